Context: an optimization exercise on an open-source flow, tuned for small area, a short achievable clock period and few clock cycles per item. The choices shown serve that exercise and are no tape-out recipe. At most, simulation tests tie the RTL to the original design; equivalence was not proved. Runs are listed by start time; runs that overlapped did not see each other's results, and the first one shown may already differ from the original design. Not every run is shown, and edits may drop behaviour that the tests do not exercise. For run 3, only the layout was checked, not whether the RTL still works.

===== design/flow/constraint.sdc =====
create_clock -name core_clock -period 6.5 [get_ports {clk}]
set_input_delay 1.3000 -clock core_clock [delete_from_list [all_inputs] [get_ports {clk}]]
set_output_delay 1.3000 -clock core_clock [all_outputs]
set_load 0.01 [all_outputs]

===== design/flow/run.sh =====
#!/bin/bash
# synth_recipe.tcl (not shown) runs the flow's synth.tcl, then flattens the netlist and writes it again
# the make line also repeats each setting of config.mk as NAME=value (left out here)
make -C /OpenROAD-flow-scripts/flow DESIGN_CONFIG=/design/flow/config.mk WORK_HOME=/design/flow/orfs CLKGATE_MAP_FILE= SYNTH_SCRIPT=/design/flow/synth_recipe.tcl finish

===== design/flow/config.mk =====
export PLATFORM = sky130hd
export DESIGN_NAME = queue_cmd_front
export DESIGN_NICKNAME = queue_cmd_front
export VERILOG_FILES = /design/flow/design.v
export SDC_FILE = /design/flow/constraint.sdc
export NUM_CORES = 4
export LEC_CHECK = 0
export CAP_MARGIN = 20
export CORE_MARGIN = 2
export CORE_UTILIZATION = 40
export SLEW_MARGIN = 20

===== design/flow/design.v =====
module queue_cmd_front #(
    parameter int PAYLOAD_SIZE = 24,
    parameter int ID_WIDTH     = 8,
    parameter int FIFO_SIZE    = 1024,
    parameter int PTR_WIDTH    = $clog2(FIFO_SIZE),
    parameter int QDATA_SIZE   = PAYLOAD_SIZE + ID_WIDTH
) (
    input  logic                    clk,
    input  logic                    reset,
    input  logic                    cmd_valid,
    output logic                    cmd_ready,
    input  logic [1:0]              cmd_op,
    input  logic [ID_WIDTH-1:0]     cmd_id,
    input  logic [PAYLOAD_SIZE-1:0] cmd_payload,
    output logic                    q_push_flag,
    output logic [QDATA_SIZE-1:0]   q_push_data,
    output logic                    q_pop_flag,
    input  logic [QDATA_SIZE-1:0]   q_pop_data,
    output logic                    q_remove_flag,
    output logic [PTR_WIDTH-1:0]    q_remove_index,
    input  logic                    q_full,
    input  logic                    q_empty,
    input  logic                    q_error_reg,
    input  logic                    q_error_rem,
    input  logic                    q_error_time,
    output logic                    rsp_valid,
    input  logic                    rsp_ready,
    output logic [2:0]              rsp_status,
    output logic [ID_WIDTH-1:0]     rsp_id,
    output logic [PAYLOAD_SIZE-1:0] rsp_payload
);
    localparam int DEPTH = 2 ** ID_WIDTH;
    localparam logic [1:0] OP_ADD    = 2'd0;
    localparam logic [1:0] OP_CANCEL = 2'd1;
    localparam logic [1:0] OP_POP    = 2'd2;
    localparam logic [2:0] ST_OK    = 3'd0;
    localparam logic [2:0] ST_DUP   = 3'd1;
    localparam logic [2:0] ST_NF    = 3'd2;
    localparam logic [2:0] ST_FULL  = 3'd3;
    localparam logic [2:0] ST_EMPTY = 3'd4;
    localparam logic [2:0] ST_QERR  = 3'd5;
    typedef enum logic [1:0] {IDLE, EXEC, CHECK, RESP} state_t;
    state_t                  state, state_nx;
    logic [1:0]              op;
    logic [ID_WIDTH-1:0]     id;
    logic [PAYLOAD_SIZE-1:0] payload;
    logic [DEPTH-1:0]        live;
    logic [PTR_WIDTH-1:0]    slot_mem [DEPTH];
    logic [PTR_WIDTH-1:0]    tail;
    logic [2:0]              exec_status;
    logic                    hit;
    logic                    q_err;
    assign hit            = live[id];
    assign q_err          = q_error_reg | q_error_rem | q_error_time;
    assign cmd_ready      = (state == IDLE) && reset;
    assign rsp_valid      = (state == RESP);
    assign q_push_data    = {payload, id};
    assign q_remove_index = slot_mem[id];
    always_comb begin
        state_nx      = state;
        q_push_flag   = 1'b0;
        q_pop_flag    = 1'b0;
        q_remove_flag = 1'b0;
        exec_status   = ST_OK;
        unique case (state)
            IDLE:  if (cmd_valid) state_nx = EXEC;
            EXEC: begin
                state_nx = CHECK;
                unique case (op)
                    OP_ADD: begin
                        if (hit)         exec_status = ST_DUP;
                        else if (q_full) exec_status = ST_FULL;
                        else             q_push_flag = 1'b1;
                    end
                    OP_CANCEL: begin
                        if (!hit) exec_status   = ST_NF;
                        else      q_remove_flag = 1'b1;
                    end
                    OP_POP: begin
                        if (q_empty) exec_status = ST_EMPTY;
                        else         q_pop_flag  = 1'b1;
                    end
                    default: exec_status = ST_NF;
                endcase
            end
            CHECK: state_nx = RESP;
            RESP:  if (rsp_ready) state_nx = IDLE;
            default: state_nx = IDLE;
        endcase
    end
    always_ff @(posedge clk or negedge reset) begin
        if (!reset) begin
            state       <= IDLE;
            op          <= OP_ADD;
            id          <= '0;
            payload     <= '0;
            live        <= '0;
            tail        <= '0;
            rsp_status  <= ST_OK;
            rsp_id      <= '0;
            rsp_payload <= '0;
        end else begin
            state <= state_nx;
            if (state == IDLE && cmd_valid) begin
                op      <= cmd_op;
                id      <= cmd_id;
                payload <= cmd_payload;
            end
            if (state == EXEC) begin
                rsp_status <= exec_status;
                if (q_push_flag) begin
                    live[id] <= 1'b1;
                    tail     <= tail + 1'b1;
                end
                if (q_remove_flag) live[id] <= 1'b0;
                if (op == OP_POP) begin
                    rsp_id      <= q_pop_flag ? q_pop_data[ID_WIDTH-1:0] : '0;
                    rsp_payload <= q_pop_flag ? q_pop_data[QDATA_SIZE-1:ID_WIDTH] : '0;
                end else begin
                    rsp_id      <= id;
                    rsp_payload <= '0;
                end
            end
            if (state == CHECK) begin
                if (q_err)
                    rsp_status <= ST_QERR;
                else if (op == OP_POP && rsp_status == ST_OK)
                    live[rsp_id] <= 1'b0;
            end
        end
    end
    always_ff @(posedge clk) begin
        if (q_push_flag) slot_mem[id] <= tail;
    end
endmodule

==> results of run 1 <==
-- area by class of cell --
cell class                 instances  share of cell area [%]
antenna                            4                 0.00729
clock buffer                     371                    5.92
clock inverter                   184                    1.40
inverter                          39                   0.109
multi-input combinational       2855                    22.5
sequential                      2897                    62.1
tap                             3919                    3.57
timing repair buffer             620                    4.31
-- flip-flops by register name, summed over array words and instances, names as in the netlist --
name / count
rsp_status: 3
payload: 24
tail: 10
rsp_payload: 24
state: 2
rsp_id: 8
id: 8
op: 2
live: 256
slot_mem: 2560
-- routing by layer --
metal	up-vias	wire [microns]	part of all wire, %	global-route usage (%)
met1	34610	133000	40	30.0
met3	577	28100	8.5	4.31
met4	0	10900	3.3	6.77
met2	3194	159000	48	34.8
met5	-	0	0	0
li1	26420	-	-	-
-- worst register-to-register path, stage by stage (launching register included) --
cell      delay (ns)
dfrtp_4         0.44
buf_12          0.17
buf_12          0.22
buf_12          0.29
mux4_2          0.56
mux4_2          0.47
o211ai_1        0.55
a41oi_2         0.56
nand3b_4        0.86
nor2_1          0.75
buf_4           0.32
-- final timing paths --
kind / startpoint / end / slack [ns] / cells after the start
worst max-delay path: id[0] / q_remove_index[1] / 0.03 / 9
worst min-delay path: reset / id[6] / 0.48 / 1
worst max register to register: id[1] / slot_mem[169][8] / 1.00 / 10
worst min register to register: payload[23] / payload[23] / 0.50 / 1
max in group asynchronous: reset / tail[2] / 4.46 / 2
min in group core_clock: payload[23] / payload[23] / 0.50 / 1
-- layout by cell type (no fill, tap or decap), types with 16 or more instances in the layout --
cell type,n
edfxtp_1,2560
mux4_2,873
a21oi_1,434
buf_4,395
nor2_1,331
o21ai_0,322
dfrtp_1,319
clkbuf_16,313
nand2_1,221
o21a_1,179
clkdlybuf4s50_1,155
clkinv_2,69
a2bb2oi_1,64
buf_12,60
a22oi_1,54
clkinv_1,50
clkbuf_1,50
mux2_2,40
inv_1,37
and2_1,32
bufinv_16,24
and3_1,21
nor2_2,20
nand3_1,18
mux2i_1,17
nor3_1,16
a31oi_1,16
-- stage by stage --
stage	setup WS (ns)	utilization [%]	std cells	area [sq um]
2_1_floorplan	1.75	-	6221	118000
3_3_place_gp	0.362	43.1	10310	127000
3_5_place_dp	0.385	43.2	10311	127000
4_1_cts	0.0104	46.6	10877	137000
5_1_grt	0.000286	46.7	10886	137000
6_report	0.0300	46.7	10889	137000
-- repair_timing --
item	CTS	global route
gates cloned	1	0
setup buffers	10	4
pin swaps	2	0
gates resized for setup	11	5
setup endpoints to repair	12	7
-- logic make-up after synthesis --
group / count (synthesis) / synth area share, %
AOI/OAI and AO/OA: 1126 / 5.63
and+or+nand+nor: 761 / 2.90
DFF: 2897 / 72.1
buffers and inverters: 470 / 1.92
xor gates and xnor gates: 20 / 0.148
adders and majority gates: 14 / 0.148
muxes: 933 / 17.2
==> results.txt, run 1 <==
status finished clean; syn nets 6310; Synth area leader edfxtp_1; GRT Util Overall 21.7%; Worst setup EP type output port; vias in the first global route 64521; hold_ws approximately 0.48 ns; largest net degree at the start of global routing 227; Tcrit/Tclk final 99.5%; CTS sink count 2897; Final Critical Period 6.47 ns; Crit path max-delay family buffers and inverters; Hold Vio Cnt, Final 0; Initial Util 40.2%; initial antenna violation count 4; worst slew pin tran 1.27 ns; Detailed Place HPWL 199000 microns; Yosys reg bits 2897; Yosys cell types 60; core region area 294000 sq um; Synth Flop Type edfxtp_1; Syn Inst Count about 6200; Pins Over Slew Limit 0; WP buf/inv 4; Slew Limit Headroom 15.0%; Die Y roughly 550 microns; most used cell, CP buf_12; sequential fraction of the synthesis area just over 70%; DIE AREA 300000 sq um; YS warnings 1; Post-synth top cells 2560 x edfxtp_1, 873 x mux4_2, 434 x a21oi_1; total wire length 331000 microns; CTS tree built; worst-case clock buffer depth 4; Vias 64801; critical path peak fanout 28; drt first pass iters 6; count leader, synth edfxtp_1; clock buffer count from CTS 310; antenna-violating nets left 0; EDFF count, synth around 2600; FFs w/ async S/R, synth a little under an eighth; drt wl/cell 30.4 microns; Die W 548 microns; area grow syn2layout 16.1%; Overflow after GRT 0; first-pass GRT wire length approximately 470000 microns; Worst Path Arrival 5.17 ns; share of layout cells above drive strength 1 27.5%; vias per cell ~6.0; area of the multi-input gates between 30000 and 40000 sq um; # hold bufs at CTS 0; Worst Hold Class input pin to async pin; H-tree lvl count 5; GPL Wtd Cong 0.890; Worst Skew just under 0.09 ns; Setup violations, final 0; crit-path cells buf_12, buf_12, buf_12, mux4_2, mux4_2, a22oi_2, o211ai_1, or4_4, clkdlybuf4s50_1; DRC 0; Filler cells 24376; Top Ports about 160; MaxCap Viol Count 0; Worst path slowest cell or4_4; PortBufs 156; setup tns final 0 ns; slowest stage delay, CP just over 0.7 ns; initial DRC count 8303; syn_area_per_cell 19.0 sq um; cell area after synthesis ~120000 sq um; Nets 6812; critical path startpoint category register; RSZ-0062 raised after global routing no; cell row count approximately 200; crit path kind register to output port; largest cells by area after synthesis edfxtp_1 65%, mux4_2 17%, dfrtp_1 7.1%, a21oi_1 1.8%, o21ai_0 1.4%; fmax ~150 MHz; post-synth top area share 65.0%; Sequential Area 85400 sq um; Root Buffer clkbuf_16; clk slew on worst S/H paths 0.06 ns; clk latency of the worst-skew pair 0.94 ns; Crit path required time 5.20 ns
Testbench counts, summed over its fixed seeds: cycles 64,000, commands 16,000.
Power of run 1 is not shown: the default activity estimate is doubtful for this run.
==> run 2, diff against run 1 <==
==> design/flow/design.v (replaced) <==
module queue_cmd_front #(
    parameter int PAYLOAD_SIZE = 24,
    parameter int ID_WIDTH     = 8,
    parameter int FIFO_SIZE    = 1024,
    parameter int PTR_WIDTH    = $clog2(FIFO_SIZE),
    parameter int QDATA_SIZE   = PAYLOAD_SIZE + ID_WIDTH
) (
    input  logic                    clk,
    input  logic                    reset,
    input  logic                    cmd_valid,
    output logic                    cmd_ready,
    input  logic [1:0]              cmd_op,
    input  logic [ID_WIDTH-1:0]     cmd_id,
    input  logic [PAYLOAD_SIZE-1:0] cmd_payload,
    output logic                    q_push_flag,
    output logic [QDATA_SIZE-1:0]   q_push_data,
    output logic                    q_pop_flag,
    input  logic [QDATA_SIZE-1:0]   q_pop_data,
    output logic                    q_remove_flag,
    output logic [PTR_WIDTH-1:0]    q_remove_index,
    input  logic                    q_full,
    input  logic                    q_empty,
    input  logic                    q_error_reg,
    input  logic                    q_error_rem,
    input  logic                    q_error_time,
    output logic                    rsp_valid,
    input  logic                    rsp_ready,
    output logic [2:0]              rsp_status,
    output logic [ID_WIDTH-1:0]     rsp_id,
    output logic [PAYLOAD_SIZE-1:0] rsp_payload
);
    localparam int DEPTH = 2 ** ID_WIDTH;
    localparam logic [1:0] OP_ADD    = 2'd0;
    localparam logic [1:0] OP_CANCEL = 2'd1;
    localparam logic [1:0] OP_POP    = 2'd2;
    localparam logic [2:0] ST_OK    = 3'd0;
    localparam logic [2:0] ST_DUP   = 3'd1;
    localparam logic [2:0] ST_NF    = 3'd2;
    localparam logic [2:0] ST_FULL  = 3'd3;
    localparam logic [2:0] ST_EMPTY = 3'd4;
    localparam logic [2:0] ST_QERR  = 3'd5;
    logic [DEPTH-1:0]        live;
    logic [PTR_WIDTH-1:0]    slot_mem [DEPTH];
    logic [PTR_WIDTH-1:0]    tail;
    logic                    d_v;
    logic [1:0]              d_op;
    logic [ID_WIDTH-1:0]     d_id;
    logic [PAYLOAD_SIZE-1:0] d_pl;
    logic                    d_live;    
    logic                    d_pm;      
    logic [PTR_WIDTH-1:0]    d_slot;
    logic                    p_v;
    logic [ID_WIDTH-1:0]     p_id;
    logic                    r_v;
    logic                    r_fresh;   
    logic [2:0]              r_st;
    logic [ID_WIDTH-1:0]     r_id;
    logic [PAYLOAD_SIZE-1:0] r_pl;
    logic q_err, hit, go, act, push, rem, pop, acc, p_clr;
    logic [2:0] d_st, fin_st;
    logic f_live;
    logic [PTR_WIDTH-1:0] f_slot;
    assign q_err  = q_error_reg | q_error_rem | q_error_time;
    assign hit    = d_live & ~(d_pm & ~q_err);
    assign go     = ~r_v | rsp_ready;
    assign act    = d_v & go;
    assign push   = act & (d_op == OP_ADD) & ~hit & ~q_full;
    assign rem    = act & (d_op == OP_CANCEL) & hit;
    assign pop    = act & (d_op == OP_POP) & ~q_empty;
    assign p_clr  = p_v & ~q_err;
    assign cmd_ready = reset & (~d_v | go);
    assign acc       = cmd_valid & cmd_ready;
    assign q_push_flag    = push;
    assign q_pop_flag     = pop;
    assign q_remove_flag  = rem;
    assign q_push_data    = {d_pl, d_id};
    assign q_remove_index = d_slot;
    assign fin_st      = (r_fresh & q_err) ? ST_QERR : r_st;
    assign rsp_valid   = r_v;
    assign rsp_status  = fin_st;
    assign rsp_id      = r_id;
    assign rsp_payload = r_pl;
    always_comb begin
        unique case (d_op)
            OP_ADD:    d_st = hit ? ST_DUP : (q_full ? ST_FULL : ST_OK);
            OP_CANCEL: d_st = hit ? ST_OK : ST_NF;
            OP_POP:    d_st = q_empty ? ST_EMPTY : ST_OK;
            default:   d_st = ST_NF;
        endcase
    end
    always_comb begin
        if (d_v && (d_op == OP_ADD || d_op == OP_CANCEL) && d_id == cmd_id)
            f_live = (d_op == OP_ADD) & (hit | ~q_full);
        else
            f_live = live[cmd_id] & ~(p_clr && p_id == cmd_id);
        f_slot = (push && d_id == cmd_id) ? tail : slot_mem[cmd_id];
    end
    always_ff @(posedge clk or negedge reset) begin
        if (!reset) begin
            d_v     <= 1'b0;
            p_v     <= 1'b0;
            r_v     <= 1'b0;
            r_fresh <= 1'b0;
            live    <= '0;
            tail    <= '0;
        end else begin
            if (acc) begin
                d_v    <= 1'b1;
                d_live <= f_live;
                d_pm   <= pop && q_pop_data[ID_WIDTH-1:0] == cmd_id;
            end else if (act) begin
                d_v    <= 1'b0;
            end else begin
                d_live <= hit;
                d_pm   <= 1'b0;
            end
            p_v <= pop;
            if (act) begin
                r_v     <= 1'b1;
                r_fresh <= push | rem | pop;
            end else begin
                if (rsp_ready) r_v <= 1'b0;
                r_fresh <= 1'b0;
            end
            if (p_clr) live[p_id] <= 1'b0;
            if (push)  live[d_id] <= 1'b1;
            if (rem)   live[d_id] <= 1'b0;
            if (push)  tail <= tail + 1'b1;
        end
    end
    always_ff @(posedge clk) begin
        if (acc) begin
            d_op   <= cmd_op;
            d_id   <= cmd_id;
            d_pl   <= cmd_payload;
            d_slot <= f_slot;
        end
        if (pop) p_id <= q_pop_data[ID_WIDTH-1:0];
        if (act) begin
            r_st <= d_st;
            if (d_op == OP_POP) begin
                r_id <= q_empty ? '0 : q_pop_data[ID_WIDTH-1:0];
                r_pl <= q_empty ? '0 : q_pop_data[QDATA_SIZE-1:ID_WIDTH];
            end else begin
                r_id <= d_id;
                r_pl <= '0;
            end
        end else begin
            r_st <= fin_st;
        end
        if (push) slot_mem[d_id] <= tail;
    end
endmodule
==> results.txt, run 2 <==
Detailed Place HPWL 220000 microns (+11%); count leader, synth edfxtp_1; crit-path cells clkdlybuf4s50_1, or4b_1, a21oi_1, nand3_1, clkinv_1, clkdlybuf4s50_1; Biggest register slot_mem; Slew Limit Headroom 19.2% (+4.1 points); slowest stage delay, CP 0.75 ns (+0.03 ns); YS warnings 1 (unchanged); clk slew on worst S/H paths 0.06 ns (about the same); DRC 0 (unchanged); first-pass GRT wire length 498000 microns (+5.2%); Placed Area 124000 sq um (-2.1%); Yosys reg bits 2919 (+0.76%); post-synth top area share 67.7% (+2.7 points); Filler cells 24480 (+0.43%); syn_area_per_cell 18.2 sq um (-4.4%); clock buffer count from CTS 311 (+0.32%); GPL Wtd Cong 0.897 (+0.73%); max FFs per register 2560 (unchanged); Top Ports 157 (unchanged); Setup violations, final 0 (unchanged); sequential fraction of the synthesis area 73.5% (+1.4 points); RSZ-0062 raised after global routing no; Vias 66354 (+2.4%); Worst Path Arrival 4.07 ns (-1.10 ns); fmax 186 MHz (+21%); cell area after synthesis 117000 sq um (-0.79%); total wire length 353000 microns (+6.6%); Hold Vio Cnt, Final 0 (unchanged); DIE AREA 298000 sq um (-0.78%); Pins Over Slew Limit 0 (unchanged); Die Y 546 microns (-0.39%); initial DRC count 9150 (+10%); Sequential Area 86300 sq um (+1.1%); vias in the first global route 65099 (+0.90%); area grow syn2layout 14.3%; Synth Flop Type edfxtp_1; most common cell after layout, fill and taps aside edfxtp_1; area of the multi-input gates 28800 sq um (-7.1%); worst slew pin tran 1.21 ns (-0.0620 ns); crit path kind input pin to output port; setup tns final 0 ns (unchanged); critical path peak fanout 18 (-36%); FFs w/ async S/R, synth 9.25% (-2.4 points); largest net degree at the start of global routing 192 (-15%); initial antenna violation count 16 (+12); RR Endpoint live[19]; status finished clean; clk latency of the worst-skew pair 0.89 ns (-0.05 ns); GRT Util Overall 23.2% (+1.5 points); cell row count 198 (-0.50%); worst reg2reg path startpoint d_id[1]; worst-case clock buffer depth 4 (unchanged); EDFF count, synth 2646 (+3.4%); Die W 546 microns (-0.39%); Synth area leader edfxtp_1; Worst setup EP type output port; # hold bufs at CTS 0 (unchanged); Post-synth top cells 2646 x edfxtp_1, 566 x mux4_2, 410 x a22oi_1; PortBufs 156 (unchanged); critical path startpoint category input pin; most used cell, CP clkdlybuf4s50_1; # Post-CTS Setup Buffers 0 (-10); CTS tree built; registers with the most flip-flops slot_mem: 2560 flops, live: 256 flops; MaxCap Viol Count 0 (unchanged); largest cells by area after synthesis edfxtp_1 68%, mux4_2 11%, dfrtp_1 5.8%, a22oi_1 2.6%, mux2i_1 1.9%; Worst Hold Class input pin to async pin; drt wl/cell 32.3 microns (+6.1%); post-route cell area 134000 sq um (-2.3%); vias per cell 6.07 (+1.9%); drt first pass iters 6 (unchanged); share of layout cells above drive strength 1 20.5% (-7.1 points); Worst Skew 0.0655 ns (-0.0233 ns); syn nets 6544 (+3.7%); Syn Inst Count 6459 (+3.8%); Final Critical Period 5.37 ns (-1.10 ns); Root Buffer clkbuf_16; commonest non-fill, non-tap cells in the layout 2646 x edfxtp_1, 566 x mux4_2, 410 x a22oi_1; Reg2Reg Setup Slack 1.80 ns (+0.80 ns); Tcrit/Tclk final 82.5% (-17 points); H-tree lvl count 5 (unchanged); R2R depth 10 (unchanged); PostCTS Resize Cnt 0 (-11); Crit path required time 5.20 ns (about the same); CTS sink count 2919 (+0.76%); antenna-violating nets left 0 (unchanged); core region area 292000 sq um (-0.84%); Initial Util 40.3% (about the same); Overflow after GRT 0 (unchanged); Yosys cell types 78 (+30%); Nets 6871 (+0.87%); Worst path slowest cell clkdlybuf4s50_1
-- run 2: cell count changes after synthesis, sizes merged, moves of 58 or more --
cell,before,now
a21oi,434,123
a2bb2oi,64,2
o21a,179,1
a22oi,57,410
o221ai,2,60
dfrtp,337,270
mux4,873,587
nand2,224,406
edfxtp,2560,2646
mux2i,20,220
-- run 2: logic make-up (layout without fill, tap and decap cells) --
family,count (synthesis),in the layout,share of synthesized area (%)
simple gates,1040,1040,3.91
compound gates,1121,1121,6.39
fa+ha+maj,10,10,0.107
mux,851,851,13.6
other cells,0,9,0
flops,2919,2919,73.5
xor+xnor,45,45,0.336
buf+inv,473,1045,2.14
-- run 2: cell type report --
| type | instances | area share [%] |
|---|---|---|
| antenna | 9 | 0.0168 |
| clock buffer | 379 | 6.12 |
| clock inverter | 179 | 1.21 |
| inverter | 17 | 0.0475 |
| multi-input combinational | 3067 | 21.4 |
| sequential | 2919 | 64.3 |
| tap | 3900 | 3.64 |
| timing repair buffer | 470 | 3.24 |
-- run 2: worst max path at each step --
stage | from | endpoint | slack, ns | cells past startpoint
5_1_grt | q_error_rem | q_push_flag | 1.09 | 6
3_5_place_dp | q_error_rem | slot_mem[165][4] | 0.81 | 8
4_1_cts | q_error_rem | q_push_flag | 1.17 | 6
3_3_place_gp | q_error_rem | slot_mem[164][1] | 0.83 | 8
2_1_floorplan | tail[2] | tail[9] | 1.76 | 5
6_report | q_error_rem | q_push_flag | 1.13 | 6
-- run 2: worst max-delay path, delay by kind of cell --
kind,cells,cell delay (ns)
compound gates,1,0.27
simple gates,2,0.77
buf+inv,3,1.72
-- run 2: metal layers --
metal  routed length, microns  vias up  GRT usage (%)
met5                       41        -              0
met4                    15600        6           9.38
met3                    34300      719           4.87
met2                   165000     3840           36.6
met1                   137000    34880           31.5
li1                         -    26909              -
-- run 2: per-stage QoR --
step	utilization [%]	setup WS (ns)	cells	hold slack [ns]
2_1_floorplan	-	1.76	6459	0.479
3_5_place_dp	42.6	0.806	10367	0.535
4_1_cts	46.0	1.17	10925	0.447
3_3_place_gp	42.6	0.831	10366	0.526
5_1_grt	46.0	1.09	10936	0.470
6_report	46.0	1.13	10940	0.419
Testbench counts for the RTL of run 2, summed over its fixed seeds: cycles 16,016, commands 16,000.
Power of run 2 is not shown: the default activity estimate is doubtful for this run.
==> run 3, diff against run 2 <==
--- a/design/flow/design.v
+++ b/design/flow/design.v
@@ -93,6 +93,6 @@
             f_live = (d_op == OP_ADD) & (hit | ~q_full);
         else
-            f_live = live[cmd_id] & ~(p_clr && p_id == cmd_id);
-        f_slot = (push && d_id == cmd_id) ? tail : slot_mem[cmd_id];
+            f_live = live_rd & ~(p_clr && p_id == cmd_id);
+        f_slot = (push && d_id == cmd_id) ? tail : slot_rd;
     end
     always_ff @(posedge clk or negedge reset) begin
@@ -123,7 +123,5 @@
                 r_fresh <= 1'b0;
             end
-            if (p_clr) live[p_id] <= 1'b0;
-            if (push)  live[d_id] <= 1'b1;
-            if (rem)   live[d_id] <= 1'b0;
+            live <= live_nx;
             if (push)  tail <= tail + 1'b1;
         end
@@ -149,5 +147,25 @@
             r_st <= fin_st;
         end
-        if (push) slot_mem[d_id] <= tail;
+    end
+    logic [DEPTH-1:0] r_sel, w_sel, p_sel, live_nx;
+    logic live_rd;
+    logic [PTR_WIDTH-1:0] slot_rd;
+    always_comb begin
+        live_rd = 1'b0;
+        slot_rd = '0;
+        for (int i = 0; i < DEPTH; i++) begin
+            r_sel[i] = (cmd_id == ID_WIDTH'(i));
+            w_sel[i] = (d_id == ID_WIDTH'(i));
+            p_sel[i] = (p_id == ID_WIDTH'(i));
+            live_rd  = live_rd | (r_sel[i] & live[i]);
+            slot_rd  = slot_rd | ({PTR_WIDTH{r_sel[i]}} & slot_mem[i]);
+            live_nx[i] = (push & w_sel[i]) |
+                         (live[i] & ~(rem & w_sel[i]) & ~(p_clr & p_sel[i]));
+        end
+    end
+    for (genvar i = 0; i < DEPTH; i++) begin : g_slot
+        always_ff @(posedge clk) begin
+            if (push & w_sel[i]) slot_mem[i] <= tail;
+        end
     end
 endmodule
--- a/design/flow/config.mk
+++ b/design/flow/config.mk
@@ -9,3 +9,4 @@
 export CORE_MARGIN = 2
 export CORE_UTILIZATION = 40
+export SETUP_SLACK_MARGIN = 3.3
 export SLEW_MARGIN = 20
==> results.txt, run 3 <==
clock buffer count from CTS 319 (+2.6%); sequential fraction of the synthesis area 77.6% (+4.1 points); GRT Util Overall 64.0%; Die W 531 microns (-2.6%); Tool Error [ERROR GRT-0232] Routing congestion too high. Check the congestion heatmap in the GUI.; Synth Flop Type edfxtp_1; EDFF count, synth 2646 (unchanged); Root Buffer clkbuf_16; Yosys cell types 73 (-6.4%); syn_area_per_cell 16.1 sq um (-11%); Halt Stage 5_1_grt; worst-case clock buffer depth 4 (unchanged); PortBufs 156 (unchanged); syn nets 6980 (+6.7%); Yosys reg bits 2919 (unchanged); Die Y 531 microns (-2.6%); # hold bufs at CTS 0 (unchanged); Post-synth top cells 2646 x edfxtp_1, 966 x a22oi_1, 531 x nor2_1; status stopped before the end; Post-Place Cells 11216 (+8.2%); H-tree lvl count 5 (unchanged); largest cells by area after synthesis edfxtp_1 71%, a22oi_1 6.5%, dfrtp_1 6.1%, o221ai_1 2.0%, nor2_1 1.8%; Initial Util 40.2% (about the same); cell row count 193 (-2.5%); FFs w/ async S/R, synth 9.25% (unchanged); YS warnings 2 (+1); GPL Wtd Cong 1.25 (+40%); Detailed Place HPWL 579000 microns (+160%); CTS sink count 2919 (unchanged); Top Ports 157 (unchanged); Overflow after GRT 3; largest net degree at the start of global routing 146; cell area after synthesis 111000 sq um (-5.2%); Synth area leader edfxtp_1; Syn Inst Count 6904 (+6.9%); post-synth top area share 71.4% (+3.7 points); count leader, synth edfxtp_1; Placed Area 127000 sq um (+2.0%)
## run 3: per-stage QoR
step	utilization, %	hold slack, ns	setup WS [ns]
global placement	45.8	0.540	-0.489
detailed placement	45.9	0.542	-0.0230
floorplan	-	0.483	2.84
CTS	53.1	0.195	2.46
## run 3: logic make-up after synthesis
kind of cell,Yosys count,synth area share (%)
compound gates,2193,14.7
buf+inv,497,2.00
flops,2919,77.6
fa+ha+maj,1,0.0112
simple gates,1255,5.45
mux,6,0.0540
xor+xnor,33,0.260
## run 3: metal layers
metal / overflow / track usage [%]
met1: 0 / 62.7
met2: 3 / 75.4
met3: 0 / 55.3
met4: 0 / 62.4
met5: 0 / 38.5
## run 3: worst min-delay path by stage
stage	to	cells after the start	slack (ns)	start
CTS	d_v	1	0.20	reset
detailed placement	live[211]	2	0.54	live[211]
global placement	live[7]	2	0.54	live[7]
floorplan	live[10]	2	0.48	live[10]
## run 3: what timing repair did
action | CTS
setup buffers | 497
resized for setup | 814
gates cloned | 47
setup endpoints to repair | 2837
pin swaps | 274
==> run 4, diff against run 3 <==
--- a/design/flow/design.v
+++ b/design/flow/design.v
@@ -43,6 +43,5 @@
     logic [PTR_WIDTH-1:0]    slot_mem [DEPTH];
     logic [PTR_WIDTH-1:0]    tail;
-    logic                    d_v;
-    logic [1:0]              d_op;
+    logic                    d_add, d_can, d_pop, d_rsv;
     logic [ID_WIDTH-1:0]     d_id;
     logic [PAYLOAD_SIZE-1:0] d_pl;
@@ -50,6 +49,7 @@
     logic                    d_pm;      
     logic [PTR_WIDTH-1:0]    d_slot;
-    logic                    p_v;
-    logic [ID_WIDTH-1:0]     p_id;
+    logic                    w_push, w_rem, w_pop;
+    logic [ID_WIDTH-1:0]     w_id;
+    logic [PTR_WIDTH-1:0]    w_slot;
     logic                    r_v;
     logic                    r_fresh;   
@@ -57,17 +57,17 @@
     logic [ID_WIDTH-1:0]     r_id;
     logic [PAYLOAD_SIZE-1:0] r_pl;
-    logic q_err, hit, go, act, push, rem, pop, acc, p_clr;
+    logic q_err, d_v, amb, go, act, push, rem, pop, acc, w_en, w_val;
     logic [2:0] d_st, fin_st;
-    logic f_live;
+    logic f_live, f_pm;
     logic [PTR_WIDTH-1:0] f_slot;
     assign q_err  = q_error_reg | q_error_rem | q_error_time;
-    assign hit    = d_live & ~(d_pm & ~q_err);
+    assign d_v    = d_add | d_can | d_pop | d_rsv;
+    assign amb    = d_live & d_pm & (d_add | d_can);
     assign go     = ~r_v | rsp_ready;
-    assign act    = d_v & go;
-    assign push   = act & (d_op == OP_ADD) & ~hit & ~q_full;
-    assign rem    = act & (d_op == OP_CANCEL) & hit;
-    assign pop    = act & (d_op == OP_POP) & ~q_empty;
-    assign p_clr  = p_v & ~q_err;
-    assign cmd_ready = reset & (~d_v | go);
+    assign act    = d_v & go & ~amb;
+    assign push   = d_add & go & ~d_live & ~q_full;
+    assign rem    = d_can & go & d_live & ~d_pm;
+    assign pop    = d_pop & go & ~q_empty;
+    assign cmd_ready = reset & (~d_v | (go & ~amb));
     assign acc       = cmd_valid & cmd_ready;
     assign q_push_flag    = push;
@@ -82,22 +82,38 @@
     assign rsp_payload = r_pl;
     always_comb begin
-        unique case (d_op)
-            OP_ADD:    d_st = hit ? ST_DUP : (q_full ? ST_FULL : ST_OK);
-            OP_CANCEL: d_st = hit ? ST_OK : ST_NF;
-            OP_POP:    d_st = q_empty ? ST_EMPTY : ST_OK;
-            default:   d_st = ST_NF;
-        endcase
+        d_st = ST_OK;
+        if (d_add)      d_st = d_live ? ST_DUP : (q_full ? ST_FULL : ST_OK);
+        else if (d_can) d_st = d_live ? ST_OK : ST_NF;
+        else if (d_pop) d_st = q_empty ? ST_EMPTY : ST_OK;
+        else            d_st = ST_NF;
     end
+    assign w_en  = w_push | w_rem | (w_pop & ~q_err);
+    assign w_val = w_push;
+    logic live_rd;
+    logic [PTR_WIDTH-1:0] slot_rd;
     always_comb begin
-        if (d_v && (d_op == OP_ADD || d_op == OP_CANCEL) && d_id == cmd_id)
-            f_live = (d_op == OP_ADD) & (hit | ~q_full);
+        if ((d_add | d_can) && d_id == cmd_id)
+            f_live = d_add & (d_live | ~q_full);
+        else if ((w_push | w_rem | w_pop) && w_id == cmd_id)
+            f_live = w_pop ? (live_rd & q_err) : w_push;
         else
-            f_live = live_rd & ~(p_clr && p_id == cmd_id);
-        f_slot = (push && d_id == cmd_id) ? tail : slot_rd;
+            f_live = live_rd;
+        f_pm = pop && q_pop_data[ID_WIDTH-1:0] == cmd_id;
+        if (push && d_id == cmd_id)
+            f_slot = tail;
+        else if (w_push && w_id == cmd_id)
+            f_slot = w_slot;
+        else
+            f_slot = slot_rd;
     end
     always_ff @(posedge clk or negedge reset) begin
         if (!reset) begin
-            d_v     <= 1'b0;
-            p_v     <= 1'b0;
+            d_add   <= 1'b0;
+            d_can   <= 1'b0;
+            d_pop   <= 1'b0;
+            d_rsv   <= 1'b0;
+            w_push  <= 1'b0;
+            w_rem   <= 1'b0;
+            w_pop   <= 1'b0;
             r_v     <= 1'b0;
             r_fresh <= 1'b0;
@@ -106,14 +122,17 @@
         end else begin
             if (acc) begin
-                d_v    <= 1'b1;
-                d_live <= f_live;
-                d_pm   <= pop && q_pop_data[ID_WIDTH-1:0] == cmd_id;
+                d_add <= cmd_op == OP_ADD;
+                d_can <= cmd_op == OP_CANCEL;
+                d_pop <= cmd_op == OP_POP;
+                d_rsv <= cmd_op == 2'd3;
             end else if (act) begin
-                d_v    <= 1'b0;
-            end else begin
-                d_live <= hit;
-                d_pm   <= 1'b0;
+                d_add <= 1'b0;
+                d_can <= 1'b0;
+                d_pop <= 1'b0;
+                d_rsv <= 1'b0;
             end
-            p_v <= pop;
+            w_push <= push;
+            w_rem  <= rem;
+            w_pop  <= pop;
             if (act) begin
                 r_v     <= 1'b1;
@@ -124,18 +143,24 @@
             end
             live <= live_nx;
-            if (push)  tail <= tail + 1'b1;
+            if (push) tail <= tail + 1'b1;
         end
     end
     always_ff @(posedge clk) begin
         if (acc) begin
-            d_op   <= cmd_op;
             d_id   <= cmd_id;
             d_pl   <= cmd_payload;
             d_slot <= f_slot;
+            d_live <= f_live;
+            d_pm   <= f_pm;
+        end else if (!act) begin
+            d_live <= d_live & ~(d_pm & ~q_err);
+            d_pm   <= 1'b0;
         end
-        if (pop) p_id <= q_pop_data[ID_WIDTH-1:0];
+        if (push | rem) w_id <= d_id;
+        if (pop)        w_id <= q_pop_data[ID_WIDTH-1:0];
+        if (push)       w_slot <= tail;
         if (act) begin
             r_st <= d_st;
-            if (d_op == OP_POP) begin
+            if (d_pop) begin
                 r_id <= q_empty ? '0 : q_pop_data[ID_WIDTH-1:0];
                 r_pl <= q_empty ? '0 : q_pop_data[QDATA_SIZE-1:ID_WIDTH];
@@ -148,23 +173,19 @@
         end
     end
-    logic [DEPTH-1:0] r_sel, w_sel, p_sel, live_nx;
-    logic live_rd;
-    logic [PTR_WIDTH-1:0] slot_rd;
+    logic [DEPTH-1:0] r_sel, w_sel, live_nx;
     always_comb begin
         live_rd = 1'b0;
         slot_rd = '0;
         for (int i = 0; i < DEPTH; i++) begin
-            r_sel[i] = (cmd_id == ID_WIDTH'(i));
-            w_sel[i] = (d_id == ID_WIDTH'(i));
-            p_sel[i] = (p_id == ID_WIDTH'(i));
-            live_rd  = live_rd | (r_sel[i] & live[i]);
-            slot_rd  = slot_rd | ({PTR_WIDTH{r_sel[i]}} & slot_mem[i]);
-            live_nx[i] = (push & w_sel[i]) |
-                         (live[i] & ~(rem & w_sel[i]) & ~(p_clr & p_sel[i]));
+            r_sel[i]   = (cmd_id == ID_WIDTH'(i));
+            w_sel[i]   = (w_id == ID_WIDTH'(i));
+            live_rd    = live_rd | (r_sel[i] & live[i]);
+            slot_rd    = slot_rd | ({PTR_WIDTH{r_sel[i]}} & slot_mem[i]);
+            live_nx[i] = (w_en & w_sel[i]) ? w_val : live[i];
         end
     end
     for (genvar i = 0; i < DEPTH; i++) begin : g_slot
         always_ff @(posedge clk) begin
-            if (push & w_sel[i]) slot_mem[i] <= tail;
+            if (w_push & w_sel[i]) slot_mem[i] <= w_slot;
         end
     end
--- a/design/flow/config.mk
+++ b/design/flow/config.mk
@@ -8,5 +8,7 @@
 export CAP_MARGIN = 20
 export CORE_MARGIN = 2
-export CORE_UTILIZATION = 40
+export CORE_UTILIZATION = 45
+export CTS_BUF_LIST = sky130_fd_sc_hd__clkbuf_8
+export CTS_CLUSTER_SIZE = 30
 export SETUP_SLACK_MARGIN = 3.3
 export SLEW_MARGIN = 20
==> results.txt, run 4 <==
Synth Flop Type edfxtp_1; clock buffer count from CTS 490 (+54%); Synth area leader edfxtp_1; Root Buffer clkbuf_8; PortBufs 156 (unchanged); syn_area_per_cell 16.2 sq um (+0.56%); Overflow after GRT 3; GPL Wtd Cong 1.26 (+0.48%); Post-Place Cells 10740 (-4.2%); worst-case clock buffer depth 4 (unchanged); cell area after synthesis 111000 sq um (-0.43%); H-tree lvl count 5 (unchanged); Die W 500 microns (-5.9%); Tool Error [ERROR GRT-0232] Routing congestion too high. Check the congestion heatmap in the GUI.; post-synth top area share 72.0% (+0.52 points); Halt Stage 5_1_grt; GRT Util Overall 73.6%; status stopped before the end; EDFF count, synth 2654 (+0.30%); Top Ports 157 (unchanged); Post-synth top cells 2654 x edfxtp_1, 743 x a22oi_1, 563 x o21ai_0; FFs w/ async S/R, synth 9.38% (+0.13 points); syn nets 6912 (-0.97%); cell row count 182 (-5.7%); Yosys reg bits 2932 (+0.45%); CTS sink count 2932 (+0.45%); Initial Util 45.2% (+4.9 points); Die Y 500 microns (-5.9%); largest cells by area after synthesis edfxtp_1 72%, dfrtp_1 6.2%, a22oi_1 5.0%, o21ai_0 2.5%, a32oi_1 1.9%; largest net degree at the start of global routing 172; Yosys cell types 73 (unchanged); sequential fraction of the synthesis area 78.2% (+0.66 points); YS warnings 2 (unchanged); count leader, synth edfxtp_1; Detailed Place HPWL 577000 microns (-0.23%); Syn Inst Count 6836 (-0.98%)
run 4: repair_timing:
| action | CTS |
|---|---|
| resized for setup | 772 |
| hold buffers | 0 |
| setup buffers | 277 |
| setup endpoints to repair | 823 |
| gates cloned | 36 |
| pin swaps | 181 |
run 4: stage by stage:
step | util [%] | setup slack, ns | cell area [sq um] | setup TNS, ns | hold WS, ns
after floorplan | - | 2.44 | 111000 | 0 | 0.462
after global placement | 50.5 | -0.367 | 124000 | -1.13 | 0.490
after detailed placement | 50.7 | -0.335 | 124000 | -0.754 | 0.498
after CTS | 57.1 | 2.69 | 140000 | 0 | 0.219
run 4: kinds of logic after synthesis:
| family | Yosys count | share of synthesized area, % |
|---|---|---|
| AO/OA/AOI/OAI | 2125 | 13.7 |
| XOR/XNOR | 33 | 0.261 |
| adder cells (fa/ha/maj) | 1 | 0.0113 |
| buffers and inverters | 478 | 1.93 |
| flip-flops | 2932 | 78.2 |
| multiplexers | 4 | 0.0384 |
| AND/OR/NAND/NOR | 1263 | 5.82 |
run 4: how the worst min path moves through the flow:
stage	endpoint	slack, ns	cells past startpoint
after floorplan	tail[9]	0.46	1
after global placement	live[10]	0.49	2
after detailed placement	live[137]	0.50	2
after CTS	tail[0]	0.22	1
run 4: routing by layer:
layer | overflow | GRT usage, %
met5 | 0 | 50.1
met4 | 0 | 69.3
met3 | 0 | 65.3
met2 | 0 | 82.4
met1 | 3 | 75.3
Testbench counts for the RTL of run 4, summed over its fixed seeds: cycles 16,081, commands 16,000.
==> run 5, diff against run 4 <==
--- a/design/flow/design.v
+++ b/design/flow/design.v
@@ -48,5 +48,7 @@
     logic                    d_live;    
     logic                    d_pm;      
-    logic [PTR_WIDTH-1:0]    d_slot;
+    logic [PTR_WIDTH-1:0]    d_slot;    
+    logic                    d_fsel;    
+    logic [PTR_WIDTH-1:0]    d_fval;    
     logic                    w_push, w_rem, w_pop;
     logic [ID_WIDTH-1:0]     w_id;
@@ -59,6 +61,6 @@
     logic q_err, d_v, amb, go, act, push, rem, pop, acc, w_en, w_val;
     logic [2:0] d_st, fin_st;
-    logic f_live, f_pm;
-    logic [PTR_WIDTH-1:0] f_slot;
+    logic f_live, f_pm, f_fsel;
+    logic [PTR_WIDTH-1:0] f_fval;
     assign q_err  = q_error_reg | q_error_rem | q_error_time;
     assign d_v    = d_add | d_can | d_pop | d_rsv;
@@ -75,5 +77,5 @@
     assign q_remove_flag  = rem;
     assign q_push_data    = {d_pl, d_id};
-    assign q_remove_index = d_slot;
+    assign q_remove_index = d_fsel ? d_fval : d_slot;
     assign fin_st      = (r_fresh & q_err) ? ST_QERR : r_st;
     assign rsp_valid   = r_v;
@@ -100,10 +102,6 @@
             f_live = live_rd;
         f_pm = pop && q_pop_data[ID_WIDTH-1:0] == cmd_id;
-        if (push && d_id == cmd_id)
-            f_slot = tail;
-        else if (w_push && w_id == cmd_id)
-            f_slot = w_slot;
-        else
-            f_slot = slot_rd;
+        f_fsel = (push && d_id == cmd_id) || (w_push && w_id == cmd_id);
+        f_fval = (push && d_id == cmd_id) ? tail : w_slot;
     end
     always_ff @(posedge clk or negedge reset) begin
@@ -150,5 +148,7 @@
             d_id   <= cmd_id;
             d_pl   <= cmd_payload;
-            d_slot <= f_slot;
+            d_slot <= slot_rd;
+            d_fsel <= f_fsel;
+            d_fval <= f_fval;
             d_live <= f_live;
             d_pm   <= f_pm;
@@ -173,13 +173,19 @@
         end
     end
-    logic [DEPTH-1:0] r_sel, w_sel, live_nx;
+    for (genvar l = 0; l <= ID_WIDTH; l++) begin : g_rd
+        logic [PTR_WIDTH:0] n [2 ** (ID_WIDTH - l)];
+        for (genvar j = 0; j < 2 ** (ID_WIDTH - l); j++) begin : g_n
+            if (l == 0) begin : g_leaf
+                assign n[j] = {live[j], slot_mem[j]};
+            end else begin : g_mux
+                assign n[j] = cmd_id[l-1] ? g_rd[l-1].n[2*j+1] : g_rd[l-1].n[2*j];
+            end
+        end
+    end
+    assign {live_rd, slot_rd} = g_rd[ID_WIDTH].n[0];
+    logic [DEPTH-1:0] w_sel, live_nx;
     always_comb begin
-        live_rd = 1'b0;
-        slot_rd = '0;
         for (int i = 0; i < DEPTH; i++) begin
-            r_sel[i]   = (cmd_id == ID_WIDTH'(i));
             w_sel[i]   = (w_id == ID_WIDTH'(i));
-            live_rd    = live_rd | (r_sel[i] & live[i]);
-            slot_rd    = slot_rd | ({PTR_WIDTH{r_sel[i]}} & slot_mem[i]);
             live_nx[i] = (w_en & w_sel[i]) ? w_val : live[i];
         end
--- a/design/flow/config.mk
+++ b/design/flow/config.mk
@@ -8,5 +8,5 @@
 export CAP_MARGIN = 20
 export CORE_MARGIN = 2
-export CORE_UTILIZATION = 45
+export CORE_UTILIZATION = 50
 export CTS_BUF_LIST = sky130_fd_sc_hd__clkbuf_8
 export CTS_CLUSTER_SIZE = 30
==> results.txt, run 5 <==
status finished clean; vias per cell 6.23; RR Endpoint slot_mem[235][5]; YS warnings 11 (+9); largest cells by area after synthesis edfxtp_1 70%, mux4_2 17%, dfrtp_1 6.0%, o21ai_0 2.4%, nor2_1 0.90%; drt first pass iters 8; Nets 6104; setup tns final 0 ns; clk latency of the worst-skew pair ~1.1 ns; share of layout cells above drive strength 1 32.7%; Adder-Cell Fraction of Synth Area 0.0109% (-0.00040 points); max FFs per register 2560; fmax 280 MHz; post-synth top area share 69.7% (-2.2 points); Initial Util 50.4% (+5.2 points); worst-case clock buffer depth 4 (unchanged); Worst setup EP type output port; Crit path required time 5.20 ns; Vias 58585; largest family of logic cells by synthesized area multiplexers; Worst path slowest cell edfxtp_1; Pins Over Slew Limit 0; cell row count 175 (-3.8%); GPL Wtd Cong 0.835 (-34%); drt wl/cell between 30 and 40 microns; met2 wire len 145000 microns; largest net degree at the start of global routing 240; routed length on met3 26900 microns; crit-path cells nand2_2, o21a_1, o21a_4, buf_6; Yosys cell types 53 (-27%); R2R depth 3; Worst Skew 0.0852 ns; Yosys reg bits 2943 (+0.38%); crit path kind register to output port; Reg2Reg Setup Slack 3.30 ns; syn nets 5553 (-20%); vias in the first global route 58728; clock buffer count from CTS 470 (-4.1%); Hold Vio Cnt, Final 0; worst slew pin tran about 1.4 ns; RSZ-0062 raised after global routing yes; Worst Path Arrival 2.27 ns; XOR/XNOR share of the synthesized area 0.252% (-0.0091 points); count leader, synth edfxtp_1; met1 WL roughly 130000 microns; Syn Inst Count 5477 (-20%); Post-synth top cells 2665 x edfxtp_1, 859 x mux4_2, 540 x o21ai_0; # hold bufs at CTS 0 (unchanged); CTS tree built; Detailed Place HPWL 165000 microns (-71%); antenna-violating nets left 0; first-pass GRT wire length about 440000 microns; Worst Hold Class input pin to async pin; Tcrit/Tclk final roughly 55%; Synth area leader edfxtp_1; critical path startpoint category register; DR top layer met5; FFs w/ async S/R, synth 9.34% (-0.035 points); PortBufs 156 (unchanged); core region area 228000 sq um; Compound-Gate Fraction of Synth Area 3.32% (-10 points); GRT Util Overall 26.1%; H-tree lvl count 5 (unchanged); post-route setup slack 2.93 ns; total wire length 307000 microns; registers with the most flip-flops slot_mem: 2560 flops, live: 256 flops; MaxCap Viol Count 0; slowest stage delay, CP 0.45 ns; Non-Filler Instances 9402; critical path peak fanout 6; EDFF count, synth 2665 (+0.41%); cell area after synthesis 115000 sq um (+3.6%); simple-gate share of the synthesized area 1.84% (-4.0 points); most common cell after layout, fill and taps aside edfxtp_1; Post-Place Cells 8412 (-22%); commonest non-fill, non-tap cells in the layout 2665 x edfxtp_1, 859 x mux4_2, 539 x o21ai_0; clk slew on worst S/H paths around 0.070 ns; mux share of post-synthesis cell area 17.3% (+17 points); initial DRC count 6859; CTS sink count 2943 (+0.38%); Synth Flop Type edfxtp_1; Top Ports 157 (unchanged); Final Critical Period between 3 and 4 ns; Root Buffer clkbuf_8; initial antenna violation count 13; DRC 0; worst reg2reg path startpoint w_id[5]; Die W 483 microns (-3.4%); sequential fraction of the synthesis area 75.8% (-2.5 points); Setup violations, final 0; area grow syn2layout 15.4%; Slew Limit Headroom 9.84%; syn_area_per_cell 21.0 sq um (+29%); Biggest register slot_mem; post-place setup slack 0.939 ns (+1.27 ns); Overflow after GRT 0; Die Y 483 microns (-3.4%); DIE AREA 233000 sq um
## run 5: changes by cell type after synthesis, moves of 39 or more
cell / previous run / this run
mux4_2: 0 / 859
a22oi_1: 743 / 85
a32oi_1: 240 / 1
nor2_1: 478 / 276
o22ai_1: 144 / 2
nand3_1: 150 / 22
nand4_1: 124 / 3
a222oi_1: 100 / 0
a22o_1: 91 / 1
nand2_1: 174 / 93
nor4_1: 80 / 7
a221oi_1: 68 / 2
buf_2: 129 / 80
a32o_1: 41 / 2
## run 5: how the worst max path moves through the flow
stage,cells after the start,to,startpoint,slack [ns]
finish,4,cmd_ready,d_live,2.93
global route,4,cmd_ready,d_live,2.83
CTS,4,cmd_ready,d_live,2.86
detailed placement,7,d_slot[5],cmd_id[0],0.94
global placement,7,d_slot[7],cmd_id[0],0.91
floorplan,0,slot_mem[0][0],w_slot[0],2.44
## run 5: per-layer routing
layer  GRT usage, %  up-vias
li1               -    23902
met1           37.6    31422
met2           40.3     2768
met3           5.81      483
met4           7.62       10
met5              0        -
## run 5: through the flow
step	instance area [sq um]	hold slack [ns]	util (%)
3_5_place_dp	120000	0.493	52.9
2_1_floorplan	115000	0.453	-
5_1_grt	132000	0.175	58.2
4_1_cts	131000	0.0949	57.5
6_report	132000	0.175	58.2
3_3_place_gp	120000	0.483	52.8
## run 5: cell type report
cell class	count	area, sq um
Antenna cell	4	10.0
Clock buffer	499	6870
Clock inverter	334	1460
Fill cell	16744	95300
Inverter	15	63.8
Multi-Input combinational cell	2135	27400
Sequential cell	2943	87000
Tap cell	3009	3760
Timing Repair Buffer	463	5940
## run 5: kinds of logic after synthesis
logic type,after synthesis
adder cells (fa/ha/maj),1
multiplexers,909
XOR/XNOR,33
buffers and inverters,402
flip-flops,2943
AND/OR/NAND/NOR,488
AO/OA/AOI/OAI,701
## run 5: critical path, delay by kind of cell (launching register included)
kind	cells	cell delay, ns
compound gates	2	0.48
buf+inv	1	0.12
flops	1	0.45
simple gates	1	0.09
## run 5: repair_timing
action	in CTS	in global routing
pin swaps	23	42
gates cloned	39	14
resized for setup	414	104
setup endpoints to repair	839	811
hold endpoints to repair	0	0
setup buffers	48	45
Testbench counts for the RTL of run 5, summed over its fixed seeds: cycles 16,081, commands 16,000.
Power of run 5 is not shown: the default activity estimate is doubtful for this run.
==> run 6, diff against run 5 <==
--- a/design/flow/design.v
+++ b/design/flow/design.v
@@ -54,22 +54,25 @@
     logic [ID_WIDTH-1:0]     w_id;
     logic [PTR_WIDTH-1:0]    w_slot;
-    logic                    r_v;
-    logic                    r_fresh;   
-    logic [2:0]              r_st;
-    logic [ID_WIDTH-1:0]     r_id;
-    logic [PAYLOAD_SIZE-1:0] r_pl;
-    logic q_err, d_v, amb, go, act, push, rem, pop, acc, w_en, w_val;
-    logic [2:0] d_st, fin_st;
+    logic                    r_v, r_fresh, s_v, s_fresh;
+    logic [2:0]              r_st, s_st;
+    logic [ID_WIDTH-1:0]     r_id, s_id;
+    logic [PAYLOAD_SIZE-1:0] r_pl, s_pl;
+    logic [1:0]              n_out;
+    logic q_err, d_v, hit, push, rem, pop, acc, take, w_en, w_val;
+    logic [2:0] d_st, r_fin, s_fin;
+    logic [ID_WIDTH-1:0] d_rid;
+    logic [PAYLOAD_SIZE-1:0] d_rpl;
     logic f_live, f_pm, f_fsel;
     logic [PTR_WIDTH-1:0] f_fval;
+    logic live_rd;
+    logic [PTR_WIDTH-1:0] slot_rd;
     assign q_err  = q_error_reg | q_error_rem | q_error_time;
     assign d_v    = d_add | d_can | d_pop | d_rsv;
-    assign amb    = d_live & d_pm & (d_add | d_can);
-    assign go     = ~r_v | rsp_ready;
-    assign act    = d_v & go & ~amb;
-    assign push   = d_add & go & ~d_live & ~q_full;
-    assign rem    = d_can & go & d_live & ~d_pm;
-    assign pop    = d_pop & go & ~q_empty;
-    assign cmd_ready = reset & (~d_v | (go & ~amb));
+    assign hit    = d_live & ~(d_pm & ~q_err);
+    assign push   = d_add & ~hit & ~q_full;
+    assign rem    = d_can & hit;
+    assign pop    = d_pop & ~q_empty;
+    assign take      = r_v & rsp_ready;
+    assign cmd_ready = reset & (~n_out[1] | (~n_out[0] & rsp_ready));
     assign acc       = cmd_valid & cmd_ready;
     assign q_push_flag    = push;
@@ -78,28 +81,33 @@
     assign q_push_data    = {d_pl, d_id};
     assign q_remove_index = d_fsel ? d_fval : d_slot;
-    assign fin_st      = (r_fresh & q_err) ? ST_QERR : r_st;
+    assign r_fin       = (r_fresh & q_err) ? ST_QERR : r_st;
+    assign s_fin       = (s_fresh & q_err) ? ST_QERR : s_st;
     assign rsp_valid   = r_v;
-    assign rsp_status  = fin_st;
+    assign rsp_status  = r_fin;
     assign rsp_id      = r_id;
     assign rsp_payload = r_pl;
     always_comb begin
-        d_st = ST_OK;
-        if (d_add)      d_st = d_live ? ST_DUP : (q_full ? ST_FULL : ST_OK);
-        else if (d_can) d_st = d_live ? ST_OK : ST_NF;
+        if (d_add)      d_st = hit ? ST_DUP : (q_full ? ST_FULL : ST_OK);
+        else if (d_can) d_st = hit ? ST_OK : ST_NF;
         else if (d_pop) d_st = q_empty ? ST_EMPTY : ST_OK;
         else            d_st = ST_NF;
+        if (d_pop) begin
+            d_rid = q_empty ? '0 : q_pop_data[ID_WIDTH-1:0];
+            d_rpl = q_empty ? '0 : q_pop_data[QDATA_SIZE-1:ID_WIDTH];
+        end else begin
+            d_rid = d_id;
+            d_rpl = '0;
+        end
     end
     assign w_en  = w_push | w_rem | (w_pop & ~q_err);
     assign w_val = w_push;
-    logic live_rd;
-    logic [PTR_WIDTH-1:0] slot_rd;
     always_comb begin
         if ((d_add | d_can) && d_id == cmd_id)
-            f_live = d_add & (d_live | ~q_full);
+            f_live = d_add & (hit | ~q_full);
         else if ((w_push | w_rem | w_pop) && w_id == cmd_id)
             f_live = w_pop ? (live_rd & q_err) : w_push;
         else
             f_live = live_rd;
-        f_pm = pop && q_pop_data[ID_WIDTH-1:0] == cmd_id;
+        f_pm   = pop && q_pop_data[ID_WIDTH-1:0] == cmd_id;
         f_fsel = (push && d_id == cmd_id) || (w_push && w_id == cmd_id);
         f_fval = (push && d_id == cmd_id) ? tail : w_slot;
@@ -116,27 +124,27 @@
             r_v     <= 1'b0;
             r_fresh <= 1'b0;
+            s_v     <= 1'b0;
+            s_fresh <= 1'b0;
+            n_out   <= '0;
             live    <= '0;
             tail    <= '0;
         end else begin
-            if (acc) begin
-                d_add <= cmd_op == OP_ADD;
-                d_can <= cmd_op == OP_CANCEL;
-                d_pop <= cmd_op == OP_POP;
-                d_rsv <= cmd_op == 2'd3;
-            end else if (act) begin
-                d_add <= 1'b0;
-                d_can <= 1'b0;
-                d_pop <= 1'b0;
-                d_rsv <= 1'b0;
-            end
+            d_add <= acc && cmd_op == OP_ADD;
+            d_can <= acc && cmd_op == OP_CANCEL;
+            d_pop <= acc && cmd_op == OP_POP;
+            d_rsv <= acc && cmd_op == 2'd3;
             w_push <= push;
             w_rem  <= rem;
             w_pop  <= pop;
-            if (act) begin
-                r_v     <= 1'b1;
-                r_fresh <= push | rem | pop;
+            n_out <= n_out + 2'(acc) - 2'(take);
+            if (!r_v || take) begin
+                r_v     <= s_v | d_v;
+                r_fresh <= ~s_v & (push | rem | pop);
+                s_v     <= s_v & d_v;
+                s_fresh <= s_v & (push | rem | pop);
             end else begin
-                if (rsp_ready) r_v <= 1'b0;
                 r_fresh <= 1'b0;
+                s_v     <= s_v | d_v;
+                s_fresh <= ~s_v & (push | rem | pop);
             end
             live <= live_nx;
@@ -145,30 +153,36 @@
     end
     always_ff @(posedge clk) begin
-        if (acc) begin
-            d_id   <= cmd_id;
-            d_pl   <= cmd_payload;
-            d_slot <= slot_rd;
-            d_fsel <= f_fsel;
-            d_fval <= f_fval;
-            d_live <= f_live;
-            d_pm   <= f_pm;
-        end else if (!act) begin
-            d_live <= d_live & ~(d_pm & ~q_err);
-            d_pm   <= 1'b0;
-        end
+        d_id   <= cmd_id;
+        d_pl   <= cmd_payload;
+        d_slot <= slot_rd;
+        d_fsel <= f_fsel;
+        d_fval <= f_fval;
+        d_live <= f_live;
+        d_pm   <= f_pm;
         if (push | rem) w_id <= d_id;
         if (pop)        w_id <= q_pop_data[ID_WIDTH-1:0];
         if (push)       w_slot <= tail;
-        if (act) begin
-            r_st <= d_st;
-            if (d_pop) begin
-                r_id <= q_empty ? '0 : q_pop_data[ID_WIDTH-1:0];
-                r_pl <= q_empty ? '0 : q_pop_data[QDATA_SIZE-1:ID_WIDTH];
+        if (!r_v || take) begin
+            if (s_v) begin
+                r_st <= s_fin;
+                r_id <= s_id;
+                r_pl <= s_pl;
+                s_st <= d_st;
+                s_id <= d_rid;
+                s_pl <= d_rpl;
             end else begin
-                r_id <= d_id;
-                r_pl <= '0;
+                r_st <= d_st;
+                r_id <= d_rid;
+                r_pl <= d_rpl;
             end
         end else begin
-            r_st <= fin_st;
+            r_st <= r_fin;
+            if (s_v) begin
+                s_st <= s_fin;
+            end else begin
+                s_st <= d_st;
+                s_id <= d_rid;
+                s_pl <= d_rpl;
+            end
         end
     end
--- a/design/flow/config.mk
+++ b/design/flow/config.mk
@@ -9,6 +9,4 @@
 export CORE_MARGIN = 2
 export CORE_UTILIZATION = 50
-export CTS_BUF_LIST = sky130_fd_sc_hd__clkbuf_8
-export CTS_CLUSTER_SIZE = 30
 export SETUP_SLACK_MARGIN = 3.3
 export SLEW_MARGIN = 20
==> results.txt, run 6 <==
status finished clean; EDFF count, synth 2645 (-0.75%); worst slew pin tran 1.14 ns (-0.212 ns); Reg2Reg Setup Slack 3.29 ns (about the same); Detailed Place HPWL 171000 microns (+3.7%); GRT Util Overall 25.7% (-0.34 points); Overflow after GRT 0 (unchanged); MaxCap Viol Count 0 (unchanged); sequential fraction of the synthesis area 75.4% (-0.32 points); Worst Path Arrival 2.26 ns (about the same); cell row count 176 (+0.57%); largest net degree at the start of global routing 234 (-2.5%); Post-synth top cells 2645 x edfxtp_1, 855 x mux4_2, 588 x o21ai_0; H-tree lvl count 5 (unchanged); DIE AREA 236000 sq um (+1.1%); RSZ-0062 raised after global routing yes; registers with the most flip-flops slot_mem: 2560 flops, live: 256 flops; count leader, synth edfxtp_1; Vias 59195 (+1.0%); vias per cell 6.30 (+1.1%); critical path peak fanout 2 (-4); R2R depth 5 (+2); DRC 0 (unchanged); crit path kind input pin to output port; Yosys reg bits 2982 (+1.3%); Syn Inst Count 5665 (+3.4%); Slew Limit Headroom 23.7% (+14 points); met1 WL 126000 microns (-0.85%); CTS sink count 2982 (+1.3%); Die W 486 microns (+0.55%); largest cells by area after synthesis edfxtp_1 68%, mux4_2 17%, dfrtp_1 6.0%, o21ai_0 2.5%, dfxtp_1 1.0%; max FFs per register 2560 (unchanged); area grow syn2layout 16.7%; routed length on met3 24400 microns (-9.3%); Worst Skew 0.0643 ns (-0.0209 ns); YS warnings 11 (unchanged); Top Ports 157 (unchanged); post-synth top area share 68.4% (-1.3 points); GPL Wtd Cong 0.822 (-1.6%); Die Y 486 microns (+0.55%); drt wl/cell 32.4 microns (-0.73%); worst-case clock buffer depth 4 (unchanged); Initial Util 50.4% (about the same); PortBufs 156 (unchanged); Nets 6210 (+1.7%); met2 wire len 145000 microns (about the same); share of layout cells above drive strength 1 31.4% (-1.3 points); Worst setup EP type output port; Yosys cell types 54 (+1.9%); Synth area leader edfxtp_1; antenna-violating nets left 0 (unchanged); syn nets 5743 (+3.4%); most common cell after layout, fill and taps aside edfxtp_1; worst reg2reg path startpoint w_id[1]; Worst Hold Class input pin to async pin; setup tns final 0 ns (unchanged); CTS tree built; total wire length 304000 microns (-0.77%); Pins Over Slew Limit 0 (unchanged); fmax 281 MHz (+0.26%); core region area 230000 sq um (+1.2%); # hold bufs at CTS 0 (unchanged); vias in the first global route 59153 (+0.72%); Biggest register slot_mem; Crit path required time 5.20 ns (about the same); clk slew on worst S/H paths 0.06 ns (about the same); first-pass GRT wire length 436000 microns (+0.11%); clock buffer count from CTS 320 (-32%); Hold Vio Cnt, Final 0 (unchanged); Setup violations, final 0 (unchanged); initial DRC count 7069 (+3.1%); commonest non-fill, non-tap cells in the layout 2645 x edfxtp_1, 855 x mux4_2, 588 x o21ai_0; DR top layer met5; clk latency of the worst-skew pair 0.93 ns (-0.21 ns); hold_ws 0.199 ns (+0.0245 ns); syn_area_per_cell 20.5 sq um (-2.2%); drt first pass iters 7 (-1); Synth Flop Type edfxtp_1; critical path startpoint category input pin; initial antenna violation count 15 (+2); Final Critical Period 3.56 ns (-0.00921 ns); Root Buffer clkbuf_16; RR Endpoint slot_mem[90][0]; FFs w/ async S/R, synth 9.36% (+0.012 points); Tcrit/Tclk final 54.8% (-0.14 points); cell area after synthesis 116000 sq um (+1.1%)
-- run 6: through the flow --
| step | setup WS, ns | instance area [sq um] | util, % | cells |
|---|---|---|---|---|
| global route | 2.92 | 135000 | 58.8 | 9398 |
| global placement | 1.21 | 122000 | 53.0 | 8675 |
| floorplan | 2.44 | 117000 | - | 5665 |
| detailed placement | 1.22 | 122000 | 53.0 | 8679 |
| CTS | 2.98 | 134000 | 58.4 | 9339 |
| finish | 2.94 | 135000 | 58.8 | 9398 |
-- run 6: area by class of cell --
class / instances / area (sq um)
diodes: 2 / 5.00
repair buffers: 543 / 6410
repair inverters: 2 / 17.5
inverters: 18 / 91.3
flip-flops and latches: 2982 / 87600
clock inverters: 143 / 1250
clock buffers: 417 / 8610
multi-input cells: 2265 / 27700
well taps: 3026 / 3790
fillers: 16578 / 94800
-- run 6: per-layer routing --
layer | GRT usage (%) | vias up
li1 | - | 24266
met1 | 37.5 | 31857
met2 | 40.2 | 2613
met3 | 4.41 | 457
met4 | 7.87 | 2
met5 | 0 | -
-- run 6: timing repair --
item | 4_1_cts | 5_1_grt
pin swaps | 48 | 29
gates cloned | 36 | 11
resized for setup | 352 | 89
endpoints found under the setup margin | 526 | 748
setup buffers | 64 | 42
-- run 6: cells by family after synthesis --
| logic type | count (synthesis) | synth area share [%] |
|---|---|---|
| mux | 920 | 17.2 |
| fa+ha+maj | 4 | 0.0410 |
| compound gates | 760 | 3.54 |
| buf+inv | 420 | 1.51 |
| flops | 2982 | 75.4 |
| xor+xnor | 36 | 0.272 |
| simple gates | 543 | 1.99 |
-- run 6: critical path: stages --
cell and delay [ns]:
buf_8 0.10, nor3_4 0.25, a21boi_2 0.11, nor3b_2 0.25, buf_6 0.16, buf_6 0.09
-- run 6: how the worst max path moves through the flow --
stage	to	slack, ns	start	depth (start not counted)
2_1_floorplan	slot_mem[0][0]	2.44	w_slot[0]	0
4_1_cts	q_push_flag	2.98	q_error_time	6
6_report	q_push_flag	2.94	q_error_reg	6
5_1_grt	q_push_flag	2.92	q_error_reg	6
3_5_place_dp	d_slot[3]	1.22	cmd_id[0]	8
3_3_place_gp	d_slot[5]	1.21	cmd_id[1]	7
Testbench counts for the RTL of run 6, summed over its fixed seeds: cycles 16,016, commands 16,000.
Power of run 6 is not shown: the default activity estimate is doubtful for this run.
==> run 7, diff against run 6 <==
--- a/design/flow/design.v
+++ b/design/flow/design.v
@@ -48,10 +48,9 @@
     logic                    d_live;    
     logic                    d_pm;      
-    logic [PTR_WIDTH-1:0]    d_slot;    
-    logic                    d_fsel;    
-    logic [PTR_WIDTH-1:0]    d_fval;    
+    logic [PTR_WIDTH-1:0]    d_slot;
     logic                    w_push, w_rem, w_pop;
     logic [ID_WIDTH-1:0]     w_id;
-    logic [PTR_WIDTH-1:0]    w_slot;
+    localparam int NBANK = 4;
+    logic [PTR_WIDTH-1:0]    w_slot [NBANK];
     logic                    r_v, r_fresh, s_v, s_fresh;
     logic [2:0]              r_st, s_st;
@@ -63,6 +62,6 @@
     logic [ID_WIDTH-1:0] d_rid;
     logic [PAYLOAD_SIZE-1:0] d_rpl;
-    logic f_live, f_pm, f_fsel;
-    logic [PTR_WIDTH-1:0] f_fval;
+    logic f_live, f_pm;
+    logic [PTR_WIDTH-1:0] f_slot;
     logic live_rd;
     logic [PTR_WIDTH-1:0] slot_rd;
@@ -80,5 +79,5 @@
     assign q_remove_flag  = rem;
     assign q_push_data    = {d_pl, d_id};
-    assign q_remove_index = d_fsel ? d_fval : d_slot;
+    assign q_remove_index = d_slot;
     assign r_fin       = (r_fresh & q_err) ? ST_QERR : r_st;
     assign s_fin       = (s_fresh & q_err) ? ST_QERR : s_st;
@@ -110,6 +109,10 @@
             f_live = live_rd;
         f_pm   = pop && q_pop_data[ID_WIDTH-1:0] == cmd_id;
-        f_fsel = (push && d_id == cmd_id) || (w_push && w_id == cmd_id);
-        f_fval = (push && d_id == cmd_id) ? tail : w_slot;
+        if (push && d_id == cmd_id)
+            f_slot = tail;
+        else if (w_push && w_id == cmd_id)
+            f_slot = tail - 1'b1;
+        else
+            f_slot = slot_rd;
     end
     always_ff @(posedge clk or negedge reset) begin
@@ -155,12 +158,11 @@
         d_id   <= cmd_id;
         d_pl   <= cmd_payload;
-        d_slot <= slot_rd;
-        d_fsel <= f_fsel;
-        d_fval <= f_fval;
+        d_slot <= f_slot;
         d_live <= f_live;
         d_pm   <= f_pm;
         if (push | rem) w_id <= d_id;
         if (pop)        w_id <= q_pop_data[ID_WIDTH-1:0];
-        if (push)       w_slot <= tail;
+        for (int b = 0; b < NBANK; b++)
+            if (push && d_id[ID_WIDTH-1 -: 2] == 2'(b)) w_slot[b] <= tail;
         if (!r_v || take) begin
             if (s_v) begin
@@ -207,5 +209,5 @@
     for (genvar i = 0; i < DEPTH; i++) begin : g_slot
         always_ff @(posedge clk) begin
-            if (w_push & w_sel[i]) slot_mem[i] <= w_slot;
+            if (w_push & w_sel[i]) slot_mem[i] <= w_slot[i / (DEPTH / NBANK)];
         end
     end
--- a/design/flow/config.mk
+++ b/design/flow/config.mk
@@ -9,4 +9,6 @@
 export CORE_MARGIN = 2
 export CORE_UTILIZATION = 50
+export CTS_BUF_LIST = sky130_fd_sc_hd__clkbuf_8
+export CTS_CLUSTER_SIZE = 30
 export SETUP_SLACK_MARGIN = 3.3
 export SLEW_MARGIN = 20
==> results.txt, run 7 <==
status finished clean; Setup violations, final 0 (unchanged); Reg2Reg Setup Slack 3.29 ns (about the same); WP buf/inv 3 (unchanged); slowest stage delay, CP 0.54 ns (+0.29 ns); Worst Skew 0.111 ns (+0.0467 ns); fmax 257 MHz (-8.4%); hold_ws 0.198 ns (-0.00120 ns); MaxCap Viol Count 0 (unchanged); critical path peak fanout 2 (unchanged); initial antenna violation count 14 (-1); crit-path cells buf_6, or4b_4, and2_4, or2_4, inv_8, buf_6; count leader, synth edfxtp_1; Biggest register slot_mem; Worst setup EP type output port; DIE AREA 240000 sq um (+1.8%); Pins Over Slew Limit 0 (unchanged); Worst Hold Class input pin to async pin; Root Buffer clkbuf_8; vias per cell 6.34 (+0.61%); syn_area_per_cell 19.0 sq um (-7.2%); Tcrit/Tclk final 59.8% (+5.0 points); syn nets 6294 (+9.6%); Crit path required time 5.20 ns (about the same); cell area after synthesis 118000 sq um (+1.9%); Top Ports 157 (unchanged); Compound-Gate Fraction of Synth Area 5.16% (+1.6 points); Vias 65402 (+10%); final core occ 57.1% (-1.7 points); Hold Vio Cnt, Final 0 (unchanged); Slew Limit Headroom 12.1% (-12 points); simple-gate share of the synthesized area 2.95% (+0.96 points); PortBufs 156 (unchanged); largest net degree at the start of global routing 90 (-62%); EDFF count, synth 2675 (+1.1%); registers with the most flip-flops slot_mem: 2560 flops, live: 256 flops, w_slot: 40 flops; first-pass GRT wire length 492000 microns (+13%); Filler cells 17999 (+8.6%); Overflow after GRT 0 (unchanged); CTS tree built; Final Critical Period 3.89 ns (+0.325 ns); core region area 235000 sq um (+2.1%); critical path startpoint category input pin; GPL Wtd Cong 0.929 (+13%); DRC 0 (unchanged); Syn Inst Count 6215 (+9.7%); Detailed Place HPWL 214000 microns (+25%); Post-synth top cells 2675 x edfxtp_1, 641 x mux4_2, 609 x o21ai_0; largest cells by area after synthesis edfxtp_1 68%, mux4_2 12%, dfrtp_1 5.9%, o21ai_0 2.6%, mux2i_1 1.6%; post-synth top area share 67.9% (-0.48 points); setup tns final 0 ns (unchanged); FFs w/ async S/R, synth 9.30% (-0.059 points); XOR/XNOR share of the synthesized area 0.267% (-0.0049 points); Placed Area 124000 sq um (+1.5%); most used cell, CP buf_6; worst slew pin tran 1.31 ns (+0.174 ns); Synth Flop Type edfxtp_1; clk slew on worst S/H paths 0.06 ns (about the same); Yosys reg bits 3001 (+0.64%); Synth area leader edfxtp_1; initial DRC count 8483 (+20%); Worst Path Arrival 2.59 ns (+0.33 ns); cell row count 178 (+1.1%); antenna-violating nets left 0 (unchanged); vias in the first global route 64231 (+8.6%); post-route cell area 134000 sq um (-0.87%); max FFs per register 2560 (unchanged); CTS sink count 3001 (+0.64%); largest family of logic cells by synthesized area multiplexers; drt wl/cell 34.3 microns (+5.9%); YS warnings 12 (+1); share of layout cells above drive strength 1 27.1% (-4.3 points); sequential fraction of the synthesis area 74.6% (-0.80 points); Adder-Cell Fraction of Synth Area 0.0423% (+0.0014 points); area grow syn2layout 13.6%; RSZ-0062 raised after global routing yes; crit path kind input pin to output port; GRT Util Overall 29.0% (+3.3 points); Die Y 490 microns (+0.91%); drt first pass iters 6 (-1); Yosys cell types 76 (+41%); clock buffer count from CTS 490 (+53%); most common cell after layout, fill and taps aside edfxtp_1; H-tree lvl count 5 (unchanged); Initial Util 50.3% (-0.12 points); commonest non-fill, non-tap cells in the layout 2675 x edfxtp_1, 641 x mux4_2, 605 x o21ai_0; mux share of post-synthesis cell area 14.6% (-2.6 points); worst-case clock buffer depth 4 (unchanged); Worst path slowest cell or4b_4; Nets 6863 (+11%); Crit path max-delay family simple AND/OR/NAND/NOR gates; Die W 490 microns (+0.91%); clk latency of the worst-skew pair 1.14 ns (+0.21 ns); total wire length 354000 microns (+16%)
-- run 7: cell count changes after synthesis, sizes merged, moves of 27 or more --
cell    change
a221oi     +35
a22o       +30
buf        +82
clkbuf     -51
edfxtp     +30
mux2i     +171
mux4      -197
nand2      +88
nand3      +32
nor2       +50
nor3       +27
o22ai      +55
-- run 7: routing by layer --
layer	vias to the layer above	share of wire, %	GRT usage (%)
li1	26450	-	-
met1	34466	39	40.2
met2	3651	46	44.0
met3	827	10	7.29
met4	8	4.9	12.6
met5	-	0.015	0
-- run 7: timing repair --
item | in CTS | in global routing
resized for setup | 336 | 107
endpoints found under the hold margin | 10 | 0
pin swaps | 9 | 7
hold buffers | 3 | 0
cloned | 5 | 6
setup buffers | 29 | 6
endpoints found under the setup margin | 1049 | 1047
-- run 7: worst register-to-register path, stage by stage (launching register included) --
cell and delay [ns]:
edfxtp_1 0.76, nor2b_1 0.53, nand2_2 0.29, buf_4 0.48, nor2_2 0.78
-- run 7: cells by family (layout without fill, tap and decap cells) --
family / count (synthesis) / after routing
DFF: 3001 / 3001
AOI/OAI and AO/OA: 1026 / 1026
muxes: 895 / 895
and+or+nand+nor: 793 / 794
buffers and inverters: 460 / 1405
xor gates and xnor gates: 36 / 36
adders and majority gates: 4 / 4
other: 0 / 9
-- run 7: worst paths after layout --
check,from,end,cells past startpoint
worst max-delay path,q_error_time,q_push_flag,6
worst min-delay path,reset,live[192],2
worst max register to register,w_id[1],slot_mem[42][8],4
worst min register to register,d_rsv,r_v,2
max in group asynchronous,reset,live[71],3
min in group core_clock,d_rsv,r_v,2
-- run 7: stage by stage --
stage	instances	setup WS (ns)
2_1_floorplan	6215	2.82
3_3_place_gp	9387	1.36
6_report	10320	2.61
3_5_place_dp	9390	1.31
4_1_cts	10296	2.59
5_1_grt	10316	2.60
-- run 7: area by class of cell --
| cell class | instances | area [sq um] | area share, % |
|---|---|---|---|
| Antenna cell | 9 | 22.5 | 0.0168 |
| Timing Repair Buffer | 509 | 4920 | 3.66 |
| Multi-Input combinational cell | 2755 | 28400 | 21.1 |
| Tap cell | 3150 | 3940 | 2.93 |
| Clock buffer | 514 | 7070 | 5.27 |
| Inverter | 27 | 123 | 0.0913 |
| Sequential cell | 3001 | 88300 | 65.7 |
| Clock inverter | 355 | 1550 | 1.15 |
Testbench counts for the RTL of run 7, summed over its fixed seeds: cycles 16,016, commands 16,000.
Power of run 7 is not shown: the default activity estimate is doubtful for this run.
==> run 8, diff against run 7 <==
--- a/design/flow/config.mk
+++ b/design/flow/config.mk
@@ -8,5 +8,5 @@
 export CAP_MARGIN = 20
 export CORE_MARGIN = 2
-export CORE_UTILIZATION = 50
+export CORE_UTILIZATION = 60
 export CTS_BUF_LIST = sky130_fd_sc_hd__clkbuf_8
 export CTS_CLUSTER_SIZE = 30
==> results.txt, run 8 <==
XOR/XNOR share of the synthesized area 0.267% (unchanged); Synth area leader edfxtp_1; worst slew pin tran 1.28 ns (-0.0383 ns); Syn Inst Count 6215 (unchanged); Synth Flop Type edfxtp_1; DRC 0 (unchanged); critical path peak fanout 2 (unchanged); YS warnings 12 (unchanged); Overflow after GRT 0 (unchanged); antenna-violating nets left 0 (unchanged); Crit path required time 5.20 ns (about the same); mux share of post-synthesis cell area 14.6% (unchanged); Setup violations, final 0 (unchanged); final core occ 68.3% (+11 points); # hold bufs at CTS 0 (-3); Slew Limit Headroom 14.3% (+2.2 points); drt first pass iters 6 (unchanged); FFs w/ async S/R, synth 9.30% (unchanged); Post-Place Cells 8867 (-5.6%); Tcrit/Tclk final 59.4% (-0.36 points); simple-gate share of the synthesized area 2.95% (unchanged); critical path startpoint category input pin; CTS sink count 3001 (unchanged); Vias 65655 (+0.39%); setup tns final 0 ns (unchanged); met1 WL 133000 microns (-4.3%); met2 wire len 162000 microns (-0.35%); DR top layer met5; vias in the first global route 64295 (+0.10%); core region area 195000 sq um (-17%); drt wl/cell 36.1 microns (+5.1%); Worst Skew 0.0610 ns (-0.0500 ns); PortBufs 156 (unchanged); worst-case clock buffer depth 4 (unchanged); Worst Path Arrival 2.56 ns (-0.03 ns); Pins Over Slew Limit 0 (unchanged); Worst setup EP type output port; largest family of logic cells by synthesized area multiplexers; first-pass GRT wire length 489000 microns (-0.79%); RSZ-0062 raised after global routing yes; area grow syn2layout 12.9%; Root Buffer clkbuf_8; clock buffer count from CTS 483 (-1.4%); cell row count 162 (-9.0%); Post-synth top cells 2675 x edfxtp_1, 641 x mux4_2, 609 x o21ai_0; initial antenna violation count 27 (+13); registers with the most flip-flops slot_mem: 2560 flops, live: 256 flops, w_slot: 40 flops; H-tree lvl count 5 (unchanged); Die W 448 microns (-8.6%); Biggest register slot_mem; max FFs per register 2560 (unchanged); commonest non-fill, non-tap cells in the layout 2675 x edfxtp_1, 641 x mux4_2, 606 x o21ai_0; Adder-Cell Fraction of Synth Area 0.0423% (unchanged); clk latency of the worst-skew pair 1.15 ns (about the same); Initial Util 60.5% (+10 points); Yosys reg bits 3001 (unchanged); total wire length 352000 microns (-0.58%); post-synth top area share 67.9% (unchanged); sequential fraction of the synthesis area 74.6% (unchanged); Detailed Place HPWL 211000 microns (-1.2%); count leader, synth edfxtp_1; EDFF count, synth 2675 (unchanged); cell area after synthesis 118000 sq um (unchanged); largest net degree at the start of global routing 87 (-3.3%); initial DRC count 8945 (+5.4%); hold_ws 0.0434 ns (-0.155 ns); Die Y 448 microns (-8.6%); crit path kind input pin to output port; share of layout cells above drive strength 1 26.6% (-0.48 points); syn nets 6294 (unchanged); Final Critical Period 3.86 ns (-0.0234 ns); Yosys cell types 76 (unchanged); DIE AREA 201000 sq um (-17%); clk slew on worst S/H paths 0.07 ns (about the same); Top Ports 157 (unchanged); vias per cell 6.73 (+6.2%); fmax 259 MHz (+0.61%); largest cells by area after synthesis edfxtp_1 68%, mux4_2 12%, dfrtp_1 5.9%, o21ai_0 2.6%, mux2i_1 1.6%; Worst Hold Class input pin to async pin; Compound-Gate Fraction of Synth Area 5.16% (unchanged); Hold Vio Cnt, Final 0 (unchanged); status finished clean; GRT Util Overall 35.3% (+6.3 points); most common cell after layout, fill and taps aside edfxtp_1; MaxCap Viol Count 0 (unchanged); Nets 6847 (-0.23%); syn_area_per_cell 19.0 sq um (unchanged); CTS tree built; routed length on met3 36500 microns (+1.7%); GPL Wtd Cong 0.946 (+1.9%); Non-Filler Instances 9759 (-5.4%)
-- run 8: final timing paths --
check,cells past startpoint,from,slack [ns],endpoint
setup / recovery,6,q_error_time,2.64,q_push_flag
hold / removal,1,reset,0.04,live[29]
setup reg to reg,6,w_id[3],3.24,slot_mem[97][5]
hold reg to reg,2,d_rsv,0.49,r_v
max in group asynchronous,3,reset,4.72,live[85]
min in group core_clock,1,cmd_id[5],0.41,d_id[5]
-- run 8: worst max-delay path: stages --
cell    delay, ns
buf_6        0.09
or4b_4       0.54
and2_4       0.16
or2_4        0.27
inv_8        0.09
buf_6        0.10
-- run 8: area by class of cell --
| cell class | count | area [sq um] |
|---|---|---|
| flip-flops and latches | 3001 | 88300 |
| fillers | 12986 | 62000 |
| multi-input cells | 2754 | 28500 |
| clock buffers | 501 | 6900 |
| repair buffers | 501 | 4900 |
| well taps | 2624 | 3280 |
| clock inverters | 337 | 1430 |
| inverters | 27 | 115 |
| diodes | 14 | 35.0 |
-- run 8: repair_timing --
item	in CTS	in global routing
setup buffers	12	8
resized for setup	306	99
pin swaps	8	7
endpoints found under the setup margin	1089	668
gates cloned	9	7
-- run 8: per-stage QoR --
stage / cell area [sq um] / setup WS, ns
floorplan: 118000 / 2.82
global placement: 123000 / 1.45
detailed placement: 123000 / 1.41
CTS: 133000 / 2.55
global route: 133000 / 2.55
finish: 133000 / 2.64
-- run 8: per-layer routing --
metal,global-route usage (%),up-vias
met5,0,-
met4,19.0,18
met3,8.59,923
met2,52.8,3901
met1,48.6,34399
li1,-,26414
-- run 8: cell families after synthesis --
kind of cell             after synthesis
AO/OA/AOI/OAI                       1026
XOR/XNOR                              36
adder cells (fa/ha/maj)                4
buffers and inverters                460
flip-flops                          3001
multiplexers                         895
AND/OR/NAND/NOR                      793
Power of run 8 is not shown: the default activity estimate is doubtful for this run.
==> run 9, diff against run 8 <==
--- a/design/flow/design.v
+++ b/design/flow/design.v
@@ -49,29 +49,27 @@
     logic                    d_pm;      
     logic [PTR_WIDTH-1:0]    d_slot;
+    logic                    d_pa, d_pr, d_amb;
     logic                    w_push, w_rem, w_pop;
     logic [ID_WIDTH-1:0]     w_id;
     localparam int NBANK = 4;
     logic [PTR_WIDTH-1:0]    w_slot [NBANK];
-    logic                    r_v, r_fresh, s_v, s_fresh;
-    logic [2:0]              r_st, s_st;
-    logic [ID_WIDTH-1:0]     r_id, s_id;
-    logic [PAYLOAD_SIZE-1:0] r_pl, s_pl;
-    logic [1:0]              n_out;
-    logic q_err, d_v, hit, push, rem, pop, acc, take, w_en, w_val;
-    logic [2:0] d_st, r_fin, s_fin;
-    logic [ID_WIDTH-1:0] d_rid;
-    logic [PAYLOAD_SIZE-1:0] d_rpl;
-    logic f_live, f_pm;
+    logic                    r_v;
+    logic                    r_fresh;   
+    logic [2:0]              r_st;
+    logic [ID_WIDTH-1:0]     r_id;
+    logic [PAYLOAD_SIZE-1:0] r_pl;
+    logic q_err, d_v, go, act, push, rem, pop, acc, w_en, w_val, h_live;
+    logic [2:0] d_st, fin_st;
+    logic f_live, f_pm, f_add, f_can;
     logic [PTR_WIDTH-1:0] f_slot;
-    logic live_rd;
-    logic [PTR_WIDTH-1:0] slot_rd;
     assign q_err  = q_error_reg | q_error_rem | q_error_time;
     assign d_v    = d_add | d_can | d_pop | d_rsv;
-    assign hit    = d_live & ~(d_pm & ~q_err);
-    assign push   = d_add & ~hit & ~q_full;
-    assign rem    = d_can & hit;
-    assign pop    = d_pop & ~q_empty;
-    assign take      = r_v & rsp_ready;
-    assign cmd_ready = reset & (~n_out[1] | (~n_out[0] & rsp_ready));
+    assign go     = ~r_v | rsp_ready;
+    assign act    = d_v & go & ~d_amb;
+    assign push   = d_pa & go & ~q_full;
+    assign rem    = d_pr & go;
+    assign pop    = d_pop & go & ~q_empty;
+    assign h_live = d_live & ~(d_pm & ~q_err);
+    assign cmd_ready = reset & (~d_v | (go & ~d_amb));
     assign acc       = cmd_valid & cmd_ready;
     assign q_push_flag    = push;
@@ -80,33 +78,28 @@
     assign q_push_data    = {d_pl, d_id};
     assign q_remove_index = d_slot;
-    assign r_fin       = (r_fresh & q_err) ? ST_QERR : r_st;
-    assign s_fin       = (s_fresh & q_err) ? ST_QERR : s_st;
+    assign fin_st      = (r_fresh & q_err) ? ST_QERR : r_st;
     assign rsp_valid   = r_v;
-    assign rsp_status  = r_fin;
+    assign rsp_status  = fin_st;
     assign rsp_id      = r_id;
     assign rsp_payload = r_pl;
     always_comb begin
-        if (d_add)      d_st = hit ? ST_DUP : (q_full ? ST_FULL : ST_OK);
-        else if (d_can) d_st = hit ? ST_OK : ST_NF;
+        d_st = ST_OK;
+        if (d_add)      d_st = d_live ? ST_DUP : (q_full ? ST_FULL : ST_OK);
+        else if (d_can) d_st = d_live ? ST_OK : ST_NF;
         else if (d_pop) d_st = q_empty ? ST_EMPTY : ST_OK;
         else            d_st = ST_NF;
-        if (d_pop) begin
-            d_rid = q_empty ? '0 : q_pop_data[ID_WIDTH-1:0];
-            d_rpl = q_empty ? '0 : q_pop_data[QDATA_SIZE-1:ID_WIDTH];
-        end else begin
-            d_rid = d_id;
-            d_rpl = '0;
-        end
     end
     assign w_en  = w_push | w_rem | (w_pop & ~q_err);
     assign w_val = w_push;
+    logic live_rd;
+    logic [PTR_WIDTH-1:0] slot_rd;
     always_comb begin
         if ((d_add | d_can) && d_id == cmd_id)
-            f_live = d_add & (hit | ~q_full);
+            f_live = d_add & (d_live | ~q_full);
         else if ((w_push | w_rem | w_pop) && w_id == cmd_id)
             f_live = w_pop ? (live_rd & q_err) : w_push;
         else
             f_live = live_rd;
-        f_pm   = pop && q_pop_data[ID_WIDTH-1:0] == cmd_id;
+        f_pm = pop && q_pop_data[ID_WIDTH-1:0] == cmd_id;
         if (push && d_id == cmd_id)
             f_slot = tail;
@@ -115,4 +108,6 @@
         else
             f_slot = slot_rd;
+        f_add = cmd_op == OP_ADD;
+        f_can = cmd_op == OP_CANCEL;
     end
     always_ff @(posedge clk or negedge reset) begin
@@ -122,4 +117,7 @@
             d_pop   <= 1'b0;
             d_rsv   <= 1'b0;
+            d_pa    <= 1'b0;
+            d_pr    <= 1'b0;
+            d_amb   <= 1'b0;
             w_push  <= 1'b0;
             w_rem   <= 1'b0;
@@ -127,27 +125,37 @@
             r_v     <= 1'b0;
             r_fresh <= 1'b0;
-            s_v     <= 1'b0;
-            s_fresh <= 1'b0;
-            n_out   <= '0;
             live    <= '0;
             tail    <= '0;
         end else begin
-            d_add <= acc && cmd_op == OP_ADD;
-            d_can <= acc && cmd_op == OP_CANCEL;
-            d_pop <= acc && cmd_op == OP_POP;
-            d_rsv <= acc && cmd_op == 2'd3;
+            if (acc) begin
+                d_add <= cmd_op == OP_ADD;
+                d_can <= cmd_op == OP_CANCEL;
+                d_pop <= cmd_op == OP_POP;
+                d_rsv <= cmd_op == 2'd3;
+                d_pa  <= f_add & ~f_live;
+                d_pr  <= f_can & f_live & ~f_pm;
+                d_amb <= (f_add | f_can) & f_live & f_pm;
+            end else if (act) begin
+                d_add <= 1'b0;
+                d_can <= 1'b0;
+                d_pop <= 1'b0;
+                d_rsv <= 1'b0;
+                d_pa  <= 1'b0;
+                d_pr  <= 1'b0;
+                d_amb <= 1'b0;
+            end else begin
+                d_pa  <= d_add & ~h_live;
+                d_pr  <= d_can & h_live;
+                d_amb <= 1'b0;
+            end
             w_push <= push;
             w_rem  <= rem;
             w_pop  <= pop;
-            n_out <= n_out + 2'(acc) - 2'(take);
-            if (!r_v || take) begin
-                r_v     <= s_v | d_v;
-                r_fresh <= ~s_v & (push | rem | pop);
-                s_v     <= s_v & d_v;
-                s_fresh <= s_v & (push | rem | pop);
+            if (act) begin
+                r_v     <= 1'b1;
+                r_fresh <= push | rem | pop;
             end else begin
+                if (rsp_ready) r_v <= 1'b0;
                 r_fresh <= 1'b0;
-                s_v     <= s_v | d_v;
-                s_fresh <= ~s_v & (push | rem | pop);
             end
             live <= live_nx;
@@ -156,35 +164,29 @@
     end
     always_ff @(posedge clk) begin
-        d_id   <= cmd_id;
-        d_pl   <= cmd_payload;
-        d_slot <= f_slot;
-        d_live <= f_live;
-        d_pm   <= f_pm;
+        if (acc) begin
+            d_id   <= cmd_id;
+            d_pl   <= cmd_payload;
+            d_slot <= f_slot;
+            d_live <= f_live;
+            d_pm   <= f_pm;
+        end else if (!act) begin
+            d_live <= h_live;
+            d_pm   <= 1'b0;
+        end
         if (push | rem) w_id <= d_id;
         if (pop)        w_id <= q_pop_data[ID_WIDTH-1:0];
         for (int b = 0; b < NBANK; b++)
             if (push && d_id[ID_WIDTH-1 -: 2] == 2'(b)) w_slot[b] <= tail;
-        if (!r_v || take) begin
-            if (s_v) begin
-                r_st <= s_fin;
-                r_id <= s_id;
-                r_pl <= s_pl;
-                s_st <= d_st;
-                s_id <= d_rid;
-                s_pl <= d_rpl;
+        if (act) begin
+            r_st <= d_st;
+            if (d_pop) begin
+                r_id <= q_empty ? '0 : q_pop_data[ID_WIDTH-1:0];
+                r_pl <= q_empty ? '0 : q_pop_data[QDATA_SIZE-1:ID_WIDTH];
             end else begin
-                r_st <= d_st;
-                r_id <= d_rid;
-                r_pl <= d_rpl;
+                r_id <= d_id;
+                r_pl <= '0;
             end
         end else begin
-            r_st <= r_fin;
-            if (s_v) begin
-                s_st <= s_fin;
-            end else begin
-                s_st <= d_st;
-                s_id <= d_rid;
-                s_pl <= d_rpl;
-            end
+            r_st <= fin_st;
         end
     end
--- a/design/flow/config.mk
+++ b/design/flow/config.mk
@@ -8,6 +8,7 @@
 export CAP_MARGIN = 20
 export CORE_MARGIN = 2
-export CORE_UTILIZATION = 60
-export CTS_BUF_LIST = sky130_fd_sc_hd__clkbuf_8
+export CORE_UTILIZATION = 55
+export CTS_BUF_LIST = sky130_fd_sc_hd__clkbuf_16
+export CTS_CLUSTER_DIAMETER = 60
 export CTS_CLUSTER_SIZE = 30
 export SETUP_SLACK_MARGIN = 3.3
==> results.txt, run 9 <==
YS warnings 12 (unchanged); Root Buffer clkbuf_16; DRC 0 (unchanged); Synth Flop Type edfxtp_1; Syn Inst Count 5881 (-5.4%); CTS tree built; syn_area_per_cell 19.7 sq um (+3.4%); area grow syn2layout 14.2%; max FFs per register 2560 (unchanged); Filler cells 14559 (+12%); sequential fraction of the synthesis area 75.7% (+1.1 points); Nets 6271 (-8.4%); vias in the first global route 60204 (-6.4%); Overflow after GRT 0 (unchanged); critical path startpoint category input pin; fmax 284 MHz (+9.6%); clock buffer count from CTS 178 (-63%); GRT Util Overall 32.2% (-3.1 points); most common cell after layout, fill and taps aside edfxtp_1; registers with the most flip-flops slot_mem: 2560 flops, live: 256 flops, w_slot: 40 flops; Vias 62138 (-5.4%); CTS sink count 2965 (-1.2%); Die W 463 microns (+3.3%); area of the multi-input gates 28100 sq um (-1.2%); largest cells by area after synthesis edfxtp_1 70%, mux4_2 14%, dfrtp_1 6.0%, o21ai_0 2.4%, nor2_1 1.0%; post-synth top area share 69.6% (+1.7 points); Yosys reg bits 2965 (-1.2%); Initial Util 55.3% (-5.2 points); Die Y 463 microns (+3.3%); Biggest register slot_mem; cell row count 168 (+3.7%); count leader, synth edfxtp_1; share of layout cells above drive strength 1 29.3% (+2.7 points); MaxCap Viol Count 0 (unchanged); worst-case clock buffer depth 3 (-1); H-tree lvl count 4 (-1); vias per cell 6.79 (+0.85%); critical path peak fanout 16 (+14); core region area 209000 sq um (+7.1%); total wire length 345000 microns (-2.0%); Detailed Place HPWL 204000 microns (-3.5%); initial antenna violation count 17 (-37%); Worst Path Arrival 4.26 ns (+1.70 ns); Synth area leader edfxtp_1; Sequential Area 87600 sq um (-0.77%); largest net degree at the start of global routing 181 (+110%); RSZ-0062 raised after global routing yes; commonest non-fill, non-tap cells in the layout 2684 x edfxtp_1, 719 x mux4_2, 550 x o21ai_0; DIE AREA 214000 sq um (+6.7%); clk latency of the worst-skew pair 0.88 ns (-0.27 ns); Crit path required time 7.23 ns (+2.03 ns); antenna-violating nets left 0 (unchanged); crit path kind input pin to register; Worst setup EP type register; Worst Hold Class input pin to async pin; status finished clean; drt first pass iters 8 (+2); worst slew pin tran 1.18 ns (-0.101 ns); Worst Skew 0.0323 ns (-0.0287 ns); Tcrit/Tclk final 54.2% (-5.2 points); Setup violations, final 0 (unchanged); setup tns final 0 ns (unchanged); Top Ports 157 (unchanged); EDFF count, synth 2684 (+0.34%); FFs w/ async S/R, synth 9.38% (+0.079 points); Post-synth top cells 2684 x edfxtp_1, 719 x mux4_2, 564 x o21ai_0; PortBufs 156 (unchanged); Hold Vio Cnt, Final 0 (unchanged); crit path from q_error_rem; Yosys cell types 68 (-11%); first-pass GRT wire length 481000 microns (-1.6%); worst reg2reg path startpoint w_id[0]; GPL Wtd Cong 0.889 (-6.1%); initial DRC count 8987 (+0.47%); syn nets 5958 (-5.3%); Pins Over Slew Limit 0 (unchanged); Slew Limit Headroom 20.9% (+6.6 points); drt wl/cell 37.7 microns (+4.5%); clk slew on worst S/H paths 0.10 ns (+0.03 ns); Final Critical Period 3.53 ns (-0.337 ns); cell area after synthesis 116000 sq um (-2.1%)
[run 9: cell count changes in the layout (fill, tap and decap cells not counted), sizes merged, moves of 41 or more]
cell / change
clkbuf: -320
inv: -110
mux2i: -105
clkinv: -93
mux4: +61
clkdlybuf4s50: +57
dlygate4sd2: -57
nand2: -54
o21ai: -50
dfxtp: -44
buf: +41
[run 9: path summary, 6_finish.rpt]
path / end / slack, ns / cells after the start
hold / removal: live[98] / 0.26 / 1
max in group asynchronous: live[199] / 4.17 / 3
setup / recovery: live[177] / 2.97 / 7
hold reg to reg: live[166] / 0.51 / 2
setup reg to reg: slot_mem[149][9] / 3.21 / 5
min in group core_clock: live[166] / 0.51 / 2
[run 9: timing repair]
action                                  in CTS  in global routing
resized for setup                          451                175
setup buffers                               78                 31
hold buffers                                 0                  0
endpoints found under the setup margin    1842               1217
pin swaps                                   34                 51
gates cloned                                33                  6
[run 9: final cells by class]
cell class              instances  area share [%]
flip-flops and latches       2965            66.3
multi-input cells            2484            21.3
repair buffers                543            4.76
clock buffers                 183            3.47
well taps                    2805            2.66
clock inverters               152            1.42
inverters                      22          0.0833
diodes                          4         0.00758
[run 9: worst max-delay path, stage by stage]
cell,delay [ns]
buf_2,0.10
nor3_1,0.56
a211oi_1,0.39
nor3_1,0.50
nand2_1,0.79
o21ai_0,0.46
o21ai_0,0.15
[run 9: metal layers]
metal	global-route usage, %	vias up	wire (microns)
li1	-	24730	-
met1	47.5	33471	139000
met2	48.2	3393	160000
met3	6.90	532	34300
met4	11.4	12	12600
met5	0	-	80
[run 9: cell families (layout without fill, tap and decap cells)]
logic type | count (synthesis) | after routing | share of synthesized area [%]
AOI/OAI and AO/OA | 918 | 918 | 4.73
adders and majority gates | 2 | 2 | 0.0216
and+or+nand+nor | 710 | 714 | 2.70
xor gates and xnor gates | 33 | 33 | 0.250
buffers and inverters | 436 | 900 | 1.73
other | 0 | 4 | 0
muxes | 817 | 817 | 14.9
DFF | 2965 | 2965 | 75.7
[run 9: metrics by stage]
stage | util, % | cells | worst slack (ns) | instance area [sq um] | hold WS, ns
after floorplan | - | 5881 | 2.86 | 116000 | 0.453
final | 63.1 | 9158 | 2.97 | 132000 | 0.261
after CTS | 62.5 | 9110 | 3.01 | 131000 | 0.234
after global placement | 57.9 | 8660 | 0.827 | 121000 | 0.479
after detailed placement | 57.9 | 8664 | 1.26 | 121000 | 0.487
after global routing | 63.1 | 9156 | 3.00 | 132000 | 0.262
Testbench counts for the RTL of run 9, summed over its fixed seeds: cycles 16,081, commands 16,000.
Power of run 9 is not shown: the default activity estimate is doubtful for this run.
==> run 10, diff against run 9 <==
--- a/design/flow/config.mk
+++ b/design/flow/config.mk
@@ -9,7 +9,4 @@
 export CORE_MARGIN = 2
 export CORE_UTILIZATION = 55
-export CTS_BUF_LIST = sky130_fd_sc_hd__clkbuf_16
-export CTS_CLUSTER_DIAMETER = 60
-export CTS_CLUSTER_SIZE = 30
 export SETUP_SLACK_MARGIN = 3.3
 export SLEW_MARGIN = 20
==> results.txt, run 10 <==
largest cells by area after synthesis edfxtp_1 70%, mux4_2 14%, dfrtp_1 6.0%, o21ai_0 2.4%, nor2_1 1.0%; clk latency of the worst-skew pair 0.97 ns (+0.09 ns); GPL Wtd Cong 0.889 (unchanged); crit path kind input pin to output port; worst slew pin tran 1.14 ns (-0.0316 ns); CTS tree built; PortBufs 156 (unchanged); Worst setup EP type output port; most used cell, CP buf_6; YS warnings 12 (unchanged); Worst path slowest cell or3_4; fmax 291 MHz (+2.6%); hold_ws 0.223 ns (-0.0387 ns); Slew Limit Headroom 23.5% (+2.5 points); syn_area_per_cell 19.7 sq um (unchanged); clock buffer count from CTS 317 (+78%); largest net degree at the start of global routing 181 (unchanged); total wire length 348000 microns (+0.98%); Yosys reg bits 2965 (unchanged); sequential fraction of the synthesis area 75.7% (unchanged); GRT Util Overall 32.5% (+0.31 points); Die W 463 microns (unchanged); vias in the first global route 61705 (+2.5%); Tcrit/Tclk final 52.9% (-1.4 points); Yosys cell types 68 (unchanged); core region area 209000 sq um (unchanged); RSZ-0062 raised after global routing yes; DRC 0 (unchanged); syn nets 5958 (unchanged); post-synth top area share 69.6% (unchanged); Root Buffer clkbuf_16; clk slew on worst S/H paths 0.06 ns (-0.04 ns); area grow syn2layout 16.7%; cell row count 168 (unchanged); antenna-violating nets left 0 (unchanged); final core occ 64.5% (+1.4 points); Worst Skew 0.0500 ns (+0.0177 ns); EDFF count, synth 2684 (unchanged); Top Ports 157 (unchanged); count leader, synth edfxtp_1; Vias 62941 (+1.3%); most common cell after layout, fill and taps aside edfxtp_1; Sequential Area 87600 sq um (unchanged); Worst Hold Class input pin to async pin; vias per cell 6.72 (-0.99%); Post-synth top cells 2684 x edfxtp_1, 719 x mux4_2, 564 x o21ai_0; drt first pass iters 5 (-3); Hold Vio Cnt, Final 0 (unchanged); Syn Inst Count 5881 (unchanged); Crit path required time 5.20 ns (-2.03 ns); Final Critical Period 3.44 ns (-0.0892 ns); Overflow after GRT 0 (unchanged); Worst Path Arrival 2.14 ns (-2.12 ns); commonest non-fill, non-tap cells in the layout 2684 x edfxtp_1, 719 x mux4_2, 549 x o21ai_0; share of layout cells above drive strength 1 29.3% (+0.060 points); crit-path cells buf_6, or3_4, nand2_2, and2_4, buf_6; area of the multi-input gates 28000 sq um (-0.63%); Synth area leader edfxtp_1; Die Y 463 microns (unchanged); initial antenna violation count 17 (unchanged); cell area after synthesis 116000 sq um (unchanged); Setup violations, final 0 (unchanged); MaxCap Viol Count 0 (unchanged); registers with the most flip-flops slot_mem: 2560 flops, live: 256 flops, w_slot: 40 flops; worst-case clock buffer depth 4 (+1); slowest stage delay, CP 0.41 ns (-0.38 ns); DIE AREA 214000 sq um (unchanged); H-tree lvl count 5 (+1); status finished clean; FFs w/ async S/R, synth 9.38% (unchanged); setup tns final 0 ns (unchanged); critical path startpoint category input pin; drt wl/cell 37.2 microns (-1.3%); initial DRC count 8706 (-3.1%); Synth Flop Type edfxtp_1; Biggest register slot_mem; Initial Util 55.3% (unchanged); Pins Over Slew Limit 0 (unchanged); first-pass GRT wire length 487000 microns (+1.3%); CTS sink count 2965 (unchanged); Detailed Place HPWL 204000 microns (unchanged); critical path peak fanout 3 (-13); max FFs per register 2560 (unchanged); Nets 6419 (+2.4%); Filler cells 14353 (-1.4%)
==> run 10: cell counts after synthesis <==
No cell type changed its count.
==> run 10: per-layer routing <==
metal	wire (microns)	GRT usage, %	vias to the layer above
met3	35500	6.91	715
met5	43	0	-
met4	15000	12.5	6
met2	159000	48.4	3573
met1	139000	47.8	33599
li1	-	-	25048
==> run 10: final timing paths <==
| kind | start | cells past startpoint | to | slack [ns] |
|---|---|---|---|---|
| worst min-delay path | reset | 1 | live[85] | 0.22 |
| min in group core_clock | live[178] | 2 | live[178] | 0.51 |
| worst max-delay path | q_error_time | 5 | rsp_status[1] | 3.06 |
| max in group asynchronous | reset | 3 | live[253] | 4.17 |
| worst min register to register | live[178] | 2 | live[178] | 0.51 |
| worst max register to register | w_id[0] | 4 | slot_mem[49][3] | 3.18 |
==> run 10: kinds of logic (layout without fill, tap and decap cells) <==
| family | count (synthesis) | count (layout) | share of synthesized area, % |
|---|---|---|---|
| and+or+nand+nor | 710 | 714 | 2.70 |
| adders and majority gates | 2 | 2 | 0.0216 |
| AOI/OAI and AO/OA | 918 | 918 | 4.73 |
| other | 0 | 3 | 0 |
| DFF | 2965 | 2965 | 75.7 |
| buffers and inverters | 436 | 1112 | 1.73 |
| xor gates and xnor gates | 33 | 33 | 0.250 |
| muxes | 817 | 817 | 14.9 |
==> run 10: cell type report <==
class	instances	area share, %
flip-flops and latches	2965	64.9
multi-input cells	2484	20.7
clock buffers	431	6.36
repair buffers	552	4.73
well taps	2805	2.60
clock inverters	107	0.627
inverters	22	0.0816
diodes	3	0.00556
==> run 10: worst max-delay path: cells and delay by family <==
| kind | cells | cell delay [ns] |
|---|---|---|
| buf+inv | 2 | 0.19 |
| simple gates | 3 | 0.65 |
==> run 10: repair_timing <==
| action | in CTS | in global routing |
|---|---|---|
| gates resized for setup | 461 | 127 |
| cloned | 34 | 6 |
| endpoints found under the hold margin | 0 | 0 |
| endpoints found under the setup margin | 1768 | 717 |
| pin swaps | 36 | 48 |
| hold buffers | 0 | 0 |
| setup buffers | 75 | 45 |
==> run 10: stage by stage <==
step                setup WS [ns]  instances  area [sq um]
global route                 3.04       9368        135000
detailed placement           1.26       8664        121000
floorplan                    2.86       5881        116000
finish                       3.06       9369        135000
CTS                          2.98       9311        134000
global placement            0.827       8660        121000
Power of run 10 is not shown: the default activity estimate is doubtful for this run.
==> run 11, diff against run 10 <==
--- a/design/flow/design.v
+++ b/design/flow/design.v
@@ -43,5 +43,5 @@
     logic [PTR_WIDTH-1:0]    slot_mem [DEPTH];
     logic [PTR_WIDTH-1:0]    tail;
-    logic                    d_add, d_can, d_pop, d_rsv;
+    logic                    d_v, d_add, d_can, d_pop, d_rsv;
     logic [ID_WIDTH-1:0]     d_id;
     logic [PAYLOAD_SIZE-1:0] d_pl;
@@ -52,17 +52,16 @@
     logic                    w_push, w_rem, w_pop;
     logic [ID_WIDTH-1:0]     w_id;
+    logic [15:0]             w_lo, w_hi;    
     localparam int NBANK = 4;
     logic [PTR_WIDTH-1:0]    w_slot [NBANK];
     logic                    r_v;
-    logic                    r_fresh;   
     logic [2:0]              r_st;
     logic [ID_WIDTH-1:0]     r_id;
     logic [PAYLOAD_SIZE-1:0] r_pl;
-    logic q_err, d_v, go, act, push, rem, pop, acc, w_en, w_val, h_live;
+    logic q_err, r_err, go, act, push, rem, pop, acc, w_en, w_val, h_live;
     logic [2:0] d_st, fin_st;
     logic f_live, f_pm, f_add, f_can;
     logic [PTR_WIDTH-1:0] f_slot;
     assign q_err  = q_error_reg | q_error_rem | q_error_time;
-    assign d_v    = d_add | d_can | d_pop | d_rsv;
     assign go     = ~r_v | rsp_ready;
     assign act    = d_v & go & ~d_amb;
@@ -78,5 +77,6 @@
     assign q_push_data    = {d_pl, d_id};
     assign q_remove_index = d_slot;
-    assign fin_st      = (r_fresh & q_err) ? ST_QERR : r_st;
+    assign r_err       = q_err;
+    assign fin_st      = r_st | (r_err ? ST_QERR : ST_OK);
     assign rsp_valid   = r_v;
     assign rsp_status  = fin_st;
@@ -113,4 +113,5 @@
     always_ff @(posedge clk or negedge reset) begin
         if (!reset) begin
+            d_v     <= 1'b0;
             d_add   <= 1'b0;
             d_can   <= 1'b0;
@@ -124,9 +125,9 @@
             w_pop   <= 1'b0;
             r_v     <= 1'b0;
-            r_fresh <= 1'b0;
             live    <= '0;
             tail    <= '0;
         end else begin
             if (acc) begin
+                d_v   <= 1'b1;
                 d_add <= cmd_op == OP_ADD;
                 d_can <= cmd_op == OP_CANCEL;
@@ -137,4 +138,5 @@
                 d_amb <= (f_add | f_can) & f_live & f_pm;
             end else if (act) begin
+                d_v   <= 1'b0;
                 d_add <= 1'b0;
                 d_can <= 1'b0;
@@ -154,8 +156,6 @@
             if (act) begin
                 r_v     <= 1'b1;
-                r_fresh <= push | rem | pop;
             end else begin
                 if (rsp_ready) r_v <= 1'b0;
-                r_fresh <= 1'b0;
             end
             live <= live_nx;
@@ -174,6 +174,7 @@
             d_pm   <= 1'b0;
         end
-        if (push | rem) w_id <= d_id;
-        if (pop)        w_id <= q_pop_data[ID_WIDTH-1:0];
+        w_id <= pop ? q_pop_data[ID_WIDTH-1:0] : d_id;
+        w_lo <= 16'(1) << (pop ? q_pop_data[3:0] : d_id[3:0]);
+        w_hi <= 16'(1) << (pop ? q_pop_data[7:4] : d_id[7:4]);
         for (int b = 0; b < NBANK; b++)
             if (push && d_id[ID_WIDTH-1 -: 2] == 2'(b)) w_slot[b] <= tail;
@@ -205,5 +206,5 @@
     always_comb begin
         for (int i = 0; i < DEPTH; i++) begin
-            w_sel[i]   = (w_id == ID_WIDTH'(i));
+            w_sel[i]   = w_lo[i % 16] & w_hi[i / 16];
             live_nx[i] = (w_en & w_sel[i]) ? w_val : live[i];
         end
--- a/design/flow/config.mk
+++ b/design/flow/config.mk
@@ -9,4 +9,7 @@
 export CORE_MARGIN = 2
 export CORE_UTILIZATION = 55
+export CTS_BUF_LIST = sky130_fd_sc_hd__clkbuf_16
+export CTS_CLUSTER_DIAMETER = 60
+export CTS_CLUSTER_SIZE = 30
 export SETUP_SLACK_MARGIN = 3.3
 export SLEW_MARGIN = 20
==> results.txt, run 11 <==
status finished clean; Die W 467 microns (+0.89%); sequential fraction of the synthesis area 74.8% (-0.88 points); Adder-Cell Fraction of Synth Area 0.0212% (-0.00038 points); Compound-Gate Fraction of Synth Area 3.02% (-1.7 points); drt wl/cell 37.8 microns (+1.7%); Yosys cell types 63 (-7.4%); Tcrit/Tclk final 52.6% (-0.26 points); Overflow after GRT 0 (unchanged); syn nets 5837 (-2.0%); Biggest register slot_mem; Hold Vio Cnt, Final 0 (unchanged); first-pass GRT wire length 478000 microns (-1.9%); PortBufs 156 (unchanged); cell area after synthesis 118000 sq um (+1.8%); clk slew on worst S/H paths 0.10 ns (+0.04 ns); count leader, synth edfxtp_1; Initial Util 55.4% (+0.16 points); Post-synth top cells 2677 x edfxtp_1, 788 x mux4_2, 349 x nand2_1; Final Critical Period 3.42 ns (-0.0170 ns); DRC 0 (unchanged); MaxCap Viol Count 0 (unchanged); EDFF count, synth 2677 (-0.26%); Setup violations, final 0 (unchanged); mux share of post-synthesis cell area 16.5% (+1.6 points); simple-gate share of the synthesized area 3.67% (+0.97 points); Pins Over Slew Limit 0 (unchanged); Worst Skew 0.0332 ns (-0.0167 ns); initial DRC count 8628 (-0.90%); most common cell after layout, fill and taps aside edfxtp_1; Die Y 467 microns (+0.89%); # hold bufs at CTS 0 (unchanged); Crit path required time 7.14 ns (+1.94 ns); CTS sink count 2996 (+1.0%); clk latency of the worst-skew pair 0.90 ns (-0.07 ns); Slew Limit Headroom 23.8% (+0.34 points); RSZ-0062 raised after global routing yes; share of layout cells above drive strength 1 26.9% (-2.4 points); YS warnings 12 (unchanged); critical path startpoint category input pin; FFs w/ async S/R, synth 9.25% (-0.13 points); antenna-violating nets left 0 (unchanged); Worst setup EP type register; core region area 213000 sq um (+1.5%); vias in the first global route 59636 (-3.4%); registers with the most flip-flops slot_mem: 2560 flops, live: 256 flops, w_slot: 40 flops; syn_area_per_cell 20.5 sq um (+3.9%); post-synth top area share 68.2% (-1.4 points); worst slew pin tran 1.14 ns (-0.00245 ns); DIE AREA 218000 sq um (+1.8%); clock buffer count from CTS 183 (-42%); GPL Wtd Cong 0.931 (+4.7%); crit path kind input pin to register; max FFs per register 2560 (unchanged); Vias 61173 (-2.8%); H-tree lvl count 4 (-1); worst-case clock buffer depth 3 (-1); vias per cell 6.72 (about the same); critical path peak fanout 8 (+5); Root Buffer clkbuf_16; cell row count 169 (+0.60%); Detailed Place HPWL 202000 microns (-1.1%); total wire length 344000 microns (-1.2%); Worst Path Arrival 4.06 ns (+1.92 ns); commonest non-fill, non-tap cells in the layout 2677 x edfxtp_1, 788 x mux4_2, 344 x nand2_1; Synth area leader edfxtp_1; fmax 292 MHz (+0.50%); CTS tree built; Nets 6185 (-3.6%); initial antenna violation count 24 (+7); Synth Flop Type edfxtp_1; Worst Hold Class input pin to async pin; XOR/XNOR share of the synthesized area 0.245% (-0.0044 points); largest cells by area after synthesis edfxtp_1 68%, mux4_2 15%, dfrtp_1 5.9%, a21o_1 1.7%, and3_1 1.4%; Syn Inst Count 5760 (-2.1%); GRT Util Overall 31.8% (-0.72 points); Top Ports 157 (unchanged); largest net degree at the start of global routing 129 (-29%); largest family of logic cells by synthesized area multiplexers; Yosys reg bits 2996 (+1.0%); drt first pass iters 6 (+1); area grow syn2layout 13.6%; setup tns final 0 ns (unchanged)
==> run 11: logic make-up (layout without fill, tap and decap cells) <==
| family | count (synthesis) | after routing |
|---|---|---|
| AOI/OAI and AO/OA | 501 | 501 |
| xor gates and xnor gates | 33 | 33 |
| adders and majority gates | 2 | 2 |
| buffers and inverters | 406 | 915 |
| DFF | 2996 | 2996 |
| muxes | 952 | 952 |
| other | 0 | 7 |
| and+or+nand+nor | 870 | 870 |
==> run 11: layout make-up <==
class | instances | area [sq um]
Fill cell | 14630 | 78700
Timing Repair Buffer | 541 | 6720
Clock buffer | 190 | 4750
Inverter | 28 | 121
Clock inverter | 156 | 2040
Sequential cell | 2996 | 88200
Multi-Input combinational cell | 2358 | 28500
Antenna cell | 7 | 17.5
Tap cell | 2821 | 3530
==> run 11: repair_timing <==
action / CTS / global route
endpoints found under the setup margin: 1566 / 27
pin swaps: 28 / 33
gates resized for setup: 311 / 72
gates cloned: 37 / 5
setup buffers: 90 / 56
==> run 11: per-layer routing <==
layer  vias to the layer above  global-route usage (%)  routed length [microns]
met2                      3163                    47.9                   159000
met3                       614                    5.79                    31000
li1                      24272                       -                        -
met4                        10                    14.3                    17300
met1                     33114                    46.0                   136000
met5                         -                       0                       60
==> run 11: worst paths after layout <==
path	startpoint	end	slack, ns	cells after the start
worst min-delay path	reset	live[28]	0.25	1
max in group asynchronous	reset	live[138]	4.28	3
worst max register to register	w_push	slot_mem[175][1]	3.32	2
min in group core_clock	live[57]	live[57]	0.48	1
worst min register to register	live[57]	live[57]	0.48	1
worst max-delay path	cmd_id[1]	d_slot[8]	3.08	11
==> run 11: per-stage QoR <==
step | cell area, sq um | worst slack, ns | cells | hold slack, ns | util [%]
after floorplan | 118000 | 2.80 | 5760 | 0.442 | -
after global placement | 123000 | 0.669 | 8554 | 0.453 | 57.8
after detailed placement | 123000 | 1.01 | 8554 | 0.460 | 57.8
after CTS | 133000 | 3.05 | 9027 | 0.220 | 62.5
after global routing | 134000 | 3.07 | 9094 | 0.237 | 63.0
final | 134000 | 3.08 | 9097 | 0.250 | 63.0
==> run 11: worst max-delay path, stage by stage <==
cell and delay (ns):
buf_16 0.17, buf_16 0.19, buf_12 0.15, buf_4 0.20, mux4_2 0.33, nand2_1 0.13, o21ai_0 0.19, a2111oi_1 0.86
nor3_1 0.29, nand3_2 0.13, nand2_1 0.05
Testbench counts for the RTL of run 11, summed over its fixed seeds: cycles 16,081, commands 16,000.
Power of run 11 is not shown: the default activity estimate is doubtful for this run.
==> run 12, diff against run 11 <==
--- a/design/flow/config.mk
+++ b/design/flow/config.mk
@@ -8,5 +8,5 @@
 export CAP_MARGIN = 20
 export CORE_MARGIN = 2
-export CORE_UTILIZATION = 55
+export CORE_UTILIZATION = 60
 export CTS_BUF_LIST = sky130_fd_sc_hd__clkbuf_16
 export CTS_CLUSTER_DIAMETER = 60
==> results.txt, run 12 <==
status finished clean; Synth Flop Type edfxtp_1; GRT Util Overall 34.2% (+2.4 points); Initial Util 60.4% (+5.0 points); crit path kind register to output port; initial antenna violation count 25 (+4.2%); H-tree lvl count 4 (unchanged); clock buffer count from CTS 178 (-2.7%); registers with the most flip-flops slot_mem: 2560 flops, live: 256 flops, w_slot: 40 flops; Placed Area 123000 sq um (-0.33%); worst slew pin tran 1.15 ns (+0.00520 ns); Die Y 447 microns (-4.2%); CTS sink count 2996 (unchanged); RSZ-0062 raised after global routing yes; critical path startpoint category register; Tcrit/Tclk final 55.3% (+2.7 points); Biggest register slot_mem; most common cell after layout, fill and taps aside edfxtp_1; Syn Inst Count 5760 (unchanged); Yosys cell types 63 (unchanged); count leader, synth edfxtp_1; largest cells by area after synthesis edfxtp_1 68%, mux4_2 15%, dfrtp_1 5.9%, a21o_1 1.7%, and3_1 1.4%; vias in the first global route 59640 (+0.0067%); syn nets 5837 (unchanged); PortBufs 156 (unchanged); Worst Path Arrival 2.29 ns (-1.77 ns); core region area 195000 sq um (-8.2%); CTS tree built; Worst Skew 0.0431 ns (+0.00984 ns); DIE AREA 200000 sq um (-8.3%); FFs w/ async S/R, synth 9.25% (unchanged); critical path peak fanout 4 (-4); Root Buffer clkbuf_16; largest net degree at the start of global routing 188 (+46%); EDFF count, synth 2677 (unchanged); drt first pass iters 6 (unchanged); Hold Vio Cnt, Final 0 (unchanged); fmax 278 MHz (-4.8%); setup tns final 0 ns (unchanged); cell row count 162 (-4.1%); Worst setup EP type output port; first-pass GRT wire length 469000 microns (-1.7%); final core occ 68.3% (+5.3 points); clk slew on worst S/H paths 0.09 ns (about the same); drt wl/cell 37.8 microns (-0.12%); commonest non-fill, non-tap cells in the layout 2677 x edfxtp_1, 788 x mux4_2, 344 x nand2_1; Worst Hold Class input pin to async pin; sequential fraction of the synthesis area 74.8% (unchanged); Nets 6190 (+0.081%); MaxCap Viol Count 0 (unchanged); Detailed Place HPWL 197000 microns (-2.1%); Top Ports 157 (unchanged); Synth area leader edfxtp_1; Pins Over Slew Limit 0 (unchanged); area grow syn2layout 13.0%; Overflow after GRT 0 (unchanged); cell area after synthesis 118000 sq um (unchanged); max FFs per register 2560 (unchanged); Post-synth top cells 2677 x edfxtp_1, 788 x mux4_2, 349 x nand2_1; Vias 61223 (+0.082%); clk latency of the worst-skew pair 0.87 ns (-0.03 ns); syn_area_per_cell 20.5 sq um (unchanged); post-route cell area 133000 sq um (-0.47%); DRC 0 (unchanged); vias per cell 6.87 (+2.1%); Setup violations, final 0 (unchanged); Die W 447 microns (-4.2%); antenna-violating nets left 0 (unchanged); initial DRC count 8433 (-2.3%); GPL Wtd Cong 0.936 (+0.58%); Final Critical Period 3.59 ns (+0.172 ns); # hold bufs at CTS 0 (unchanged); Crit path required time 5.20 ns (-1.94 ns); post-synth top area share 68.2% (unchanged); share of layout cells above drive strength 1 27.0% (+0.12 points); Slew Limit Headroom 23.5% (-0.35 points); worst-case clock buffer depth 3 (unchanged); Yosys reg bits 2996 (unchanged); total wire length 337000 microns (-2.1%); YS warnings 12 (unchanged); hold_ws 0.360 ns (+0.110 ns)
## run 12: cell counts after synthesis
No cell type changed its count.
## run 12: repair_timing
action | 4_1_cts | 5_1_grt
pin swaps | 30 | 43
gates resized for setup | 327 | 80
setup buffers | 117 | 54
cloned | 33 | 8
endpoints found under the setup margin | 173 | 91
## run 12: metrics by stage
stage / setup WS, ns / cells
detailed placement: 0.923 / 8344
global route: 2.92 / 8904
global placement: 0.914 / 8344
finish: 2.91 / 8917
CTS: 2.91 / 8827
floorplan: 2.80 / 5760
## run 12: path summary, 6_finish.rpt
path	start	to	slack, ns	cells past startpoint
max in group asynchronous	reset	live[151]	4.29	3
min reg2reg	live[204]	live[204]	0.48	1
min	reset	live[47]	0.36	1
max reg2reg	r_v	d_pl[23]	3.32	7
max	r_v	q_push_flag	2.91	6
min in group core_clock	live[204]	live[204]	0.48	1
## run 12: layer usage
metal | up-vias | global-route usage [%] | routed length [microns]
met5 | - | 0 | 84
met4 | 12 | 16.8 | 18700
met3 | 684 | 6.59 | 30900
met2 | 3339 | 53.1 | 162000
met1 | 32877 | 47.4 | 125000
li1 | 24311 | - | -
## run 12: cell type report
class / instances / area (sq um)
multi-input cells: 2358 / 28500
repair inverters: 2 / 13.8
diodes: 27 / 67.6
clock buffers: 187 / 4680
repair buffers: 549 / 6700
clock inverters: 146 / 1650
inverters: 28 / 129
fillers: 12511 / 61800
flip-flops and latches: 2996 / 88200
well taps: 2624 / 3280
## run 12: cell families after synthesis
group	count (synthesis)	share of synthesized area, %
buffers and inverters	406	1.73
xor gates and xnor gates	33	0.245
adders and majority gates	2	0.0212
and+or+nand+nor	870	3.67
muxes	952	16.5
DFF	2996	74.8
AOI/OAI and AO/OA	501	3.02
## run 12: worst max-delay path: stages, from the launching register on
cell and delay [ns]:
dfrtp_2 0.50, nor2b_4 0.17, buf_12 0.14, buf_6 0.12, nor3b_4 0.20, buf_6 0.19, buf_6 0.11
Power of run 12 is not shown: the default activity estimate is doubtful for this run.
==> run 13, diff against run 12 <==
==> design/flow/design.v: back to that of run 9 <==
--- a/design/flow/config.mk
+++ b/design/flow/config.mk
@@ -8,8 +8,8 @@
 export CAP_MARGIN = 20
 export CORE_MARGIN = 2
-export CORE_UTILIZATION = 60
+export CORE_UTILIZATION = 55
 export CTS_BUF_LIST = sky130_fd_sc_hd__clkbuf_16
 export CTS_CLUSTER_DIAMETER = 60
 export CTS_CLUSTER_SIZE = 30
-export SETUP_SLACK_MARGIN = 3.3
+export SETUP_SLACK_MARGIN = 3.0
 export SLEW_MARGIN = 20
==> results.txt, run 13 <==
worst-case clock buffer depth 3 (unchanged); Worst setup EP type register; FFs w/ async S/R, synth 9.38% (+0.13 points); RSZ-0062 raised after global routing yes; critical path peak fanout 28 (+24); Die Y 463 microns (+3.5%); vias in the first global route 60151 (+0.86%); setup tns final 0 ns (unchanged); area of the multi-input gates 27000 sq um (-5.1%); largest net degree at the start of global routing 78 (-59%); cell area after synthesis 116000 sq um (-1.8%); Compound-Gate Fraction of Synth Area 4.73% (+1.7 points); Nets 6311 (+2.0%); Initial Util 55.3% (-5.1 points); Post-synth top cells 2684 x edfxtp_1, 719 x mux4_2, 564 x o21ai_0; Die W 463 microns (+3.5%); Adder-Cell Fraction of Synth Area 0.0216% (+0.00038 points); initial DRC count 8654 (+2.6%); met1 WL 136000 microns (+8.4%); Sequential Area 87600 sq um (-0.63%); commonest non-fill, non-tap cells in the layout 2684 x edfxtp_1, 719 x mux4_2, 557 x o21ai_0; Syn Inst Count 5881 (+2.1%); Yosys cell types 68 (+7.9%); simple-gate share of the synthesized area 2.70% (-0.97 points); Final Critical Period 3.66 ns (+0.0697 ns); clk latency of the worst-skew pair 0.86 ns (about the same); max FFs per register 2560 (unchanged); Non-Filler Instances 9199 (+3.2%); Worst Path Arrival 4.26 ns (+1.97 ns); crit path kind input pin to register; fmax 273 MHz (-1.9%); total wire length 339000 microns (+0.74%); initial antenna violation count 14 (-44%); count leader, synth edfxtp_1; Setup violations, final 0 (unchanged); share of layout cells above drive strength 1 27.1% (+0.12 points); # hold bufs at CTS 0 (unchanged); antenna-violating nets left 0 (unchanged); CTS sink count 2965 (-1.0%); largest cells by area after synthesis edfxtp_1 70%, mux4_2 14%, dfrtp_1 6.0%, o21ai_0 2.4%, nor2_1 1.0%; most common cell after layout, fill and taps aside edfxtp_1; post-synth top area share 69.6% (+1.4 points); met2 wire len 157000 microns (-3.1%); clock buffer count from CTS 179 (+0.56%); Crit path required time 7.10 ns (+1.90 ns); syn nets 5958 (+2.1%); cell row count 168 (+3.7%); Vias 61971 (+1.2%); core region area 209000 sq um (+7.4%); Synth Flop Type edfxtp_1; GPL Wtd Cong 0.885 (-5.5%); mux share of post-synthesis cell area 14.9% (-1.6 points); vias per cell 6.74 (-1.9%); H-tree lvl count 4 (unchanged); CTS tree built; drt wl/cell 36.9 microns (-2.3%); Post-Place Cells 8701 (+4.3%); status finished clean; DR top layer met5; Worst Skew 0.0413 ns (-0.00176 ns); GRT Util Overall 31.6% (-2.7 points); critical path startpoint category input pin; Yosys reg bits 2965 (-1.0%); registers with the most flip-flops slot_mem: 2560 flops, live: 256 flops, w_slot: 40 flops; Tcrit/Tclk final 56.3% (+1.1 points); Pins Over Slew Limit 0 (unchanged); EDFF count, synth 2684 (+0.26%); Hold Vio Cnt, Final 0 (unchanged); DIE AREA 214000 sq um (+7.1%); Synth area leader edfxtp_1; XOR/XNOR share of the synthesized area 0.250% (+0.0044 points); Detailed Place HPWL 202000 microns (+2.2%); largest family of logic cells by synthesized area multiplexers; first-pass GRT wire length 473000 microns (+0.65%); Slew Limit Headroom 18.8% (-4.7 points); worst slew pin tran 1.22 ns (+0.0687 ns); PortBufs 156 (unchanged); sequential fraction of the synthesis area 75.7% (+0.88 points); Worst Hold Class input pin to async pin; clk slew on worst S/H paths 0.10 ns (about the same); drt first pass iters 8 (+2); Root Buffer clkbuf_16; DRC 0 (unchanged); Biggest register slot_mem; MaxCap Viol Count 0 (unchanged); Overflow after GRT 0 (unchanged); routed length on met3 33100 microns (+7.1%); area grow syn2layout 13.0% (about the same); syn_area_per_cell 19.7 sq um (-3.8%); YS warnings 12 (unchanged); Filler cells 14761 (+18%); Top Ports 157 (unchanged)
run 13: cell type report:
class	instances	share of cell area, %
timing repair buffer	583	4.66
sequential	2965	67.0
tap	2805	2.68
clock buffer	184	3.52
multi-input combinational	2483	20.7
antenna	8	0.0153
clock inverter	149	1.39
inverter	22	0.0727
run 13: kinds of logic (layout without fill, tap and decap cells):
kind of cell    count (synthesis)  in the layout
flops                        2965           2965
compound gates                918            918
mux                           817            817
simple gates                  710            713
buf+inv                       436            938
xor+xnor                       33             33
fa+ha+maj                       2              2
other cells                     0              8
run 13: repair_timing:
| action | in CTS | in global routing |
|---|---|---|
| cloned | 19 | 7 |
| gates resized for setup | 166 | 86 |
| setup buffers | 33 | 90 |
| pin swaps | 15 | 14 |
| endpoints found under the setup margin | 531 | 623 |
run 13: final timing paths:
path                           start              end  slack [ns]  cells past startpoint
min in group core_clock     live[47]         live[47]        0.51                      2
max reg2reg                  w_id[2]  slot_mem[23][3]        3.06                      5
max                        cmd_id[4]        d_slot[2]        2.84                      8
min reg2reg                 live[47]         live[47]        0.51                      2
min                            reset          r_fresh        0.38                      1
max in group asynchronous      reset        live[147]        4.62                      2
run 13: worst max-delay path, stage by stage:
cell and delay [ns]:
clkbuf_8 0.39, buf_4 0.42, or3_1 0.62, a21oi_1 0.16, a21oi_1 0.55, nand4_1 0.39
nand4_1 0.21, o211ai_1 0.10
run 13: per-layer routing:
layer	track usage (%)	vias up
li1	-	24766
met1	46.2	33341
met2	47.9	3286
met3	6.70	574
met4	10.8	4
met5	0	-
run 13: metrics by stage:
stage	worst slack (ns)	util, %	area [sq um]	hold slack, ns
after floorplan	2.86	-	116000	0.454
after global placement	0.313	58.0	121000	0.481
after detailed placement	1.10	58.1	122000	0.486
after CTS	2.82	61.8	129000	0.350
after global routing	2.86	62.5	131000	0.373
final	2.84	62.5	131000	0.379
Testbench counts for the RTL of run 13, summed over its fixed seeds: cycles 16,081, commands 16,000.
Power of run 13 is not shown: the default activity estimate is doubtful for this run.
==> run 14, diff against run 13 <==
==> design/flow/design.v: back to that of run 5 <==
==> results.txt, run 14 <==
status finished clean; post-synth top area share 69.7% (about the same); Reg2Reg Setup Slack 3.00 ns (-0.06 ns); Die W 461 microns (-0.40%); Syn Inst Count 5477 (-6.9%); Worst path slowest cell mux4_2; vias per cell 6.57 (-2.5%); most used cell, CP buf_16; Crit path required time 7.10 ns (about the same); Setup violations, final 0 (unchanged); FFs w/ async S/R, synth 9.34% (-0.032 points); Slew Limit Headroom 24.1% (+5.4 points); Top Ports 157 (unchanged); syn nets 5553 (-6.8%); met2 Use GR 43.5% (-4.3 points); setup tns final 0 ns (unchanged); GR Util met3 4.51% (-2.2 points); drt wl/cell 34.1 microns (-7.7%); busiest grt layer met2; Adder-Cell Fraction of Synth Area 0.0109% (-0.011 points); PortBufs 156 (unchanged); mux share of post-synthesis cell area 17.3% (+2.5 points); first-pass GRT wire length 423000 microns (-11%); DIE AREA 212000 sq um (-0.80%); H-tree lvl count 4 (unchanged); GPL Wtd Cong 0.822 (-7.1%); largest cells by area after synthesis edfxtp_1 70%, mux4_2 17%, dfrtp_1 6.0%, o21ai_0 2.4%, nor2_1 0.90%; # hold bufs at CTS 0 (unchanged); vias in the first global route 56146 (-6.7%); Worst Path Arrival 4.20 ns (-0.06 ns); Tcrit/Tclk final 55.4% (-0.96 points); DRC 0 (unchanged); Die Y 461 microns (-0.40%); Overflow after GRT 0 (unchanged); simple-gate share of the synthesized area 1.84% (-0.86 points); sequential fraction of the synthesis area 75.8% (about the same); Post-synth top cells 2665 x edfxtp_1, 859 x mux4_2, 540 x o21ai_0; Root Buffer clkbuf_16; initial antenna violation count 11 (-3); EDFF count, synth 2665 (-0.71%); Compound-Gate Fraction of Synth Area 3.32% (-1.4 points); Detailed Place HPWL 170000 microns (-16%); largest net degree at the start of global routing 198 (+150%); drt first pass iters 5 (-3); Final Critical Period 3.60 ns (-0.0625 ns); cell row count 167 (-0.60%); Synth Flop Type edfxtp_1; Yosys cell types 53 (-22%); commonest non-fill, non-tap cells in the layout 2665 x edfxtp_1, 859 x mux4_2, 540 x o21ai_0; met1 global-route usage 42.9% (-3.3 points); crit path kind input pin to register; Vias 56995 (-8.0%); Hold Vio Cnt, Final 0 (unchanged); critical path startpoint category input pin; Yosys reg bits 2943 (-0.74%); MaxCap Viol Count 0 (unchanged); antenna-violating nets left 0 (unchanged); Initial Util 55.4% (+0.11 points); registers with the most flip-flops slot_mem: 2560 flops, live: 256 flops; most common cell after layout, fill and taps aside edfxtp_1; Synth area leader edfxtp_1; worst-case clock buffer depth 3 (unchanged); area grow syn2layout 12.8%; hold_ws 0.364 ns (-0.0151 ns); slowest stage delay, CP 0.55 ns (-0.07 ns); Biggest register slot_mem; crit-path cells buf_16, buf_12, buf_16, buf_16, mux4_2, mux4_2, a22oi_2, a21oi_2, buf_4, or4_1; total wire length 296000 microns (-13%); Worst Skew 0.0432 ns (+0.00183 ns); clock buffer count from CTS 181 (+1.1%); clk slew on worst S/H paths 0.09 ns (about the same); CTS tree built; GRT Util Overall 28.2% (-3.3 points); share of layout cells above drive strength 1 29.4% (+2.3 points); syn_area_per_cell 21.0 sq um (+6.5%); CTS sink count 2943 (-0.74%); cell area after synthesis 115000 sq um (-0.81%); XOR/XNOR share of the synthesized area 0.252% (+0.0020 points); largest family of logic cells by synthesized area multiplexers; R2R depth 4 (-1); count leader, synth edfxtp_1; fmax 278 MHz (+1.7%); worst slew pin tran 1.14 ns (-0.0803 ns); core region area 207000 sq um (-0.99%); Worst setup EP type register; YS warnings 11 (-1); Worst Hold Class input pin to async pin; Nets 5806 (-8.0%); clk latency of the worst-skew pair 0.88 ns (+0.02 ns); max FFs per register 2560 (unchanged); RSZ-0062 raised after global routing yes; initial DRC count 6674 (-23%); critical path peak fanout 12 (-57%); Pins Over Slew Limit 0 (unchanged)
-- run 14: changes by cell type after synthesis, moves of 22 or more --
| cell | delta |
|---|---|
| nor2_1 | -31 |
| a22o_1 | -24 |
| a221oi_1 | -29 |
| o22ai_1 | -35 |
| buf_4 | -38 |
| a22oi_1 | -40 |
| a211oi_1 | -22 |
| mux4_2 | +140 |
| nand4_1 | -31 |
| nand2_1 | -94 |
| mux2i_1 | -65 |
| o21ai_0 | -24 |
| nand3_1 | -37 |
-- run 14: logic make-up after synthesis --
logic type	after synthesis
muxes	909
adders and majority gates	1
xor gates and xnor gates	33
and+or+nand+nor	488
AOI/OAI and AO/OA	701
buffers and inverters	402
DFF	2943
-- run 14: worst paths after layout --
path	start	endpoint
max in group asynchronous	reset	live[5]
worst max-delay path	cmd_id[0]	d_slot[2]
min in group core_clock	tail[9]	tail[9]
worst min register to register	tail[9]	tail[9]
worst min-delay path	reset	r_v
worst max register to register	w_id[3]	slot_mem[134][4]
-- run 14: per-stage QoR --
stage                     instance area [sq um]  worst slack (ns)  instances  util, %
final                                    130000              2.90       8675     62.5
after global routing                     130000              2.93       8674     62.5
after CTS                                129000              2.91       8637     62.2
after detailed placement                 121000              1.00       8250     58.2
after global placement                   120000             0.958       8245     58.1
after floorplan                          115000              2.44       5477        -
-- run 14: area by class of cell --
type                            count  area, sq um
Sequential cell                  2943        87000
Fill cell                       14401        77700
Multi-Input combinational cell   2132        26900
Timing Repair Buffer              457         5490
Clock buffer                      191         4780
Tap cell                         2788         3490
Clock inverter                    147         1850
Inverter                           15         60.1
Antenna cell                        2         5.00
-- run 14: worst max-delay path, delay by kind of cell --
kind	cells	cell delay, ns
multiplexers	2	1.03
buffers and inverters	5	0.83
AO/OA/AOI/OAI	2	0.58
AND/OR/NAND/NOR	1	0.40
-- run 14: per-layer routing --
metal | wire length [microns] | vias up
li1 | - | 23153
met1 | 124000 | 31085
met2 | 142000 | 2415
met3 | 22900 | 338
met4 | 6620 | 4
met5 | 24 | -
-- run 14: what timing repair did --
item,CTS,global route
endpoints found under the setup margin,235,218
cloned,25,5
pin swaps,29,21
gates resized for setup,201,54
setup buffers,24,21
Testbench counts for the RTL of run 14, summed over its fixed seeds: cycles 16,081, commands 16,000.
Power of run 14 is not shown: the default activity estimate is doubtful for this run.
==> run 15, diff against run 14 <==
--- a/design/flow/config.mk
+++ b/design/flow/config.mk
@@ -12,4 +12,4 @@
 export CTS_CLUSTER_DIAMETER = 60
 export CTS_CLUSTER_SIZE = 30
-export SETUP_SLACK_MARGIN = 3.0
+export SETUP_SLACK_MARGIN = 3.3
 export SLEW_MARGIN = 20
==> results.txt, run 15 <==
XOR/XNOR share of the synthesized area 0.252% (unchanged); crit-path cells buf_16, buf_16, buf_16, buf_16, mux4_2, mux4_2, a22oi_2, a21oi_4, or4_1; simple-gate share of the synthesized area 1.84% (unchanged); count leader, synth edfxtp_1; Initial Util 55.4% (unchanged); crit path kind input pin to register; EDFF count, synth 2665 (unchanged); Worst setup EP type register; registers with the most flip-flops slot_mem: 2560 flops, live: 256 flops; share of layout cells above drive strength 1 31.7% (+2.3 points); clk slew on worst S/H paths 0.09 ns (about the same); CTS tree built; DRC 0 (unchanged); worst-case clock buffer depth 3 (unchanged); largest family of logic cells by synthesized area multiplexers; Worst Skew 0.0340 ns (-0.00921 ns); commonest non-fill, non-tap cells in the layout 2665 x edfxtp_1, 859 x mux4_2, 539 x o21ai_0; initial antenna violation count 12 (+1); crit path from cmd_id[0]; CP Capture Point d_slot[5]; fmax 278 MHz (about the same); Crit path depth 9 (-1); total wire length 302000 microns (+2.2%); vias per cell 6.53 (-0.60%); cell row count 167 (unchanged); Compound-Gate Fraction of Synth Area 3.32% (unchanged); RSZ-0062 raised after global routing yes; Crit path required time 7.09 ns (about the same); Die W 461 microns (unchanged); largest cells by area after synthesis edfxtp_1 70%, mux4_2 17%, dfrtp_1 6.0%, o21ai_0 2.4%, nor2_1 0.90%; Synth area leader edfxtp_1; vias in the first global route 56713 (+1.0%); Root Buffer clkbuf_16; Setup violations, final 0 (unchanged); critical path peak fanout 7 (-5); Syn Inst Count 5477 (unchanged); GRT Util Overall 28.8% (+0.63 points); Nets 5935 (+2.2%); Final Critical Period 3.60 ns (+0.00152 ns); clk latency of the worst-skew pair 0.86 ns (-0.02 ns); slowest stage delay, CP 0.56 ns (about the same); MaxCap Viol Count 0 (unchanged); clock buffer count from CTS 179 (-1.1%); DIE AREA 212000 sq um (unchanged); drt wl/cell 34.3 microns (+0.66%); cell area after synthesis 115000 sq um (unchanged); most used cell, CP buf_16; syn nets 5553 (unchanged); GPL Wtd Cong 0.826 (+0.50%); CTS sink count 2943 (unchanged); Worst Path Arrival 4.19 ns (about the same); Overflow after GRT 0 (unchanged); Filler cells 14205 (-1.4%); setup tns final 0 ns (unchanged); PortBufs 156 (unchanged); drt first pass iters 5 (unchanged); Reg2Reg Setup Slack 3.32 ns (+0.32 ns); Die Y 461 microns (unchanged); RR Endpoint slot_mem[79][1]; Worst path slowest cell mux4_2; antenna-violating nets left 0 (unchanged); Slew Limit Headroom 17.6% (-6.5 points); Pins Over Slew Limit 0 (unchanged); Vias 57495 (+0.88%); core region area 207000 sq um (unchanged); mux share of post-synthesis cell area 17.3% (unchanged); sequential fraction of the synthesis area 75.8% (unchanged); Post-synth top cells 2665 x edfxtp_1, 859 x mux4_2, 540 x o21ai_0; YS warnings 11 (unchanged); syn_area_per_cell 21.0 sq um (unchanged); Detailed Place HPWL 170000 microns (-0.15%); FFs w/ async S/R, synth 9.34% (unchanged); R2R depth 4 (unchanged); worst reg2reg path startpoint w_id[2]; initial DRC count 7402 (+11%); area grow syn2layout 14.4%; Crit path max-delay family multiplexers; critical path startpoint category input pin; worst slew pin tran 1.24 ns (+0.100 ns); Adder-Cell Fraction of Synth Area 0.0109% (unchanged); Yosys cell types 53 (unchanged); largest net degree at the start of global routing 197 (-0.51%); Top Ports 157 (unchanged); Synth Flop Type edfxtp_1; first-pass GRT wire length 430000 microns (+1.8%); max FFs per register 2560 (unchanged); Hold Vio Cnt, Final 0 (unchanged); Yosys reg bits 2943 (unchanged); Worst Hold Class input pin to async pin; Biggest register slot_mem; status finished clean; H-tree lvl count 4 (unchanged); Tcrit/Tclk final 55.4% (about the same); post-synth top area share 69.7% (unchanged); most common cell after layout, fill and taps aside edfxtp_1; WP buf/inv 4 (-1)
-- run 15: cell counts after synthesis --
Identical to the previous run, type by type.
-- run 15: layer usage --
layer | GRT usage [%] | wire length, microns | part of all wire, %
met2 | 45.0 | 144000 | 48
met5 | 0 | 52 | 0.017
met3 | 4.33 | 23000 | 7.6
met4 | 7.87 | 9470 | 3.1
met1 | 43.3 | 125000 | 42
-- run 15: timing repair --
item                       CTS  global route
setup endpoints to repair  528           319
gates cloned                54             1
pin swaps                   66            27
resized for setup          398            54
hold buffers                 0             0
setup buffers              105            28
-- run 15: worst min path at each step --
stage | from | end
3_3_place_gp | live[176] | live[176]
6_report | reset | r_v
5_1_grt | reset | r_v
4_1_cts | reset | live[179]
2_1_floorplan | tail[9] | tail[9]
3_5_place_dp | live[242] | live[242]
-- run 15: logic make-up after synthesis --
group                      count (synthesis)
buffers and inverters                    402
adders and majority gates                  1
DFF                                     2943
and+or+nand+nor                          488
AOI/OAI and AO/OA                        701
muxes                                    909
xor gates and xnor gates                  33
-- run 15: metrics by stage --
stage	area, sq um	hold WS (ns)	setup slack, ns	utilization (%)	std cells
3_5_place_dp	121000	0.492	0.970	58.2	8271
6_report	131000	0.351	2.90	63.3	8804
5_1_grt	131000	0.341	2.97	63.3	8800
4_1_cts	131000	0.313	3.00	63.1	8763
2_1_floorplan	115000	0.453	2.44	-	5477
3_3_place_gp	121000	0.483	0.920	58.2	8270
-- run 15: layout make-up --
type	count	area (sq um)	area share, %
sequential	2943	87000	66.3
multi-input combinational	2135	27200	20.7
timing repair buffer	585	7220	5.50
clock buffer	186	4650	3.55
tap	2788	3490	2.66
clock inverter	147	1670	1.27
inverter	15	67.6	0.0515
antenna	5	12.5	0.00953
Power of run 15 is not shown: the default activity estimate is doubtful for this run.
==> run 16, diff against run 15 <==
--- a/design/flow/design.v
+++ b/design/flow/design.v
@@ -48,10 +48,12 @@
     logic                    d_live;    
     logic                    d_pm;      
-    logic [PTR_WIDTH-1:0]    d_slot;    
+    logic [1:0][PTR_WIDTH-1:0] d_slot;  
     logic                    d_fsel;    
     logic [PTR_WIDTH-1:0]    d_fval;    
     logic                    w_push, w_rem, w_pop;
     logic [ID_WIDTH-1:0]     w_id;
-    logic [PTR_WIDTH-1:0]    w_slot;
+    logic [15:0]             w_lo, w_hi;    
+    localparam int NBANK = 4;
+    logic [PTR_WIDTH-1:0]    w_slot [NBANK];
     logic                    r_v;
     logic                    r_fresh;   
@@ -77,5 +79,5 @@
     assign q_remove_flag  = rem;
     assign q_push_data    = {d_pl, d_id};
-    assign q_remove_index = d_fsel ? d_fval : d_slot;
+    assign q_remove_index = d_fsel ? d_fval : d_slot[d_id[ID_WIDTH-1]];
     assign fin_st      = (r_fresh & q_err) ? ST_QERR : r_st;
     assign rsp_valid   = r_v;
@@ -93,5 +95,5 @@
     assign w_val = w_push;
     logic live_rd;
-    logic [PTR_WIDTH-1:0] slot_rd;
+    logic [1:0][PTR_WIDTH-1:0] slot_rd2;
     always_comb begin
         if ((d_add | d_can) && d_id == cmd_id)
@@ -103,5 +105,5 @@
         f_pm = pop && q_pop_data[ID_WIDTH-1:0] == cmd_id;
         f_fsel = (push && d_id == cmd_id) || (w_push && w_id == cmd_id);
-        f_fval = (push && d_id == cmd_id) ? tail : w_slot;
+        f_fval = (push && d_id == cmd_id) ? tail : tail - 1'b1;
     end
     always_ff @(posedge clk or negedge reset) begin
@@ -148,5 +150,5 @@
             d_id   <= cmd_id;
             d_pl   <= cmd_payload;
-            d_slot <= slot_rd;
+            d_slot <= slot_rd2;
             d_fsel <= f_fsel;
             d_fval <= f_fval;
@@ -157,7 +159,9 @@
             d_pm   <= 1'b0;
         end
-        if (push | rem) w_id <= d_id;
-        if (pop)        w_id <= q_pop_data[ID_WIDTH-1:0];
-        if (push)       w_slot <= tail;
+        w_id <= pop ? q_pop_data[ID_WIDTH-1:0] : d_id;
+        w_lo <= 16'(1) << (pop ? q_pop_data[3:0] : d_id[3:0]);
+        w_hi <= 16'(1) << (pop ? q_pop_data[7:4] : d_id[7:4]);
+        for (int b = 0; b < NBANK; b++)
+            if (push && d_id[ID_WIDTH-1 -: 2] == 2'(b)) w_slot[b] <= tail;
         if (act) begin
             r_st <= d_st;
@@ -183,9 +187,11 @@
         end
     end
-    assign {live_rd, slot_rd} = g_rd[ID_WIDTH].n[0];
+    assign live_rd     = g_rd[ID_WIDTH].n[0][PTR_WIDTH];
+    assign slot_rd2[0] = g_rd[ID_WIDTH-1].n[0][PTR_WIDTH-1:0];
+    assign slot_rd2[1] = g_rd[ID_WIDTH-1].n[1][PTR_WIDTH-1:0];
     logic [DEPTH-1:0] w_sel, live_nx;
     always_comb begin
         for (int i = 0; i < DEPTH; i++) begin
-            w_sel[i]   = (w_id == ID_WIDTH'(i));
+            w_sel[i]   = w_lo[i % 16] & w_hi[i / 16];
             live_nx[i] = (w_en & w_sel[i]) ? w_val : live[i];
         end
@@ -193,5 +199,5 @@
     for (genvar i = 0; i < DEPTH; i++) begin : g_slot
         always_ff @(posedge clk) begin
-            if (w_push & w_sel[i]) slot_mem[i] <= w_slot;
+            if (w_push & w_sel[i]) slot_mem[i] <= w_slot[i / (DEPTH / NBANK)];
         end
     end
==> results.txt, run 16 <==
status finished clean; Sequential Area 88800 sq um (+2.0%); total wire length 317000 microns (+4.9%); drt first pass iters 6 (+1); commonest non-fill, non-tap cells in the layout 2697 x edfxtp_1, 894 x mux4_2, 315 x nand2_1; Setup violations, final 0 (unchanged); syn_area_per_cell 21.4 sq um (+2.2%); Detailed Place HPWL 184000 microns (+8.1%); Die W 467 microns (+1.2%); Worst setup EP type output port; clock buffer count from CTS 184 (+2.8%); Worst Path Arrival 2.19 ns (-2.00 ns); Yosys reg bits 3015 (+2.4%); largest cells by area after synthesis edfxtp_1 69%, mux4_2 17%, dfrtp_1 5.8%, a21o_1 1.6%, and3_1 1.4%; antenna-violating nets left 0 (unchanged); core region area 212000 sq um (+2.4%); clk slew on worst S/H paths 0.10 ns (about the same); area of the multi-input gates 27900 sq um (+2.4%); CTS tree built; GPL Wtd Cong 0.873 (+5.6%); Crit path required time 5.20 ns (-1.89 ns); worst reg2reg path startpoint w_push; Reg2Reg Setup Slack 3.41 ns (+0.09 ns); vias per cell 6.60 (+1.1%); sequential fraction of the synthesis area 75.4% (-0.37 points); share of layout cells above drive strength 1 27.8% (-3.9 points); largest net degree at the start of global routing 137 (-30%); initial antenna violation count 15 (+3); post-synth top area share 68.8% (-0.90 points); clk latency of the worst-skew pair 0.90 ns (+0.04 ns); RR Endpoint slot_mem[61][3]; registers with the most flip-flops slot_mem: 2560 flops, live: 256 flops, w_slot: 40 flops; Hold Vio Cnt, Final 0 (unchanged); Slew Limit Headroom 22.4% (+4.7 points); Root Buffer clkbuf_16; GRT Util Overall 29.5% (+0.61 points); Initial Util 55.4% (about the same); FFs w/ async S/R, synth 9.12% (-0.22 points); Nets 5844 (-1.5%); cell row count 169 (+1.2%); R2R depth 2 (-2); YS warnings 12 (+1); setup tns final 0 ns (unchanged); Final Critical Period 3.49 ns (-0.106 ns); RSZ-0062 raised after global routing yes; count leader, synth edfxtp_1; area grow syn2layout 12.8%; vias in the first global route 57185 (+0.83%); Synth Flop Type edfxtp_1; critical path startpoint category register; Biggest register slot_mem; Pins Over Slew Limit 0 (unchanged); critical path peak fanout 5 (-2); Yosys cell types 54 (+1.9%); syn nets 5573 (+0.36%); initial DRC count 7338 (-0.86%); Top Ports 157 (unchanged); most common cell after layout, fill and taps aside edfxtp_1; Vias 57810 (+0.55%); Synth area leader edfxtp_1; first-pass GRT wire length 447000 microns (+3.8%); DIE AREA 218000 sq um (+2.5%); Die Y 467 microns (+1.2%); CTS sink count 3015 (+2.4%); Overflow after GRT 0 (unchanged); drt wl/cell 36.1 microns (+5.4%); PortBufs 156 (unchanged); worst slew pin tran 1.15 ns (-0.0833 ns); cell area after synthesis 118000 sq um (+2.5%); fmax 286 MHz (+3.0%); Post-synth top cells 2697 x edfxtp_1, 894 x mux4_2, 317 x nand2_1; Worst Skew 0.0516 ns (+0.0176 ns); Worst Hold Class input pin to async pin; Filler cells 14637 (+3.0%); H-tree lvl count 4 (unchanged); EDFF count, synth 2697 (+1.2%); # hold bufs at CTS 0 (unchanged); Tcrit/Tclk final 53.8% (-1.6 points); MaxCap Viol Count 0 (unchanged); max FFs per register 2560 (unchanged); DRC 0 (unchanged); crit path kind register to output port; worst-case clock buffer depth 3 (unchanged); Syn Inst Count 5496 (+0.35%)
==> run 16: changes by cell type after synthesis, sizes merged, moves of 79 or more <==
cell and change:
a21o +256, o21ai -509, and3 +256, a22oi -79
nand2 +224, nor2 -216
==> run 16: per-layer routing <==
| layer | vias to the layer above | global-route usage, % | part of all wire [%] |
|---|---|---|---|
| met2 | 2547 | 45.3 | 48 |
| met4 | 0 | 8.79 | 3.1 |
| met5 | - | 0 | 0 |
| li1 | 23284 | - | - |
| met3 | 419 | 4.19 | 7.5 |
| met1 | 31560 | 44.7 | 42 |
==> run 16: cells by family after synthesis <==
family	count (synthesis)	synth area share (%)
flip-flops	3015	75.4
multiplexers	954	17.6
AND/OR/NAND/NOR	751	3.17
buffers and inverters	383	1.32
AO/OA/AOI/OAI	350	2.14
XOR/XNOR	41	0.305
adder cells (fa/ha/maj)	2	0.0213
==> run 16: per-stage QoR <==
stage	utilization [%]	setup WS [ns]	hold WS, ns	instance area, sq um	std cells
2_1_floorplan	-	2.83	0.439	119000	5496
3_3_place_gp	57.8	1.36	0.452	123000	8262
3_5_place_dp	57.9	1.34	0.460	123000	8263
4_1_cts	62.3	2.87	0.238	132000	8725
5_1_grt	62.5	2.97	0.270	133000	8754
6_report	62.5	3.01	0.289	133000	8758
==> run 16: critical path, cell delays in order (launching register included) <==
cell and delay (ns):
edfxtp_1 0.39, buf_6 0.15, buf_16 0.15, mux2i_1 0.13, o21ai_2 0.28, buf_2 0.21
==> run 16: what timing repair did <==
action | CTS | global route
gates cloned | 43 | 2
setup buffers | 69 | 24
pin swaps | 22 | 17
endpoints found under the setup margin | 98 | 191
resized for setup | 300 | 48
==> run 16: how the worst max path moves through the flow <==
stage	startpoint	end	slack, ns	cells after the start
final	d_id[7]	q_remove_index[2]	3.01	5
after global routing	d_id[7]	q_remove_index[7]	2.97	5
after CTS	d_id[7]	q_remove_index[9]	2.87	5
after detailed placement	cmd_id[0]	d_live	1.34	8
after global placement	cmd_id[0]	d_live	1.36	8
after floorplan	cmd_id[0]	d_slot[0]	2.83	7
==> run 16: layout make-up <==
type / instances / area share [%]
Timing Repair inverter: 2 / 0.0104
Clock buffer: 191 / 3.60
Tap cell: 2821 / 2.66
Antenna cell: 6 / 0.0113
Clock inverter: 159 / 1.56
Timing Repair Buffer: 437 / 4.24
Sequential cell: 3015 / 66.8
Multi-Input combinational cell: 2098 / 21.0
Inverter: 29 / 0.106
Testbench counts for the RTL of run 16, summed over its fixed seeds: cycles 16,081, commands 16,000.
Power of run 16 is not shown: the default activity estimate is doubtful for this run.
==> run 17, diff against run 16 <==
--- a/design/flow/config.mk
+++ b/design/flow/config.mk
@@ -12,4 +12,4 @@
 export CTS_CLUSTER_DIAMETER = 60
 export CTS_CLUSTER_SIZE = 30
-export SETUP_SLACK_MARGIN = 3.3
+export SETUP_SLACK_MARGIN = 3.0
 export SLEW_MARGIN = 20
==> results.txt, run 17 <==
Worst setup EP type register; clock buffer count from CTS 182 (-1.1%); Final Critical Period 3.55 ns (+0.0551 ns); worst reg2reg path startpoint r_v; DIE AREA 218000 sq um (unchanged); first-pass GRT wire length 424000 microns (-5.1%); Die W 467 microns (unchanged); Top Ports 157 (unchanged); Filler cells 14861 (+1.5%); core region area 212000 sq um (unchanged); Syn Inst Count 5496 (unchanged); count leader, synth edfxtp_1; initial DRC count 6471 (-12%); Yosys reg bits 3015 (unchanged); Overflow after GRT 0 (unchanged); area grow syn2layout 10.6%; critical path startpoint category input pin; drt wl/cell 34.7 microns (-4.0%); post-synth top area share 68.8% (unchanged); PortBufs 156 (unchanged); MaxCap Viol Count 0 (unchanged); Synth Flop Type edfxtp_1; Sequential Area 88800 sq um (about the same); clk latency of the worst-skew pair 0.87 ns (-0.03 ns); Detailed Place HPWL 179000 microns (-2.3%); Nets 5718 (-2.2%); Hold Vio Cnt, Final 0 (unchanged); antenna-violating nets left 0 (unchanged); max FFs per register 2560 (unchanged); Setup violations, final 0 (unchanged); critical path peak fanout 32 (+27); Vias 56314 (-2.6%); H-tree lvl count 4 (unchanged); slowest stage delay, CP 0.52 ns (+0.13 ns); sequential fraction of the synthesis area 75.4% (unchanged); worst slew pin tran 1.26 ns (+0.110 ns); status finished clean; share of layout cells above drive strength 1 25.8% (-2.0 points); Post-synth top cells 2697 x edfxtp_1, 894 x mux4_2, 317 x nand2_1; FFs w/ async S/R, synth 9.12% (unchanged); YS warnings 12 (unchanged); Root Buffer clkbuf_16; syn_area_per_cell 21.4 sq um (unchanged); Reg2Reg Setup Slack 3.30 ns (-0.11 ns); crit-path cells buf_2, buf_6, mux4_2, a221oi_4, a21oi_1, a21oi_2, a311oi_2, o41a_1; crit path kind input pin to register; DRC 0 (unchanged); fmax 282 MHz (-1.6%); worst-case clock buffer depth 3 (unchanged); CTS tree built; vias in the first global route 56040 (-2.0%); Die Y 467 microns (unchanged); clk slew on worst S/H paths 0.09 ns (about the same); Worst Path Arrival 4.14 ns (+1.95 ns); GRT Util Overall 27.8% (-1.7 points); most common cell after layout, fill and taps aside edfxtp_1; Yosys cell types 54 (unchanged); GPL Wtd Cong 0.903 (+3.4%); total wire length 299000 microns (-5.5%); Pins Over Slew Limit 0 (unchanged); initial antenna violation count 24 (+9); syn nets 5573 (unchanged); Worst Hold Class input pin to async pin; RSZ-0062 raised after global routing yes; registers with the most flip-flops slot_mem: 2560 flops, live: 256 flops, w_slot: 40 flops; CTS sink count 3015 (unchanged); setup tns final 0 ns (unchanged); RR Endpoint d_slot[2]; Tcrit/Tclk final 54.6% (+0.85 points); Worst path slowest cell o41a_1; Synth area leader edfxtp_1; drt first pass iters 5 (-1); largest net degree at the start of global routing 131 (-4.4%); largest cells by area after synthesis edfxtp_1 69%, mux4_2 17%, dfrtp_1 5.8%, a21o_1 1.6%, and3_1 1.4%; Slew Limit Headroom 15.0% (-7.4 points); vias per cell 6.53 (-1.1%); area of the multi-input gates 27600 sq um (-0.84%); R2R depth 6 (+4); cell row count 169 (unchanged); Worst Skew 0.0347 ns (-0.0169 ns); EDFF count, synth 2697 (unchanged); Initial Util 55.4% (unchanged); Biggest register slot_mem; # hold bufs at CTS 0 (unchanged); commonest non-fill, non-tap cells in the layout 2697 x edfxtp_1, 894 x mux4_2, 315 x nand2_1; Crit path required time 7.09 ns (+1.89 ns); cell area after synthesis 118000 sq um (unchanged)
## run 17: metal layers
layer | GRT usage [%] | vias up | part of all wire [%]
li1 | - | 22970 | -
met1 | 41.7 | 30815 | 42
met2 | 42.5 | 2140 | 47
met3 | 3.95 | 389 | 6.9
met4 | 9.36 | 0 | 3.7
met5 | 0 | - | 0
## run 17: layout make-up
class	count	share of cell area [%]
Antenna cell	5	0.00961
Clock buffer	191	3.67
Clock inverter	150	1.47
Inverter	29	0.106
Multi-Input combinational cell	2098	21.2
Sequential cell	3015	68.2
Tap cell	2821	2.71
Timing Repair Buffer	315	2.61
## run 17: worst max-delay path by stage
stage / to / start / slack (ns)
after floorplan: d_slot[0] / cmd_id[0] / 2.83
after global placement: d_live / cmd_id[1] / 1.05
after detailed placement: d_live / cmd_id[1] / 1.04
after CTS: q_pop_flag / q_empty / 2.93
after global routing: d_slot[3] / cmd_id[0] / 2.96
final: d_live / cmd_id[4] / 2.95
## run 17: logic make-up after synthesis
kind of cell	count (synthesis)	synth area share, %
compound gates	350	2.14
mux	954	17.6
flops	3015	75.4
fa+ha+maj	2	0.0213
buf+inv	383	1.32
xor+xnor	41	0.305
simple gates	751	3.17
## run 17: what timing repair did
action                     4_1_cts  5_1_grt
pin swaps                       13        3
setup buffers                   16        4
setup endpoints to repair       91       30
gates cloned                     9        0
gates resized for setup        144       14
## run 17: stage by stage
| step | std cells | cell area, sq um | utilization (%) | worst slack (ns) | hold WS [ns] |
|---|---|---|---|---|---|
| final | 8624 | 130000 | 61.3 | 2.95 | 0.371 |
| after global placement | 8248 | 123000 | 57.8 | 1.05 | 0.452 |
| after global routing | 8621 | 130000 | 61.3 | 2.96 | 0.359 |
| after floorplan | 5496 | 119000 | - | 2.83 | 0.439 |
| after detailed placement | 8248 | 123000 | 57.8 | 1.04 | 0.461 |
| after CTS | 8614 | 130000 | 61.2 | 2.93 | 0.337 |
## run 17: worst max-delay path, delay by kind of cell
kind,cells,cell delay [ns]
AOI/OAI and AO/OA,5,1.54
muxes,1,0.44
buffers and inverters,2,0.76
Power of run 17 is not shown: the default activity estimate is doubtful for this run.
==> run 18, diff against run 17 <==
--- a/design/flow/design.v
+++ b/design/flow/design.v
@@ -49,6 +49,6 @@
     logic                    d_pm;      
     logic [1:0][PTR_WIDTH-1:0] d_slot;  
-    logic                    d_fsel;    
     logic [PTR_WIDTH-1:0]    d_fval;    
+    logic [2:0]              d_qs;      
     logic                    w_push, w_rem, w_pop;
     logic [ID_WIDTH-1:0]     w_id;
@@ -79,5 +79,7 @@
     assign q_remove_flag  = rem;
     assign q_push_data    = {d_pl, d_id};
-    assign q_remove_index = d_fsel ? d_fval : d_slot[d_id[ID_WIDTH-1]];
+    assign q_remove_index = ({PTR_WIDTH{d_qs[0]}} & d_slot[0]) |
+                            ({PTR_WIDTH{d_qs[1]}} & d_slot[1]) |
+                            ({PTR_WIDTH{d_qs[2]}} & d_fval);
     assign fin_st      = (r_fresh & q_err) ? ST_QERR : r_st;
     assign rsp_valid   = r_v;
@@ -151,5 +153,5 @@
             d_pl   <= cmd_payload;
             d_slot <= slot_rd2;
-            d_fsel <= f_fsel;
+            d_qs   <= {f_fsel, ~f_fsel & cmd_id[ID_WIDTH-1], ~f_fsel & ~cmd_id[ID_WIDTH-1]};
             d_fval <= f_fval;
             d_live <= f_live;
--- a/design/flow/config.mk
+++ b/design/flow/config.mk
@@ -12,4 +12,4 @@
 export CTS_CLUSTER_DIAMETER = 60
 export CTS_CLUSTER_SIZE = 30
-export SETUP_SLACK_MARGIN = 3.0
+export SETUP_SLACK_MARGIN = 3.3
 export SLEW_MARGIN = 20
==> results.txt, run 18 <==
status finished clean; Setup violations, final 0 (unchanged); Yosys cell types 52 (-3.7%); crit-path cells buf_6, a222oi_1, inv_1, buf_4; clk latency of the worst-skew pair 0.87 ns (about the same); vias in the first global route 56411 (+0.66%); Nets 5826 (+1.9%); crit path kind register to output port; H-tree lvl count 4 (unchanged); fmax 268 MHz (-4.9%); Worst Hold Class input pin to async pin; initial DRC count 7717 (+19%); CTS sink count 3017 (+0.066%); clock buffer count from CTS 181 (-0.55%); syn nets 5552 (-0.38%); slowest stage delay, CP 0.60 ns (+0.08 ns); area grow syn2layout 12.4%; CTS tree built; commonest non-fill, non-tap cells in the layout 2699 x edfxtp_1, 895 x mux4_2, 307 x nand2_1; worst-case clock buffer depth 3 (unchanged); Post-synth top cells 2699 x edfxtp_1, 895 x mux4_2, 311 x nand2_1; Tcrit/Tclk final 57.4% (+2.8 points); RSZ-0062 raised after global routing yes; vias per cell 6.61 (+1.3%); cell area after synthesis 118000 sq um (about the same); share of layout cells above drive strength 1 27.3% (+1.5 points); max FFs per register 2560 (unchanged); Hold Vio Cnt, Final 0 (unchanged); GRT Util Overall 28.9% (+1.1 points); drt first pass iters 6 (+1); YS warnings 12 (unchanged); setup tns final 0 ns (unchanged); Worst Path Arrival 2.43 ns (-1.71 ns); Final Critical Period 3.73 ns (+0.182 ns); EDFF count, synth 2699 (+0.074%); DRC 0 (unchanged); Crit path required time 5.20 ns (-1.89 ns); Worst path slowest cell a222oi_1; Syn Inst Count 5475 (-0.38%); total wire length 312000 microns (+4.4%); clk slew on worst S/H paths 0.09 ns (about the same); Synth Flop Type edfxtp_1; Die Y 467 microns (about the same); post-synth top area share 68.9% (about the same); cell row count 169 (unchanged); PortBufs 156 (unchanged); Top Ports 157 (unchanged); Overflow after GRT 0 (unchanged); Detailed Place HPWL 186000 microns (+4.0%); registers with the most flip-flops slot_mem: 2560 flops, live: 256 flops, w_slot: 40 flops; syn_area_per_cell 21.5 sq um (+0.38%); WP buf/inv 3 (+1); Vias 57806 (+2.6%); Synth area leader edfxtp_1; Crit path max-delay family compound AO/OA/AOI/OAI gates; Worst setup EP type output port; Initial Util 55.4% (about the same); worst slew pin tran 1.26 ns (+0.000834 ns); initial antenna violation count 28 (+17%); Root Buffer clkbuf_16; sequential fraction of the synthesis area 75.5% (about the same); largest cells by area after synthesis edfxtp_1 69%, mux4_2 17%, dfrtp_1 5.8%, a21o_1 1.6%, and3_1 1.4%; most common cell after layout, fill and taps aside edfxtp_1; critical path peak fanout 4 (-88%); Die W 467 microns (about the same); Pins Over Slew Limit 0 (unchanged); Yosys reg bits 3017 (+0.066%); core region area 212000 sq um (unchanged); largest net degree at the start of global routing 97 (-26%); GPL Wtd Cong 0.896 (-0.68%); FFs w/ async S/R, synth 9.12% (about the same); Biggest register slot_mem; Worst Skew 0.0371 ns (+0.00242 ns); antenna-violating nets left 0 (unchanged); MaxCap Viol Count 0 (unchanged); Slew Limit Headroom 15.7% (+0.72 points); count leader, synth edfxtp_1; critical path startpoint category register; first-pass GRT wire length 438000 microns (+3.2%); drt wl/cell 35.7 microns (+3.0%); DIE AREA 218000 sq um (about the same)
## run 18: repair_timing
| action | 4_1_cts | 5_1_grt |
|---|---|---|
| hold buffers | 0 | 0 |
| pin swaps | 15 | 15 |
| cloned | 43 | 12 |
| resized for setup | 275 | 52 |
| hold endpoints to repair | 0 | 0 |
| setup buffers | 57 | 19 |
| setup endpoints to repair | 247 | 102 |
## run 18: layout make-up
class	count	area, sq um
antenna	13	32.5
clock buffer	186	4650
clock inverter	156	1770
fill	14678	80000
inverter	35	156
multi-input combinational	2069	27500
sequential	3017	88800
tap	2821	3530
timing repair buffer	445	5830
## run 18: per-stage QoR
| stage | cell area [sq um] | utilization [%] | cells | worst slack (ns) | hold slack (ns) |
|---|---|---|---|---|---|
| after CTS | 132000 | 62.0 | 8697 | 2.67 | 0.185 |
| after floorplan | 118000 | - | 5475 | 2.74 | 0.437 |
| after global placement | 123000 | 57.9 | 8255 | 1.51 | 0.453 |
| after detailed placement | 123000 | 57.9 | 8255 | 1.56 | 0.460 |
| final | 132000 | 62.3 | 8742 | 2.77 | 0.253 |
| after global routing | 132000 | 62.3 | 8734 | 2.70 | 0.212 |
## run 18: path summary, 6_finish.rpt
path	startpoint	to	slack [ns]	depth (start not counted)
setup / recovery	d_qs[0]	q_remove_index[6]	2.77	4
setup reg to reg	w_push	live[232]	3.39	6
min in group core_clock	live[242]	live[242]	0.48	1
max in group asynchronous	reset	d_can	4.46	3
hold / removal	reset	live[213]	0.25	1
hold reg to reg	live[242]	live[242]	0.48	1
## run 18: worst register-to-register path: cells and delay by family, from the launching register on
kind	cells	cell delay [ns]
simple gates	4	1.48
flops	1	0.91
buf+inv	1	0.40
compound gates	1	0.22
## run 18: logic make-up (layout without fill, tap and decap cells)
family / count (synthesis) / count (layout) / synth area share (%)
flip-flops: 3017 / 3017 / 75.5
multiplexers: 944 / 944 / 17.6
AND/OR/NAND/NOR: 736 / 736 / 3.10
buffers and inverters: 389 / 822 / 1.38
AO/OA/AOI/OAI: 345 / 345 / 2.17
XOR/XNOR: 42 / 42 / 0.313
adder cells (fa/ha/maj): 2 / 2 / 0.0213
other: 0 / 13 / 0
## run 18: per-layer routing
metal | up-vias | global-route usage, % | routed length, microns | part of all wire [%]
met5 | - | 0 | 0 | 0
met4 | 0 | 9.54 | 11100 | 3.6
met3 | 446 | 4.97 | 25800 | 8.3
met2 | 2495 | 42.6 | 143000 | 46
met1 | 31628 | 44.5 | 132000 | 42
li1 | 23237 | - | - | -
Testbench counts for the RTL of run 18, summed over its fixed seeds: cycles 16,081, commands 16,000.
Power of run 18 is not shown: the default activity estimate is doubtful for this run.
==> run 19, diff against run 18 <==
--- a/design/flow/config.mk
+++ b/design/flow/config.mk
@@ -12,4 +12,4 @@
 export CTS_CLUSTER_DIAMETER = 60
 export CTS_CLUSTER_SIZE = 30
-export SETUP_SLACK_MARGIN = 3.3
+export SETUP_SLACK_MARGIN = 3.0
 export SLEW_MARGIN = 20
==> results.txt, run 19 <==
CTS sink count 3017 (unchanged); status finished clean; count leader, synth edfxtp_1; Overflow after GRT 0 (unchanged); Synth Flop Type edfxtp_1; cell area after synthesis 118000 sq um (unchanged); Vias 56682 (-1.9%); crit path kind register to output port; worst slew pin tran 1.21 ns (-0.0564 ns); most used cell, CP buf_6; core region area 212000 sq um (unchanged); fmax 278 MHz (+3.7%); area grow syn2layout 10.7%; post-synth top area share 68.9% (unchanged); clk slew on worst S/H paths 0.09 ns (about the same); setup tns final 0 ns (unchanged); post-place setup slack 1.55 ns (-0.00524 ns); Slew Limit Headroom 19.4% (+3.8 points); Die W 467 microns (unchanged); Hold Vio Cnt, Final 0 (unchanged); Worst Hold Class input pin to async pin; registers with the most flip-flops slot_mem: 2560 flops, live: 256 flops, w_slot: 40 flops; clock buffer count from CTS 184 (+1.7%); Worst Skew 0.0339 ns (-0.00327 ns); met1 WL 131000 microns (-0.54%); vias per cell 6.55 (-0.89%); GPL Wtd Cong 0.867 (-3.3%); most common cell after layout, fill and taps aside edfxtp_1; YS warnings 12 (unchanged); vias in the first global route 56191 (-0.39%); crit-path cells buf_6, a222oi_1, buf_4, inv_2, buf_6; share of layout cells above drive strength 1 26.2% (-1.1 points); Initial Util 55.4% (unchanged); DR top layer met5; # hold bufs at CTS 0 (unchanged); critical path startpoint category register; Worst path slowest cell edfxtp_1; total wire length 307000 microns (-1.8%); DIE AREA 218000 sq um (unchanged); drt first pass iters 6 (unchanged); cell row count 169 (unchanged); clk latency of the worst-skew pair 0.87 ns (about the same); PortBufs 156 (unchanged); Top Ports 157 (unchanged); FFs w/ async S/R, synth 9.12% (unchanged); Setup violations, final 0 (unchanged); Final Critical Period 3.60 ns (-0.132 ns); Yosys reg bits 3017 (unchanged); largest net degree at the start of global routing 118 (+22%); largest cells by area after synthesis edfxtp_1 69%, mux4_2 17%, dfrtp_1 5.8%, a21o_1 1.6%, and3_1 1.4%; Worst Path Arrival 2.30 ns (-0.13 ns); initial DRC count 7274 (-5.7%); CTS tree built; slowest stage delay, CP 0.54 ns (-0.06 ns); RSZ-0062 raised after global routing yes; syn nets 5552 (unchanged); Synth area leader edfxtp_1; Nets 5731 (-1.6%); Root Buffer clkbuf_16; Tcrit/Tclk final 55.4% (-2.0 points); first-pass GRT wire length 433000 microns (-1.1%); Pins Over Slew Limit 0 (unchanged); post-route setup slack 2.90 ns (+0.132 ns); max FFs per register 2560 (unchanged); Detailed Place HPWL 187000 microns (+0.40%); Syn Inst Count 5475 (unchanged); Die Y 467 microns (unchanged); GRT Util Overall 28.5% (-0.40 points); commonest non-fill, non-tap cells in the layout 2699 x edfxtp_1, 895 x mux4_2, 309 x nand2_1; worst-case clock buffer depth 3 (unchanged); initial antenna violation count 35 (+25%); Crit path required time 5.20 ns (about the same); met2 wire len 140000 microns (-2.7%); Biggest register slot_mem; sequential fraction of the synthesis area 75.5% (unchanged); routed length on met3 26300 microns (+2.0%); Post-synth top cells 2699 x edfxtp_1, 895 x mux4_2, 311 x nand2_1; R2R depth 6 (unchanged); critical path peak fanout 7 (+3); drt wl/cell 35.5 microns (-0.74%); EDFF count, synth 2699 (unchanged); Placed Area 123000 sq um (+0.12%); antenna-violating nets left 0 (unchanged); H-tree lvl count 4 (unchanged); Worst setup EP type output port; MaxCap Viol Count 0 (unchanged); DRC 0 (unchanged); post-route cell area 130000 sq um (-1.5%); Yosys cell types 52 (unchanged); syn_area_per_cell 21.5 sq um (unchanged)
[run 19: worst max-delay path, delay by kind of cell (launching register included)]
| kind | cells | cell delay [ns] |
|---|---|---|
| buf+inv | 4 | 0.57 |
| flops | 1 | 0.54 |
| compound gates | 1 | 0.32 |
[run 19: logic make-up (layout without fill, tap and decap cells)]
logic type	Yosys count	in the layout	share of synthesized area, %
compound gates	345	345	2.17
xor+xnor	42	42	0.313
fa+ha+maj	2	2	0.0213
buf+inv	389	729	1.38
flops	3017	3017	75.5
mux	944	944	17.6
other cells	0	13	0
simple gates	736	736	3.10
[run 19: stage by stage]
stage	std cells	hold slack [ns]	utilization [%]
finish	8649	0.314	61.4
global route	8639	0.302	61.3
CTS	8632	0.268	61.3
detailed placement	8268	0.460	57.9
global placement	8268	0.453	57.9
floorplan	5475	0.437	-
[run 19: what timing repair did]
action	in CTS	in global routing
gates cloned	4	2
setup buffers	13	2
pin swaps	16	10
setup endpoints to repair	59	33
gates resized for setup	173	23
[run 19: final cells by class]
type	instances	area [sq um]
well taps	2821	3530
inverters	35	153
multi-input cells	2069	27500
diodes	13	32.5
clock buffers	189	4730
repair buffers	347	3620
flip-flops and latches	3017	88800
clock inverters	158	1920
fillers	14850	82000
[run 19: worst paths after layout]
| path | startpoint | endpoint | slack, ns |
|---|---|---|---|
| setup / recovery | d_qs[1] | q_remove_index[1] | 2.90 |
| hold / removal | reset | live[197] | 0.31 |
| setup reg to reg | w_push | live[143] | 3.24 |
| hold reg to reg | live[203] | live[203] | 0.48 |
| max in group asynchronous | reset | live[55] | 4.27 |
| min in group core_clock | live[203] | live[203] | 0.48 |
[run 19: per-layer routing]
metal  global-route usage (%)  up-vias
met1                     43.4    30929
met3                     6.61      394
met4                     8.22       14
met5                        0        -
li1                         -    23010
met2                     41.8     2335
Power of run 19 is not shown: the default activity estimate is doubtful for this run.
==> run 20, diff against run 19 <==
--- a/design/flow/config.mk
+++ b/design/flow/config.mk
@@ -12,4 +12,4 @@
 export CTS_CLUSTER_DIAMETER = 60
 export CTS_CLUSTER_SIZE = 30
-export SETUP_SLACK_MARGIN = 3.0
+export SETUP_SLACK_MARGIN = 3.15
 export SLEW_MARGIN = 20
==> results.txt, run 20 <==
status finished clean; Worst Skew 0.0372 ns (+0.00337 ns); drt wl/cell 35.9 microns (+1.4%); worst slew pin tran 1.20 ns (-0.00793 ns); Die Y 467 microns (unchanged); Non-Filler Instances 8700 (+0.59%); worst-case clock buffer depth 3 (unchanged); RSZ-0062 raised after global routing yes; Synth Flop Type edfxtp_1; clk slew on worst S/H paths 0.10 ns (about the same); final core occ 61.9% (+0.55 points); Tcrit/Tclk final 54.4% (-1.0 points); largest cells by area after synthesis edfxtp_1 69%, mux4_2 17%, dfrtp_1 5.8%, a21o_1 1.6%, and3_1 1.4%; GPL Wtd Cong 0.868 (+0.14%); vias in the first global route 56190 (-0.0018%); met2 Use GR 42.7% (+0.91 points); critical path startpoint category register; Die W 467 microns (unchanged); share of layout cells above drive strength 1 26.7% (+0.52 points); Detailed Place HPWL 187000 microns (-0.14%); Worst setup EP type output port; area grow syn2layout 11.7%; DRC 0 (unchanged); sequential fraction of the synthesis area 75.5% (unchanged); Syn Inst Count 5475 (unchanged); max FFs per register 2560 (unchanged); Initial Util 55.4% (unchanged); busiest grt layer met1; antenna-violating nets left 0 (unchanged); DIE AREA 218000 sq um (unchanged); registers with the most flip-flops slot_mem: 2560 flops, live: 256 flops, w_slot: 40 flops; H-tree lvl count 4 (unchanged); core region area 212000 sq um (unchanged); Crit path required time 5.20 ns (about the same); GR Util met3 6.53% (-0.083 points); crit path from d_qs[0]; Slew Limit Headroom 19.8% (+0.34 points); most common cell after layout, fill and taps aside edfxtp_1; GRT Util Overall 29.0% (+0.49 points); Yosys reg bits 3017 (unchanged); RR Endpoint d_pl[10]; cell row count 169 (unchanged); CTS tree built; Nets 5782 (+0.89%); drt first pass iters 7 (+1); # hold bufs at CTS 0 (unchanged); syn_area_per_cell 21.5 sq um (unchanged); Overflow after GRT 0 (unchanged); Reg2Reg Setup Slack 3.23 ns (about the same); PortBufs 156 (unchanged); initial antenna violation count 28 (-20%); fmax 283 MHz (+1.8%); met1 global-route usage 44.2% (+0.85 points); Pins Over Slew Limit 0 (unchanged); cell area after synthesis 118000 sq um (unchanged); Vias 57306 (+1.1%); critical path peak fanout 5 (-2); Worst Hold Class input pin to async pin; Post-synth top cells 2699 x edfxtp_1, 895 x mux4_2, 311 x nand2_1; total wire length 313000 microns (+2.0%); post-synth top area share 68.9% (unchanged); Post-Place Cells 8259 (-0.11%); CP Capture Point q_remove_index[3]; Final Critical Period 3.53 ns (-0.0647 ns); post-route setup slack 2.97 ns (+0.0647 ns); Synth area leader edfxtp_1; initial DRC count 7833 (+7.7%); clock buffer count from CTS 182 (-1.1%); count leader, synth edfxtp_1; vias per cell 6.59 (+0.51%); syn nets 5552 (unchanged); MaxCap Viol Count 0 (unchanged); Root Buffer clkbuf_16; worst reg2reg path startpoint d_live; post-place setup slack 1.70 ns (+0.143 ns); Biggest register slot_mem; Yosys cell types 52 (unchanged); CTS sink count 3017 (unchanged); R2R depth 6 (unchanged); crit path kind register to output port; Worst Path Arrival 2.23 ns (-0.07 ns); Top Ports 157 (unchanged); setup tns final 0 ns (unchanged); YS warnings 12 (unchanged); FFs w/ async S/R, synth 9.12% (unchanged); first-pass GRT wire length 438000 microns (+1.2%); commonest non-fill, non-tap cells in the layout 2699 x edfxtp_1, 895 x mux4_2, 308 x nand2_1; Setup violations, final 0 (unchanged); clk latency of the worst-skew pair 0.87 ns (about the same); EDFF count, synth 2699 (unchanged); Hold Vio Cnt, Final 0 (unchanged); largest net degree at the start of global routing 97 (-18%)
==> run 20: how the worst min path moves through the flow <==
stage,endpoint,cells after the start,slack (ns)
after floorplan,r_st[1],2,0.44
after global placement,live[130],1,0.45
after detailed placement,live[211],1,0.46
after CTS,live[212],1,0.24
after global routing,live[214],1,0.27
final,live[212],1,0.28
==> run 20: critical path: stages, from the launching register on <==
cell	delay, ns
edfxtp_1	0.43
buf_6	0.15
buf_6	0.12
a222oi_1	0.32
inv_1	0.18
buf_6	0.16
==> run 20: timing repair <==
item | 4_1_cts | 5_1_grt
pin swaps | 14 | 11
endpoints found under the setup margin | 149 | 41
gates resized for setup | 204 | 24
cloned | 22 | 9
setup buffers | 29 | 22
hold endpoints to repair | 0 | 0
==> run 20: kinds of logic after synthesis <==
| kind of cell | synth area share, % |
|---|---|
| AND/OR/NAND/NOR | 3.10 |
| AO/OA/AOI/OAI | 2.17 |
| buffers and inverters | 1.38 |
| multiplexers | 17.6 |
| adder cells (fa/ha/maj) | 0.0213 |
| XOR/XNOR | 0.313 |
| flip-flops | 75.5 |
==> run 20: final cells by class <==
cell class	count	area, sq um
clock inverter	151	1900
antenna	19	47.5
inverter	35	158
fill	14788	80900
timing repair buffer	400	4850
sequential	3017	88800
multi-input combinational	2069	27400
clock buffer	188	4700
tap	2821	3530
==> run 20: routing by layer <==
metal	routed length, microns	vias up
li1	-	23106
met1	132000	31356
met2	144000	2479
met3	28300	365
met4	8200	0
met5	0	-
==> run 20: through the flow <==
| step | instance area, sq um | hold slack, ns |
|---|---|---|
| floorplan | 118000 | 0.437 |
| global placement | 123000 | 0.453 |
| detailed placement | 123000 | 0.460 |
| CTS | 131000 | 0.241 |
| global route | 131000 | 0.266 |
| finish | 131000 | 0.279 |
Power of run 20 is not shown: the default activity estimate is doubtful for this run.
==> run 21, diff against run 20 <==
--- a/design/flow/config.mk
+++ b/design/flow/config.mk
@@ -8,8 +8,8 @@
 export CAP_MARGIN = 20
 export CORE_MARGIN = 2
-export CORE_UTILIZATION = 55
+export CORE_UTILIZATION = 60
 export CTS_BUF_LIST = sky130_fd_sc_hd__clkbuf_16
 export CTS_CLUSTER_DIAMETER = 60
 export CTS_CLUSTER_SIZE = 30
-export SETUP_SLACK_MARGIN = 3.15
+export SETUP_SLACK_MARGIN = 3.0
 export SLEW_MARGIN = 20
==> results.txt, run 21 <==
status finished clean; cell row count 162 (-4.1%); Top Ports 157 (unchanged); Synth Flop Type edfxtp_1; Worst Path Arrival 4.19 ns (+1.96 ns); DIE AREA 200000 sq um (-8.3%); Setup violations, final 0 (unchanged); Post-synth top cells 2699 x edfxtp_1, 895 x mux4_2, 311 x nand2_1; Non-Filler Instances 8421 (-3.2%); clk latency of the worst-skew pair 0.87 ns (about the same); RSZ-0062 raised after global routing yes; largest net degree at the start of global routing 129 (+33%); clk slew on worst S/H paths 0.09 ns (about the same); clock buffer count from CTS 177 (-2.7%); Reg2Reg Setup Slack 3.09 ns (-0.14 ns); DRC 0 (unchanged); Sequential Area 88800 sq um (about the same); area of the multi-input gates 27400 sq um (-0.15%); Adder-Cell Fraction of Synth Area 0.0213% (unchanged); Synth area leader edfxtp_1; mux share of post-synthesis cell area 17.6% (unchanged); Overflow after GRT 0 (unchanged); count leader, synth edfxtp_1; met1 global-route usage 46.1% (+1.9 points); worst-case clock buffer depth 3 (unchanged); Detailed Place HPWL 181000 microns (-3.4%); syn nets 5552 (unchanged); simple-gate share of the synthesized area 3.10% (unchanged); GRT Util Overall 30.4% (+1.4 points); GPL Wtd Cong 0.865 (-0.33%); post-route cell area 129000 sq um (-1.7%); setup tns final 0 ns (unchanged); vias per cell 6.75 (+2.4%); Nets 5703 (-1.4%); Initial Util 60.4% (+4.9 points); met2 Use GR 45.6% (+2.9 points); Hold Vio Cnt, Final 0 (unchanged); R2R depth 7 (+1); crit path from cmd_id[1]; Slew Limit Headroom 22.9% (+3.1 points); fmax 279 MHz (-1.3%); FFs w/ async S/R, synth 9.12% (unchanged); crit path kind input pin to register; post-synth top area share 68.9% (unchanged); Final Critical Period 3.58 ns (+0.0461 ns); most common cell after layout, fill and taps aside edfxtp_1; Compound-Gate Fraction of Synth Area 2.17% (unchanged); worst reg2reg path startpoint d_can; hold_ws 0.376 ns (+0.0978 ns); Post-Place Cells 8049 (-2.5%); CTS sink count 3017 (unchanged); GR Util met3 6.42% (-0.10 points); Yosys reg bits 3017 (unchanged); Pins Over Slew Limit 0 (unchanged); Die Y 447 microns (-4.2%); max FFs per register 2560 (unchanged); Worst Skew 0.0422 ns (+0.00491 ns); initial DRC count 7298 (-6.8%); Worst setup EP type register; YS warnings 12 (unchanged); area grow syn2layout 9.80%; cell area after synthesis 118000 sq um (unchanged); busiest grt layer met1; Vias 56810 (-0.87%); RR Endpoint d_slot[11]; commonest non-fill, non-tap cells in the layout 2699 x edfxtp_1, 895 x mux4_2, 310 x nand2_1; CTS tree built; Syn Inst Count 5475 (unchanged); Crit path required time 7.10 ns (+1.90 ns); Yosys cell types 52 (unchanged); MaxCap Viol Count 0 (unchanged); Filler cells 12751 (-14%); share of layout cells above drive strength 1 25.3% (-1.4 points); H-tree lvl count 4 (unchanged); critical path startpoint category input pin; XOR/XNOR share of the synthesized area 0.313% (unchanged); first-pass GRT wire length 421000 microns (-3.9%); antenna-violating nets left 0 (unchanged); Biggest register slot_mem; critical path peak fanout 74 (+69); initial antenna violation count 27 (-3.6%); Tcrit/Tclk final 55.1% (+0.71 points); EDFF count, synth 2699 (unchanged); worst slew pin tran 1.16 ns (-0.0437 ns); Worst Hold Class input pin to async pin; PortBufs 156 (unchanged); Root Buffer clkbuf_16; drt wl/cell 35.6 microns (-1.1%); total wire length 299000 microns (-4.3%); vias in the first global route 55625 (-1.0%); syn_area_per_cell 21.5 sq um (unchanged); registers with the most flip-flops slot_mem: 2560 flops, live: 256 flops, w_slot: 40 flops; Die W 447 microns (-4.2%); largest cells by area after synthesis edfxtp_1 69%, mux4_2 17%, dfrtp_1 5.8%, a21o_1 1.6%, and3_1 1.4%; sequential fraction of the synthesis area 75.5% (unchanged); core region area 195000 sq um (-8.2%); largest family of logic cells by synthesized area multiplexers; drt first pass iters 8 (+1); Placed Area 122000 sq um (-0.39%)
run 21: worst max-delay path: stages:
cell	delay, ns
buf_12	0.35
buf_12	0.37
mux4_2	0.41
mux4_2	0.59
mux4_2	0.57
mux2_2	0.28
run 21: logic make-up after synthesis:
group	after synthesis
buffers and inverters	389
xor gates and xnor gates	42
muxes	944
and+or+nand+nor	736
AOI/OAI and AO/OA	345
adders and majority gates	2
DFF	3017
run 21: per-stage QoR:
step,setup WS [ns],util (%)
final,2.92,66.3
after global routing,2.92,66.3
after CTS,2.96,66.2
after detailed placement,1.67,62.8
after global placement,1.31,62.8
after floorplan,2.74,-
run 21: repair_timing:
action | 4_1_cts | 5_1_grt
endpoints found under the setup margin | 217 | 55
hold buffers | 0 | 0
pin swaps | 16 | 6
cloned | 3 | 3
resized for setup | 129 | 9
setup buffers | 15 | 0
run 21: how the worst max path moves through the flow:
stage | cells past startpoint | slack (ns) | endpoint
floorplan | 8 | 2.74 | d_slot[0]
global placement | 6 | 1.31 | d_fval[3]
detailed placement | 6 | 1.67 | d_slot[5]
CTS | 3 | 2.96 | q_remove_index[3]
global route | 4 | 2.92 | q_remove_index[1]
finish | 6 | 2.92 | d_slot[13]
run 21: routing by layer:
layer | share of wire, % | up-vias
li1 | - | 22955
met1 | 41 | 30819
met2 | 46 | 2597
met3 | 9.2 | 435
met4 | 3.1 | 4
met5 | 0.011 | -
run 21: layout make-up:
class                   count  area share, %
diodes                     15         0.0290
multi-input cells        2069           21.2
clock inverters           154           1.31
inverters                  35          0.114
well taps                2624           2.54
flip-flops and latches   3017           68.7
repair buffers            326           2.57
clock buffers             181           3.51
Power of run 21 is not shown: the default activity estimate is doubtful for this run.

[re-timing with driven ports]
The flow's constraints put no driver on any port. The routed layouts listed below were extracted and timed again, unchanged, in two steps.
Step 1: set_driving_cell puts a clkbuf_16 on clk and a buf_2 on each other input, an assumption about the parent block.
Step 2, shift: input delay + t, output delay - t, t = (earliest + latest rising clock arrival at the registers) / 2. This alone moves slack from input paths to output paths.
Slacks: ideal ports / drivers / drivers and shift; pairs: ideal ports / drivers.
| run | shift t [ns] | setup WS [ns] | worst setup path at the end |
|---|---|---|---|
| run 1 | 0.983 | 0.030 / -0.066 / 0.917 | register to output |
| run 2 | 0.958 | 1.135 / 1.107 / 0.690 | input to register |
| run 5 | 1.185 | 2.929 / 2.786 / 1.601 | input to register |
| run 6 | 0.988 | 2.938 / 2.851 / 1.863 | input to register |
| run 7 | 1.175 | 2.613 / 2.580 / 1.774 | input to register |
| run 8 | 1.196 | 2.637 / 2.561 / 1.802 | input to register |
| run 9 | 0.972 | 2.974 / 2.771 / 1.799 | input to register |
| run 10 | 1.012 | 3.063 / 2.738 / 1.726 | input to register |
| run 11 | 0.959 | 3.080 / 2.654 / 1.695 | input to register |
| run 12 | 0.948 | 2.908 / 2.810 / 1.891 | input to register |
| run 13 | 0.929 | 2.839 / 2.670 / 1.741 | input to register |
| run 14 | 0.941 | 2.901 / 2.508 / 1.567 | input to register |
| run 15 | 0.924 | 2.899 / 2.736 / 1.812 | input to register |
| run 16 | 0.971 | 3.006 / 2.844 / 1.873 | input to register |
| run 17 | 0.948 | 2.951 / 2.805 / 1.857 | input to register |
| run 18 | 0.946 | 2.769 / 2.681 / 1.905 | input to register |
| run 19 | 0.942 | 2.901 / 2.815 / 1.918 | input to register |
| run 20 | 0.942 | 2.965 / 2.875 / 1.961 | input to register |
| run 21 | 0.935 | 2.919 / 2.864 / 1.929 | input to register |
After both steps setup and hold are still met in every run listed. For run 11, which loses most, drivers alone change the setup slack by -0.426 ns; drivers and shift together by -1.385 ns.
